This is an optimization exercise on Yosys and OpenROAD, whose aim is small area, a short achievable clock period and few clock cycles, not a production implementation. Where RTL was checked, it was by simulation tests only, not by an equivalence proof against the original. The runs stand in the order in which they began. Some may have run side by side, so a run need not build on the results above it, and the first need not be the original design. The series may have gaps, and a smaller design here may also do less where the tests do not look. For runs 4 to 12 and 14, only the layout was checked, not whether the RTL still works. Power figures rest on the tool's default switching activity, not on a simulated workload.

==> flow/design.v <==
`default_nettype none
package pfti_pkg;
    localparam int IndexBits = 31;
    localparam int CountBits = 16;
    localparam int FaceBits  = 30;
    localparam int PaddrBits = 3;
    localparam int PdataBits = 32;
    localparam logic [PaddrBits-1:0] CfgAddrFlip = 3'd0;
    localparam logic FuncHeader = 1'b0;
    localparam logic FuncVertex = 1'b1;
    localparam logic [1:0] HideNone  = 2'd0;
    localparam logic [1:0] HideFirst = 2'd1;
    localparam logic [1:0] HideLast  = 2'd2;
    localparam logic [1:0] HideBoth  = 2'd3;
    localparam int ItemBits = 1 + CountBits + 1 + IndexBits;
    localparam int ResultBits = 3 * IndexBits + FaceBits + 2 + IndexBits;
    localparam logic [1:0] FAN_SINGLE = 2'd0;
    localparam logic [1:0] FAN_FIRST  = 2'd1;
    localparam logic [1:0] FAN_MIDDLE = 2'd2;
    localparam logic [1:0] FAN_LAST   = 2'd3;
    localparam int JobBits = 3 * IndexBits + FaceBits + 2 + IndexBits + CountBits;
endpackage
`default_nettype wire
`default_nettype none
module pfti_front (
    input  wire                            clk,
    input  wire                            rst_n,
    input  wire                            item_valid,
    output logic                           item_ready,
    input  wire [pfti_pkg::ItemBits-1:0]   item_data,
    input  wire                            queue_full,
    output logic                           job_push,
    output logic [pfti_pkg::JobBits-1:0]   job_data
);
    localparam int IndexBits = pfti_pkg::IndexBits;
    localparam int CountBits = pfti_pkg::CountBits;
    localparam int FaceBits  = pfti_pkg::FaceBits;
    logic                 item_func;
    logic [CountBits-1:0] item_count;
    logic                 item_hole;
    logic [IndexBits-1:0] item_index;
    assign {item_func, item_count, item_hole, item_index} = item_data;
    logic                 header_seen_reg, header_seen_next;
    logic [FaceBits-1:0]  face_counter_reg, face_counter_next;
    logic [CountBits-1:0] face_size_reg, face_size_next;
    logic                 hole_mark_reg, hole_mark_next;
    logic [CountBits-1:0] vertex_position_reg, vertex_position_next;
    logic [IndexBits-1:0] edge_base_reg, edge_base_next;
    logic [IndexBits-1:0] fan_origin_reg, fan_origin_next;
    logic [IndexBits-1:0] previous_vertex_reg, previous_vertex_next;
    logic                 accept;
    logic                 live;
    logic [1:0]           job_kind;
    logic [CountBits-1:0] job_tri_num;
    assign item_ready = !queue_full;
    assign accept     = item_valid && item_ready;
    assign job_data = {fan_origin_reg, previous_vertex_reg, item_index, face_counter_reg,
                       job_kind, edge_base_reg, job_tri_num};
    always_comb
    begin
        header_seen_next     = header_seen_reg;
        face_counter_next    = face_counter_reg;
        face_size_next       = face_size_reg;
        hole_mark_next       = hole_mark_reg;
        vertex_position_next = vertex_position_reg;
        edge_base_next       = edge_base_reg;
        fan_origin_next      = fan_origin_reg;
        previous_vertex_next = previous_vertex_reg;
        job_push             = 1'b0;
        live                 = header_seen_reg && (vertex_position_reg < face_size_reg);
        job_tri_num = vertex_position_reg - CountBits'(2);
        if (face_size_reg == CountBits'(3))
            job_kind = pfti_pkg::FAN_SINGLE;
        else if (vertex_position_reg == CountBits'(2))
            job_kind = pfti_pkg::FAN_FIRST;
        else if (vertex_position_reg == face_size_reg - CountBits'(1))
            job_kind = pfti_pkg::FAN_LAST;
        else
            job_kind = pfti_pkg::FAN_MIDDLE;
        if (accept)
        begin
            if (item_func == pfti_pkg::FuncHeader)
            begin
                if (header_seen_reg)
                begin
                    face_counter_next = face_counter_reg + FaceBits'(1);
                    edge_base_next    = edge_base_reg + IndexBits'(face_size_reg);
                end
                header_seen_next     = 1'b1;
                face_size_next       = item_count;
                hole_mark_next       = item_hole;
                vertex_position_next = '0;
            end
            else if (live)
            begin
                vertex_position_next = vertex_position_reg + CountBits'(1);
                previous_vertex_next = item_index;
                if (vertex_position_reg == '0)
                    fan_origin_next = item_index;
                job_push = (vertex_position_reg >= CountBits'(2))
                        && (face_size_reg >= CountBits'(3)) && !hole_mark_reg;
            end
        end
    end
    always_ff @(posedge clk or negedge rst_n)
    begin
        if (!rst_n)
        begin
            header_seen_reg     <= 1'b0;
            face_counter_reg    <= '0;
            face_size_reg       <= '0;
            hole_mark_reg       <= 1'b0;
            vertex_position_reg <= '0;
            edge_base_reg       <= '0;
            fan_origin_reg      <= '0;
            previous_vertex_reg <= '0;
        end
        else
        begin
            header_seen_reg     <= header_seen_next;
            face_counter_reg    <= face_counter_next;
            face_size_reg       <= face_size_next;
            hole_mark_reg       <= hole_mark_next;
            vertex_position_reg <= vertex_position_next;
            edge_base_reg       <= edge_base_next;
            fan_origin_reg      <= fan_origin_next;
            previous_vertex_reg <= previous_vertex_next;
        end
    end
endmodule
`default_nettype wire
`default_nettype none
module pfti_queue (
    input  wire                           clk,
    input  wire                           rst_n,
    input  wire                           push,
    input  wire [pfti_pkg::JobBits-1:0]   push_data,
    input  wire                           pop,
    output logic                          full,
    output logic                          not_empty,
    output logic [pfti_pkg::JobBits-1:0]  head
);
    logic [pfti_pkg::JobBits-1:0] mem0_reg;
    logic [pfti_pkg::JobBits-1:0] mem1_reg;
    logic                         wr_ptr_reg, wr_ptr_next;
    logic                         rd_ptr_reg, rd_ptr_next;
    logic [1:0]                   count_reg, count_next;
    assign full      = (count_reg == 2'd2);
    assign not_empty = (count_reg != 2'd0);
    assign head      = rd_ptr_reg ? mem1_reg : mem0_reg;
    always_comb
    begin
        wr_ptr_next = push ? !wr_ptr_reg : wr_ptr_reg;
        rd_ptr_next = pop  ? !rd_ptr_reg : rd_ptr_reg;
        count_next  = count_reg + 2'(push) - 2'(pop);
    end
    always_ff @(posedge clk)
    begin
        if (push && !wr_ptr_reg)
            mem0_reg <= push_data;
        if (push && wr_ptr_reg)
            mem1_reg <= push_data;
    end
    always_ff @(posedge clk or negedge rst_n)
    begin
        if (!rst_n)
        begin
            wr_ptr_reg <= 1'b0;
            rd_ptr_reg <= 1'b0;
            count_reg  <= 2'd0;
        end
        else
        begin
            wr_ptr_reg <= wr_ptr_next;
            rd_ptr_reg <= rd_ptr_next;
            count_reg  <= count_next;
        end
    end
endmodule
`default_nettype wire
`default_nettype none
module pfti_back (
    input  wire                              clk,
    input  wire                              rst_n,
    input  wire                              flip_winding,
    input  wire                              job_valid,
    input  wire [pfti_pkg::JobBits-1:0]      job_data,
    output logic                             job_pop,
    output logic                             result_valid,
    input  wire                              result_ready,
    output logic [pfti_pkg::ResultBits-1:0]  result_data
);
    localparam int IndexBits = pfti_pkg::IndexBits;
    localparam int CountBits = pfti_pkg::CountBits;
    localparam int FaceBits  = pfti_pkg::FaceBits;
    logic [IndexBits-1:0] job_origin;
    logic [IndexBits-1:0] job_prev;
    logic [IndexBits-1:0] job_cur;
    logic [FaceBits-1:0]  job_face;
    logic [1:0]           job_kind;
    logic [IndexBits-1:0] job_base;
    logic [CountBits-1:0] job_tri_num;
    assign {job_origin, job_prev, job_cur, job_face, job_kind, job_base, job_tri_num} = job_data;
    logic                           out_valid_reg, out_valid_next;
    logic [pfti_pkg::ResultBits-1:0] out_data_reg, out_data_next;
    logic [IndexBits-1:0] corner_a;
    logic [IndexBits-1:0] corner_b;
    logic [IndexBits-1:0] corner_c;
    logic [1:0]           hidden_edges;
    logic [IndexBits-1:0] edge_number;
    assign job_pop      = job_valid && (!out_valid_reg || result_ready);
    assign result_valid = out_valid_reg;
    assign result_data  = out_data_reg;
    assign out_data_next = {corner_a, corner_b, corner_c, job_face, hidden_edges, edge_number};
    always_comb
    begin
        out_valid_next = out_valid_reg;
        if (result_ready)
            out_valid_next = 1'b0;
        if (job_pop)
            out_valid_next = 1'b1;
        corner_a    = job_origin;
        corner_b    = flip_winding ? job_prev : job_cur;
        corner_c    = flip_winding ? job_cur  : job_prev;
        edge_number = job_base + IndexBits'(job_tri_num) + IndexBits'(1);
        case (job_kind)
            pfti_pkg::FAN_SINGLE:
            begin
                hidden_edges = pfti_pkg::HideNone;
                edge_number  = job_base;
            end
            pfti_pkg::FAN_FIRST:
            begin
                hidden_edges = pfti_pkg::HideFirst;
                if (flip_winding)
                begin
                    corner_a = job_prev;
                    corner_b = job_cur;
                    corner_c = job_origin;
                end
            end
            pfti_pkg::FAN_LAST:
            begin
                hidden_edges = pfti_pkg::HideLast;
                if (flip_winding)
                begin
                    corner_a = job_cur;
                    corner_b = job_origin;
                    corner_c = job_prev;
                end
            end
            default:
                hidden_edges = pfti_pkg::HideBoth;
        endcase
    end
    always_ff @(posedge clk)
    begin
        if (job_pop)
            out_data_reg <= out_data_next;
    end
    always_ff @(posedge clk or negedge rst_n)
    begin
        if (!rst_n)
            out_valid_reg <= 1'b0;
        else
            out_valid_reg <= out_valid_next;
    end
endmodule
`default_nettype wire
`default_nettype none
module polygon_fan_triangle_indexer (
    input  wire                                  clk,
    input  wire                                  rst_n,
    input  wire                                  item_valid,
    output logic                                 item_ready,
    input  wire [pfti_pkg::ItemBits-1:0]         item_data,
    output logic                                 result_valid,
    input  wire                                  result_ready,
    output logic [pfti_pkg::ResultBits-1:0]      result_data,
    input  wire                                  psel,
    input  wire                                  penable,
    input  wire                                  pwrite,
    input  wire [pfti_pkg::PaddrBits-1:0]        paddr,
    input  wire [pfti_pkg::PdataBits-1:0]        pwdata,
    output logic [pfti_pkg::PdataBits-1:0]       prdata,
    output logic                                 pready
);
    logic flip_winding_reg, flip_winding_next;
    logic cfg_write;
    logic job_push;
    logic [pfti_pkg::JobBits-1:0] job_in;
    logic queue_full;
    logic job_valid;
    logic [pfti_pkg::JobBits-1:0] job_head;
    logic job_pop;
    assign pready    = 1'b1;
    assign cfg_write = psel && penable && pwrite && pready && (paddr == pfti_pkg::CfgAddrFlip);
    assign prdata    = (paddr == pfti_pkg::CfgAddrFlip) ? pfti_pkg::PdataBits'(flip_winding_reg) : '0;
    always_comb
    begin
        flip_winding_next = cfg_write ? pwdata[0] : flip_winding_reg;
    end
    always_ff @(posedge clk or negedge rst_n)
    begin
        if (!rst_n)
            flip_winding_reg <= 1'b0;
        else
            flip_winding_reg <= flip_winding_next;
    end
    pfti_front u_front (
        .clk        (clk),
        .rst_n      (rst_n),
        .item_valid (item_valid),
        .item_ready (item_ready),
        .item_data  (item_data),
        .queue_full (queue_full),
        .job_push   (job_push),
        .job_data   (job_in)
    );
    pfti_queue u_queue (
        .clk       (clk),
        .rst_n     (rst_n),
        .push      (job_push),
        .push_data (job_in),
        .pop       (job_pop),
        .full      (queue_full),
        .not_empty (job_valid),
        .head      (job_head)
    );
    pfti_back u_back (
        .clk          (clk),
        .rst_n        (rst_n),
        .flip_winding (flip_winding_reg),
        .job_valid    (job_valid),
        .job_data     (job_head),
        .job_pop      (job_pop),
        .result_valid (result_valid),
        .result_ready (result_ready),
        .result_data  (result_data)
    );
endmodule
`default_nettype wire
==> flow/run.sh <==
#!/bin/bash
# synth_recipe.tcl (not shown) runs the flow's synth.tcl, then flattens the netlist and writes it again
# the make line also repeats each setting of config.mk as NAME=value (left out here)
make -C /OpenROAD-flow-scripts/flow DESIGN_CONFIG=/design/flow/config.mk WORK_HOME=/design/flow/orfs CLKGATE_MAP_FILE= SYNTH_SCRIPT=/design/flow/synth_recipe.tcl finish
==> flow/config.mk <==
export PLATFORM = sky130hd
export DESIGN_NAME = polygon_fan_triangle_indexer
export DESIGN_NICKNAME = polygon_fan_triangle_indexer
export VERILOG_FILES = /design/flow/design.v
export SDC_FILE = /design/flow/constraint.sdc
export NUM_CORES = 4
export LEC_CHECK = 0
export CAP_MARGIN = 20
export CORE_MARGIN = 2
export CORE_UTILIZATION = 40
export SLEW_MARGIN = 20
==> flow/constraint.sdc <==
create_clock -name core_clock -period 4.0 [get_ports {clk}]
set_input_delay 0.8000 -clock core_clock [delete_from_list [all_inputs] [get_ports {clk}]]
set_output_delay 0.8000 -clock core_clock [all_outputs]
set_load 0.01 [all_outputs]
==> flow_summary.ini, run 1 <==
[outcome]
outcome = complete, no violations

[clocking]
holdBufCountCts = 0
post_cts.repair.setup_buffers = 0
ctsResizeCount = 0
h-tree-depth = 3
cts.sinks = 663
tritoncts = built
cts_buffers = 73
cts_root_buf = clkbuf_16
clk_latency_ns = 0.60
cts.path.max_buffers = 3
clk_pin_slew_ns = 0.06

[layout]
drive_gt1_share_pct = 16.0
final_common_cell = edfxtp_1
fillers = 6047
synthToLayoutAreaGrowth_pct = 21.6
nNetsFinal = 2382
postLayoutCoreUtil_pct = 49.2
mostFrequentLayoutCells = edfxtp_1 (500), clkdlybuf4s50_1 (217), a22o_1 (186), dfrtp_1 (161), mux2_2 (154)

[power]
combPwrFrac_pct = 33.6
pwr-share-clk_pct = 26.3
seqPwrFrac_pct = 40.1
switchingPower_mw = 8.41
ir_drop_mv = 0.406
p_int_mw = 18.2
p_sw_share_pct = 31.6
power.density_mw_per_mm2 = 757
leakage_nw = 13.0

[sta]
fin_setup_tns_ns = 0
drv_slew = 0
maxSlewHeadroom_pct = 33.9
finalSetupViolations = 0
max_freq_mhz = 272
grt_setup_unrepaired = false
period_minus_slack_ns = 3.68
skew_ns = 0.0175
tightest_slew_ns = 0.991
holdWs_ns = 0.264
hold_viol_final = 0
fin_ws_ns = 0.322
timing.final.crit_share_pct = 91.9

[placement]
post-place-ws_ns = 0.126
gp_congestion = 0.855
port_buffers = 218
dp_hpwl_um = 42000

[setup_path]
crit_path_max_incr_delay_ns = 0.71
worstSetupEndpointType = flop
r2r_cells = 10
slowest_stage = or4_2
cp-start-kind = flop
cp_cell_sequence = inv_1 -> ha_1 -> a21oi_1 -> o21ai_0 -> a221o_1 -> or4_2 -> a2111o_1 -> nor2_4 -> buf_12 -> buf_12
crit_path_max_fanout = 25
crit-reg2reg-launch = u_front.face_size_reg[9]$_DFFE_PN0P_
crit_family = compound AO/OA/AOI/OAI gates
path_buf_inv = 3
critPathRequiredTime_ns = 4.29
cpMostUsedCell = buf_12
r2r_setup_slack_ns = 0.32
regToRegEndpoint = u_queue.mem1_reg[31]$_DFFE_PP_
worstSetupPathType = reg -> reg
cp.arrival_ns = 3.96

[global_routing]
grt_overflow = 0
grt_util_all_layers_pct = 16.7
grt_max_degree = 150
grt_pass1_vias = 17202
grt_pass1_wl_um = 97300
antenna_found_initial = 1

[yosys]
synth-seq-cells = 663
synth_flop_cell = edfxtp_1
yosys.area_share.adder_pct = 2.78
synth_edf_count = 500
ys_types = 68
synth_xor_area_share_pct = 3.79
synth_comb_area_leader = compound AO/OA/AOI/OAI gates
async_flop_share_pct = 24.6
synth-compound-area-share_pct = 9.71
yosysSeqAreaShare_pct = 66.1
yosys.area_share.simple_pct = 5.96
yosysWarnings = 4
avgSynthCellArea_um2 = 14.7
muxShareOfSynthArea_pct = 8.90
synth_area_mm2 = 0.0289
syn_inst = 1971

[floorplan]
start_util_pct = 40.4
rows = 98
die_x_um = 273
core_area_mm2 = 0.0715
ioPinCount = 282
die_y_um = 273
die_area_mm2 = 0.0744

[detailed_routing]
drt-pass1-iter-count = 7
drt_wl_total_um = 63100
routed_via_density = 5.27
wl_per_cell_um = 19.5
drt_iter0_drc = 1271
vias = 17064
drc = 0
ant_nets = 0

[job]
cap_viol_max_count = 0

[hold_path]
worstHoldPathType = in -> async
[kinds of logic (layout without fill, tap and decap cells)]
logic type	after synthesis	after routing
AND/OR/NAND/NOR	343	343
other	2	33
flip-flops	663	663
buffers and inverters	175	462
XOR/XNOR	125	125
multiplexers	230	230
AO/OA/AOI/OAI	370	370
adder cells (fa/ha/maj)	63	63
[area by class of cell]
class	instances	area, µm²	share of cell area [%]
inverters	43	169	0.481
diodes	1	2.50	0.00712
well taps	950	1190	3.38
multi-input cells	1163	9210	26.2
clock inverters	48	592	1.68
repair buffers	284	2920	8.30
clock buffers	87	1960	5.58
flip-flops and latches	663	19100	54.4
[stage by stage]
step / instance area [µm²] / power [mW] / std cells
3_3_place_gp: 32600 / 19.6 / 3103
4_1_cts: 35100 / 26.9 / 3238
5_1_grt: 35100 / 28.1 / 3239
2_1_floorplan: 29100 / 16.3 / 2001
6_report: 35100 / 26.6 / 3239
3_5_place_dp: 32600 / 19.8 / 3103
[worst max-delay path by stage]
stage | startpoint | endpoint | slack [ns] | depth (start not counted)
6_report | u_front.face_size_reg[9]$_DFFE_PN0P_ | u_queue.mem1_reg[31]$_DFFE_PP_ | 0.32 | 10
5_1_grt | u_front.face_size_reg[9]$_DFFE_PN0P_ | u_queue.mem0_reg[150]$_DFFE_PP_ | 0.18 | 10
3_5_place_dp | item_valid | u_queue.mem0_reg[98]$_DFFE_PP_ | 0.13 | 8
2_1_floorplan | u_front.face_size_reg[14]$_DFFE_PN0P_ | u_queue.mem0_reg[0]$_DFFE_PP_ | -1.40 | 9
4_1_cts | u_front.face_size_reg[9]$_DFFE_PN0P_ | u_queue.mem0_reg[170]$_DFFE_PP_ | 0.35 | 10
3_3_place_gp | item_valid | u_queue.mem0_reg[98]$_DFFE_PP_ | 0.15 | 8
[layer usage]
metal	up-vias	GRT usage (%)	part of all wire, %
li1	8005	-	-
met1	8494	22.2	44
met2	473	28.1	49
met3	92	2.88	5.1
met4	0	4.99	2.2
met5	-	0	0
[Yosys cell counts (all sizes together), types with 32 or more instances]
cell	count	area [µm²]
xor2	49	429
mux2	216	2430
o21ai	65	325
clkbuf	74	278
edfxtp	500	15000
a21oi	40	200
nor2	60	228
nand3	43	215
buf	58	359
xnor2	76	666
nand2	101	379
dfrtp	163	4080
inv	43	161
a22o	186	1630
ha	61	763
nand4	32	200
[power by group through the flow]
stage / Combinational, mW / Sequential, mW / Clock (mW)
after detailed placement: 9.00 / 10.8 / 0
after global placement: 8.83 / 10.8 / 0
final: 8.95 / 10.7 / 6.99
after floorplan: 5.50 / 10.9 / 0
after global routing: 9.76 / 10.9 / 7.47
after CTS: 9.04 / 10.7 / 7.17
Testbench counts, summed over its fixed seeds: cycles 36,904.
==> inputs of run 2 (changes only) <==
==> flow/design.v (replaced) <==
`default_nettype none
package pfti_pkg;
    localparam int IndexBits = 31;
    localparam int CountBits = 16;
    localparam int FaceBits  = 30;
    localparam int PaddrBits = 3;
    localparam int PdataBits = 32;
    localparam logic [PaddrBits-1:0] CfgAddrFlip = 3'd0;
    localparam logic FuncHeader = 1'b0;
    localparam logic FuncVertex = 1'b1;
    localparam logic [1:0] HideNone  = 2'd0;
    localparam logic [1:0] HideFirst = 2'd1;
    localparam logic [1:0] HideLast  = 2'd2;
    localparam logic [1:0] HideBoth  = 2'd3;
    localparam int ItemBits = 1 + CountBits + 1 + IndexBits;
    localparam int ResultBits = 3 * IndexBits + FaceBits + 2 + IndexBits;
    localparam logic [1:0] FAN_SINGLE = 2'd0;
    localparam logic [1:0] FAN_FIRST  = 2'd1;
    localparam logic [1:0] FAN_MIDDLE = 2'd2;
    localparam logic [1:0] FAN_LAST   = 2'd3;
    localparam int JobBits = 3 * IndexBits + FaceBits + 2 + IndexBits + CountBits;
endpackage
`default_nettype wire
`default_nettype none
module polygon_fan_triangle_indexer (
    input  wire                                  clk,
    input  wire                                  rst_n,
    input  wire                                  item_valid,
    output logic                                 item_ready,
    input  wire [pfti_pkg::ItemBits-1:0]         item_data,
    output logic                                 result_valid,
    input  wire                                  result_ready,
    output logic [pfti_pkg::ResultBits-1:0]      result_data,
    input  wire                                  psel,
    input  wire                                  penable,
    input  wire                                  pwrite,
    input  wire [pfti_pkg::PaddrBits-1:0]        paddr,
    input  wire [pfti_pkg::PdataBits-1:0]        pwdata,
    output logic [pfti_pkg::PdataBits-1:0]       prdata,
    output logic                                 pready
);
    localparam int IndexBits = pfti_pkg::IndexBits;
    localparam int CountBits = pfti_pkg::CountBits;
    localparam int FaceBits  = pfti_pkg::FaceBits;
    logic flip_reg;
    logic cfg_write;
    assign pready    = 1'b1;
    assign cfg_write = psel && penable && pwrite && (paddr == pfti_pkg::CfgAddrFlip);
    assign prdata    = {31'b0, flip_reg && (paddr == pfti_pkg::CfgAddrFlip)};
    always_ff @(posedge clk or negedge rst_n)
    begin
        if (!rst_n)
            flip_reg <= 1'b0;
        else if (cfg_write)
            flip_reg <= pwdata[0];
    end
    logic                 item_func;
    logic [CountBits-1:0] item_count;
    logic                 item_hole;
    logic [IndexBits-1:0] item_index;
    assign {item_func, item_count, item_hole, item_index} = item_data;
    logic                 seen_reg;
    logic [FaceBits-1:0]  face_reg;
    logic [IndexBits-1:0] base_reg;
    logic [CountBits-1:0] size_reg;
    logic [CountBits-1:0] pos_reg;
    logic                 hole_reg;
    logic [IndexBits-1:0] origin_reg;
    logic [IndexBits-1:0] prev_reg;      
    logic [IndexBits-1:0] prev2_reg;     
    logic [1:0]           hide_reg;      
    logic                 pend_reg;      
    logic live;
    logic take_header;
    logic take_vertex;
    logic emit;
    logic hold;
    assign live = seen_reg && (pos_reg < size_reg);
    assign hold = pend_reg && !result_ready;
    assign item_ready = !hold || (item_func == pfti_pkg::FuncVertex && !live);
    assign take_header = item_valid && !hold && item_func == pfti_pkg::FuncHeader;
    assign take_vertex = item_valid && !hold && item_func == pfti_pkg::FuncVertex && live;
    assign emit        = take_vertex && (pos_reg >= CountBits'(2))
                      && (size_reg >= CountBits'(3)) && !hole_reg;
    logic [1:0] hide_next;
    always_comb
    begin
        if (size_reg == CountBits'(3))
            hide_next = pfti_pkg::HideNone;
        else if (pos_reg == CountBits'(2))
            hide_next = pfti_pkg::HideFirst;
        else if (pos_reg == size_reg - CountBits'(1))
            hide_next = pfti_pkg::HideLast;
        else
            hide_next = pfti_pkg::HideBoth;
    end
    always_ff @(posedge clk or negedge rst_n)
    begin
        if (!rst_n)
        begin
            seen_reg <= 1'b0;
            face_reg <= '0;
            base_reg <= '0;
            pend_reg <= 1'b0;
        end
        else
        begin
            if (take_header)
            begin
                seen_reg <= 1'b1;
                if (seen_reg)
                begin
                    face_reg <= face_reg + FaceBits'(1);
                    base_reg <= base_reg + IndexBits'(size_reg);
                end
            end
            if (!hold)
                pend_reg <= emit;
        end
    end
    always_ff @(posedge clk)
    begin
        if (take_header)
        begin
            size_reg <= item_count;
            hole_reg <= item_hole;
            pos_reg  <= '0;
        end
        if (take_vertex)
        begin
            pos_reg   <= pos_reg + CountBits'(1);
            prev_reg  <= item_index;
            prev2_reg <= prev_reg;
            if (pos_reg == '0)
                origin_reg <= item_index;
            hide_reg  <= hide_next;
        end
    end
    logic [IndexBits-1:0] o, u, v;
    logic [IndexBits-1:0] corner_a, corner_b, corner_c;
    logic [IndexBits-1:0] edge_number;
    assign o = origin_reg;
    assign u = prev2_reg;
    assign v = prev_reg;
    always_comb
    begin
        corner_a = o;
        corner_b = flip_reg ? u : v;
        corner_c = flip_reg ? v : u;
        edge_number = base_reg + IndexBits'(pos_reg) - IndexBits'(2);
        case (hide_reg)
            pfti_pkg::HideNone:
                edge_number = base_reg;
            pfti_pkg::HideFirst:
                if (flip_reg)
                begin
                    corner_a = u;
                    corner_b = v;
                    corner_c = o;
                end
            pfti_pkg::HideLast:
                if (flip_reg)
                begin
                    corner_a = v;
                    corner_b = o;
                    corner_c = u;
                end
            default: ;
        endcase
    end
    assign result_valid = pend_reg;
    assign result_data  = {corner_a, corner_b, corner_c, face_reg, hide_reg, edge_number};
endmodule
`default_nettype wire
==> run 2 against run 1 <==
- now fails the layout checks on setup timing
- worst setup slack got worse by 0.52 ns
- critical path depth rose by 7
- total power down 60%
- count of clock-buffer cells in the layout shrank 67
- sequential cell count shrank 471
- combinational power down 29%
- sequential power shrank 76%
- area after synthesis fell by 51%
==> flow_summary.ini, run 2 <==
[sta]
skew_ns = 0.0143
max_freq_mhz = 238
timing.final.crit_share_pct = 105
tightest_slew_ns = 0.912
hold_viol_final = 0
grt_setup_unrepaired = true
period_minus_slack_ns = 4.20
drv_slew = 0
finalSetupViolations = 21
fin_ws_ns = -0.200
maxSlewHeadroom_pct = 39.2

[floorplan]
die_area_mm2 = 0.0371
core_area_mm2 = 0.0353
die_y_um = 193
start_util_pct = 40.3
die_x_um = 193
ioPinCount = 282
rows = 69

[power]
power.density_mw_per_mm2 = 573
leakage_nw = 7.53
ir_drop_mv = 0.741

[setup_path]
crit_path_max_fanout = 2
worstSetupEndpointType = output port
r2r_cells = 12
cp-start-kind = flop
slowest_stage = fa_2
cp.arrival_ns = 3.40
r2r_setup_slack_ns = 0.65
cp_cell_sequence = inv_2 -> ha_4 -> inv_2 -> ha_4 -> fa_2 -> a211oi_2 -> nor2_2 -> o31ai_2 -> buf_4 -> buf_6 -> o211ai_1 -> buf_4 -> nand2b_1 -> nand2_1 -> xnor2_1 -> o21ai_0 -> buf_2
crit_path_max_incr_delay_ns = 0.37
worstSetupPathType = reg -> out
crit-reg2reg-launch = pos_reg[6]$_SDFFCE_PN0P_
critPathRequiredTime_ns = 3.20
regToRegEndpoint = prev2_reg[24]$_DFFE_PP_

[placement]
placed_area_mm2 = 0.0175
dp_hpwl_um = 28600
post-place-ws_ns = -0.367
port_buffers = 218
gp_congestion = 0.850

[global_routing]
grt_pass1_wl_um = 62000
antenna_found_initial = 2
grt_max_degree = 97
grt_util_all_layers_pct = 21.2
grt_pass1_vias = 11752
grt_overflow = 0

[layout]
synthToLayoutAreaGrowth_pct = 30.9
nNetsFinal = 2003
drive_gt1_share_pct = 15.4
mostFrequentLayoutCells = clkdlybuf4s50_1 (191), edfxtp_1 (128), nand2_1 (110), buf_4 (109), a21oi_1 (99)
stdcell_area_mm2 = 0.0186
final_common_cell = clkdlybuf4s50_1

[yosys]
yosysWarnings = 1
synth-seq-cells = 192
yosysSeqAreaShare_pct = 38.3
synth.top_cell.area_share_pct = 27.0
synth.top_cells.by_area = edfxtp_1 (27%), dfrtp_1 (11%), ha_1 (8.7%), xnor2_1 (4.9%), a21o_1 (4.5%)
synthTopCellsByCount = edfxtp_1 (128), nand2_1 (111), a21oi_1 (109), inv_1 (109), ha_1 (99)
ys_types = 66
yosysMostFrequentCell = edfxtp_1
synth_edf_count = 128
synth_flop_cell = edfxtp_1
synth_area_mm2 = 0.0142
async_flop_share_pct = 33.3
avgSynthCellArea_um2 = 9.29
yosysTopAreaCell = edfxtp_1
syn_inst = 1531

[detailed_routing]
drt_wl_total_um = 40200
drt_iter0_drc = 705
drc = 0
vias = 12418
drt-pass1-iter-count = 5
ant_nets = 0
wl_per_cell_um = 17.6
routed_via_density = 5.43

[clocking]
cts_root_buf = clkbuf_16
cts_buffers = 17
clk_latency_ns = 0.44
h-tree-depth = 4
cts.sinks = 192
cts.path.max_buffers = 2
clk_pin_slew_ns = 0.07
tritoncts = built

[hold_path]
worstHoldPathType = in -> async

[outcome]
failed_checks = setup timing
outcome = finished with violations

[job]
cap_viol_max_count = 0
-- run 2: cell count changes in the layout (fill, tap and decap cells not counted), moves of 61 or more --
cell / before / now
buf_4: 47 / 109
dfrtp_1: 161 / 63
a22o_1: 186 / 64
mux2_1: 62 / 0
a211oi_1: 6 / 70
a21o_1: 12 / 86
mux2_2: 154 / 6
a22oi_1: 2 / 63
edfxtp_1: 500 / 128
-- run 2: worst max-delay path by stage --
stage                        startpoint         endpoint  slack [ns]
2_1_floorplan  pos_reg[1]$_SDFFCE_PN0P_  result_data[27]        0.03
3_3_place_gp   pos_reg[1]$_SDFFCE_PN0P_  result_data[16]       -0.34
3_5_place_dp   pos_reg[1]$_SDFFCE_PN0P_  result_data[27]       -0.37
4_1_cts        pos_reg[1]$_SDFFCE_PN0P_  result_data[23]       -0.32
5_1_grt        pos_reg[1]$_SDFFCE_PN0P_  result_data[23]       -0.46
6_report       pos_reg[1]$_SDFFCE_PN0P_  result_data[25]       -0.20
-- run 2: metrics by stage --
| stage | TNS (ns) | power (mW) | cells | utilization [%] | hold slack, ns |
|---|---|---|---|---|---|
| floorplan | 0 | 5.74 | 1561 | - | 0.465 |
| global placement | -5.15 | 8.37 | 2236 | 49.6 | 0.461 |
| detailed placement | -5.57 | 8.44 | 2236 | 49.6 | 0.470 |
| CTS | -3.49 | 10.4 | 2278 | 52.1 | 0.486 |
| global route | -7.10 | 11.4 | 2287 | 52.7 | 0.491 |
| finish | -2.50 | 10.7 | 2288 | 52.8 | 0.469 |
-- run 2: cell families (layout without fill, tap and decap cells) --
group,count (synthesis),count (layout),synth area share (%)
AOI/OAI and AO/OA,529,529,25.4
DFF,192,192,38.3
adders and majority gates,101,101,8.99
and+or+nand+nor,369,369,13.2
buffers and inverters,220,483,6.65
muxes,9,9,0.686
other,2,35,0.0528
xor gates and xnor gates,109,109,6.71
-- run 2: critical path, delay by kind of cell (launching register included) --
kind | cells | cell delay [ns]
xor+xnor | 1 | 0.15
compound gates | 4 | 0.76
flops | 1 | 0.36
fa+ha+maj | 3 | 0.78
simple gates | 3 | 0.21
buf+inv | 6 | 0.69
-- run 2: final cells by class --
class	instances	area (µm²)
fillers	3225	16700
clock buffers	20	447
diodes	3	7.51
clock inverters	12	150
inverters	109	422
well taps	461	577
repair buffers	342	3160
flip-flops and latches	192	5450
multi-input cells	1149	8420
-- run 2: what timing repair did --
item / 4_1_cts / 5_1_grt
setup buffers: 13 / 8
gates cloned: 0 / 0
gates resized for setup: 167 / 48
endpoints found under the setup margin: 26 / 26
hold endpoints to repair: 0 / 0
pin swaps: 39 / 35
hold buffers: 0 / 0
-- run 2: routing by layer --
layer | track usage, % | wire [µm] | share of wire, %
met5 | 0 | 0 | 0
met4 | 6.58 | 663 | 1.6
met3 | 3.73 | 2160 | 5.4
met2 | 36.0 | 19800 | 49
met1 | 27.3 | 17600 | 44
-- run 2: power breakdown --
part	internal (mW)	switching, mW
Clock	0.953	0.805
Combinational	3.11	3.28
Sequential	2.33	0.204
Testbench counts for the RTL of run 2, summed over its fixed seeds: cycles 38,260.
==> inputs of run 3 (changes only) <==
--- a/flow/design.v
+++ b/flow/design.v
@@ -59,61 +59,47 @@
     logic                 item_hole;
     logic [IndexBits-1:0] item_index;
     assign {item_func, item_count, item_hole, item_index} = item_data;
-    logic                 seen_reg;
     logic [FaceBits-1:0]  face_reg;
-    logic [IndexBits-1:0] base_reg;
-    logic [CountBits-1:0] size_reg;
-    logic [CountBits-1:0] pos_reg;
-    logic                 hole_reg;
+    logic [IndexBits-1:0] end_reg;
+    logic [IndexBits-1:0] edge_reg;      
+    logic [CountBits-1:0] rem_reg;       
+    logic                 live_reg;      
+    logic [1:0]           pc_reg;        
+    logic                 n3_reg;        
+    logic                 fan_reg;       
     logic [IndexBits-1:0] origin_reg;
     logic [IndexBits-1:0] prev_reg;      
     logic [IndexBits-1:0] prev2_reg;     
     logic [1:0]           hide_reg;      
     logic                 pend_reg;      
-    logic live;
+    logic hold;
     logic take_header;
     logic take_vertex;
     logic emit;
-    logic hold;
-    assign live = seen_reg && (pos_reg < size_reg);
     assign hold = pend_reg && !result_ready;
-    assign item_ready = !hold || (item_func == pfti_pkg::FuncVertex && !live);
+    assign item_ready = !hold || (item_func == pfti_pkg::FuncVertex && !live_reg);
     assign take_header = item_valid && !hold && item_func == pfti_pkg::FuncHeader;
-    assign take_vertex = item_valid && !hold && item_func == pfti_pkg::FuncVertex && live;
-    assign emit        = take_vertex && (pos_reg >= CountBits'(2))
-                      && (size_reg >= CountBits'(3)) && !hole_reg;
-    logic [1:0] hide_next;
-    always_comb
-    begin
-        if (size_reg == CountBits'(3))
-            hide_next = pfti_pkg::HideNone;
-        else if (pos_reg == CountBits'(2))
-            hide_next = pfti_pkg::HideFirst;
-        else if (pos_reg == size_reg - CountBits'(1))
-            hide_next = pfti_pkg::HideLast;
-        else
-            hide_next = pfti_pkg::HideBoth;
-    end
+    assign take_vertex = item_valid && !hold && item_func == pfti_pkg::FuncVertex && live_reg;
+    assign emit        = take_vertex && pc_reg[1] && fan_reg;
     always_ff @(posedge clk or negedge rst_n)
     begin
         if (!rst_n)
         begin
-            seen_reg <= 1'b0;
-            face_reg <= '0;
-            base_reg <= '0;
+            face_reg <= '1;
+            end_reg  <= '0;
+            live_reg <= 1'b0;
             pend_reg <= 1'b0;
         end
         else
         begin
             if (take_header)
             begin
-                seen_reg <= 1'b1;
-                if (seen_reg)
-                begin
-                    face_reg <= face_reg + FaceBits'(1);
-                    base_reg <= base_reg + IndexBits'(size_reg);
-                end
+                face_reg <= face_reg + FaceBits'(1);
+                end_reg  <= end_reg + IndexBits'(item_count);
+                live_reg <= (item_count != '0);
             end
+            else if (take_vertex)
+                live_reg <= (rem_reg != CountBits'(1));
             if (!hold)
                 pend_reg <= emit;
         end
@@ -122,23 +108,35 @@
     begin
         if (take_header)
         begin
-            size_reg <= item_count;
-            hole_reg <= item_hole;
-            pos_reg  <= '0;
+            edge_reg <= end_reg;
+            rem_reg  <= item_count;
+            pc_reg   <= 2'd0;
+            n3_reg   <= (item_count == CountBits'(3));
+            fan_reg  <= (item_count >= CountBits'(3)) && !item_hole;
         end
         if (take_vertex)
         begin
-            pos_reg   <= pos_reg + CountBits'(1);
+            rem_reg   <= rem_reg - CountBits'(1);
+            if (pc_reg != 2'd3)
+                pc_reg <= pc_reg + 2'd1;
+            if (pc_reg[1] && !n3_reg)
+                edge_reg <= edge_reg + IndexBits'(1);
             prev_reg  <= item_index;
             prev2_reg <= prev_reg;
-            if (pos_reg == '0)
+            if (pc_reg == 2'd0)
                 origin_reg <= item_index;
-            hide_reg  <= hide_next;
+            if (n3_reg)
+                hide_reg <= pfti_pkg::HideNone;
+            else if (pc_reg == 2'd2)
+                hide_reg <= pfti_pkg::HideFirst;
+            else if (rem_reg == CountBits'(1))
+                hide_reg <= pfti_pkg::HideLast;
+            else
+                hide_reg <= pfti_pkg::HideBoth;
         end
     end
     logic [IndexBits-1:0] o, u, v;
     logic [IndexBits-1:0] corner_a, corner_b, corner_c;
-    logic [IndexBits-1:0] edge_number;
     assign o = origin_reg;
     assign u = prev2_reg;
     assign v = prev_reg;
@@ -147,28 +145,20 @@
         corner_a = o;
         corner_b = flip_reg ? u : v;
         corner_c = flip_reg ? v : u;
-        edge_number = base_reg + IndexBits'(pos_reg) - IndexBits'(2);
-        case (hide_reg)
-            pfti_pkg::HideNone:
-                edge_number = base_reg;
-            pfti_pkg::HideFirst:
-                if (flip_reg)
-                begin
-                    corner_a = u;
-                    corner_b = v;
-                    corner_c = o;
-                end
-            pfti_pkg::HideLast:
-                if (flip_reg)
-                begin
-                    corner_a = v;
-                    corner_b = o;
-                    corner_c = u;
-                end
-            default: ;
-        endcase
+        if (flip_reg && hide_reg == pfti_pkg::HideFirst)
+        begin
+            corner_a = u;
+            corner_b = v;
+            corner_c = o;
+        end
+        else if (flip_reg && hide_reg == pfti_pkg::HideLast)
+        begin
+            corner_a = v;
+            corner_b = o;
+            corner_c = u;
+        end
     end
     assign result_valid = pend_reg;
-    assign result_data  = {corner_a, corner_b, corner_c, face_reg, hide_reg, edge_number};
+    assign result_data  = {corner_a, corner_b, corner_c, face_reg, hide_reg, edge_reg};
 endmodule
 `default_nettype wire
==> run 3 against run 2 <==
- now clean on timing, DRC and antenna
- sequential cell count rose by 18
- combinational power fell by 65%
- sequential share of layout area rose by 8.0 points
- largest power group is now sequential cells
- critical endpoint is now result_data[146]
- clock skew fell by 0.0029 ns
- sequential power rose by 17%
- area after synthesis fell by 17%
- wire length fell by 20%
- non-clock buffer count fell by 99
- worst setup slack improved by 0.50 ns
- synthesized cell count fell by 21%
- final cell count fell by 20%
==> flow_summary.ini, run 3 <==
[setup_path]
cp-start-kind = flop
crit_path_max_fanout = 19
path_buf_inv = 2
cp_cell_sequence = nand2b_1 -> or2_4 -> buf_4 -> mux2i_1 -> o21ai_0 -> clkdlybuf4s50_1
crit_path_max_incr_delay_ns = 0.60
crit_family = buffers and inverters
cp.arrival_ns = 2.90
slowest_stage = clkdlybuf4s50_1
worstSetupEndpointType = output port
worstSetupPathType = reg -> out
critPathRequiredTime_ns = 3.20

[sta]
finalSetupViolations = 0
holdWs_ns = 0.344
period_minus_slack_ns = 3.70
grt_setup_unrepaired = false
fin_ws_ns = 0.300
maxSlewHeadroom_pct = 36.8
fin_setup_tns_ns = 0
timing.final.crit_share_pct = 92.5
skew_ns = 0.0113
tightest_slew_ns = 0.948
drv_slew = 0
hold_viol_final = 0
max_freq_mhz = 270

[power]
total_power_mw = 7.54
seqPwrFrac_pct = 39.4
p_int_mw = 5.13
combPwrFrac_pct = 29.6
power.density_mw_per_mm2 = 494
p_sw_share_pct = 31.9
leakage_nw = 5.87
switchingPower_mw = 2.41
pwr-share-clk_pct = 31.0
ir_drop_mv = 0.295

[yosys]
synthTopCellsByCount = nand2_1 (158), o21ai_0 (131), edfxtp_1 (113), nor2_1 (68)
async_flop_share_pct = 30.5
synth_area_mm2 = 0.0119
synth_flop_cell = edfxtp_1
ys_types = 72
synth-seq-cells = 210
yosysMostFrequentCell = nand2_1
synth_edf_count = 113
synth.top_cell.area_share_pct = 28.6
yosysTopAreaCell = edfxtp_1
yosysWarnings = 1
avgSynthCellArea_um2 = 9.83
yosysSeqAreaShare_pct = 48.0
syn_inst = 1205
synth.top_cells.by_area = edfxtp_1 (29%), dfrtp_1 (7.2%), dfstp_2 (6.7%), dfxtp_1 (5.6%), o21ai_0 (5.5%)

[detailed_routing]
wl_per_cell_um = 17.7
drc = 0
ant_nets = 0
drt_wl_total_um = 32200
drt-pass1-iter-count = 5
drt_iter0_drc = 547
vias = 9832
routed_via_density = 5.40

[layout]
antennaDiodeCount = 0
drive_gt1_share_pct = 10.4
nNetsFinal = 1526
fillers = 2656
final_common_cell = clkdlybuf4s50_1
stdcell_count = 1821
synthToLayoutAreaGrowth_pct = 28.8
mostFrequentLayoutCells = clkdlybuf4s50_1 (217), nand2_1 (158), o21ai_0 (131), edfxtp_1 (113), nor2_1 (68)

[floorplan]
start_util_pct = 40.3
die_x_um = 176
die_area_mm2 = 0.0310
ioPinCount = 282
rows = 63
die_y_um = 176
core_area_mm2 = 0.0294

[clocking]
cts_root_buf = clkbuf_16
cts_buffers = 26
tritoncts = built
h-tree-depth = 1
cts.path.max_buffers = 3
clk_pin_slew_ns = 0.06
clk_latency_ns = 0.53
post_cts.repair.setup_buffers = 0
cts.sinks = 210
holdBufCountCts = 0

[placement]
port_buffers = 218
gp_congestion = 0.837
dp_hpwl_um = 22100
dp_cells = 1772
post-place-ws_ns = 0.404

[global_routing]
grt_max_degree = 95
antenna_found_initial = 0
grt_overflow = 0
grt_util_all_layers_pct = 20.1
grt_pass1_wl_um = 50600
grt_pass1_vias = 9359

[hold_path]
worstHoldPathType = in -> async

[job]
cap_viol_max_count = 0

[outcome]
outcome = complete, no violations
==> run 3: timing repair <==
item,4_1_cts,5_1_grt
endpoints found under the setup margin,0,12
endpoints found under the hold margin,0,0
resized for setup,0,1
==> run 3: through the flow <==
stage               utilization [%]  area, µm²
floorplan                         -      12000
global placement               49.0      14400
detailed placement             49.0      14400
CTS                            51.9      15300
global route                   51.9      15300
finish                         51.9      15300
==> run 3: worst reg2reg max path: stages, from the launching register on <==
cell	delay, ns
dfrtp_1	0.42
ha_1	0.41
o211ai_1	0.12
o22ai_1	0.37
a21oi_1	0.28
o31ai_2	0.56
nand3_1	0.17
xnor2_1	0.16
==> run 3: final cells by class <==
class	count	area [µm²]	share of cell area, %
clock buffers	37	757	4.96
clock inverters	11	109	0.713
inverters	17	63.8	0.418
multi-input cells	913	5740	37.6
flip-flops and latches	210	5690	37.3
well taps	390	488	3.20
repair buffers	243	2410	15.8
==> run 3: power by group through the flow <==
| stage | clock, mW | combinational, mW | sequential [mW] |
|---|---|---|---|
| floorplan | 0 | 1.32 | 2.94 |
| detailed placement | 0 | 2.24 | 3.00 |
| global route | 2.49 | 2.47 | 3.02 |
| finish | 2.34 | 2.24 | 2.97 |
| global placement | 0 | 2.21 | 3.00 |
| CTS | 2.41 | 2.25 | 2.97 |
==> run 3: final timing paths <==
check | from | to | slack (ns) | cells after the start
setup / recovery | flip_reg$_DFFE_PN0P_ | result_data[146] | 0.30 | 6
max in group asynchronous | rst_n | flip_reg$_DFFE_PN0P_ | 2.69 | 2
hold reg to reg | face_reg[1]$_DFFE_PN1P_ | face_reg[1]$_DFFE_PN1P_ | 0.48 | 2
hold / removal | rst_n | pend_reg$_DFFE_PN0N_ | 0.34 | 1
min in group core_clock | face_reg[1]$_DFFE_PN1P_ | face_reg[1]$_DFFE_PN1P_ | 0.48 | 2
setup reg to reg | end_reg[4]$_DFFE_PN0P_ | end_reg[26]$_DFFE_PN0P_ | 1.40 | 7
==> run 3: logic make-up after synthesis <==
family          Yosys count  synth area share (%)
flops                   210                  48.0
xor+xnor                 65                  4.80
buf+inv                 113                  4.71
compound gates          303                  15.2
simple gates            393                  16.3
mux                      95                  8.36
fa+ha+maj                24                  2.60
other cells               2                0.0634
==> run 3: metal layers <==
layer | share of wire, % | GRT usage (%) | vias up
met4 | 2.3 | 5.44 | 0
met2 | 47 | 33.8 | 283
met3 | 5.7 | 2.78 | 50
li1 | - | - | 4789
met1 | 45 | 27.4 | 4710
met5 | 0 | 0 | -
Testbench counts for the RTL of run 3, summed over its fixed seeds: cycles 38,260.
==> inputs of run 4 (changes only) <==
--- a/flow/design.v
+++ b/flow/design.v
@@ -60,18 +60,19 @@
     logic [IndexBits-1:0] item_index;
     assign {item_func, item_count, item_hole, item_index} = item_data;
     logic [FaceBits-1:0]  face_reg;
-    logic [IndexBits-1:0] end_reg;
-    logic [IndexBits-1:0] edge_reg;      
+    logic [IndexBits-1:0] edge_reg;
     logic [CountBits-1:0] rem_reg;       
     logic                 live_reg;      
     logic [1:0]           pc_reg;        
     logic                 n3_reg;        
     logic                 fan_reg;       
-    logic [IndexBits-1:0] origin_reg;
-    logic [IndexBits-1:0] prev_reg;      
-    logic [IndexBits-1:0] prev2_reg;     
+    logic [IndexBits-1:0] ca_reg;
+    logic [IndexBits-1:0] cb_reg;
+    logic [IndexBits-1:0] cc_reg;
     logic [1:0]           hide_reg;      
+    logic [1:0]           mode_reg;      
     logic                 pend_reg;      
+    logic [1:0] pc_skip;     
     logic hold;
     logic take_header;
     logic take_vertex;
@@ -80,13 +81,16 @@
     assign item_ready = !hold || (item_func == pfti_pkg::FuncVertex && !live_reg);
     assign take_header = item_valid && !hold && item_func == pfti_pkg::FuncHeader;
     assign take_vertex = item_valid && !hold && item_func == pfti_pkg::FuncVertex && live_reg;
+    assign pc_skip     = (n3_reg || !pc_reg[1]) ? pc_reg : 2'd2;
     assign emit        = take_vertex && pc_reg[1] && fan_reg;
     always_ff @(posedge clk or negedge rst_n)
     begin
         if (!rst_n)
         begin
             face_reg <= '1;
-            end_reg  <= '0;
+            edge_reg <= '0;
+            rem_reg  <= '0;
+            pc_reg   <= 2'd0;
             live_reg <= 1'b0;
             pend_reg <= 1'b0;
         end
@@ -95,11 +99,20 @@
             if (take_header)
             begin
                 face_reg <= face_reg + FaceBits'(1);
-                end_reg  <= end_reg + IndexBits'(item_count);
+                edge_reg <= edge_reg + IndexBits'(rem_reg) + IndexBits'(pc_skip);
+                rem_reg  <= item_count;
+                pc_reg   <= 2'd0;
                 live_reg <= (item_count != '0);
             end
             else if (take_vertex)
+            begin
                 live_reg <= (rem_reg != CountBits'(1));
+                rem_reg  <= rem_reg - CountBits'(1);
+                if (pc_reg != 2'd3)
+                    pc_reg <= pc_reg + 2'd1;
+                if (pc_reg[1] && !n3_reg)
+                    edge_reg <= edge_reg + IndexBits'(1);
+            end
             if (!hold)
                 pend_reg <= emit;
         end
@@ -108,57 +121,56 @@
     begin
         if (take_header)
         begin
-            edge_reg <= end_reg;
-            rem_reg  <= item_count;
-            pc_reg   <= 2'd0;
             n3_reg   <= (item_count == CountBits'(3));
             fan_reg  <= (item_count >= CountBits'(3)) && !item_hole;
         end
         if (take_vertex)
         begin
-            rem_reg   <= rem_reg - CountBits'(1);
-            if (pc_reg != 2'd3)
-                pc_reg <= pc_reg + 2'd1;
-            if (pc_reg[1] && !n3_reg)
-                edge_reg <= edge_reg + IndexBits'(1);
-            prev_reg  <= item_index;
-            prev2_reg <= prev_reg;
-            if (pc_reg == 2'd0)
-                origin_reg <= item_index;
-            if (n3_reg)
-                hide_reg <= pfti_pkg::HideNone;
-            else if (pc_reg == 2'd2)
-                hide_reg <= pfti_pkg::HideFirst;
-            else if (rem_reg == CountBits'(1))
-                hide_reg <= pfti_pkg::HideLast;
-            else
-                hide_reg <= pfti_pkg::HideBoth;
+            ca_reg    <= ca_next;
+            cb_reg    <= cb_next;
+            cc_reg    <= cc_next;
+            hide_reg  <= hide_next;
+            mode_reg  <= mode_next;
         end
     end
-    logic [IndexBits-1:0] o, u, v;
-    logic [IndexBits-1:0] corner_a, corner_b, corner_c;
-    assign o = origin_reg;
-    assign u = prev2_reg;
-    assign v = prev_reg;
+    logic [1:0] hide_next;
+    logic [1:0] mode_next;
+    logic [IndexBits-1:0] o, v, o_new, u_new;
+    logic [IndexBits-1:0] ca_next, cb_next, cc_next;
     always_comb
     begin
-        corner_a = o;
-        corner_b = flip_reg ? u : v;
-        corner_c = flip_reg ? v : u;
-        if (flip_reg && hide_reg == pfti_pkg::HideFirst)
-        begin
-            corner_a = u;
-            corner_b = v;
-            corner_c = o;
-        end
-        else if (flip_reg && hide_reg == pfti_pkg::HideLast)
-        begin
-            corner_a = v;
-            corner_b = o;
-            corner_c = u;
-        end
+        if (n3_reg)
+            hide_next = pfti_pkg::HideNone;
+        else if (pc_reg == 2'd2)
+            hide_next = pfti_pkg::HideFirst;
+        else if (rem_reg == CountBits'(1))
+            hide_next = pfti_pkg::HideLast;
+        else
+            hide_next = pfti_pkg::HideBoth;
+        if (!flip_reg)
+            mode_next = 2'd0;
+        else if (hide_next == pfti_pkg::HideFirst)
+            mode_next = 2'd2;
+        else if (hide_next == pfti_pkg::HideLast)
+            mode_next = 2'd3;
+        else
+            mode_next = 2'd1;
+        case (mode_reg)
+            2'd0:    begin o = ca_reg; v = cb_reg; end
+            2'd1:    begin o = ca_reg; v = cc_reg; end
+            2'd2:    begin o = cc_reg; v = cb_reg; end
+            default: begin o = cb_reg; v = ca_reg; end
+        endcase
+        o_new = (pc_reg == 2'd0) ? item_index : o;
+        u_new = v;
+        case (mode_next)
+            2'd0:    begin ca_next = o_new;      cb_next = item_index; cc_next = u_new;      end
+            2'd1:    begin ca_next = o_new;      cb_next = u_new;      cc_next = item_index; end
+            2'd2:    begin ca_next = u_new;      cb_next = item_index; cc_next = o_new;      end
+            default: begin ca_next = item_index; cb_next = o_new;      cc_next = u_new;      end
+        endcase
     end
     assign result_valid = pend_reg;
-    assign result_data  = {corner_a, corner_b, corner_c, face_reg, hide_reg, edge_reg};
+    assign result_data  = {ca_reg, cb_reg, cc_reg, face_reg, hide_reg, edge_reg};
 endmodule
 `default_nettype wire
--- a/flow/config.mk
+++ b/flow/config.mk
@@ -7,5 +7,6 @@
 export LEC_CHECK = 0
 export CAP_MARGIN = 20
 export CORE_MARGIN = 2
-export CORE_UTILIZATION = 40
+export CORE_UTILIZATION = 50
+export SETUP_SLACK_MARGIN = 1.2
 export SLEW_MARGIN = 20
==> run 4 against run 3 <==
- worst setup slack better by 0.37 ns
- global-route usage is 7.8 points higher
- critical path type is now reg -> reg
- sequential share of layout area is 6.3 points lower
- largest power group is now combinational logic
- count of clock-buffer cells in the layout is 20 lower
- via count is 13% higher
- critical path depth is 5 higher
- die area is 18% lower
- maximum frequency is 11% higher
- total power is 11% higher
- sequential cell count is 29 lower
- still clean
==> flow_summary.ini, run 4 <==
[yosys]
syn_inst = 1351
synth_edf_count = 99
yosysTopAreaCell = edfxtp_1
synth.top_cells.by_area = edfxtp_1 (25%), dfrtp_1 (11%), dfstp_2 (6.5%), a21oi_1 (6.3%), mux2i_1 (5.7%)
synth.top_cell.area_share_pct = 24.6
synth_flop_cell = edfxtp_1
yosysWarnings = 1
yosysMostFrequentCell = nand2_1
avgSynthCellArea_um2 = 8.94
async_flop_share_pct = 45.3
synth-seq-cells = 181
ys_types = 62
synthTopCellsByCount = nand2_1 (159), a21oi_1 (151), o21ai_0 (115), nor2_1 (101), edfxtp_1 (99)
yosysSeqAreaShare_pct = 41.9
synth_area_mm2 = 0.0121

[detailed_routing]
routed_via_density = 5.87
vias = 11127
drc = 0
ant_nets = 0
drt-pass1-iter-count = 5
drt_wl_total_um = 36900
wl_per_cell_um = 19.5
drt_iter0_drc = 906

[floorplan]
die_area_mm2 = 0.0254
core_area_mm2 = 0.0236
rows = 56
die_y_um = 159
ioPinCount = 282
start_util_pct = 51.2
die_x_um = 159

[setup_path]
cp-start-kind = flop
slowest_stage = or4_4
crit_family = simple AND/OR/NAND/NOR gates
path_buf_inv = 3
crit_path_max_incr_delay_ns = 0.55
worstSetupPathType = reg -> reg
critPathRequiredTime_ns = 4.19
cp.arrival_ns = 3.52
crit_path_max_fanout = 21
cp_cell_sequence = or4_4 -> or4b_4 -> nor3b_4 -> a21oi_2 -> ha_4 -> nand2b_4 -> inv_2 -> ha_4 -> buf_4 -> buf_16 -> o21ai_0
cpMostUsedCell = ha_4
worstSetupEndpointType = flop

[sta]
maxSlewHeadroom_pct = 44.4
drv_slew = 0
period_minus_slack_ns = 3.33
max_freq_mhz = 300
timing.final.crit_share_pct = 83.3
finalSetupViolations = 0
fin_setup_tns_ns = 0
tightest_slew_ns = 0.833
skew_ns = 0.0236
hold_viol_final = 0
grt_setup_unrepaired = true

[clocking]
clk_latency_ns = 0.45
cts_root_buf = clkbuf_16
cts.sinks = 181
cts_buffers = 17
cts.path.max_buffers = 2
clk_pin_slew_ns = 0.08
h-tree-depth = 4
tritoncts = built
holdBufCountCts = 0

[power]
power.density_mw_per_mm2 = 513
leakage_nw = 6.34
ir_drop_mv = 0.426

[global_routing]
grt_overflow = 0
use_met2_pct = 48.2
grt_util_all_layers_pct = 27.9
antenna_found_initial = 1
grt_max_degree = 76
grt_pass1_vias = 10348
grt_pass1_wl_um = 56800
grtUsageMet1_pct = 35.7
gr-max-usage-layer = met2
grt.met3_usage_pct = 5.73

[hold_path]
worstHoldPathType = in -> async

[layout]
drive_gt1_share_pct = 16.3
mostFrequentLayoutCells = clkdlybuf4s50_1 (214), nand2_1 (155), a21oi_1 (145), o21ai_0 (107), nor2_1 (100)
postLayoutCoreUtil_pct = 69.3
synthToLayoutAreaGrowth_pct = 35.4
final_common_cell = clkdlybuf4s50_1
nNetsFinal = 1698

[job]
cap_viol_max_count = 0

[placement]
dp_hpwl_um = 22300
gp_congestion = 0.926
port_buffers = 218

[outcome]
outcome = complete, no violations
run 4: cell count changes after synthesis, moves of 19 or more:
cell	before	now
mux2_2	32	1
nand3b_1	31	2
a21oi_1	63	151
a22oi_1	1	64
inv_1	15	54
dfxtp_1	33	0
a221oi_1	0	33
ha_1	23	42
nor2_1	68	101
run 4: worst register-to-register path: stages, from the launching register on:
cell and delay, ns:
dfrtp_2 0.41, or4_4 0.55, or4b_4 0.51, nor3b_4 0.24, a21oi_2 0.10, ha_4 0.21
nand2b_4 0.17, inv_2 0.13, ha_4 0.30, buf_4 0.18, buf_16 0.16, o21ai_0 0.11
run 4: where the power goes:
part	switching [mW]	leakage [nW]	total (mW)	internal, mW
logic	2.19	4.18	4.00	1.81
clock network	0.869	0.295	1.72	0.849
registers	0.343	1.86	2.67	2.33
run 4: metrics by stage:
| stage | instances | power [mW] | hold WS [ns] | setup WS (ns) | instance area, µm² |
|---|---|---|---|---|---|
| finish | 1895 | 8.39 | 0.431 | 0.668 | 16400 |
| global route | 1894 | 8.89 | 0.484 | 0.527 | 16400 |
| CTS | 1878 | 8.11 | 0.461 | 0.661 | 16000 |
| detailed placement | 1816 | 6.13 | 0.469 | 0.284 | 14800 |
| global placement | 1816 | 6.09 | 0.453 | 0.316 | 14800 |
| floorplan | 1381 | 5.13 | 0.449 | 0.443 | 12800 |
run 4: logic make-up after synthesis:
family,synth area share [%]
buffers and inverters,6.92
DFF,41.9
muxes,5.81
xor gates and xnor gates,4.13
adders and majority gates,4.85
other,0.0622
AOI/OAI and AO/OA,21.1
and+or+nand+nor,15.2
run 4: cell type report:
| class | count | area, µm² |
|---|---|---|
| Fill cell | 1908 | 7250 |
| Tap cell | 319 | 399 |
| Antenna cell | 1 | 2.50 |
| Multi-Input combinational cell | 1018 | 6960 |
| Inverter | 54 | 209 |
| Sequential cell | 181 | 5070 |
| Clock buffer | 17 | 425 |
| Clock inverter | 15 | 174 |
| Timing Repair Buffer | 290 | 3130 |
run 4: metal layers:
layer	vias to the layer above	share of wire, %
met5	-	0
met4	0	2.5
met3	60	7.3
met2	440	50
met1	5317	41
li1	5310	-
run 4: path summary, 6_finish.rpt:
kind                                     endpoint  cells past startpoint                    from  slack, ns
max                          cb_reg[29]$_DFFE_PP_                     11  rem_reg[3]$_DFFE_PN0P_       0.67
min                        rem_reg[3]$_DFFE_PN0P_                      1                   rst_n       0.43
max reg2reg                  cb_reg[29]$_DFFE_PP_                     11  rem_reg[3]$_DFFE_PN0P_       0.67
min reg2reg                  pend_reg$_DFFE_PN0N_                      2       fan_reg$_DFFE_PP_       0.48
max in group asynchronous   pc_reg[1]$_DFFE_PN0P_                      2                   rst_n       2.74
min in group core_clock      pend_reg$_DFFE_PN0N_                      2       fan_reg$_DFFE_PP_       0.48
run 4: repair_timing:
action | 4_1_cts | 5_1_grt
setup buffers | 20 | 12
endpoints found under the setup margin | 116 | 114
gates cloned | 10 | 4
resized for setup | 46 | 56
pin swaps | 15 | 29
==> inputs of run 5 (changes only) <==
--- a/flow/config.mk
+++ b/flow/config.mk
@@ -7,6 +7,5 @@
 export LEC_CHECK = 0
 export CAP_MARGIN = 20
 export CORE_MARGIN = 2
-export CORE_UTILIZATION = 50
-export SETUP_SLACK_MARGIN = 1.2
+export CORE_UTILIZATION = 40
 export SLEW_MARGIN = 20
==> run 5 against run 4 <==
- maximum frequency decreased by 12%
- global-route usage decreased by 6.2 points
- largest power group unchanged
- first-iteration DRC count increased by 4.4%
- still clean on timing, DRC and antenna
==> flow_summary.ini, run 5 <==
[detailed_routing]
drc = 0
routed_via_density = 5.60
drt-pass1-iter-count = 5
drt_wl_total_um = 34500
drt_iter0_drc = 946
wl_per_cell_um = 18.0
vias = 10760
ant_nets = 0

[yosys]
yosysSeqAreaShare_pct = 41.9
async_flop_share_pct = 45.3
syn_inst = 1351
synth_edf_count = 99
ys_types = 62
yosysWarnings = 1
synth_area_mm2 = 0.0121
synth.top_cells.by_area = edfxtp_1 (25%), dfrtp_1 (11%), dfstp_2 (6.5%), a21oi_1 (6.3%), mux2i_1 (5.7%)
synthTopCellsByCount = nand2_1 (159), a21oi_1 (151), o21ai_0 (115), nor2_1 (101), edfxtp_1 (99)
synth-seq-cells = 181
yosysMostFrequentCell = nand2_1
yosysTopAreaCell = edfxtp_1
synth.top_cell.area_share_pct = 24.6
synth_flop_cell = edfxtp_1
avgSynthCellArea_um2 = 8.94

[setup_path]
worstSetupEndpointType = flop
cp.arrival_ns = 3.95
crit_path_max_fanout = 27
startpoint = rem_reg[4]$_DFFE_PN0P_
worstSetupPathType = reg -> reg
critPathRequiredTime_ns = 4.17
crit-reg2reg-launch = rem_reg[4]$_DFFE_PN0P_
cp-start-kind = flop

[layout]
drive_gt1_share_pct = 7.19
mostFrequentLayoutCells = clkdlybuf4s50_1 (217), nand2_1 (159), a21oi_1 (151), o21ai_0 (115), nor2_1 (100)
final_common_cell = clkdlybuf4s50_1
fillers = 2796
antennaDiodeCount = 0
nNetsFinal = 1653
synthToLayoutAreaGrowth_pct = 25.6

[clocking]
cts_root_buf = clkbuf_16
cts_buffers = 17
clk_pin_slew_ns = 0.09
post_cts.repair.setup_buffers = 0
cts.path.max_buffers = 2
h-tree-depth = 4
clk_latency_ns = 0.43
tritoncts = built
holdBufCountCts = 0
cts.sinks = 181

[sta]
hold_viol_final = 0
fin_setup_tns_ns = 0
fin_ws_ns = 0.219
maxSlewHeadroom_pct = 49.2
max_freq_mhz = 264
period_minus_slack_ns = 3.78
drv_slew = 0
skew_ns = 0.0254
timing.final.crit_share_pct = 94.5
grt_setup_unrepaired = false
tightest_slew_ns = 0.761
finalSetupViolations = 0

[placement]
dp_hpwl_um = 23700
post-place-ws_ns = 0.222
gp_congestion = 0.884
port_buffers = 218

[power]
ir_drop_mv = 0.351
leakage_nw = 5.87
power.density_mw_per_mm2 = 506

[floorplan]
die_y_um = 178
die_area_mm2 = 0.0316
die_x_um = 178
start_util_pct = 40.7
core_area_mm2 = 0.0297
rows = 63
ioPinCount = 282

[global_routing]
grt_pass1_wl_um = 54700
grt_pass1_vias = 10097
antenna_found_initial = 0
grt_overflow = 0
grt_max_degree = 94
grt_util_all_layers_pct = 21.7

[job]
cap_viol_max_count = 0

[hold_path]
worstHoldPathType = in -> async

[outcome]
outcome = complete, no violations
run 5: cell counts after synthesis:
No cell type changed its count.
run 5: cell families (layout without fill, tap and decap cells):
logic type	count (synthesis)	after routing	synth area share, %
multiplexers	70	70	5.81
buffers and inverters	185	334	6.92
XOR/XNOR	57	57	4.13
other	2	32	0.0622
flip-flops	181	181	41.9
adder cells (fa/ha/maj)	45	45	4.85
AND/OR/NAND/NOR	389	389	15.2
AO/OA/AOI/OAI	422	422	21.1
run 5: per-layer routing:
layer,global-route usage [%],part of all wire (%),vias to the layer above
met3,4.76,6.7,34
met4,5.50,1.3,0
met2,34.3,46,362
met1,30.2,46,5175
li1,-,-,5189
met5,0,0,-
run 5: worst max-delay path, stage by stage, from the launching register on:
cell and delay (ns):
dfrtp_1 0.38, or4_4 0.58, or4b_1 0.54, nor3b_4 0.25, a21oi_1 0.12, ha_1 0.17, nand2b_1 0.29, ha_2 0.26
or2_2 0.34, buf_12 0.20, a221oi_1 0.30, a21oi_1 0.07
run 5: timing repair:
item | CTS | global route
resized for setup | 0 | 1
setup endpoints to repair | 0 | 6
hold endpoints to repair | 0 | 0
run 5: path summary, 6_finish.rpt:
check / end / slack, ns / depth (start not counted)
min in group core_clock: edge_reg[30]$_DFFE_PN0P_ / 0.48 / 1
min: edge_reg[2]$_DFFE_PN0P_ / 0.41 / 1
max reg2reg: ca_reg[11]$_DFFE_PP_ / 0.22 / 11
max: ca_reg[11]$_DFFE_PP_ / 0.22 / 11
min reg2reg: edge_reg[30]$_DFFE_PN0P_ / 0.48 / 1
max in group asynchronous: edge_reg[25]$_DFFE_PN0P_ / 3.06 / 1
run 5: metrics by stage:
step / std cells / hold slack, ns / util (%) / total power [mW] / instance area, µm²
floorplan: 1381 / 0.453 / - / 4.87 / 12200
global placement: 1888 / 0.466 / 49.2 / 6.00 / 14600
detailed placement: 1888 / 0.458 / 49.2 / 6.04 / 14600
CTS: 1920 / 0.479 / 51.0 / 7.70 / 15200
global route: 1920 / 0.469 / 51.1 / 8.22 / 15200
finish: 1920 / 0.405 / 51.1 / 7.68 / 15200
run 5: layout make-up:
cell class	count	area (µm²)	share of cell area, %
clock inverter	14	124	0.816
sequential	181	5060	33.4
clock buffer	18	429	2.83
tap	390	488	3.22
inverter	54	203	1.34
multi-input combinational	1015	6330	41.7
timing repair buffer	248	2530	16.7
run 5: report_power, final:
group / leakage [nW] / switching, mW / internal (mW)
Sequential: 1.87 / 0.341 / 2.33
Clock: 0.249 / 0.816 / 0.817
Combinational: 3.75 / 1.91 / 1.47
Total: 5.87 / 3.07 / 4.61
==> inputs of run 6 (changes only) <==
--- a/flow/design.v
+++ b/flow/design.v
@@ -61,7 +61,7 @@
     assign {item_func, item_count, item_hole, item_index} = item_data;
     logic [FaceBits-1:0]  face_reg;
     logic [IndexBits-1:0] edge_reg;
-    logic [CountBits-1:0] rem_reg;       
+    logic [CountBits-1:0] span_reg;
     logic                 live_reg;      
     logic [1:0]           pc_reg;        
     logic                 n3_reg;        
@@ -70,26 +70,38 @@
     logic [IndexBits-1:0] cb_reg;
     logic [IndexBits-1:0] cc_reg;
     logic [1:0]           hide_reg;      
+    logic [1:0]           hn_reg;        
     logic [1:0]           mode_reg;      
     logic                 pend_reg;      
-    logic [1:0] pc_skip;     
     logic hold;
     logic take_header;
     logic take_vertex;
     logic emit;
+    logic step;              
+    logic live_next;
+    logic last;              
     assign hold = pend_reg && !result_ready;
     assign item_ready = !hold || (item_func == pfti_pkg::FuncVertex && !live_reg);
     assign take_header = item_valid && !hold && item_func == pfti_pkg::FuncHeader;
     assign take_vertex = item_valid && !hold && item_func == pfti_pkg::FuncVertex && live_reg;
-    assign pc_skip     = (n3_reg || !pc_reg[1]) ? pc_reg : 2'd2;
     assign emit        = take_vertex && pc_reg[1] && fan_reg;
+    assign step        = take_vertex && pc_reg[1] && !n3_reg;
+    assign last        = (span_reg == CountBits'(3));
+    always_comb
+    begin
+        case (pc_reg)
+            2'd0:    live_next = (span_reg > CountBits'(1));
+            2'd1:    live_next = (span_reg > CountBits'(2));
+            default: live_next = !n3_reg && !last;
+        endcase
+    end
     always_ff @(posedge clk or negedge rst_n)
     begin
         if (!rst_n)
         begin
             face_reg <= '1;
             edge_reg <= '0;
-            rem_reg  <= '0;
+            span_reg <= '0;
             pc_reg   <= 2'd0;
             live_reg <= 1'b0;
             pend_reg <= 1'b0;
@@ -99,20 +111,20 @@
             if (take_header)
             begin
                 face_reg <= face_reg + FaceBits'(1);
-                edge_reg <= edge_reg + IndexBits'(rem_reg) + IndexBits'(pc_skip);
-                rem_reg  <= item_count;
+                span_reg <= item_count;
                 pc_reg   <= 2'd0;
                 live_reg <= (item_count != '0);
             end
             else if (take_vertex)
             begin
-                live_reg <= (rem_reg != CountBits'(1));
-                rem_reg  <= rem_reg - CountBits'(1);
+                live_reg <= live_next;
                 if (pc_reg != 2'd3)
                     pc_reg <= pc_reg + 2'd1;
-                if (pc_reg[1] && !n3_reg)
-                    edge_reg <= edge_reg + IndexBits'(1);
+                if (step)
+                    span_reg <= span_reg - CountBits'(1);
             end
+            if (take_header || step)
+                edge_reg <= edge_reg + (take_header ? IndexBits'(span_reg) : IndexBits'(1));
             if (!hold)
                 pend_reg <= emit;
         end
@@ -130,23 +142,26 @@
             cb_reg    <= cb_next;
             cc_reg    <= cc_next;
             hide_reg  <= hide_next;
+            hn_reg    <= hn_next;
             mode_reg  <= mode_next;
         end
     end
     logic [1:0] hide_next;
+    logic [1:0] hn_next;
     logic [1:0] mode_next;
     logic [IndexBits-1:0] o, v, o_new, u_new;
     logic [IndexBits-1:0] ca_next, cb_next, cc_next;
     always_comb
     begin
         if (n3_reg)
-            hide_next = pfti_pkg::HideNone;
-        else if (pc_reg == 2'd2)
-            hide_next = pfti_pkg::HideFirst;
-        else if (rem_reg == CountBits'(1))
-            hide_next = pfti_pkg::HideLast;
+            hn_next = pfti_pkg::HideNone;
+        else if (pc_reg == 2'd1)
+            hn_next = pfti_pkg::HideFirst;
+        else if (span_reg == CountBits'(4))
+            hn_next = pfti_pkg::HideLast;
         else
-            hide_next = pfti_pkg::HideBoth;
+            hn_next = pfti_pkg::HideBoth;
+        hide_next = hn_reg;
         if (!flip_reg)
             mode_next = 2'd0;
         else if (hide_next == pfti_pkg::HideFirst)
--- a/flow/config.mk
+++ b/flow/config.mk
@@ -7,5 +7,6 @@
 export LEC_CHECK = 0
 export CAP_MARGIN = 20
 export CORE_MARGIN = 2
-export CORE_UTILIZATION = 40
+export CORE_UTILIZATION = 50
+export SETUP_SLACK_MARGIN = 1.6
 export SLEW_MARGIN = 20
==> run 6 against run 5 <==
- maximum frequency grew 45%
- largest cell class unchanged
- critical endpoint is now edge_reg[20]$_DFFE_PN0N_
- still clean
- clock skew shrank 0.010 ns
- wire length shrank 8.3%
- count of clock-buffer cells in the layout shrank 1
- via count shrank 5.1%
==> flow_summary.ini, run 6 <==
[global_routing]
grt_pass1_wl_um = 49600
antenna_found_initial = 1
grt_util_all_layers_pct = 25.5
grt_pass1_vias = 9685
grt_max_degree = 100
grt_overflow = 0

[yosys]
yosysWarnings = 1
ys_types = 56
synth_edf_count = 101
muxShareOfSynthArea_pct = 5.61
synth.top_cells.by_area = edfxtp_1 (26%), dfrtp_1 (11%), dfstp_2 (6.9%), a21oi_1 (5.5%), mux2i_1 (5.4%)
synth.top_cell.area_share_pct = 26.4
yosys.area_share.simple_pct = 15.4
synth-compound-area-share_pct = 19.7
syn_inst = 1275
synth-seq-cells = 183
yosysTopAreaCell = edfxtp_1
synth_area_mm2 = 0.0115
yosysMostFrequentCell = nand2_1
synth_flop_cell = edfxtp_1
avgSynthCellArea_um2 = 9.00
yosys.area_share.adder_pct = 3.45
synth_xor_area_share_pct = 4.43
async_flop_share_pct = 44.8
yosysSeqAreaShare_pct = 44.7
synth_comb_area_leader = compound AO/OA/AOI/OAI gates
synthTopCellsByCount = nand2_1 (163), a21oi_1 (126), o21ai_0 (123), nor2_1 (103), edfxtp_1 (101)

[floorplan]
start_util_pct = 50.8
core_area_mm2 = 0.0226
rows = 55
die_x_um = 155
die_area_mm2 = 0.0242
ioPinCount = 282
die_y_um = 155

[hold_path]
worstHoldPathType = reg -> reg
worstHoldPathCells = 0

[clocking]
cts_buffers = 17
holdBufCountCts = 0
h-tree-depth = 4
clk_pin_slew_ns = 0.08
cts_root_buf = clkbuf_16
tritoncts = built
clk_latency_ns = 0.44
cts.sinks = 183
cts.path.max_buffers = 2

[layout]
final_common_cell = clkdlybuf4s50_1
nNetsFinal = 1605
drive_gt1_share_pct = 14.6
multiInputGateArea_mm2 = 0.00632
layout.area.seq_mm2 = 0.00512
synthToLayoutAreaGrowth_pct = 33.8
antennaDiodeCount = 0
mostFrequentLayoutCells = clkdlybuf4s50_1 (199), nand2_1 (159), a21oi_1 (117), o21ai_0 (115), edfxtp_1 (101)
fillers = 1797
stdcell_count = 1781

[setup_path]
cp-start-kind = input pin
crit_path_max_incr_delay_ns = 0.36
cp_num_cells = 14
crit_family = compound AO/OA/AOI/OAI gates
worstSetupEndpointType = flop
slowest_stage = fa_2
path_buf_inv = 3
cp.arrival_ns = 2.97
worstSetupPathType = in -> reg
cp_cell_sequence = buf_6 -> nand2b_4 -> nand3_4 -> clkinv_8 -> nand2_4 -> ha_4 -> fa_2 -> a21oi_4 -> o22ai_4 -> buf_4 -> o21ai_4 -> a31oi_4 -> o2111ai_2 -> xnor2_1
crit_path_max_fanout = 7
critPathRequiredTime_ns = 4.37
r2r_cells = 13

[sta]
max_freq_mhz = 385
finalSetupViolations = 0
drv_slew = 0
fin_setup_tns_ns = 0
timing.final.crit_share_pct = 65.0
grt_setup_unrepaired = true
skew_ns = 0.0150
tightest_slew_ns = 0.963
hold_viol_final = 0
period_minus_slack_ns = 2.60
maxSlewHeadroom_pct = 35.8

[placement]
dp_hpwl_um = 19700
port_buffers = 218
dp_cells = 1716
gp_congestion = 0.909

[outcome]
outcome = complete, no violations

[detailed_routing]
drt-pass1-iter-count = 5
wl_per_cell_um = 17.8
routed_via_density = 5.74
drc = 0
drt_iter0_drc = 665
vias = 10215
drt_wl_total_um = 31600
ant_nets = 0

[power]
leakage_nw = 6.08
power.density_mw_per_mm2 = 508
ir_drop_mv = 0.355

[job]
cap_viol_max_count = 0
==> run 6: changes by cell type in the layout (fill, tap and decap cells not counted), sizes merged, moves of 5 or more <==
cell,change
dlygate4sd2,+6
o21ai,+9
and2,+13
a21oi,-25
clkdlybuf4s50,-18
mux2i,-7
clkinv,+7
clkinvlp,-5
buf,+28
o22ai,-17
dlymetal6s2s,+7
ha,-12
==> run 6: kinds of logic (layout without fill, tap and decap cells) <==
family / after synthesis / count (layout)
adder cells (fa/ha/maj): 31 / 31
multiplexers: 64 / 64
other: 2 / 32
AND/OR/NAND/NOR: 392 / 393
XOR/XNOR: 58 / 58
buffers and inverters: 167 / 357
AO/OA/AOI/OAI: 378 / 378
flip-flops: 183 / 183
==> run 6: worst register-to-register path: stages (launching register included) <==
cell       delay, ns
dfrtp_1         0.42
nand2b_4        0.10
nand3_4         0.14
clkinv_8        0.10
nand2_4         0.06
ha_4            0.18
fa_2            0.36
a21oi_4         0.18
o22ai_4         0.12
buf_4           0.16
o21ai_4         0.20
a31oi_4         0.13
o2111ai_2       0.22
xnor2_1         0.13
==> run 6: cell type report <==
cell class,instances,area share [%]
clock inverter,15,1.17
clock buffer,17,2.77
timing repair buffer,273,17.7
timing repair inverter,2,0.130
multi-input combinational,956,41.2
sequential,183,33.4
tap,285,2.32
inverter,50,1.35
==> run 6: routing by layer <==
layer,global-route usage (%),share of wire (%),vias up
li1,-,-,4962
met1,33.3,42,4828
met2,42.8,49,373
met3,4.71,6.5,50
met4,8.96,2.4,2
met5,0,0.022,-
==> run 6: per-stage QoR <==
| step | hold slack, ns | power, mW | utilization, % | area, µm² | setup WS (ns) |
|---|---|---|---|---|---|
| after global routing | 0.476 | 8.27 | 68.0 | 15300 | 1.32 |
| after CTS | 0.464 | 7.67 | 66.8 | 15100 | 1.45 |
| after detailed placement | 0.445 | 5.73 | 62.1 | 14000 | 0.251 |
| after global placement | 0.447 | 5.68 | 62.1 | 14000 | 0.330 |
| final | 0.461 | 7.80 | 68.0 | 15300 | 1.40 |
| after floorplan | 0.426 | 4.71 | - | 11900 | 1.07 |
==> run 6: timing repair <==
action / in CTS / in global routing
setup buffers: 22 / 8
pin swaps: 26 / 24
resized for setup: 68 / 47
cloned: 2 / 1
hold endpoints to repair: 0 / 0
setup endpoints to repair: 143 / 88
==> run 6: path summary, 6_finish.rpt <==
check / slack, ns / end / from
setup / recovery: 1.40 / edge_reg[20]$_DFFE_PN0N_ / result_ready
hold / removal: 0.46 / hide_reg[1]$_DFFE_PP_ / hn_reg[1]$_SDFFCE_PP0P_
setup reg to reg: 1.46 / edge_reg[20]$_DFFE_PN0N_ / pend_reg$_DFFE_PN0N_
hold reg to reg: 0.46 / hide_reg[1]$_DFFE_PP_ / hn_reg[1]$_SDFFCE_PP0P_
max in group asynchronous: 2.71 / face_reg[17]$_DFFE_PN1N_ / rst_n
min in group asynchronous: 0.51 / edge_reg[29]$_DFFE_PN0N_ / rst_n
==> run 6: power by group <==
group / switching [mW] / internal, mW / leakage [nW]
clock network: 0.878 / 0.852 / 0.296
logic: 1.78 / 1.54 / 3.88
registers: 0.312 / 2.44 / 1.90
==> inputs of run 7 (changes only) <==
--- a/flow/config.mk
+++ b/flow/config.mk
@@ -8,5 +8,5 @@
 export CAP_MARGIN = 20
 export CORE_MARGIN = 2
 export CORE_UTILIZATION = 50
-export SETUP_SLACK_MARGIN = 1.6
+export SETUP_SLACK_MARGIN = 1.0
 export SLEW_MARGIN = 20
==> run 7 against run 6 <==
- sequential power barely moved
- wire length fell by 4.5%
- register-to-register slack got worse by 0.13 ns
- first-iteration DRC count rose by 5.9%
- worst hold slack got worse by 0.080 ns
- sequential share of layout area rose by 1.7 points
- maximum frequency fell by 10%
- highest routed layer unchanged
==> flow_summary.ini, run 7 <==
[sta]
hold_viol_final = 0
period_minus_slack_ns = 2.90
grt_setup_unrepaired = false
fin_setup_tns_ns = 0
drv_slew = 0
skew_ns = 0.0169
finalSetupViolations = 0
holdWs_ns = 0.382
tightest_slew_ns = 1.01
timing.final.crit_share_pct = 72.5
max_freq_mhz = 345
maxSlewHeadroom_pct = 32.7

[yosys]
synth_edf_count = 101
ys_types = 56
synth_area_mm2 = 0.0115
yosysTopAreaCell = edfxtp_1
synth-seq-cells = 183
synth.top_cells.by_area = edfxtp_1 (26%), dfrtp_1 (11%), dfstp_2 (6.9%), a21oi_1 (5.5%), mux2i_1 (5.4%)
synthTopCellsByCount = nand2_1 (163), a21oi_1 (126), o21ai_0 (123), nor2_1 (103), edfxtp_1 (101)
async_flop_share_pct = 44.8
yosysWarnings = 1
synth_flop_cell = edfxtp_1
yosysMostFrequentCell = nand2_1
syn_inst = 1275
synth.top_cell.area_share_pct = 26.4
avgSynthCellArea_um2 = 9.00
yosysSeqAreaShare_pct = 44.7

[clocking]
h-tree-depth = 4
cts_root_buf = clkbuf_16
holdBufCountCts = 0
cts.path.max_buffers = 2
cts_buffers = 17
cts.sinks = 183
clk_latency_ns = 0.44
tritoncts = built
clk_pin_slew_ns = 0.08

[layout]
nNetsFinal = 1576
mostFrequentLayoutCells = clkdlybuf4s50_1 (213), nand2_1 (163), a21oi_1 (124), o21ai_0 (121)
postLayoutCoreUtil_pct = 64.7
drive_gt1_share_pct = 8.93
synthToLayoutAreaGrowth_pct = 27.4
final_common_cell = clkdlybuf4s50_1

[setup_path]
worstSetupEndpointType = output port
crit_path_max_fanout = 2
path_buf_inv = 2
cpMostUsedCell = clkdlybuf4s50_1
crit_family = buffers and inverters
worstSetupPathType = in -> out
cp-start-kind = input pin
crit_path_max_incr_delay_ns = 0.54
cp.arrival_ns = 2.10
cp_cell_sequence = clkdlybuf4s50_1 -> nor3_2 -> and2_1 -> clkdlybuf4s50_1
critPathRequiredTime_ns = 3.20
slowest_stage = clkdlybuf4s50_1

[global_routing]
grt_pass1_vias = 9403
grt_util_all_layers_pct = 24.8
grt_overflow = 0
grt_max_degree = 83
antenna_found_initial = 2
grt_pass1_wl_um = 48300

[power]
power.density_mw_per_mm2 = 505
pwr-share-clk_pct = 23.8
p_sw_share_pct = 37.9
total_power_mw = 7.38
ir_drop_mv = 0.326
combPwrFrac_pct = 39.2
switchingPower_mw = 2.80
p_int_mw = 4.59
seqPwrFrac_pct = 37.0
leakage_nw = 5.74

[placement]
port_buffers = 218
gp_congestion = 0.865
dp_hpwl_um = 20000

[detailed_routing]
ant_nets = 0
vias = 10057
wl_per_cell_um = 17.2
drc = 0
drt_wl_total_um = 30200
routed_via_density = 5.74
drt-pass1-iter-count = 5
drt_iter0_drc = 704

[job]
cap_viol_max_count = 0

[floorplan]
die_x_um = 155
ioPinCount = 282
die_y_um = 155
core_area_mm2 = 0.0226
start_util_pct = 50.8
rows = 55
die_area_mm2 = 0.0242

[hold_path]
worstHoldPathType = in -> async

[outcome]
outcome = complete, no violations
[run 7: cell types whose count changed in the layout (fill, tap and decap cells not counted), sizes merged]
cell / delta
dlymetal6s2s: -4
or2: -1
diode: +1
buf: -30
clkinv: -1
dlygate4sd2: -5
clkdlybuf4s50: +14
clkbuf: -2
[run 7: layout make-up]
cell class	instances	area (µm²)
Fill cell	1919	7960
Multi-Input combinational cell	955	5860
Sequential cell	183	5120
Timing Repair Buffer	246	2440
Clock buffer	17	425
Tap cell	285	357
Inverter	50	200
Clock inverter	15	199
Timing Repair inverter	1	5.00
Antenna cell	1	2.50
[run 7: metrics by stage]
step | cells | worst slack (ns) | area (µm²)
finish | 1753 | 1.10 | 14600
global route | 1752 | 1.00 | 14600
CTS | 1748 | 0.985 | 14500
global placement | 1712 | 0.309 | 13800
floorplan | 1305 | 0.985 | 11600
detailed placement | 1712 | 0.273 | 13800
[run 7: what timing repair did]
| action | CTS | global route |
|---|---|---|
| pin swaps | 7 | 10 |
| setup buffers | 3 | 4 |
| gates cloned | 1 | 0 |
| hold endpoints to repair | 0 | 0 |
| endpoints found under the setup margin | 21 | 54 |
| resized for setup | 10 | 16 |
[run 7: path summary, 6_finish.rpt]
check | cells past startpoint | endpoint | from | slack [ns]
min in group core_clock | 0 | hide_reg[1]$_DFFE_PP_ | hn_reg[1]$_SDFFCE_PP0P_ | 0.46
min | 1 | edge_reg[10]$_DFFE_PN0N_ | rst_n | 0.38
max in group asynchronous | 1 | edge_reg[30]$_DFFE_PN0N_ | rst_n | 3.07
max reg2reg | 6 | cc_reg[8]$_DFFE_PP_ | hn_reg[0]$_SDFFCE_PP0P_ | 1.33
max | 4 | prdata[0] | paddr[1] | 1.10
min reg2reg | 0 | hide_reg[1]$_DFFE_PP_ | hn_reg[1]$_SDFFCE_PP0P_ | 0.46
[run 7: metal layers]
layer / track usage, % / routed length [µm] / vias up
met5: 0 / 13 / -
met2: 41.5 / 14700 / 368
met1: 33.1 / 13200 / 4763
li1: - / - / 4891
met3: 5.52 / 1990 / 33
met4: 5.94 / 368 / 2
[run 7: cell families after synthesis]
family | share of synthesized area (%)
and+or+nand+nor | 15.4
AOI/OAI and AO/OA | 19.7
DFF | 44.7
buffers and inverters | 6.63
muxes | 5.61
xor gates and xnor gates | 4.43
adders and majority gates | 3.45
other | 0.0655
[run 7: power by group through the flow]
stage / Sequential (mW) / Combinational, mW / Clock (mW)
after global placement: 2.76 / 2.76 / 0
final: 2.73 / 2.89 / 1.76
after global routing: 2.78 / 3.21 / 1.87
after floorplan: 2.80 / 1.74 / 0
after CTS: 2.73 / 2.84 / 1.80
after detailed placement: 2.76 / 2.80 / 0
==> inputs of run 8 (changes only) <==
--- a/flow/design.v
+++ b/flow/design.v
@@ -79,6 +79,7 @@
     logic emit;
     logic step;              
     logic live_next;
+    logic [IndexBits-1:0] edge_sum;
     logic last;              
     assign hold = pend_reg && !result_ready;
     assign item_ready = !hold || (item_func == pfti_pkg::FuncVertex && !live_reg);
@@ -87,6 +88,8 @@
     assign emit        = take_vertex && pc_reg[1] && fan_reg;
     assign step        = take_vertex && pc_reg[1] && !n3_reg;
     assign last        = (span_reg == CountBits'(3));
+    assign edge_sum = edge_reg + ((item_func == pfti_pkg::FuncHeader) ? IndexBits'(span_reg)
+                                                                     : IndexBits'(1));
     always_comb
     begin
         case (pc_reg)
@@ -124,7 +127,7 @@
                     span_reg <= span_reg - CountBits'(1);
             end
             if (take_header || step)
-                edge_reg <= edge_reg + (take_header ? IndexBits'(span_reg) : IndexBits'(1));
+                edge_reg <= edge_sum;
             if (!hold)
                 pend_reg <= emit;
         end
==> flow/flow/run.sh (new file) <==
#!/bin/bash
# The standard layout, with plain buffers on the ports instead of the delay cell that
# buffer_ports picks by default. The full output of the run goes to standard.log.
set -euo pipefail
export BUFFER_PORTS_ARGS="-buffer_cell sky130_fd_sc_hd__buf_1"
bash standard.sh > standard.log 2>&1
==> flow/standard.sh (new file) <==
#!/bin/bash
# synth_recipe.tcl (not shown) runs the flow's synth.tcl, then flattens the netlist and writes it again
# the make line also repeats each setting of config.mk as NAME=value (left out here)
make -C /OpenROAD-flow-scripts/flow DESIGN_CONFIG=/design/flow/config.mk WORK_HOME=/design/flow/orfs CLKGATE_MAP_FILE= SYNTH_SCRIPT=/design/flow/synth_recipe.tcl "${@:-finish}"
removed: flow/run.sh
==> run 8 against run 7 <==
- critical endpoint is now ca_reg[16]$_DFFE_PP_
- clock power is essentially flat
- combinational power fell by 21%
- final cell count down 0.63%
- critical path depth is 5 higher
- design area shrank 9.4%
- clock skew fell by 0.0039 ns
- wire length down 2.7%
==> flow_summary.ini, run 8 <==
[detailed_routing]
drc = 0
routed_via_density = 5.60
drt_iter0_drc = 609
vias = 9752
ant_nets = 0
wl_met2_um = 14000
route.met3.wl_um = 1920
drt_wl_total_um = 29400
top_layer = met4
wl_per_cell_um = 16.9
drt-met1-wl_um = 13200
drt-pass1-iter-count = 5

[layout]
antennaDiodeCount = 0
fillers = 2093
drive_gt1_share_pct = 7.96
nNetsFinal = 1566
mostFrequentLayoutCells = buf_1 (216), nand2_1 (159), a21oi_1 (119), o21ai_0 (114), nor2_1 (107)
final_common_cell = buf_1
postLayoutCoreUtil_pct = 58.3
stdcell_area_mm2 = 0.0132
synthToLayoutAreaGrowth_pct = 14.1

[sta]
drv_slew = 0
hold_viol_final = 0
fin_ws_ns = 1.19
finalSetupViolations = 0
grt_setup_unrepaired = false
skew_ns = 0.0130
tightest_slew_ns = 0.860
max_freq_mhz = 356
period_minus_slack_ns = 2.81
maxSlewHeadroom_pct = 42.7
fin_setup_tns_ns = 0
timing.final.crit_share_pct = 70.3

[floorplan]
die_y_um = 156
core_area_mm2 = 0.0227
start_util_pct = 51.1
die_x_um = 156
die_area_mm2 = 0.0244
ioPinCount = 282
rows = 55

[yosys]
synth_edf_count = 101
synthTopCellsByCount = nand2_1 (159), a21oi_1 (119), o21ai_0 (114), nor2_1 (107), edfxtp_1 (101)
async_flop_share_pct = 44.8
synth-seq-cells = 183
yosysMostFrequentCell = nand2_1
syn_inst = 1268
avgSynthCellArea_um2 = 9.15
yosysWarnings = 1
synth.top_cells.by_area = edfxtp_1 (26%), dfrtp_1 (11%), dfstp_2 (6.8%), mux2i_1 (5.5%), nand2_1 (5.1%)
synth.top_cell.area_share_pct = 26.1
yosysTopAreaCell = edfxtp_1
ys_types = 65
synth_area_mm2 = 0.0116
yosysSeqAreaShare_pct = 44.2
synth_flop_cell = edfxtp_1

[power]
leakage_nw = 5.20
power.density_mw_per_mm2 = 500
ir_drop_mv = 0.278
total_power_mw = 6.61

[hold_path]
worstHoldPathCells = 0
worstHoldPathType = reg -> reg

[setup_path]
r2r_cells = 9
cp_cell_sequence = inv_1 -> ha_1 -> nand2b_1 -> buf_4 -> inv_1 -> ha_2 -> or2_2 -> a221oi_1 -> a21oi_1
crit_path_max_fanout = 31
worstSetupPathType = reg -> reg
cpMostUsedCell = inv_1
critPathRequiredTime_ns = 4.16
worstSetupEndpointType = flop
cp-start-kind = flop
cp.arrival_ns = 2.97
crit_path_max_incr_delay_ns = 0.62
slowest_stage = or2_2

[placement]
port_buffers = 218
gp_congestion = 0.846
post-place-ws_ns = 0.626
placed_area_mm2 = 0.0126
dp_hpwl_um = 20100

[clocking]
ctsResizeCount = 0
cts.sinks = 183
clk_latency_ns = 0.44
clk_pin_slew_ns = 0.07
post_cts.repair.setup_buffers = 0
holdBufCountCts = 0
cts_root_buf = clkbuf_16
cts.path.max_buffers = 2
h-tree-depth = 4
cts_buffers = 17
tritoncts = built

[global_routing]
grt_pass1_vias = 9051
grt_overflow = 0
antenna_found_initial = 0
grt_max_degree = 73
grt_pass1_wl_um = 46500
grt_util_all_layers_pct = 23.9

[job]
cap_viol_max_count = 0

[outcome]
outcome = complete, no violations
[run 8: changes by cell type in the layout (fill, tap and decap cells not counted), moves of 7 or more]
cell	previous run	this run
o21ai_0	121	114
nand3_1	26	14
clkdlybuf4s50_1	213	0
nor2b_1	5	12
and2_1	17	7
buf_4	25	17
nand4_1	18	11
nor4_1	13	4
buf_1	0	216
[run 8: final timing paths]
| check | startpoint | end | slack (ns) |
|---|---|---|---|
| setup / recovery | hn_reg[1]$_SDFFCE_PP0P_ | ca_reg[16]$_DFFE_PP_ | 1.19 |
| hold / removal | hn_reg[1]$_SDFFCE_PP0P_ | hide_reg[1]$_DFFE_PP_ | 0.46 |
| setup reg to reg | hn_reg[1]$_SDFFCE_PP0P_ | ca_reg[16]$_DFFE_PP_ | 1.19 |
| hold reg to reg | hn_reg[1]$_SDFFCE_PP0P_ | hide_reg[1]$_DFFE_PP_ | 0.46 |
| max in group asynchronous | rst_n | face_reg[15]$_DFFE_PN1P_ | 2.60 |
| min in group asynchronous | rst_n | edge_reg[7]$_DFFE_PN0N_ | 0.49 |
[run 8: final cells by class]
class	count	area [µm²]	area share, %
Clock buffer	20	489	3.70
Clock inverter	12	115	0.870
Inverter	53	203	1.53
Multi-Input combinational cell	947	5850	44.2
Sequential cell	183	5120	38.7
Tap cell	285	357	2.70
Timing Repair Buffer	242	1090	8.25
[run 8: routing by layer]
layer  GRT usage, %  vias to the layer above
met5              0                        -
met2           38.7                      311
met4           6.90                        0
met1           32.4                     4590
li1               -                     4828
met3           5.18                       23
[run 8: through the flow]
stage	hold slack (ns)	std cells
2_1_floorplan	0.426	1298
5_1_grt	0.471	1742
4_1_cts	0.454	1742
3_3_place_gp	0.433	1710
6_report	0.457	1742
3_5_place_dp	0.445	1710
[run 8: cells by family (layout without fill, tap and decap cells)]
| logic type | after synthesis | count (layout) | synth area share, % |
|---|---|---|---|
| AND/OR/NAND/NOR | 376 | 376 | 15.3 |
| AO/OA/AOI/OAI | 373 | 373 | 19.5 |
| flip-flops | 183 | 183 | 44.2 |
| buffers and inverters | 168 | 327 | 6.61 |
| XOR/XNOR | 70 | 70 | 5.29 |
| multiplexers | 65 | 65 | 5.62 |
| adder cells (fa/ha/maj) | 31 | 31 | 3.41 |
| other | 2 | 32 | 0.0647 |
[run 8: power by group]
group          internal (mW)  switching (mW)  total (mW)
Sequential              2.35           0.241        2.60
Clock                  0.922           0.816        1.74
Combinational          0.863            1.42        2.28
[run 8: critical path: cells and delay by family (launching register included)]
kind            cells  cell delay, ns
compound gates      2            0.51
fa+ha+maj           2            0.34
buf+inv             3            0.58
flops               1            0.38
simple gates        2            0.73
==> inputs of run 9 (changes only) <==
--- a/flow/config.mk
+++ b/flow/config.mk
@@ -8,5 +8,5 @@
 export CAP_MARGIN = 20
 export CORE_MARGIN = 2
 export CORE_UTILIZATION = 50
-export SETUP_SLACK_MARGIN = 1.0
+export SETUP_SLACK_MARGIN = 1.7
 export SLEW_MARGIN = 20
==> run 9 against run 8 <==
- design area is 5.9% higher
- maximum frequency is 13% higher
- non-clock buffer count rose by 24
- still clean on timing, DRC and antenna
- total power increased by 6.2%
- global-route usage grew 1.4 points
- clock power is essentially flat
- worst setup slack better by 0.33 ns
- critical path depth rose by 2
- via count up 2.9%
- combinational power grew 19%
- die area stayed put
- wire length up 8.0%
==> flow_summary.ini, run 9 <==
[clocking]
cts_buffers = 17
clk_pin_slew_ns = 0.08
tritoncts = built
cts_root_buf = clkbuf_16
cts.sinks = 183
cts.path.max_buffers = 2
holdBufCountCts = 0
clk_latency_ns = 0.45
h-tree-depth = 4

[sta]
fin_ws_ns = 1.52
tightest_slew_ns = 0.891
finalSetupViolations = 0
grt_setup_unrepaired = true
skew_ns = 0.0177
drv_slew = 0
timing.final.crit_share_pct = 62.1
hold_viol_final = 0
maxSlewHeadroom_pct = 40.6
fin_setup_tns_ns = 0
max_freq_mhz = 403
period_minus_slack_ns = 2.48

[setup_path]
cpMostUsedCell = buf_12
cp_num_cells = 11
cp_cell_sequence = buf_12 -> buf_12 -> buf_4 -> nor2b_1 -> ha_1 -> a21o_1 -> o21a_1 -> a311o_1 -> a31o_4 -> nand4_1 -> xnor2_1
path_buf_inv = 3
crit_family = compound AO/OA/AOI/OAI gates
cp.arrival_ns = 2.84
r2r_cells = 10
slowest_stage = ha_1
worstSetupPathType = in -> reg
r2r_setup_slack_ns = 1.59
crit_path_max_incr_delay_ns = 0.32
critPathRequiredTime_ns = 4.36
crit_path_max_fanout = 8
cp-start-kind = input pin
worstSetupEndpointType = flop

[power]
leakage_nw = 5.44
ir_drop_mv = 0.358
power.density_mw_per_mm2 = 501

[global_routing]
grt_overflow = 0
grt_pass1_vias = 9243
grt_pass1_wl_um = 48800
grt_util_all_layers_pct = 25.3
grt_max_degree = 69
antenna_found_initial = 1

[yosys]
syn_inst = 1268
ys_types = 65
synth_xor_area_share_pct = 5.29
synth.top_cell.area_share_pct = 26.1
synth.top_cells.by_area = edfxtp_1 (26%), dfrtp_1 (11%), dfstp_2 (6.8%), mux2i_1 (5.5%), nand2_1 (5.1%)
synth_area_mm2 = 0.0116
synthTopCellsByCount = nand2_1 (159), a21oi_1 (119), o21ai_0 (114), nor2_1 (107), edfxtp_1 (101)
yosys.area_share.simple_pct = 15.3
yosysSeqAreaShare_pct = 44.2
synth_edf_count = 101
synth-seq-cells = 183
yosysMostFrequentCell = nand2_1
async_flop_share_pct = 44.8
synth_comb_area_leader = compound AO/OA/AOI/OAI gates
yosysTopAreaCell = edfxtp_1
yosys.area_share.adder_pct = 3.41
synth_flop_cell = edfxtp_1
yosysWarnings = 1
muxShareOfSynthArea_pct = 5.62
avgSynthCellArea_um2 = 9.15
synth-compound-area-share_pct = 19.5

[placement]
dp_hpwl_um = 20000
gp_congestion = 0.899
placed_area_mm2 = 0.0129
dp_cells = 1704
post-place-ws_ns = 0.607
port_buffers = 218

[detailed_routing]
vias = 10036
wl_per_cell_um = 17.9
drt-pass1-iter-count = 5
drt_wl_total_um = 31700
routed_via_density = 5.68
drc = 0
drt_iter0_drc = 732
ant_nets = 0

[floorplan]
core_area_mm2 = 0.0227
ioPinCount = 282
die_x_um = 156
die_y_um = 156
rows = 55
start_util_pct = 51.1
die_area_mm2 = 0.0244

[layout]
drive_gt1_share_pct = 14.8
stdcell_area_mm2 = 0.0140
synthToLayoutAreaGrowth_pct = 20.8
nNetsFinal = 1591
mostFrequentLayoutCells = buf_1 (215), nand2_1 (157), a21oi_1 (112), o21ai_0 (105), nor2_1 (103)
final_common_cell = buf_1
stdcell_count = 1768

[outcome]
outcome = complete, no violations

[hold_path]
worstHoldPathType = reg -> reg
worstHoldPathCells = 0

[job]
cap_viol_max_count = 0
==> run 9: final cells by class <==
type / instances / area (µm²)
inverter: 53 / 210
tap: 285 / 357
clock inverter: 15 / 154
clock buffer: 17 / 425
fill: 2013 / 8700
timing repair buffer: 266 / 1350
multi-input combinational: 948 / 6390
antenna: 1 / 2.50
sequential: 183 / 5130
==> run 9: cells by family after synthesis <==
group                    count (synthesis)
AO/OA/AOI/OAI                          373
XOR/XNOR                                70
adder cells (fa/ha/maj)                 31
flip-flops                             183
multiplexers                            65
buffers and inverters                  168
AND/OR/NAND/NOR                        376
other                                    2
==> run 9: repair_timing <==
item | in CTS | in global routing
pin swaps | 25 | 31
gates cloned | 1 | 0
setup buffers | 14 | 16
setup endpoints to repair | 179 | 129
resized for setup | 25 | 23
hold endpoints to repair | 0 | 0
==> run 9: path summary, 6_finish.rpt <==
path                                    startpoint                        to
max reg2reg                span_reg[0]$_DFFE_PN0P_  edge_reg[28]$_DFFE_PN0N_
min                        hn_reg[1]$_SDFFCE_PP0P_     hide_reg[1]$_DFFE_PP_
max in group asynchronous                    rst_n   face_reg[6]$_DFFE_PN1P_
min in group asynchronous                    rst_n   edge_reg[5]$_DFFE_PN0N_
min reg2reg                hn_reg[1]$_SDFFCE_PP0P_     hide_reg[1]$_DFFE_PP_
max                                  item_data[48]  edge_reg[28]$_DFFE_PN0N_
==> run 9: routing by layer <==
metal / vias up / routed length [µm] / track usage, %
li1: 4888 / - / -
met1: 4786 / 14400 / 35.9
met2: 323 / 14600 / 39.3
met3: 39 / 2210 / 5.46
met4: 0 / 525 / 6.64
met5: - / 0 / 0
==> run 9: per-stage QoR <==
step,hold WS [ns],utilization [%],power [mW]
2_1_floorplan,0.426,-,4.51
3_3_place_gp,0.433,56.7,5.04
3_5_place_dp,0.435,56.7,5.08
4_1_cts,0.460,60.5,6.90
5_1_grt,0.473,61.7,7.46
6_report,0.461,61.7,7.02
==> run 9: power breakdown <==
group          switching, mW  total [mW]  internal (mW)
Clock                  0.867        1.71          0.839
Combinational           1.62        2.71           1.09
Sequential             0.249        2.60           2.35
Total                   2.74        7.02           4.29
==> run 9: worst register-to-register path, stage by stage, from the launching register on <==
cell and delay [ns]:
dfrtp_2 0.46, inv_4 0.11, nand2_4 0.07, ha_4 0.16
fa_2 0.36, a21oi_4 0.18, o211ai_1 0.13, a31o_2 0.32
a31o_4 0.28, nand4_1 0.12, xnor2_1 0.13
==> inputs of run 10 (changes only) <==
--- a/flow/design.v
+++ b/flow/design.v
@@ -88,8 +88,8 @@
     assign emit        = take_vertex && pc_reg[1] && fan_reg;
     assign step        = take_vertex && pc_reg[1] && !n3_reg;
     assign last        = (span_reg == CountBits'(3));
-    assign edge_sum = edge_reg + ((item_func == pfti_pkg::FuncHeader) ? IndexBits'(span_reg)
-                                                                     : IndexBits'(1));
+    assign edge_sum = (item_func == pfti_pkg::FuncHeader) ? edge_reg + IndexBits'(span_reg)
+                                                          : edge_reg + IndexBits'(1);
     always_comb
     begin
         case (pc_reg)
@@ -152,7 +152,6 @@
     logic [1:0] hide_next;
     logic [1:0] hn_next;
     logic [1:0] mode_next;
-    logic [IndexBits-1:0] o, v, o_new, u_new;
     logic [IndexBits-1:0] ca_next, cb_next, cc_next;
     always_comb
     begin
@@ -173,20 +172,60 @@
             mode_next = 2'd3;
         else
             mode_next = 2'd1;
-        case (mode_reg)
-            2'd0:    begin o = ca_reg; v = cb_reg; end
-            2'd1:    begin o = ca_reg; v = cc_reg; end
-            2'd2:    begin o = cc_reg; v = cb_reg; end
-            default: begin o = cb_reg; v = ca_reg; end
+        ca_next = ({IndexBits{sa_reg[0]}} & ca_reg) | ({IndexBits{sa_reg[1]}} & cb_reg)
+                | ({IndexBits{sa_reg[2]}} & cc_reg) | ({IndexBits{sa_reg[3]}} & item_index);
+        cb_next = ({IndexBits{sb_reg[0]}} & ca_reg) | ({IndexBits{sb_reg[1]}} & cb_reg)
+                | ({IndexBits{sb_reg[2]}} & cc_reg) | ({IndexBits{sb_reg[3]}} & item_index);
+        cc_next = ({IndexBits{sc_reg[0]}} & ca_reg) | ({IndexBits{sc_reg[1]}} & cb_reg)
+                | ({IndexBits{sc_reg[2]}} & cc_reg) | ({IndexBits{sc_reg[3]}} & item_index);
+    end
+    localparam logic [3:0] SrcA = 4'b0001;
+    localparam logic [3:0] SrcB = 4'b0010;
+    localparam logic [3:0] SrcC = 4'b0100;
+    localparam logic [3:0] SrcX = 4'b1000;
+    logic [3:0] sa_reg, sb_reg, sc_reg;
+    logic [1:0] pc_d, mode_d, hn_d, mn_d;
+    logic       flip_d;
+    logic [3:0] o_src, u_src, sa_d, sb_d, sc_d;
+    always_comb
+    begin
+        if (take_header)
+            pc_d = 2'd0;
+        else if (take_vertex && pc_reg != 2'd3)
+            pc_d = pc_reg + 2'd1;
+        else
+            pc_d = pc_reg;
+        mode_d = take_vertex ? mode_next : mode_reg;
+        hn_d   = take_vertex ? hn_next : hn_reg;
+        flip_d = cfg_write ? pwdata[0] : flip_reg;
+        if (!flip_d)
+            mn_d = 2'd0;
+        else if (hn_d == pfti_pkg::HideFirst)
+            mn_d = 2'd2;
+        else if (hn_d == pfti_pkg::HideLast)
+            mn_d = 2'd3;
+        else
+            mn_d = 2'd1;
+        case (mode_d)
+            2'd0:    begin o_src = SrcA; u_src = SrcB; end
+            2'd1:    begin o_src = SrcA; u_src = SrcC; end
+            2'd2:    begin o_src = SrcC; u_src = SrcB; end
+            default: begin o_src = SrcB; u_src = SrcA; end
         endcase
-        o_new = (pc_reg == 2'd0) ? item_index : o;
-        u_new = v;
-        case (mode_next)
-            2'd0:    begin ca_next = o_new;      cb_next = item_index; cc_next = u_new;      end
-            2'd1:    begin ca_next = o_new;      cb_next = u_new;      cc_next = item_index; end
-            2'd2:    begin ca_next = u_new;      cb_next = item_index; cc_next = o_new;      end
-            default: begin ca_next = item_index; cb_next = o_new;      cc_next = u_new;      end
+        if (pc_d == 2'd0)
+            o_src = SrcX;
+        case (mn_d)
+            2'd0:    begin sa_d = o_src; sb_d = SrcX;  sc_d = u_src; end
+            2'd1:    begin sa_d = o_src; sb_d = u_src; sc_d = SrcX;  end
+            2'd2:    begin sa_d = u_src; sb_d = SrcX;  sc_d = o_src; end
+            default: begin sa_d = SrcX;  sb_d = o_src; sc_d = u_src; end
         endcase
+    end
+    always_ff @(posedge clk)
+    begin
+        sa_reg <= sa_d;
+        sb_reg <= sb_d;
+        sc_reg <= sc_d;
     end
     assign result_valid = pend_reg;
     assign result_data  = {ca_reg, cb_reg, cc_reg, face_reg, hide_reg, edge_reg};
--- a/flow/config.mk
+++ b/flow/config.mk
@@ -8,5 +8,5 @@
 export CAP_MARGIN = 20
 export CORE_MARGIN = 2
 export CORE_UTILIZATION = 50
-export SETUP_SLACK_MARGIN = 1.7
+export SETUP_SLACK_MARGIN = 1.0
 export SLEW_MARGIN = 20
==> run 10 against run 9 <==
- wire length shrank 13%
- combinational power is about 20% lower
- worst hold slack improved by 0.013 ns
- first-iteration DRC count is 27% lower
- clock power is 5% higher
- critical path depth did not move
- register-to-register slack got worse by 0.44 ns
- sequential share of layout area rose by 7.1 points
- maximum frequency fell by 13%
- total power grew 4.5%
- largest cell class is now registers
==> flow_summary.ini, run 10 <==
[outcome]
outcome = complete, no violations

[detailed_routing]
vias = 8543
drc = 0
drt-pass1-iter-count = 6
routed_via_density = 5.66
ant_nets = 0
drt_iter0_drc = 534
drt_wl_total_um = 27500
wl_per_cell_um = 18.2

[floorplan]
die_area_mm2 = 0.0221
core_area_mm2 = 0.0204
die_x_um = 149
ioPinCount = 282
rows = 52
die_y_um = 149
start_util_pct = 51.3

[global_routing]
grt_pass1_wl_um = 43500
gr-max-usage-layer = met2
grt_max_degree = 62
grt_overflow = 0
antenna_found_initial = 0
grtUsageMet1_pct = 36.0
grt.met3_usage_pct = 3.85
grt_util_all_layers_pct = 24.9
use_met2_pct = 38.9
grt_pass1_vias = 8061

[yosys]
synthTopCellsByCount = a22oi_1 (186), nand2_1 (165), edfxtp_1 (97), dfrtp_1 (52)
synth_flop_cell = edfxtp_1
synth.top_cells.by_area = edfxtp_1 (28%), a22oi_1 (13%), dfrtp_1 (12%), dfstp_2 (7.5%), nand2_1 (5.9%)
avgSynthCellArea_um2 = 10.3
synth.top_cell.area_share_pct = 27.8
syn_inst = 1021
ys_types = 57
synth_area_mm2 = 0.0105
yosysTopAreaCell = edfxtp_1
async_flop_share_pct = 42.1
yosysSeqAreaShare_pct = 50.8
synth_edf_count = 97
synth-seq-cells = 195
yosysMostFrequentCell = a22oi_1
yosysWarnings = 1

[setup_path]
endpoint = edge_reg[22]$_DFFE_PN0P_
crit_path_max_fanout = 17
cp_cell_sequence = buf_1 -> buf_6 -> nor2b_1 -> ha_1 -> and3_1 -> a221o_1 -> a21o_1 -> nor3_1 -> nor2_1 -> nand4_1 -> xnor2_1
critPathRequiredTime_ns = 4.35
r2r_setup_slack_ns = 1.15
worstSetupEndpointType = flop
slowest_stage = ha_1
crit-reg2reg-launch = span_reg[4]$_DFFE_PN0P_
worstSetupPathType = in -> reg
crit_path_max_incr_delay_ns = 0.36
regToRegEndpoint = sc_reg[2]$_DFF_P_
cp-start-kind = input pin
cp.arrival_ns = 3.21
startpoint = item_data[48]
r2r_cells = 12

[clocking]
cts_buffers = 17
clk_pin_slew_ns = 0.08
tritoncts = built
clk_latency_ns = 0.43
h-tree-depth = 4
cts_root_buf = clkbuf_16
holdBufCountCts = 0
cts.path.max_buffers = 2
cts.sinks = 195

[layout]
stdcell_count = 1509
drive_gt1_share_pct = 9.52
final_common_cell = buf_1
synthToLayoutAreaGrowth_pct = 16.6
mostFrequentLayoutCells = buf_1 (217), a22oi_1 (186), nand2_1 (164), edfxtp_1 (97), dfrtp_1 (51)
antennaDiodeCount = 0
nNetsFinal = 1350

[sta]
maxSlewHeadroom_pct = 42.0
fin_setup_tns_ns = 0
skew_ns = 0.0119
finalSetupViolations = 0
max_freq_mhz = 349
hold_viol_final = 0
timing.final.crit_share_pct = 71.5
holdWs_ns = 0.474
grt_setup_unrepaired = true
tightest_slew_ns = 0.869
drv_slew = 0
period_minus_slack_ns = 2.86

[power]
leakage_nw = 4.85
ir_drop_mv = 0.327
power.density_mw_per_mm2 = 601

[placement]
dp_cells = 1473
port_buffers = 218
dp_hpwl_um = 18200
gp_congestion = 0.863

[job]
cap_viol_max_count = 0

[hold_path]
worstHoldPathType = reg -> reg
run 10: cell count changes in the layout (fill, tap and decap cells not counted), sizes merged, moves of 29 or more:
cell	previous run	this run
a21oi	119	30
a221oi	32	0
o21ai	123	33
nor2	107	47
mux2i	64	3
buf	264	235
a22oi	62	186
inv	62	24
run 10: kinds of logic after synthesis:
kind of cell             Yosys count  synth area share, %
multiplexers                       6                0.609
XOR/XNOR                          71                 5.93
other                              2               0.0717
AND/OR/NAND/NOR                  326                 14.6
adder cells (fa/ha/maj)           33                 4.01
AO/OA/AOI/OAI                    288                 19.2
flip-flops                       195                 50.8
buffers and inverters            100                 4.76
run 10: how the worst min path moves through the flow:
stage | start | cells past startpoint | endpoint | slack (ns)
after floorplan | hn_reg[1]$_DFF_P_ | 0 | hide_reg[1]$_DFFE_PN_ | 0.43
after global placement | edge_reg[30]$_DFFE_PN0P_ | 1 | edge_reg[30]$_DFFE_PN0P_ | 0.46
after detailed placement | edge_reg[30]$_DFFE_PN0P_ | 1 | edge_reg[30]$_DFFE_PN0P_ | 0.46
after CTS | edge_reg[30]$_DFFE_PN0P_ | 1 | edge_reg[30]$_DFFE_PN0P_ | 0.48
after global routing | edge_reg[30]$_DFFE_PN0P_ | 1 | edge_reg[30]$_DFFE_PN0P_ | 0.50
final | edge_reg[30]$_DFFE_PN0P_ | 1 | edge_reg[30]$_DFFE_PN0P_ | 0.47
run 10: worst max-delay path, delay by kind of cell:
kind,cells,cell delay [ns]
buffers and inverters,2,0.32
AND/OR/NAND/NOR,5,1.06
adder cells (fa/ha/maj),1,0.36
AO/OA/AOI/OAI,2,0.55
XOR/XNOR,1,0.12
run 10: repair_timing:
action | 4_1_cts | 5_1_grt
pin swaps | 2 | 3
setup buffers | 2 | 2
setup endpoints to repair | 10 | 16
endpoints found under the hold margin | 0 | 0
resized for setup | 9 | 10
run 10: final cells by class:
class,count,area (µm²)
clock inverters,10,92.6
clock buffers,22,539
well taps,270,338
inverters,20,78.8
multi-input cells,756,4850
repair buffers,236,986
fillers,1851,8210
flip-flops and latches,195,5330
run 10: where the power goes:
| part | switching, mW | internal, mW | total (mW) |
|---|---|---|---|
| Combinational | 1.25 | 0.926 | 2.18 |
| Clock | 0.793 | 1.01 | 1.80 |
| Sequential | 0.717 | 2.64 | 3.36 |
run 10: stage by stage:
stage / utilization (%) / power, mW / instance area [µm²] / setup slack, ns
floorplan: - / 4.72 / 10600 / 0.933
global placement: 56.2 / 5.49 / 11500 / 0.661
detailed placement: 56.2 / 5.53 / 11500 / 0.659
CTS: 59.6 / 7.36 / 12200 / 1.02
global route: 59.8 / 7.83 / 12200 / 0.996
finish: 59.8 / 7.34 / 12200 / 1.14
run 10: metal layers:
metal  wire (µm)  vias up  part of all wire, %
met4         465        0                  1.7
met2       12800      308                   47
met1       12300     4075                   45
met5           0        -                    0
li1            -     4133                    -
met3        1930       27                  7.0
==> inputs of run 11 (changes only) <==
--- a/flow/config.mk
+++ b/flow/config.mk
@@ -8,5 +8,5 @@
 export CAP_MARGIN = 20
 export CORE_MARGIN = 2
 export CORE_UTILIZATION = 50
-export SETUP_SLACK_MARGIN = 1.0
+export SETUP_SLACK_MARGIN = 1.7
 export SLEW_MARGIN = 20
==> run 11 against run 10 <==
- still clean
- register-to-register slack improved by 0.16 ns
- design area up 8.7%
- wire length rose by 5.1%
- worst setup slack improved by 0.17 ns
- global-route usage is 0.56 points higher
- count of clock-buffer cells in the layout unchanged
- synthesized cell count unchanged
- sequential power fell by 4%
- core utilization is 5.2 points higher
- total power increased by 6.9%
- die area unchanged
- highest routed layer unchanged
==> flow_summary.ini, run 11 <==
[floorplan]
rows = 52
die_y_um = 149
core_area_mm2 = 0.0204
die_area_mm2 = 0.0221
ioPinCount = 282
start_util_pct = 51.3
die_x_um = 149

[setup_path]
worstSetupPathType = reg -> reg
critPathRequiredTime_ns = 4.32
crit_path_max_incr_delay_ns = 0.59
cp-start-kind = flop
crit_path_max_fanout = 6
slowest_stage = or4_4
cp_cell_sequence = or4_4 -> nor2_2 -> nand2_2 -> nor2_4 -> a41o_1 -> o21ai_2 -> ha_4 -> nor2_4 -> buf_6 -> ha_4 -> nor2b_4 -> o21a_1
worstSetupEndpointType = flop
r2r_cells = 12
cp.arrival_ns = 3.01

[detailed_routing]
drt_iter0_drc = 583
routed_via_density = 5.64
drt_wl_total_um = 28900
vias = 8843
wl_per_cell_um = 18.4
drt-pass1-iter-count = 5
drc = 0
ant_nets = 0

[clocking]
tritoncts = built
h-tree-depth = 4
cts.path.max_buffers = 2
clk_latency_ns = 0.43
cts_root_buf = clkbuf_16
holdBufCountCts = 0
cts_buffers = 17
clk_pin_slew_ns = 0.07
cts.sinks = 195

[sta]
holdWs_ns = 0.437
drv_slew = 0
max_freq_mhz = 371
finalSetupViolations = 0
skew_ns = 0.0133
grt_setup_unrepaired = true
tightest_slew_ns = 0.873
fin_ws_ns = 1.31
timing.final.crit_share_pct = 67.3
period_minus_slack_ns = 2.69
maxSlewHeadroom_pct = 41.8
fin_setup_tns_ns = 0
hold_viol_final = 0

[layout]
fillers = 1694
drive_gt1_share_pct = 19.5
final_common_cell = buf_1
stdcell_count = 1569
stdcell_area_mm2 = 0.0133
synthToLayoutAreaGrowth_pct = 26.7
antennaDiodeCount = 0
nNetsFinal = 1410
multiInputGateArea_mm2 = 0.00541
mostFrequentLayoutCells = buf_1 (215), a22oi_1 (186), nand2_1 (159), edfxtp_1 (97), buf_4 (56)
layout.area.seq_mm2 = 0.00533

[yosys]
async_flop_share_pct = 42.1
yosysSeqAreaShare_pct = 50.8
yosysTopAreaCell = edfxtp_1
yosysMostFrequentCell = a22oi_1
synth.top_cells.by_area = edfxtp_1 (28%), a22oi_1 (13%), dfrtp_1 (12%), dfstp_2 (7.5%), nand2_1 (5.9%)
ys_types = 57
avgSynthCellArea_um2 = 10.3
syn_inst = 1021
yosysWarnings = 1
synth_flop_cell = edfxtp_1
synth_edf_count = 97
synthTopCellsByCount = a22oi_1 (186), nand2_1 (165), edfxtp_1 (97), dfrtp_1 (52)
synth_area_mm2 = 0.0105
synth-seq-cells = 195
synth.top_cell.area_share_pct = 27.8

[placement]
dp_cells = 1476
placed_area_mm2 = 0.0117
port_buffers = 218
dp_hpwl_um = 18000
post-place-ws_ns = 0.756
gp_congestion = 0.852

[job]
cap_viol_max_count = 0

[global_routing]
grt_overflow = 0
antenna_found_initial = 0
grt_util_all_layers_pct = 25.4
grt_pass1_wl_um = 44300
grt_pass1_vias = 8254
grt_max_degree = 55

[outcome]
outcome = complete, no violations

[power]
leakage_nw = 5.27
ir_drop_mv = 0.409
power.density_mw_per_mm2 = 590

[hold_path]
worstHoldPathType = in -> async
==> run 11: logic make-up after synthesis <==
logic type / synth area share (%)
buffers and inverters: 4.76
other: 0.0717
AO/OA/AOI/OAI: 19.2
multiplexers: 0.609
flip-flops: 50.8
XOR/XNOR: 5.93
AND/OR/NAND/NOR: 14.6
adder cells (fa/ha/maj): 4.01
==> run 11: through the flow <==
step / utilization (%) / total power [mW]
after floorplan: - / 4.81
after global placement: 57.1 / 5.57
after detailed placement: 57.1 / 5.61
after CTS: 62.6 / 7.57
after global routing: 65.0 / 8.33
final: 65.0 / 7.84
==> run 11: final cells by class <==
class                           count  share of cell area [%]
Clock buffer                       22                    3.74
Clock inverter                     10                   0.509
Inverter                           20                   0.725
Multi-Input combinational cell    756                    40.7
Sequential cell                   195                    40.2
Tap cell                          270                    2.54
Timing Repair Buffer              296                    11.6
==> run 11: worst max-delay path, delay by kind of cell (launching register included) <==
kind / cells / cell delay [ns]
adders and majority gates: 2 / 0.43
DFF: 1 / 0.42
and+or+nand+nor: 6 / 1.08
AOI/OAI and AO/OA: 3 / 0.49
buffers and inverters: 1 / 0.15
==> run 11: final timing paths <==
| kind | start | to | slack (ns) |
|---|---|---|---|
| min reg2reg | edge_reg[30]$_DFFE_PN0P_ | edge_reg[30]$_DFFE_PN0P_ | 0.48 |
| min | rst_n | span_reg[13]$_DFFE_PN0P_ | 0.44 |
| min in group core_clock | edge_reg[30]$_DFFE_PN0P_ | edge_reg[30]$_DFFE_PN0P_ | 0.48 |
| max | span_reg[4]$_DFFE_PN0P_ | sc_reg[3]$_DFF_P_ | 1.31 |
| max in group asynchronous | rst_n | face_reg[27]$_DFFE_PN1P_ | 2.78 |
| max reg2reg | span_reg[4]$_DFFE_PN0P_ | sc_reg[3]$_DFF_P_ | 1.31 |
==> run 11: report_power, final <==
| group | total (mW) | switching [mW] | internal (mW) |
|---|---|---|---|
| clock | 1.66 | 0.770 | 0.893 |
| combinational | 2.96 | 1.65 | 1.31 |
| sequential | 3.21 | 0.574 | 2.64 |
| total | 7.84 | 2.99 | 4.85 |
==> run 11: repair_timing <==
action | CTS | global route
endpoints found under the setup margin | 87 | 82
pin swaps | 50 | 62
gates resized for setup | 60 | 72
setup buffers | 37 | 23
gates cloned | 1 | 0
==> run 11: routing by layer <==
layer	up-vias	track usage [%]	wire, µm
met4	0	8.48	615
met1	4201	35.8	12600
met5	-	0	0
li1	4254	-	-
met2	345	40.3	13600
met3	43	4.25	2110
==> inputs of run 12 (changes only) <==
--- a/flow/design.v
+++ b/flow/design.v
@@ -141,9 +141,12 @@
         end
         if (take_vertex)
         begin
-            ca_reg    <= ca_next;
-            cb_reg    <= cb_next;
-            cc_reg    <= cc_next;
+            if (!sa_reg[0])
+                ca_reg <= ca_next;
+            if (!sb_reg[1])
+                cb_reg <= cb_next;
+            if (!sc_reg[2])
+                cc_reg <= cc_next;
             hide_reg  <= hide_next;
             hn_reg    <= hn_next;
             mode_reg  <= mode_next;
@@ -172,12 +175,12 @@
             mode_next = 2'd3;
         else
             mode_next = 2'd1;
-        ca_next = ({IndexBits{sa_reg[0]}} & ca_reg) | ({IndexBits{sa_reg[1]}} & cb_reg)
-                | ({IndexBits{sa_reg[2]}} & cc_reg) | ({IndexBits{sa_reg[3]}} & item_index);
-        cb_next = ({IndexBits{sb_reg[0]}} & ca_reg) | ({IndexBits{sb_reg[1]}} & cb_reg)
-                | ({IndexBits{sb_reg[2]}} & cc_reg) | ({IndexBits{sb_reg[3]}} & item_index);
+        ca_next = ({IndexBits{sa_reg[1]}} & cb_reg) | ({IndexBits{sa_reg[2]}} & cc_reg)
+                | ({IndexBits{sa_reg[3]}} & item_index);
+        cb_next = ({IndexBits{sb_reg[0]}} & ca_reg) | ({IndexBits{sb_reg[2]}} & cc_reg)
+                | ({IndexBits{sb_reg[3]}} & item_index);
         cc_next = ({IndexBits{sc_reg[0]}} & ca_reg) | ({IndexBits{sc_reg[1]}} & cb_reg)
-                | ({IndexBits{sc_reg[2]}} & cc_reg) | ({IndexBits{sc_reg[3]}} & item_index);
+                | ({IndexBits{sc_reg[3]}} & item_index);
     end
     localparam logic [3:0] SrcA = 4'b0001;
     localparam logic [3:0] SrcB = 4'b0010;
==> run 12 against run 11 <==
- combinational power decreased by 6%
- sequential share of layout area increased by 2.0 points
- global-route usage decreased by 0.35 points
- worst hold slack got worse by 0.15 ns
- register-to-register slack got worse by 0.13 ns
- highest routed layer unchanged
- critical endpoint is now sc_reg[2]$_DFF_P_
- count of clock-buffer cells in the layout decreased by 3
- first-iteration DRC count increased by 54%
- final cell count decreased by 7.0%
- design area decreased by 4.8%
- clock power about the same
- worst setup slack got worse by 0.13 ns
- die area decreased by 4.0%
==> flow_summary.ini, run 12 <==
[yosys]
synth_area_mm2 = 0.0100
synthTopCellsByCount = inv_1 (110), edfxtp_1 (97), a222oi_1 (93), nand2_1 (74), dfrtp_1 (52)
yosysMostFrequentCell = inv_1
ys_types = 62
synth-compound-area-share_pct = 16.5
yosys.area_share.simple_pct = 11.5
yosys.area_share.adder_pct = 4.18
muxShareOfSynthArea_pct = 0.398
async_flop_share_pct = 42.1
avgSynthCellArea_um2 = 10.9
synth.top_cells.by_area = edfxtp_1 (29%), dfrtp_1 (13%), a222oi_1 (9.3%), dfstp_2 (7.8%), inv_1 (4.1%)
synth.top_cell.area_share_pct = 29.0
yosysTopAreaCell = edfxtp_1
yosysSeqAreaShare_pct = 53.0
synth-seq-cells = 195
syn_inst = 923
synth_xor_area_share_pct = 6.01
synth_comb_area_leader = compound AO/OA/AOI/OAI gates
synth_flop_cell = edfxtp_1
synth_edf_count = 97
yosysWarnings = 1

[floorplan]
die_y_um = 146
ioPinCount = 282
core_area_mm2 = 0.0196
rows = 51
start_util_pct = 51.3
die_area_mm2 = 0.0212
die_x_um = 146

[placement]
placed_area_mm2 = 0.0113
dp_hpwl_um = 17700
port_buffers = 218
dp_cells = 1378
gp_congestion = 0.810

[global_routing]
antenna_found_initial = 0
grt_util_all_layers_pct = 25.1
grt_pass1_wl_um = 42600
grt_overflow = 0
grt_pass1_vias = 7968
grt_max_degree = 38

[sta]
grt_setup_unrepaired = true
skew_ns = 0.00809
finalSetupViolations = 0
drv_slew = 0
tightest_slew_ns = 0.966
fin_setup_tns_ns = 0
timing.final.crit_share_pct = 70.6
period_minus_slack_ns = 2.83
maxSlewHeadroom_pct = 35.5
hold_viol_final = 0
max_freq_mhz = 354

[setup_path]
cp.arrival_ns = 3.16
cp_cell_sequence = or3_4 -> or3_4 -> nor4_4 -> a211oi_2 -> a21o_1 -> ha_4 -> nor2_4 -> inv_2 -> ha_4 -> nand2_4 -> o32ai_2
worstSetupEndpointType = flop
crit_path_max_incr_delay_ns = 0.41
crit_family = simple AND/OR/NAND/NOR gates
slowest_stage = or3_4
cp-start-kind = flop
crit_path_max_fanout = 5
worstSetupPathType = reg -> reg
path_buf_inv = 1
critPathRequiredTime_ns = 4.34

[detailed_routing]
drt-pass1-iter-count = 10
routed_via_density = 5.65
vias = 8237
drt_wl_total_um = 27100
wl_per_cell_um = 18.6
ant_nets = 0
drt_iter0_drc = 895
drc = 0

[layout]
mostFrequentLayoutCells = buf_1 (216), inv_1 (104), edfxtp_1 (97), a222oi_1 (93), nand2_1 (69)
antennaDiodeCount = 0
nNetsFinal = 1305
synthToLayoutAreaGrowth_pct = 25.8
final_common_cell = buf_1
postLayoutCoreUtil_pct = 64.5
drive_gt1_share_pct = 19.3
stdcell_count = 1459
stdcell_area_mm2 = 0.0126

[outcome]
outcome = complete, no violations

[power]
p_sw_share_pct = 37.4
p_int_mw = 4.67
switchingPower_mw = 2.79
pwr-share-clk_pct = 22.2
ir_drop_mv = 0.422
seqPwrFrac_pct = 40.4
power.density_mw_per_mm2 = 591
leakage_nw = 5.27
combPwrFrac_pct = 37.4

[clocking]
cts.sinks = 195
clk_pin_slew_ns = 0.07
tritoncts = built
clk_latency_ns = 0.43
h-tree-depth = 4
cts_root_buf = clkbuf_16
cts_buffers = 17
cts.path.max_buffers = 2

[job]
cap_viol_max_count = 0

[hold_path]
worstHoldPathType = in -> async
run 12: cell types whose count changed after synthesis, moves of 6 or more:
cell,change
a211oi_1,+7
a21oi_1,-7
a222oi_1,+93
a22oi_1,-186
inv_1,+91
nand2_1,-91
nand4_1,-7
nor2_1,-6
nor3_1,-8
run 12: layer usage:
metal,up-vias,wire length (µm),track usage [%]
li1,3883,-,-
met1,3973,11100,32.5
met2,345,13400,42.1
met3,36,2060,4.92
met4,0,522,8.82
met5,-,0,0
run 12: what timing repair did:
item	4_1_cts	5_1_grt
pin swaps	39	35
gates cloned	1	0
resized for setup	55	33
setup buffers	32	16
hold buffers	0	0
endpoints found under the hold margin	0	0
endpoints found under the setup margin	71	45
run 12: worst paths after layout:
path	slack [ns]	cells after the start	to	from
setup / recovery	1.17	11	sc_reg[2]$_DFF_P_	span_reg[9]$_DFFE_PN0P_
hold / removal	0.29	1	edge_reg[0]$_DFFE_PN0N_	rst_n
setup reg to reg	1.17	11	sc_reg[2]$_DFF_P_	span_reg[9]$_DFFE_PN0P_
hold reg to reg	0.47	0	hide_reg[1]$_DFFE_PN_	hn_reg[1]$_DFF_P_
max in group asynchronous	2.90	2	face_reg[15]$_DFFE_PN1P_	rst_n
min in group core_clock	0.47	0	hide_reg[1]$_DFFE_PN_	hn_reg[1]$_DFF_P_
run 12: metrics by stage:
stage | power (mW) | setup WS, ns | hold slack (ns)
3_3_place_gp | 5.40 | 0.782 | 0.447
6_report | 7.46 | 1.17 | 0.287
3_5_place_dp | 5.43 | 0.766 | 0.454
5_1_grt | 7.91 | 1.06 | 0.304
2_1_floorplan | 4.71 | 1.17 | 0.430
4_1_cts | 7.36 | 1.08 | 0.279
run 12: cell families after synthesis:
group	Yosys count
AO/OA/AOI/OAI	206
adder cells (fa/ha/maj)	33
XOR/XNOR	69
other	2
multiplexers	4
AND/OR/NAND/NOR	227
buffers and inverters	187
flip-flops	195
run 12: worst register-to-register path: stages (launching register included):
cell,delay (ns)
dfrtp_1,0.39
or3_4,0.39
or3_4,0.41
nor4_4,0.24
a211oi_2,0.11
a21o_1,0.20
ha_4,0.22
nor2_4,0.14
inv_2,0.08
ha_4,0.29
nand2_4,0.06
o32ai_2,0.21
run 12: final cells by class:
cell class / count / area (µm²)
fillers: 1638 / 6950
multi-input cells: 571 / 4580
clock inverters: 13 / 114
well taps: 265 / 332
inverters: 111 / 430
flip-flops and latches: 195 / 5320
clock buffers: 19 / 453
repair buffers: 285 / 1410
run 12: power by group through the flow:
stage               Sequential, mW  Combinational [mW]  Clock [mW]
floorplan                     3.07                1.64           0
detailed placement            3.03                2.40           0
global route                  3.07                3.07        1.77
global placement              3.02                2.38           0
CTS                           3.00                2.68        1.69
finish                        3.02                2.79        1.66
==> inputs of run 13 (changes only) <==
--- a/flow/design.v
+++ b/flow/design.v
@@ -62,6 +62,7 @@
     logic [FaceBits-1:0]  face_reg;
     logic [IndexBits-1:0] edge_reg;
     logic [CountBits-1:0] span_reg;
+    logic                 gt1_reg, gt2_reg, eq3_reg, eq4_reg;
     logic                 live_reg;      
     logic [1:0]           pc_reg;        
     logic                 n3_reg;        
@@ -74,6 +75,8 @@
     logic [1:0]           mode_reg;      
     logic                 pend_reg;      
     logic hold;
+    logic stepping;
+    logic cut;
     logic take_header;
     logic take_vertex;
     logic emit;
@@ -82,19 +85,21 @@
     logic [IndexBits-1:0] edge_sum;
     logic last;              
     assign hold = pend_reg && !result_ready;
-    assign item_ready = !hold || (item_func == pfti_pkg::FuncVertex && !live_reg);
-    assign take_header = item_valid && !hold && item_func == pfti_pkg::FuncHeader;
+    assign stepping = pc_reg[1] && !n3_reg && live_reg;
+    assign item_ready = (!hold && (item_func == pfti_pkg::FuncVertex || !stepping))
+                     || (item_func == pfti_pkg::FuncVertex && !live_reg);
+    assign cut = item_valid && !hold && item_func == pfti_pkg::FuncHeader && stepping;
+    assign take_header = item_valid && !hold && item_func == pfti_pkg::FuncHeader && !stepping;
     assign take_vertex = item_valid && !hold && item_func == pfti_pkg::FuncVertex && live_reg;
     assign emit        = take_vertex && pc_reg[1] && fan_reg;
     assign step        = take_vertex && pc_reg[1] && !n3_reg;
-    assign last        = (span_reg == CountBits'(3));
-    assign edge_sum = (item_func == pfti_pkg::FuncHeader) ? edge_reg + IndexBits'(span_reg)
-                                                          : edge_reg + IndexBits'(1);
+    assign last        = eq3_reg;
+    assign edge_sum = stepping ? edge_reg + IndexBits'(1) : edge_reg + IndexBits'(span_reg);
     always_comb
     begin
         case (pc_reg)
-            2'd0:    live_next = (span_reg > CountBits'(1));
-            2'd1:    live_next = (span_reg > CountBits'(2));
+            2'd0:    live_next = gt1_reg;
+            2'd1:    live_next = gt2_reg;
             default: live_next = !n3_reg && !last;
         endcase
     end
@@ -105,6 +110,10 @@
             face_reg <= '1;
             edge_reg <= '0;
             span_reg <= '0;
+            gt1_reg  <= 1'b0;
+            gt2_reg  <= 1'b0;
+            eq3_reg  <= 1'b0;
+            eq4_reg  <= 1'b0;
             pc_reg   <= 2'd0;
             live_reg <= 1'b0;
             pend_reg <= 1'b0;
@@ -115,16 +124,28 @@
             begin
                 face_reg <= face_reg + FaceBits'(1);
                 span_reg <= item_count;
+                gt1_reg  <= (item_count > CountBits'(1));
+                gt2_reg  <= (item_count > CountBits'(2));
+                eq3_reg  <= (item_count == CountBits'(3));
+                eq4_reg  <= (item_count == CountBits'(4));
                 pc_reg   <= 2'd0;
                 live_reg <= (item_count != '0);
             end
+            else if (cut)
+                live_reg <= 1'b0;
             else if (take_vertex)
             begin
                 live_reg <= live_next;
                 if (pc_reg != 2'd3)
                     pc_reg <= pc_reg + 2'd1;
                 if (step)
+                begin
                     span_reg <= span_reg - CountBits'(1);
+                    gt1_reg  <= (span_reg > CountBits'(2));
+                    gt2_reg  <= (span_reg > CountBits'(3));
+                    eq3_reg  <= (span_reg == CountBits'(4));
+                    eq4_reg  <= (span_reg == CountBits'(5));
+                end
             end
             if (take_header || step)
                 edge_reg <= edge_sum;
@@ -162,7 +183,7 @@
             hn_next = pfti_pkg::HideNone;
         else if (pc_reg == 2'd1)
             hn_next = pfti_pkg::HideFirst;
-        else if (span_reg == CountBits'(4))
+        else if (eq4_reg)
             hn_next = pfti_pkg::HideLast;
         else
             hn_next = pfti_pkg::HideBoth;
==> run 13 against run 12 <==
- still clean on timing, DRC and antenna
- maximum frequency grew 5.0%
- count of clock-buffer cells in the layout is 1 lower
- global-route usage fell by 0.59 points
- design area rose by 1.3%
- core utilization is 0.82 points lower
- critical path depth is 1 higher
- non-clock buffer count decreased by 5
- worst hold slack improved by 0.18 ns
==> flow_summary.ini, run 13 <==
[outcome]
outcome = complete, no violations

[setup_path]
cp-start-kind = flop
endpoint = edge_reg[21]$_DFFE_PN0P_
r2r_setup_slack_ns = 1.31
crit_path_max_fanout = 7
crit-reg2reg-launch = pc_reg[1]$_DFFE_PN0P_
worstSetupPathType = reg -> reg
cp.arrival_ns = 3.05
regToRegEndpoint = edge_reg[21]$_DFFE_PN0P_
startpoint = pc_reg[1]$_DFFE_PN0P_
r2r_cells = 12
critPathRequiredTime_ns = 4.36
worstSetupEndpointType = flop

[floorplan]
core_area_mm2 = 0.0201
ioPinCount = 282
die_area_mm2 = 0.0215
start_util_pct = 50.7
rows = 52
die_y_um = 147
die_x_um = 147

[yosys]
synth_flop_cell = edfxtp_1
synth-seq-cells = 199
synthTopCellsByCount = inv_1 (114), edfxtp_1 (97), a222oi_1 (93), nand2_1 (73), dfrtp_1 (56)
synth.top_cell.area_share_pct = 28.6
yosysTopAreaCell = edfxtp_1
async_flop_share_pct = 43.2
yosysMostFrequentCell = inv_1
syn_inst = 938
avgSynthCellArea_um2 = 10.9
synth.top_cells.by_area = edfxtp_1 (29%), dfrtp_1 (14%), a222oi_1 (9.1%), dfstp_2 (7.7%), inv_1 (4.2%)
yosysSeqAreaShare_pct = 53.2
synth_edf_count = 97
ys_types = 69
yosysWarnings = 1
synth_area_mm2 = 0.0102

[power]
total_power_mw = 8.04
leakage_nw = 5.29
power.density_mw_per_mm2 = 628
ir_drop_mv = 0.446

[global_routing]
grt_overflow = 0
grt_pass1_wl_um = 42200
grt_util_all_layers_pct = 24.5
grt_pass1_vias = 7859
grt_max_degree = 66
antenna_found_initial = 0

[detailed_routing]
drc = 0
drt_iter0_drc = 869
vias = 8319
drt_wl_total_um = 26800
ant_nets = 0
drt-pass1-iter-count = 9
wl_per_cell_um = 18.1
routed_via_density = 5.63

[clocking]
cts_buffers = 17
clk_pin_slew_ns = 0.07
cts.path.max_buffers = 2
cts.sinks = 199
holdBufCountCts = 0
clk_latency_ns = 0.44
tritoncts = built
h-tree-depth = 4
cts_root_buf = clkbuf_16

[placement]
gp_congestion = 0.825
port_buffers = 218
dp_hpwl_um = 17500
post-place-ws_ns = 0.716

[layout]
nNetsFinal = 1318
postLayoutCoreUtil_pct = 63.7
synthToLayoutAreaGrowth_pct = 25.8
drive_gt1_share_pct = 20.2
mostFrequentLayoutCells = buf_1 (214), inv_1 (110), edfxtp_1 (97), a222oi_1 (93), nand2_1 (70)
fillers = 1736
antennaDiodeCount = 0
final_common_cell = buf_1

[sta]
tightest_slew_ns = 0.964
timing.final.crit_share_pct = 67.3
max_freq_mhz = 372
skew_ns = 0.0172
fin_ws_ns = 1.31
grt_setup_unrepaired = true
hold_viol_final = 0
drv_slew = 0
maxSlewHeadroom_pct = 35.8
finalSetupViolations = 0
fin_setup_tns_ns = 0
period_minus_slack_ns = 2.69

[hold_path]
worstHoldPathCells = 0
worstHoldPathType = reg -> reg

[job]
cap_viol_max_count = 0
==> run 13: changes by cell type after synthesis, moves of 7 or more <==
cell     previous run  this run
nor2b_1            17         7
o21ai_0            27        38
and2_1              7        16
nand3_1            16        28
a21oi_1            23        31
o22ai_1             7         0
==> run 13: worst min path at each step <==
stage / from / end / slack (ns)
3_3_place_gp: edge_reg[30]$_DFFE_PN0P_ / edge_reg[30]$_DFFE_PN0P_ / 0.46
5_1_grt: hn_reg[1]$_DFF_P_ / hide_reg[1]$_DFFE_PN_ / 0.48
6_report: hn_reg[1]$_DFF_P_ / hide_reg[1]$_DFFE_PN_ / 0.47
3_5_place_dp: hn_reg[1]$_DFF_P_ / hide_reg[1]$_DFFE_PN_ / 0.46
4_1_cts: hn_reg[1]$_DFF_P_ / hide_reg[1]$_DFFE_PN_ / 0.47
2_1_floorplan: hn_reg[1]$_DFF_P_ / hide_reg[1]$_DFFE_PN_ / 0.43
==> run 13: final cells by class <==
class / count / area [µm²] / share of cell area, %
well taps: 270 / 338 / 2.64
flip-flops and latches: 199 / 5430 / 42.4
clock buffers: 18 / 439 / 3.43
inverters: 114 / 437 / 3.41
repair buffers: 280 / 1330 / 10.4
multi-input cells: 583 / 4710 / 36.7
clock inverters: 14 / 131 / 1.03
==> run 13: logic make-up (layout without fill, tap and decap cells) <==
group	count (synthesis)	count (layout)	share of synthesized area (%)
mux	4	4	0.418
buf+inv	186	426	8.11
flops	199	199	53.2
fa+ha+maj	32	32	4.01
simple gates	232	232	11.6
other cells	2	32	0.0737
compound gates	219	219	17.0
xor+xnor	64	64	5.50
==> run 13: worst max-delay path, cell delays in order, from the launching register on <==
cell      delay, ns
dfrtp_2        0.42
and3b_2        0.25
nor2_4         0.16
ha_4           0.23
a211oi_2       0.25
nor2_2         0.07
o31ai_2        0.17
buf_4          0.17
o211ai_1       0.08
buf_4          0.15
a311o_2        0.42
nand3_2        0.13
xnor2_2        0.11
==> run 13: metal layers <==
| layer | track usage (%) | up-vias | share of wire (%) |
|---|---|---|---|
| li1 | - | 3927 | - |
| met1 | 32.5 | 4022 | 42 |
| met2 | 41.5 | 349 | 49 |
| met3 | 5.34 | 21 | 7.6 |
| met4 | 5.53 | 0 | 1.2 |
| met5 | 0 | - | 0 |
==> run 13: per-stage QoR <==
| stage | hold slack, ns | instances | instance area [µm²] |
|---|---|---|---|
| after global placement | 0.457 | 1407 | 11500 |
| after global routing | 0.479 | 1478 | 12800 |
| final | 0.465 | 1478 | 12800 |
| after detailed placement | 0.456 | 1407 | 11500 |
| after floorplan | 0.430 | 968 | 10600 |
| after CTS | 0.474 | 1461 | 12500 |
==> run 13: what timing repair did <==
action                                  CTS  global route
pin swaps                                24            27
setup buffers                            22            17
endpoints found under the setup margin   89            65
resized for setup                        49            51
==> run 13: power by group <==
part | total (mW) | switching [mW] | leakage, nW | internal, mW
clock network | 1.67 | 0.811 | 0.286 | 0.864
logic | 3.32 | 1.88 | 2.96 | 1.44
registers | 3.05 | 0.366 | 2.04 | 2.68
Testbench counts for the RTL of run 13, summed over its fixed seeds: cycles 38,260.
==> inputs of run 14 (changes only) <==
--- a/flow/design.v
+++ b/flow/design.v
@@ -64,6 +64,7 @@
     logic [CountBits-1:0] span_reg;
     logic                 gt1_reg, gt2_reg, eq3_reg, eq4_reg;
     logic                 live_reg;      
+    logic                 stepping_reg;  
     logic [1:0]           pc_reg;        
     logic                 n3_reg;        
     logic                 fan_reg;       
@@ -85,7 +86,7 @@
     logic [IndexBits-1:0] edge_sum;
     logic last;              
     assign hold = pend_reg && !result_ready;
-    assign stepping = pc_reg[1] && !n3_reg && live_reg;
+    assign stepping = stepping_reg;
     assign item_ready = (!hold && (item_func == pfti_pkg::FuncVertex || !stepping))
                      || (item_func == pfti_pkg::FuncVertex && !live_reg);
     assign cut = item_valid && !hold && item_func == pfti_pkg::FuncHeader && stepping;
@@ -116,6 +117,7 @@
             eq4_reg  <= 1'b0;
             pc_reg   <= 2'd0;
             live_reg <= 1'b0;
+            stepping_reg <= 1'b0;
             pend_reg <= 1'b0;
         end
         else
@@ -130,12 +132,17 @@
                 eq4_reg  <= (item_count == CountBits'(4));
                 pc_reg   <= 2'd0;
                 live_reg <= (item_count != '0);
+                stepping_reg <= 1'b0;
             end
             else if (cut)
+            begin
                 live_reg <= 1'b0;
+                stepping_reg <= 1'b0;
+            end
             else if (take_vertex)
             begin
                 live_reg <= live_next;
+                stepping_reg <= (pc_reg != 2'd0) && !n3_reg && live_next;
                 if (pc_reg != 2'd3)
                     pc_reg <= pc_reg + 2'd1;
                 if (step)
==> run 14 against run 13 <==
- design area up 2.6%
- global-route usage is 0.099 points lower
- synthesized cell count rose by 2.9%
- sequential share of layout area fell by 0.88 points
- largest power group is now sequential cells
- final cell count grew 2.8%
- clock power is essentially flat
- still clean on timing, DRC and antenna
- critical path type unchanged
- wire length is 5.2% higher
- sequential power down 4%
- worst hold slack worse by 0.20 ns
- area after synthesis increased by 3.2%
- die area grew 3.1%
==> flow_summary.ini, run 14 <==
[outcome]
outcome = complete, no violations

[power]
leakage_nw = 5.38
ir_drop_mv = 0.376
power.density_mw_per_mm2 = 570
total_power_mw = 7.50

[yosys]
synth_flop_cell = edfxtp_1
yosysWarnings = 1
synth_edf_count = 97
synth_area_mm2 = 0.0105
synth.top_cells.by_area = edfxtp_1 (28%), dfrtp_1 (14%), a222oi_1 (8.9%), dfstp_2 (7.5%), inv_1 (4.0%)
synth-seq-cells = 200
avgSynthCellArea_um2 = 10.9
synthTopCellsByCount = inv_1 (113), edfxtp_1 (97), a222oi_1 (93), nand2_1 (69), dfrtp_1 (57)
syn_inst = 965
synth.top_cell.area_share_pct = 27.7
yosysTopAreaCell = edfxtp_1
ys_types = 80
yosysMostFrequentCell = inv_1
yosysSeqAreaShare_pct = 51.8
async_flop_share_pct = 43.5

[clocking]
cts_root_buf = clkbuf_16
clk_pin_slew_ns = 0.08
cts.path.max_buffers = 2
tritoncts = built
cts_buffers = 17
clk_latency_ns = 0.44
h-tree-depth = 4
cts.sinks = 200
holdBufCountCts = 0

[setup_path]
cp.arrival_ns = 2.98
worstSetupEndpointType = flop
cp_cell_sequence = or2_4 -> ha_4 -> fa_2 -> a211oi_2 -> o21ai_2 -> a31oi_4 -> nor4_4 -> buf_6 -> o211ai_1 -> xnor2_1
cp-start-kind = flop
critPathRequiredTime_ns = 4.37
worstSetupPathType = reg -> reg
crit_path_max_incr_delay_ns = 0.53
slowest_stage = dfrtp_4
crit_path_max_fanout = 8
crit_family = compound AO/OA/AOI/OAI gates
r2r_setup_slack_ns = 1.39
path_buf_inv = 1

[floorplan]
core_area_mm2 = 0.0208
start_util_pct = 50.5
rows = 53
die_y_um = 149
die_area_mm2 = 0.0222
ioPinCount = 282
die_x_um = 149

[sta]
fin_ws_ns = 1.39
finalSetupViolations = 0
hold_viol_final = 0
grt_setup_unrepaired = true
fin_setup_tns_ns = 0
skew_ns = 0.0161
period_minus_slack_ns = 2.61
max_freq_mhz = 383
timing.final.crit_share_pct = 65.3
tightest_slew_ns = 0.611
drv_slew = 0
maxSlewHeadroom_pct = 59.2

[layout]
drive_gt1_share_pct = 19.6
antennaDiodeCount = 0
synthToLayoutAreaGrowth_pct = 25.1
stdcell_count = 1520
postLayoutCoreUtil_pct = 63.1
nNetsFinal = 1355
mostFrequentLayoutCells = buf_1 (213), inv_1 (109), edfxtp_1 (97), a222oi_1 (93), buf_4 (62)
final_common_cell = buf_1

[detailed_routing]
vias = 8603
drt_iter0_drc = 882
drt-pass1-iter-count = 9
drc = 0
routed_via_density = 5.66
wl_per_cell_um = 18.6
ant_nets = 0
drt_wl_total_um = 28200

[global_routing]
grt_pass1_wl_um = 42500
grt_pass1_vias = 8031
grt_max_degree = 72
antenna_found_initial = 0
grt_overflow = 0
grt_util_all_layers_pct = 24.4

[placement]
post-place-ws_ns = 0.699
dp_hpwl_um = 17800
gp_congestion = 0.852
port_buffers = 218
dp_cells = 1428

[hold_path]
worstHoldPathType = in -> async

[job]
cap_viol_max_count = 0
[run 14: changes by cell type after synthesis, sizes merged, moves of 5 or more]
cell   previous run  this run
o21ai            39        44
xnor2            40        45
a22oi             5         0
nand2            74        69
and2             17         3
nor2b             7        22
a21oi            31        41
nor2             42        49
[run 14: metrics by stage]
step,hold WS [ns],instance area [µm²]
after global placement,0.457,11600
after global routing,0.266,13100
after detailed placement,0.450,11600
after floorplan,0.425,10800
final,0.267,13100
after CTS,0.475,12800
[run 14: cell families (layout without fill, tap and decap cells)]
group | Yosys count | count (layout) | synth area share [%]
and+or+nand+nor | 244 | 244 | 12.5
AOI/OAI and AO/OA | 220 | 221 | 16.6
DFF | 200 | 200 | 51.8
buffers and inverters | 191 | 440 | 8.44
xor gates and xnor gates | 71 | 71 | 5.92
adders and majority gates | 32 | 32 | 3.88
muxes | 5 | 5 | 0.714
other | 2 | 32 | 0.0715
[run 14: cell type report]
class | count | area (µm²)
Sequential cell | 200 | 5450
Timing Repair inverter | 2 | 22.5
Timing Repair Buffer | 291 | 1480
Inverter | 115 | 460
Clock inverter | 13 | 106
Tap cell | 275 | 344
Fill cell | 1765 | 7680
Multi-Input combinational cell | 605 | 4830
Clock buffer | 19 | 443
[run 14: timing repair]
| action | in CTS | in global routing |
|---|---|---|
| pin swaps | 33 | 33 |
| endpoints found under the setup margin | 102 | 93 |
| gates cloned | 1 | 2 |
| gates resized for setup | 65 | 44 |
| setup buffers | 37 | 19 |
[run 14: worst paths after layout]
path	end	start	depth (start not counted)
max	edge_reg[22]$_DFFE_PN0N_	stepping_reg$_DFFE_PN0P_	10
min	edge_reg[21]$_DFFE_PN0N_	rst_n	1
max reg2reg	edge_reg[22]$_DFFE_PN0N_	stepping_reg$_DFFE_PN0P_	10
min reg2reg	pend_reg$_DFFE_PN0N_	fan_reg$_DFFE_PP_	1
max in group asynchronous	face_reg[2]$_DFFE_PN1P_	rst_n	3
min in group core_clock	pend_reg$_DFFE_PN0N_	fan_reg$_DFFE_PP_	1
[run 14: worst register-to-register path: cells and delay by family (launching register included)]
family,cells,cell delay [ns]
AOI/OAI and AO/OA,4,0.88
DFF,1,0.53
adders and majority gates,2,0.52
and+or+nand+nor,2,0.33
buffers and inverters,1,0.15
xor gates and xnor gates,1,0.14
[run 14: power by group]
group          internal, mW  switching, mW  total (mW)
clock network         0.834          0.815        1.65
logic                  1.26           1.65        2.91
registers              2.57          0.364        2.94
[run 14: per-layer routing]
layer / part of all wire [%] / vias to the layer above / track usage [%]
li1: - / 4055 / -
met1: 43 / 4135 / 34.1
met2: 47 / 381 / 38.8
met3: 8.1 / 32 / 4.46
met4: 1.7 / 0 / 7.62
met5: 0 / - / 0
==> inputs of run 15 (changes only) <==
--- a/flow/design.v
+++ b/flow/design.v
@@ -83,7 +83,9 @@
     logic emit;
     logic step;              
     logic live_next;
-    logic [IndexBits-1:0] edge_sum;
+    logic [16:0] edge_lo_sum;
+    logic        edge_hi_up;
+    logic        carry_reg;      
     logic last;              
     assign hold = pend_reg && !result_ready;
     assign stepping = stepping_reg;
@@ -95,7 +97,8 @@
     assign emit        = take_vertex && pc_reg[1] && fan_reg;
     assign step        = take_vertex && pc_reg[1] && !n3_reg;
     assign last        = eq3_reg;
-    assign edge_sum = stepping ? edge_reg + IndexBits'(1) : edge_reg + IndexBits'(span_reg);
+    assign edge_lo_sum = {1'b0, edge_reg[15:0]} + (stepping ? 17'd1 : {1'b0, span_reg});
+    assign edge_hi_up  = carry_reg || (step && (&edge_reg[15:0]));
     always_comb
     begin
         case (pc_reg)
@@ -110,6 +113,7 @@
         begin
             face_reg <= '1;
             edge_reg <= '0;
+            carry_reg <= 1'b0;
             span_reg <= '0;
             gt1_reg  <= 1'b0;
             gt2_reg  <= 1'b0;
@@ -155,9 +159,25 @@
                 end
             end
             if (take_header || step)
-                edge_reg <= edge_sum;
+                edge_reg[15:0] <= edge_lo_sum[15:0];
+            if (edge_hi_up)
+                edge_reg[30:16] <= edge_reg[30:16] + 15'd1;
+            carry_reg <= take_header && edge_lo_sum[16];
             if (!hold)
                 pend_reg <= emit;
+        end
+    end
+    always_ff @(posedge clk or negedge rst_n)
+    begin
+        if (!rst_n)
+        begin
+            hn_reg   <= 2'd0;
+            mode_reg <= 2'd0;
+        end
+        else if (take_vertex)
+        begin
+            hn_reg   <= hn_next;
+            mode_reg <= mode_next;
         end
     end
     always_ff @(posedge clk)
@@ -176,8 +196,6 @@
             if (!sc_reg[2])
                 cc_reg <= cc_next;
             hide_reg  <= hide_next;
-            hn_reg    <= hn_next;
-            mode_reg  <= mode_next;
         end
     end
     logic [1:0] hide_next;
==> run 15 against run 14 <==
- worst setup slack better by 0.19 ns
- core utilization grew 0.48 points
- design area decreased by 1.1%
- via count barely moved
- combinational power up 1%
- first-iteration DRC count is 12% lower
- clock skew down 0.0028 ns
- synthesized cell count is 1.9% higher
- highest routed layer unchanged
- wire length increased by 0.52%
- worst hold slack improved by 0.16 ns
- maximum frequency rose by 7.9%
==> flow_summary.ini, run 15 <==
[yosys]
yosysMostFrequentCell = inv_1
ys_types = 66
synth-seq-cells = 201
synth_area_mm2 = 0.0105
yosysTopAreaCell = edfxtp_1
synth.top_cells.by_area = edfxtp_1 (28%), dfrtp_1 (15%), a222oi_1 (8.9%), dfstp_2 (7.5%), inv_1 (4.2%)
async_flop_share_pct = 45.8
avgSynthCellArea_um2 = 10.7
syn_inst = 983
synthTopCellsByCount = inv_1 (118), edfxtp_1 (97), a222oi_1 (93), nand2_1 (69), dfrtp_1 (62)
yosysSeqAreaShare_pct = 52.4
yosysWarnings = 1
synth.top_cell.area_share_pct = 27.8
synth_flop_cell = edfxtp_1
synth_edf_count = 97

[clocking]
cts_buffers = 23
clk_pin_slew_ns = 0.06
cts.path.max_buffers = 3
cts_root_buf = clkbuf_16
cts.sinks = 201
tritoncts = built
h-tree-depth = 1
clk_latency_ns = 0.51

[setup_path]
r2r_setup_slack_ns = 1.58
cp.arrival_ns = 2.81
worstSetupEndpointType = flop
cp_cell_sequence = buf_6 -> or2_4 -> ha_4 -> fa_2 -> a211oi_4 -> o21ai_4 -> a21oi_4 -> nor4b_4 -> nor3_1
critPathRequiredTime_ns = 4.39
slowest_stage = dfrtp_2
path_buf_inv = 1
crit_path_max_incr_delay_ns = 0.46
crit_path_max_fanout = 6
cp-start-kind = flop
worstSetupPathType = reg -> reg
crit_family = compound AO/OA/AOI/OAI gates

[global_routing]
grt_pass1_vias = 8046
grt_pass1_wl_um = 43400
grt_overflow = 0
grt_max_degree = 73
grt_util_all_layers_pct = 24.4
antenna_found_initial = 1

[power]
ir_drop_mv = 0.399
pwr-share-clk_pct = 26.9
p_int_mw = 5.24
total_power_mw = 8.24
power.density_mw_per_mm2 = 634
seqPwrFrac_pct = 37.2
combPwrFrac_pct = 35.8
leakage_nw = 5.44
p_sw_share_pct = 36.3
switchingPower_mw = 2.99

[placement]
gp_congestion = 0.847
dp_hpwl_um = 18500
port_buffers = 218
post-place-ws_ns = 0.783
dp_cells = 1442

[layout]
nNetsFinal = 1340
stdcell_count = 1504
final_common_cell = buf_1
fillers = 1747
mostFrequentLayoutCells = buf_1 (213), inv_1 (115), edfxtp_1 (97), a222oi_1 (93), nand2_1 (67)
drive_gt1_share_pct = 15.0
synthToLayoutAreaGrowth_pct = 23.9

[sta]
timing.final.crit_share_pct = 60.6
fin_ws_ns = 1.58
period_minus_slack_ns = 2.42
holdWs_ns = 0.431
maxSlewHeadroom_pct = 37.6
skew_ns = 0.0134
tightest_slew_ns = 0.936
grt_setup_unrepaired = true
hold_viol_final = 0
fin_setup_tns_ns = 0
finalSetupViolations = 0
max_freq_mhz = 413
drv_slew = 0

[hold_path]
worstHoldPathType = in -> async

[floorplan]
core_area_mm2 = 0.0204
die_x_um = 149
start_util_pct = 51.4
ioPinCount = 282
die_area_mm2 = 0.0222
rows = 52
die_y_um = 149

[detailed_routing]
wl_per_cell_um = 18.9
vias = 8599
drc = 0
drt_wl_total_um = 28400
drt_iter0_drc = 780
drt-pass1-iter-count = 11
routed_via_density = 5.72
ant_nets = 0

[outcome]
outcome = complete, no violations

[job]
cap_viol_max_count = 0
==> run 15: cell count changes after synthesis, moves of 7 or more <==
| cell | change |
|---|---|
| xnor2_1 | -21 |
| xor2_1 | +17 |
| nand4_1 | +16 |
| a21oi_1 | -12 |
| o22ai_1 | +10 |
| nor4_1 | +9 |
| nand2b_1 | +7 |
| nor3_1 | +7 |
==> run 15: final cells by class <==
class                      instances  area (µm²)  share of cell area (%)
sequential                       201        5500                    42.3
multi-input combinational        616        4750                    36.5
clock buffer                      30         602                    4.63
inverter                         120         489                    3.77
timing repair buffer             254        1130                    8.68
tap                              270         338                    2.60
antenna                            1        2.50                  0.0193
clock inverter                    12         193                    1.48
==> run 15: metal layers <==
layer / wire, µm / up-vias / global-route usage [%]
li1: - / 4075 / -
met1: 12200 / 4155 / 34.1
met2: 13400 / 339 / 40.6
met3: 2210 / 30 / 3.79
met4: 523 / 0 / 5.62
met5: 0 / - / 0
==> run 15: logic make-up after synthesis <==
group / count (synthesis) / synth area share, %
AO/OA/AOI/OAI: 200 / 15.1
XOR/XNOR: 67 / 5.59
adder cells (fa/ha/maj): 33 / 4.01
buffers and inverters: 196 / 8.26
flip-flops: 201 / 52.4
multiplexers: 7 / 0.692
other: 2 / 0.0716
AND/OR/NAND/NOR: 277 / 13.9
==> run 15: power by group through the flow <==
stage	Sequential, mW	Clock (mW)	Combinational [mW]
floorplan	3.05	0	1.84
global placement	3.09	0	2.52
detailed placement	3.09	0	2.56
CTS	3.06	2.26	2.67
global route	3.12	2.34	3.27
finish	3.07	2.22	2.95
==> run 15: through the flow <==
step                cell area, µm²  util (%)
floorplan                    10800         -
global placement             11700      57.1
detailed placement           11700      57.1
CTS                          12600      61.9
global route                 13000      63.6
finish                       13000      63.6
==> run 15: final timing paths <==
path	startpoint	endpoint	cells past startpoint
worst max-delay path	stepping_reg$_DFFE_PN0P_	edge_reg[14]$_DFFE_PN0P_	9
worst min-delay path	rst_n	span_reg[4]$_DFFE_PN0P_	1
worst min register to register	edge_reg[30]$_DFFE_PN0P_	edge_reg[30]$_DFFE_PN0P_	1
min in group core_clock	edge_reg[30]$_DFFE_PN0P_	edge_reg[30]$_DFFE_PN0P_	1
max in group asynchronous	rst_n	edge_reg[29]$_DFFE_PN0P_	2
worst max register to register	stepping_reg$_DFFE_PN0P_	edge_reg[14]$_DFFE_PN0P_	9
==> run 15: timing repair <==
item	in CTS	in global routing
hold buffers	0	0
setup endpoints to repair	118	28
setup buffers	8	11
pin swaps	10	20
resized for setup	30	53
Testbench counts for the RTL of run 15, summed over its fixed seeds: cycles 38,260.
==> inputs of run 16 (changes only) <==
--- a/flow/design.v
+++ b/flow/design.v
@@ -232,44 +232,43 @@
     localparam logic [3:0] SrcB = 4'b0010;
     localparam logic [3:0] SrcC = 4'b0100;
     localparam logic [3:0] SrcX = 4'b1000;
-    logic [3:0] sa_reg, sb_reg, sc_reg;
-    logic [1:0] pc_d, mode_d, hn_d, mn_d;
-    logic       flip_d;
-    logic [3:0] o_src, u_src, sa_d, sb_d, sc_d;
-    always_comb
-    begin
-        if (take_header)
-            pc_d = 2'd0;
-        else if (take_vertex && pc_reg != 2'd3)
-            pc_d = pc_reg + 2'd1;
-        else
-            pc_d = pc_reg;
-        mode_d = take_vertex ? mode_next : mode_reg;
-        hn_d   = take_vertex ? hn_next : hn_reg;
-        flip_d = cfg_write ? pwdata[0] : flip_reg;
-        if (!flip_d)
-            mn_d = 2'd0;
-        else if (hn_d == pfti_pkg::HideFirst)
-            mn_d = 2'd2;
-        else if (hn_d == pfti_pkg::HideLast)
-            mn_d = 2'd3;
-        else
-            mn_d = 2'd1;
-        case (mode_d)
+    function automatic logic [11:0] sources(input logic pc0, input logic [1:0] mode,
+                                            input logic [1:0] hn, input logic flip);
+        logic [1:0] mn;
+        logic [3:0] o_src, u_src;
+        if (!flip)
+            mn = 2'd0;
+        else if (hn == pfti_pkg::HideFirst)
+            mn = 2'd2;
+        else if (hn == pfti_pkg::HideLast)
+            mn = 2'd3;
+        else
+            mn = 2'd1;
+        case (mode)
             2'd0:    begin o_src = SrcA; u_src = SrcB; end
             2'd1:    begin o_src = SrcA; u_src = SrcC; end
             2'd2:    begin o_src = SrcC; u_src = SrcB; end
             default: begin o_src = SrcB; u_src = SrcA; end
         endcase
-        if (pc_d == 2'd0)
+        if (pc0)
             o_src = SrcX;
-        case (mn_d)
-            2'd0:    begin sa_d = o_src; sb_d = SrcX;  sc_d = u_src; end
-            2'd1:    begin sa_d = o_src; sb_d = u_src; sc_d = SrcX;  end
-            2'd2:    begin sa_d = u_src; sb_d = SrcX;  sc_d = o_src; end
-            default: begin sa_d = SrcX;  sb_d = o_src; sc_d = u_src; end
+        case (mn)
+            2'd0:    sources = {o_src, SrcX,  u_src};
+            2'd1:    sources = {o_src, u_src, SrcX};
+            2'd2:    sources = {u_src, SrcX,  o_src};
+            default: sources = {SrcX,  o_src, u_src};
         endcase
-    end
+    endfunction
+    logic [3:0]  sa_reg, sb_reg, sc_reg;
+    logic [3:0]  sa_d, sb_d, sc_d;
+    logic        flip_d;
+    logic [11:0] src_vertex, src_header, src_idle;
+    assign flip_d     = cfg_write ? pwdata[0] : flip_reg;
+    assign src_vertex = sources(1'b0, mode_next, hn_next, flip_d);
+    assign src_header = sources(1'b1, mode_reg, hn_reg, flip_d);
+    assign src_idle   = sources(pc_reg == 2'd0, mode_reg, hn_reg, flip_d);
+    assign {sa_d, sb_d, sc_d} = take_vertex ? src_vertex
+                              : take_header ? src_header : src_idle;
     always_ff @(posedge clk)
     begin
         sa_reg <= sa_d;
--- a/flow/config.mk
+++ b/flow/config.mk
@@ -8,5 +8,5 @@
 export CAP_MARGIN = 20
 export CORE_MARGIN = 2
 export CORE_UTILIZATION = 50
-export SETUP_SLACK_MARGIN = 1.7
+export SETUP_SLACK_MARGIN = 2.0
 export SLEW_MARGIN = 20
==> run 16 against run 15 <==
- synthesized cell count is 5.6% higher
- sequential cell count stayed put
- worst setup slack better by 0.076 ns
- clock power is 3% higher
- sequential share of layout area is 6.2 points lower
- register-to-register slack better by 0.08 ns
- final cell count is 11% higher
- area after synthesis is 3.0% higher
- design area is 18% higher
- via count is 14% higher
- critical path depth stayed put
- first-iteration DRC count is 23% higher
==> flow_summary.ini, run 16 <==
[sta]
tightest_slew_ns = 0.927
skew_ns = 0.0102
grt_setup_unrepaired = true
fin_ws_ns = 1.65
hold_viol_final = 0
finalSetupViolations = 0
period_minus_slack_ns = 2.35
timing.final.crit_share_pct = 58.7
maxSlewHeadroom_pct = 38.1
max_freq_mhz = 426
drv_slew = 0
fin_setup_tns_ns = 0

[clocking]
h-tree-depth = 1
cts.sinks = 201
cts_root_buf = clkbuf_16
clk_pin_slew_ns = 0.06
cts_buffers = 23
cts.path.max_buffers = 3
clk_latency_ns = 0.51
holdBufCountCts = 0
tritoncts = built

[setup_path]
worstSetupPathType = reg -> reg
cp_cell_sequence = buf_8 -> nor2b_4 -> ha_4 -> a21oi_2 -> nand2_1 -> o21ai_4 -> nand2_2 -> a211o_1 -> a32o_1
cp-start-kind = flop
slowest_stage = dfrtp_4
r2r_cells = 9
cp_num_cells = 9
worstSetupEndpointType = flop
path_buf_inv = 1
cp.arrival_ns = 2.75
crit_path_max_fanout = 7
crit_path_max_incr_delay_ns = 0.55
critPathRequiredTime_ns = 4.40
crit_family = compound AO/OA/AOI/OAI gates

[yosys]
synth-seq-cells = 201
yosysSeqAreaShare_pct = 50.8
yosysTopAreaCell = edfxtp_1
yosysWarnings = 1
synth_flop_cell = edfxtp_1
synth_edf_count = 97
yosysMostFrequentCell = inv_1
synth_area_mm2 = 0.0108
syn_inst = 1038
synth.top_cells.by_area = edfxtp_1 (27%), dfrtp_1 (14%), a222oi_1 (8.6%), dfstp_2 (7.3%), inv_1 (4.0%)
async_flop_share_pct = 45.8
synth.top_cell.area_share_pct = 27.0
synthTopCellsByCount = inv_1 (114), edfxtp_1 (97), a222oi_1 (93), nand2_1 (81), nor2_1 (63)
ys_types = 78
avgSynthCellArea_um2 = 10.4

[placement]
port_buffers = 218
dp_hpwl_um = 19300
post-place-ws_ns = 0.909
gp_congestion = 0.803

[global_routing]
grt_max_degree = 93
grt_util_all_layers_pct = 27.3
grt_pass1_wl_um = 49100
antenna_found_initial = 0
grt_overflow = 0
grt_pass1_vias = 9087

[floorplan]
ioPinCount = 282
core_area_mm2 = 0.0211
start_util_pct = 51.3
die_x_um = 151
rows = 53
die_area_mm2 = 0.0228
die_y_um = 151

[detailed_routing]
drt_iter0_drc = 958
routed_via_density = 5.87
drt_wl_total_um = 33800
wl_per_cell_um = 20.3
ant_nets = 0
drc = 0
drt-pass1-iter-count = 9
vias = 9782

[layout]
layout.area.seq_mm2 = 0.00551
multiInputGateArea_mm2 = 0.00570
postLayoutCoreUtil_pct = 72.4
synthToLayoutAreaGrowth_pct = 41.3
antennaDiodeCount = 0
final_common_cell = buf_1
drive_gt1_share_pct = 31.9
fillers = 1501
nNetsFinal = 1498
mostFrequentLayoutCells = buf_1 (180), inv_1 (106), buf_4 (106), edfxtp_1 (97), a222oi_1 (93)

[job]
cap_viol_max_count = 0

[hold_path]
worstHoldPathType = in -> async

[power]
power.density_mw_per_mm2 = 582
leakage_nw = 6.44
ir_drop_mv = 0.367

[outcome]
outcome = complete, no violations
==> run 16: changes by cell type after synthesis, sizes merged, moves of 7 or more <==
cell and delta:
xor2 -15, o22ai -9, xnor2 +15, nand2 +12, nor2 +17, o21ai +13
and3 +8, nor4b -7, nor4 -9
==> run 16: stage by stage <==
stage | total power, mW | std cells | hold slack (ns) | cell area, µm²
after floorplan | 4.79 | 1068 | 0.426 | 11400
after global placement | 5.45 | 1491 | 0.451 | 12100
after detailed placement | 5.49 | 1491 | 0.452 | 12100
after CTS | 8.29 | 1616 | 0.376 | 14200
after global routing | 9.33 | 1666 | 0.399 | 15300
final | 8.89 | 1666 | 0.333 | 15300
==> run 16: kinds of logic after synthesis <==
kind of cell / count (synthesis) / share of synthesized area (%)
simple gates: 297 / 14.2
compound gates: 236 / 16.9
flops: 201 / 50.8
buf+inv: 200 / 8.42
xor+xnor: 67 / 5.43
fa+ha+maj: 33 / 3.89
other cells: 2 / 0.0695
mux: 2 / 0.197
==> run 16: final timing paths <==
path / start / end / slack (ns)
max in group asynchronous: rst_n / stepping_reg$_DFFE_PN0P_ / 3.21
setup / recovery: stepping_reg$_DFFE_PN0P_ / edge_reg[14]$_DFFE_PN0P_ / 1.65
hold reg to reg: edge_reg[30]$_DFFE_PN0P_ / edge_reg[30]$_DFFE_PN0P_ / 0.46
hold / removal: rst_n / edge_reg[13]$_DFFE_PN0P_ / 0.33
min in group core_clock: edge_reg[30]$_DFFE_PN0P_ / edge_reg[30]$_DFFE_PN0P_ / 0.46
setup reg to reg: stepping_reg$_DFFE_PN0P_ / edge_reg[14]$_DFFE_PN0P_ / 1.65
==> run 16: power breakdown <==
part | total, mW | internal, mW | switching [mW]
combinational | 3.62 | 1.66 | 1.96
sequential | 2.97 | 2.59 | 0.380
clock | 2.29 | 1.44 | 0.851
==> run 16: per-layer routing <==
| metal | global-route usage, % | share of wire, % |
|---|---|---|
| met5 | 0 | 0 |
| met4 | 7.20 | 2.2 |
| met3 | 4.67 | 8.5 |
| met2 | 45.4 | 49 |
| met1 | 37.2 | 41 |
==> run 16: layout make-up <==
type,count,share of cell area (%)
well taps,275,2.25
clock inverters,16,1.50
repair buffers,362,15.8
repair inverters,1,0.106
clock buffers,26,3.84
inverters,116,3.09
multi-input cells,669,37.3
flip-flops and latches,201,36.0
==> run 16: repair_timing <==
action	in CTS	in global routing
setup buffers	79	46
pin swaps	59	87
endpoints found under the setup margin	217	197
resized for setup	148	149
cloned	4	4
Testbench counts for the RTL of run 16, summed over its fixed seeds: cycles 38,260.
==> inputs of run 17 (changes only) <==
--- a/flow/config.mk
+++ b/flow/config.mk
@@ -8,5 +8,5 @@
 export CAP_MARGIN = 20
 export CORE_MARGIN = 2
 export CORE_UTILIZATION = 50
-export SETUP_SLACK_MARGIN = 2.0
+export SETUP_SLACK_MARGIN = 1.7
 export SLEW_MARGIN = 20
==> run 17 against run 16 <==
- still clean
- global-route usage shrank 3.1 points
- sequential share of layout area grew 5.7 points
- sequential power about the same
- wire length decreased by 13%
- worst hold slack got worse by 0.073 ns
- synthesized cell count stayed put
- maximum frequency up 2.0%
- design area down 14%
- register-to-register slack gained 0.06 ns
- count of clock-buffer cells in the layout is 7 higher
- sequential cell count stayed put
- largest cell class is now registers
==> flow_summary.ini, run 17 <==
[outcome]
outcome = complete, no violations

[floorplan]
core_area_mm2 = 0.0211
die_x_um = 151
ioPinCount = 282
die_area_mm2 = 0.0228
die_y_um = 151
rows = 53
start_util_pct = 51.3

[setup_path]
r2r_cells = 10
worstSetupEndpointType = flop
worstSetupPathType = in -> reg
crit-reg2reg-launch = stepping_reg$_DFFE_PN0P_
cp_cell_sequence = buf_1 -> nor3_4 -> nand3_2 -> and2_4 -> or2_4 -> inv_4 -> ha_4 -> nor3b_4 -> nand2_1 -> nor2_1 -> a311oi_1 -> a31oi_1
cp-start-kind = input pin
crit_path_max_fanout = 7
cp.arrival_ns = 2.68
critPathRequiredTime_ns = 4.38
startpoint = paddr[1]
r2r_setup_slack_ns = 1.71
crit_path_max_incr_delay_ns = 0.31
regToRegEndpoint = edge_reg[14]$_DFFE_PN0P_
slowest_stage = a311oi_1

[power]
total_power_mw = 7.68
power.density_mw_per_mm2 = 583
leakage_nw = 5.43
ir_drop_mv = 0.452

[placement]
gp_congestion = 0.856
port_buffers = 218
dp_hpwl_um = 19100

[global_routing]
grt_overflow = 0
grt_pass1_wl_um = 44000
antenna_found_initial = 0
grt_util_all_layers_pct = 24.2
grt_max_degree = 60
grt_pass1_vias = 8306

[yosys]
synth.top_cells.by_area = edfxtp_1 (27%), dfrtp_1 (14%), a222oi_1 (8.6%), dfstp_2 (7.3%), inv_1 (4.0%)
synthTopCellsByCount = inv_1 (114), edfxtp_1 (97), a222oi_1 (93), nand2_1 (81), nor2_1 (63)
synth-seq-cells = 201
yosysTopAreaCell = edfxtp_1
synth.top_cell.area_share_pct = 27.0
synth_edf_count = 97
yosysWarnings = 1
yosysMostFrequentCell = inv_1
async_flop_share_pct = 45.8
avgSynthCellArea_um2 = 10.4
synth_flop_cell = edfxtp_1
ys_types = 78
yosysSeqAreaShare_pct = 50.8
syn_inst = 1038
synth_area_mm2 = 0.0108

[sta]
skew_ns = 0.0126
hold_viol_final = 0
tightest_slew_ns = 0.606
finalSetupViolations = 0
drv_slew = 0
period_minus_slack_ns = 2.30
timing.final.crit_share_pct = 57.5
max_freq_mhz = 435
fin_setup_tns_ns = 0
grt_setup_unrepaired = true
maxSlewHeadroom_pct = 59.4

[clocking]
cts.sinks = 201
cts_root_buf = clkbuf_16
holdBufCountCts = 0
tritoncts = built
h-tree-depth = 1
clk_pin_slew_ns = 0.06
cts_buffers = 23
cts.path.max_buffers = 3
clk_latency_ns = 0.52

[layout]
drive_gt1_share_pct = 16.1
postLayoutCoreUtil_pct = 62.4
final_common_cell = buf_1
antennaDiodeCount = 0
fillers = 1801
synthToLayoutAreaGrowth_pct = 21.8
nNetsFinal = 1399
mostFrequentLayoutCells = buf_1 (214), inv_1 (108), edfxtp_1 (97), a222oi_1 (93), nand2_1 (79)

[detailed_routing]
ant_nets = 0
routed_via_density = 5.71
drc = 0
wl_per_cell_um = 18.7
vias = 8950
drt_wl_total_um = 29200
drt_iter0_drc = 989
drt-pass1-iter-count = 10

[hold_path]
worstHoldPathType = in -> async

[job]
cap_viol_max_count = 0
==> run 17: worst max path at each step <==
stage / endpoint / slack [ns] / cells past startpoint
after floorplan: sb_reg[0]$_DFF_P_ / 1.46 / 12
after global placement: face_reg[29]$_DFFE_PN1P_ / 1.03 / 6
after detailed placement: face_reg[29]$_DFFE_PN1P_ / 1.01 / 6
after CTS: edge_reg[14]$_DFFE_PN0P_ / 1.67 / 8
after global routing: item_ready / 1.64 / 4
final: sc_reg[0]$_DFF_P_ / 1.70 / 12
==> run 17: layout make-up <==
cell class	count	area [µm²]	area share, %
tap	275	344	2.61
timing repair buffer	265	1190	9.08
clock buffer	33	643	4.89
timing repair inverter	1	11.3	0.0856
inverter	116	464	3.53
clock inverter	9	53.8	0.409
sequential	201	5500	41.8
multi-input combinational	667	4950	37.6
==> run 17: worst max-delay path: cells and delay by family <==
kind	cells	cell delay (ns)
compound gates	2	0.38
fa+ha+maj	1	0.23
buf+inv	2	0.19
simple gates	7	1.07
==> run 17: metal layers <==
metal / up-vias / track usage, % / routed length, µm
li1: 4266 / - / -
met3: 37 / 4.07 / 2450
met2: 411 / 39.8 / 13800
met5: - / 0 / 0
met1: 4236 / 33.4 / 12500
met4: 0 / 6.07 / 507
==> run 17: repair_timing <==
action	CTS	global route
cloned	0	1
pin swaps	8	21
setup endpoints to repair	48	34
setup buffers	8	22
gates resized for setup	21	58
==> run 17: logic make-up (layout without fill, tap and decap cells) <==
group | count (synthesis) | after routing | share of synthesized area (%)
xor gates and xnor gates | 67 | 67 | 5.43
and+or+nand+nor | 297 | 297 | 14.2
muxes | 2 | 2 | 0.197
AOI/OAI and AO/OA | 236 | 236 | 16.9
DFF | 201 | 201 | 50.8
adders and majority gates | 33 | 33 | 3.89
other | 2 | 32 | 0.0695
buffers and inverters | 200 | 424 | 8.42
==> run 17: per-stage QoR <==
stage,std cells,area [µm²],setup slack [ns],hold WS (ns)
CTS,1544,12700,1.67,0.265
finish,1567,13200,1.70,0.260
floorplan,1068,11100,1.46,0.426
global placement,1494,11900,1.03,0.463
detailed placement,1494,11900,1.01,0.450
global route,1567,13200,1.64,0.291
==> run 17: where the power goes <==
| part | leakage (nW) | internal [mW] | switching [mW] |
|---|---|---|---|
| clock network | 0.343 | 1.12 | 0.838 |
| registers | 2.08 | 2.59 | 0.358 |
| logic | 3.00 | 1.16 | 1.61 |
==> inputs of run 18 (changes only) <==
--- a/flow/config.mk
+++ b/flow/config.mk
@@ -8,5 +8,5 @@
 export CAP_MARGIN = 20
 export CORE_MARGIN = 2
 export CORE_UTILIZATION = 50
-export SETUP_SLACK_MARGIN = 1.7
+export SETUP_SLACK_MARGIN = 1.45
 export SLEW_MARGIN = 20
==> run 18 against run 17 <==
- design area shrank 3.8%
- register-to-register slack lost 0.14 ns
- clock skew is essentially flat
- count of clock-buffer cells in the layout shrank 1
- worst hold slack gained 0.0031 ns
- critical path depth shrank 1
- final cell count shrank 1.3%
==> flow_summary.ini, run 18 <==
[outcome]
outcome = complete, no violations

[detailed_routing]
wl_met2_um = 13500
routed_via_density = 5.75
route.met3.wl_um = 2440
drt-met1-wl_um = 12400
drc = 0
top_layer = met4
drt_iter0_drc = 722
drt_wl_total_um = 28800
vias = 8889
drt-pass1-iter-count = 9
ant_nets = 0
wl_per_cell_um = 18.6

[sta]
period_minus_slack_ns = 2.46
hold_viol_final = 0
tightest_slew_ns = 1.00
grt_setup_unrepaired = true
drv_slew = 0
max_freq_mhz = 407
finalSetupViolations = 0
fin_ws_ns = 1.54
skew_ns = 0.0126
fin_setup_tns_ns = 0
timing.final.crit_share_pct = 61.4
maxSlewHeadroom_pct = 33.0

[placement]
post-place-ws_ns = 1.01
dp_hpwl_um = 19500
port_buffers = 218
gp_congestion = 0.889

[yosys]
synth_edf_count = 97
yosysSeqAreaShare_pct = 50.8
yosysTopAreaCell = edfxtp_1
synth.top_cell.area_share_pct = 27.0
yosysWarnings = 1
synth.top_cells.by_area = edfxtp_1 (27%), dfrtp_1 (14%), a222oi_1 (8.6%), dfstp_2 (7.3%), inv_1 (4.0%)
ys_types = 78
synth-seq-cells = 201
syn_inst = 1038
async_flop_share_pct = 45.8
avgSynthCellArea_um2 = 10.4
synthTopCellsByCount = inv_1 (114), edfxtp_1 (97), a222oi_1 (93), nand2_1 (81), nor2_1 (63)
yosysMostFrequentCell = inv_1
synth_flop_cell = edfxtp_1
synth_area_mm2 = 0.0108

[floorplan]
start_util_pct = 51.3
die_y_um = 151
ioPinCount = 282
die_area_mm2 = 0.0228
core_area_mm2 = 0.0211
die_x_um = 151
rows = 53

[setup_path]
r2r_cells = 9
crit_path_max_fanout = 11
worstSetupPathType = in -> reg
critPathRequiredTime_ns = 4.39
r2r_setup_slack_ns = 1.57
cp-start-kind = input pin
cp.arrival_ns = 2.84
worstSetupEndpointType = flop

[clocking]
holdBufCountCts = 0
cts_buffers = 23
cts.path.max_buffers = 3
cts.sinks = 201
h-tree-depth = 1
clk_latency_ns = 0.51
tritoncts = built
clk_pin_slew_ns = 0.06
cts_root_buf = clkbuf_16

[layout]
synthToLayoutAreaGrowth_pct = 17.1
antennaDiodeCount = 0
drive_gt1_share_pct = 10.6
mostFrequentLayoutCells = buf_1 (217), inv_1 (112), edfxtp_1 (97), a222oi_1 (93), nand2_1 (81)
final_common_cell = buf_1
nNetsFinal = 1378
fillers = 1881

[global_routing]
grt_pass1_wl_um = 44000
antenna_found_initial = 0
grt_max_degree = 75
grt_util_all_layers_pct = 24.2
grt_pass1_vias = 8359
grt_overflow = 0

[hold_path]
worstHoldPathType = in -> async

[power]
leakage_nw = 5.24
power.density_mw_per_mm2 = 578
ir_drop_mv = 0.370

[job]
cap_viol_max_count = 0
-- run 18: final cells by class --
cell class / count / area, µm² / area share [%]
Timing Repair Buffer: 245 / 1040 / 8.19
Multi-Input combinational cell: 667 / 4680 / 37.0
Tap cell: 275 / 344 / 2.72
Sequential cell: 201 / 5500 / 43.4
Inverter: 116 / 440 / 3.48
Clock inverter: 10 / 46.3 / 0.366
Clock buffer: 32 / 609 / 4.81
-- run 18: kinds of logic after synthesis --
kind of cell | Yosys count | synth area share (%)
other | 2 | 0.0695
buffers and inverters | 200 | 8.42
multiplexers | 2 | 0.197
flip-flops | 201 | 50.8
adder cells (fa/ha/maj) | 33 | 3.89
AO/OA/AOI/OAI | 236 | 16.9
AND/OR/NAND/NOR | 297 | 14.2
XOR/XNOR | 67 | 5.43
-- run 18: routing by layer --
layer / GRT usage, % / vias to the layer above
li1: - / 4214
met1: 33.9 / 4263
met2: 39.5 / 378
met3: 3.89 / 34
met4: 5.84 / 0
met5: 0 / -
-- run 18: worst paths after layout --
kind | end | startpoint
min reg2reg | face_reg[1]$_DFFE_PN1P_ | face_reg[1]$_DFFE_PN1P_
max reg2reg | edge_reg[14]$_DFFE_PN0P_ | stepping_reg$_DFFE_PN0P_
max | sc_reg[2]$_DFF_P_ | paddr[2]
min in group core_clock | face_reg[1]$_DFFE_PN1P_ | face_reg[1]$_DFFE_PN1P_
max in group asynchronous | face_reg[6]$_DFFE_PN1P_ | rst_n
min | span_reg[12]$_DFFE_PN0P_ | rst_n
-- run 18: per-stage QoR --
step           utilization, %  cells  power [mW]  area [µm²]  hold WS (ns)
3_5_place_dp             56.1   1495        5.39       11800         0.452
6_report                 60.0   1546        7.32       12700         0.263
4_1_cts                  59.4   1540        7.31       12500         0.475
3_3_place_gp             56.1   1495        5.34       11800         0.453
5_1_grt                  60.0   1546        7.80       12700         0.299
2_1_floorplan               -   1068        4.67       11000         0.426
-- run 18: power by group --
part / internal, mW / total (mW) / switching, mW
logic: 0.986 / 2.45 / 1.46
clock network: 1.06 / 1.87 / 0.810
registers: 2.59 / 2.99 / 0.402
total: 4.64 / 7.32 / 2.68
-- run 18: repair_timing --
item                                    in CTS  in global routing
gates resized for setup                      4                 16
pin swaps                                    0                  6
endpoints found under the setup margin       8                 15
setup buffers                                3                  5
-- run 18: worst max-delay path: stages --
cell      delay [ns]
buf_1           0.10
nor3_4          0.24
a21bo_2         0.20
and2_4          0.23
or2_4           0.20
inv_1           0.12
ha_4            0.22
o21ai_0         0.15
o21ai_0         0.16
a221oi_1        0.31
nor3_1          0.10
==> inputs of run 19 (changes only) <==
--- a/flow/config.mk
+++ b/flow/config.mk
@@ -8,5 +8,7 @@
 export CAP_MARGIN = 20
 export CORE_MARGIN = 2
 export CORE_UTILIZATION = 50
-export SETUP_SLACK_MARGIN = 1.45
+export CTS_CLUSTER_DIAMETER = 150
+export CTS_CLUSTER_SIZE = 22
+export SETUP_SLACK_MARGIN = 1.7
 export SLEW_MARGIN = 20
==> run 19 against run 18 <==
- combinational power grew 18%
- sequential cell count did not move
- final cell count shrank 0.13%
- wire length is 0.55% higher
- synthesized cell count did not move
- via count is essentially flat
- die area unchanged
- clock power down 28%
- highest routed layer unchanged
==> flow_summary.ini, run 19 <==
[outcome]
outcome = complete, no violations

[yosys]
synth-seq-cells = 201
yosysTopAreaCell = edfxtp_1
synth_area_mm2 = 0.0108
async_flop_share_pct = 45.8
yosysMostFrequentCell = inv_1
synthTopCellsByCount = inv_1 (114), edfxtp_1 (97), a222oi_1 (93), nand2_1 (81), nor2_1 (63)
synth_comb_area_leader = compound AO/OA/AOI/OAI gates
synth_edf_count = 97
muxShareOfSynthArea_pct = 0.197
yosys.area_share.simple_pct = 14.2
synth_flop_cell = edfxtp_1
synth.top_cell.area_share_pct = 27.0
avgSynthCellArea_um2 = 10.4
synth_xor_area_share_pct = 5.43
syn_inst = 1038
yosys.area_share.adder_pct = 3.89
yosysWarnings = 1
ys_types = 78
synth.top_cells.by_area = edfxtp_1 (27%), dfrtp_1 (14%), a222oi_1 (8.6%), dfstp_2 (7.3%), inv_1 (4.0%)
synth-compound-area-share_pct = 16.9
yosysSeqAreaShare_pct = 50.8

[power]
ir_drop_mv = 0.342
power.density_mw_per_mm2 = 556
leakage_nw = 5.27

[clocking]
cts.sinks = 201
h-tree-depth = 1
cts_root_buf = clkbuf_16
cts_buffers = 13
tritoncts = built
clk_pin_slew_ns = 0.10
cts.path.max_buffers = 3
clk_latency_ns = 0.48

[layout]
synthToLayoutAreaGrowth_pct = 19.4
final_common_cell = buf_1
mostFrequentLayoutCells = buf_1 (212), inv_1 (109), edfxtp_1 (97), a222oi_1 (93), nand2_1 (79)
drive_gt1_share_pct = 15.3
stdcell_count = 1544
nNetsFinal = 1386
antennaDiodeCount = 0

[sta]
hold_viol_final = 0
grt_setup_unrepaired = true
fin_setup_tns_ns = 0
maxSlewHeadroom_pct = 58.7
tightest_slew_ns = 0.616
max_freq_mhz = 433
period_minus_slack_ns = 2.31
finalSetupViolations = 0
drv_slew = 0
skew_ns = 0.0315
timing.final.crit_share_pct = 57.7
holdWs_ns = 0.286

[detailed_routing]
drt-pass1-iter-count = 12
vias = 8895
routed_via_density = 5.76
drt_iter0_drc = 912
wl_per_cell_um = 18.7
drt_wl_total_um = 28900
drc = 0
ant_nets = 0

[setup_path]
cp.arrival_ns = 1.51
cpMostUsedCell = buf_6
critPathRequiredTime_ns = 3.20
startpoint = paddr[1]
crit-reg2reg-launch = span_reg[4]$_DFFE_PN0P_
cp-start-kind = input pin
worstSetupPathType = in -> out
crit_family = simple AND/OR/NAND/NOR gates
cp_cell_sequence = buf_6 -> nor3_4 -> buf_4 -> and2_4 -> buf_6
slowest_stage = nor3_4
crit_path_max_incr_delay_ns = 0.23
worstSetupEndpointType = output port
crit_path_max_fanout = 3
path_buf_inv = 3

[global_routing]
antenna_found_initial = 0
grt_max_degree = 60
grt_pass1_wl_um = 43700
grt_overflow = 0
grt_util_all_layers_pct = 23.9
grt_pass1_vias = 8217

[job]
cap_viol_max_count = 0

[floorplan]
start_util_pct = 51.3
core_area_mm2 = 0.0211
rows = 53
die_x_um = 151
ioPinCount = 282
die_y_um = 151
die_area_mm2 = 0.0228

[placement]
dp_hpwl_um = 19100
dp_cells = 1494
port_buffers = 218
gp_congestion = 0.856

[hold_path]
worstHoldPathType = in -> async
## run 19: layer usage
layer	track usage [%]	vias to the layer above	routed length, µm
met5	0	-	0
met1	33.5	4293	12700
met2	40.0	350	13600
li1	-	4217	-
met3	3.58	35	2130
met4	4.77	0	546
## run 19: cell type report
cell class / instances / area (µm²)
inverters: 116 / 464
well taps: 275 / 344
clock inverters: 2 / 28.8
fillers: 1834 / 8180
multi-input cells: 667 / 5030
flip-flops and latches: 201 / 5500
repair buffers: 263 / 1190
clock buffers: 20 / 352
## run 19: what timing repair did
| action | CTS | global route |
|---|---|---|
| setup buffers | 11 | 17 |
| pin swaps | 19 | 23 |
| endpoints found under the setup margin | 51 | 34 |
| resized for setup | 30 | 69 |
| hold buffers | 0 | 0 |
## run 19: stage by stage
step           instance area [µm²]  worst slack, ns  utilization [%]  power, mW
3_3_place_gp                 11900             1.03             56.3       5.36
3_5_place_dp                 11900             1.01             56.3       5.40
6_report                     12900             1.69             61.2       7.18
5_1_grt                      12900             1.62             61.2       7.61
4_1_cts                      12500             1.63             59.1       6.89
2_1_floorplan                11100             1.46                -       4.70
## run 19: power by group
group / switching (mW) / internal, mW
clock: 0.715 / 0.630
combinational: 1.66 / 1.22
sequential: 0.363 / 2.59
## run 19: worst paths after layout
path                            slack (ns)                       end  cells past startpoint
worst max register to register        1.71  edge_reg[13]$_DFFE_PN0P_                      8
worst min register to register        0.46      pend_reg$_DFFE_PN0N_                      1
worst max-delay path                  1.69                 prdata[0]                      5
max in group asynchronous             2.87  face_reg[25]$_DFFE_PN1P_                      2
min in group core_clock               0.46      pend_reg$_DFFE_PN0N_                      1
worst min-delay path                  0.29  span_reg[10]$_DFFE_PN0P_                      1
## run 19: cells by family after synthesis
family	Yosys count
buffers and inverters	200
AND/OR/NAND/NOR	297
adder cells (fa/ha/maj)	33
multiplexers	2
AO/OA/AOI/OAI	236
other	2
XOR/XNOR	67
flip-flops	201
## run 19: worst reg2reg max path, stage by stage, from the launching register on
cell     delay (ns)
dfrtp_2        0.44
buf_4          0.15
nor2b_2        0.16
ha_2           0.37
o21a_1         0.18
nand2_1        0.12
o211a_1        0.31
or3_1          0.32
a31oi_1        0.17
==> inputs of run 20 (changes only) <==
--- a/flow/config.mk
+++ b/flow/config.mk
@@ -9,6 +9,6 @@
 export CORE_MARGIN = 2
 export CORE_UTILIZATION = 50
 export CTS_CLUSTER_DIAMETER = 150
-export CTS_CLUSTER_SIZE = 22
+export CTS_CLUSTER_SIZE = 26
 export SETUP_SLACK_MARGIN = 1.7
 export SLEW_MARGIN = 20
==> run 20 against run 19 <==
- worst hold slack gained 0.011 ns
- highest routed layer unchanged
- total power shrank 2.8%
- worst setup slack better by 0.0037 ns
- final cell count up 0.19%
- critical endpoint unchanged
- sequential share of layout area up 0.15 points
==> flow_summary.ini, run 20 <==
[outcome]
outcome = complete, no violations

[clocking]
clk_pin_slew_ns = 0.10
clk_latency_ns = 0.47
cts_buffers = 11
cts.sinks = 201
cts.path.max_buffers = 3
holdBufCountCts = 0
tritoncts = built
h-tree-depth = 1
cts_root_buf = clkbuf_16

[global_routing]
grt_max_degree = 60
grt_util_all_layers_pct = 23.8
grt_pass1_wl_um = 43500
grt_overflow = 0
grt_pass1_vias = 8202
antenna_found_initial = 0

[sta]
grt_setup_unrepaired = true
skew_ns = 0.0159
max_freq_mhz = 434
maxSlewHeadroom_pct = 59.2
tightest_slew_ns = 0.609
fin_setup_tns_ns = 0
hold_viol_final = 0
period_minus_slack_ns = 2.31
finalSetupViolations = 0
drv_slew = 0
timing.final.crit_share_pct = 57.6

[detailed_routing]
vias = 8897
drt-pass1-iter-count = 13
routed_via_density = 5.75
drt_iter0_drc = 887
ant_nets = 0
wl_per_cell_um = 18.8
drt_wl_total_um = 29100
drc = 0

[placement]
gp_congestion = 0.856
placed_area_mm2 = 0.0119
port_buffers = 218
dp_hpwl_um = 19100

[layout]
nNetsFinal = 1392
multiInputGateArea_mm2 = 0.00500
antennaDiodeCount = 0
mostFrequentLayoutCells = buf_1 (212), inv_1 (108), edfxtp_1 (97), a222oi_1 (93), nand2_1 (79)
layout.area.seq_mm2 = 0.00550
synthToLayoutAreaGrowth_pct = 19.0
final_common_cell = buf_1
stdcell_area_mm2 = 0.0129
drive_gt1_share_pct = 15.7
fillers = 1854

[yosys]
synth_area_mm2 = 0.0108
synth.top_cells.by_area = edfxtp_1 (27%), dfrtp_1 (14%), a222oi_1 (8.6%), dfstp_2 (7.3%), inv_1 (4.0%)
yosysWarnings = 1
async_flop_share_pct = 45.8
synth-seq-cells = 201
yosysSeqAreaShare_pct = 50.8
synth_edf_count = 97
avgSynthCellArea_um2 = 10.4
yosysTopAreaCell = edfxtp_1
yosysMostFrequentCell = inv_1
synth_flop_cell = edfxtp_1
synthTopCellsByCount = inv_1 (114), edfxtp_1 (97), a222oi_1 (93), nand2_1 (81), nor2_1 (63)
synth.top_cell.area_share_pct = 27.0
syn_inst = 1038
ys_types = 78

[floorplan]
die_x_um = 151
die_y_um = 151
core_area_mm2 = 0.0211
ioPinCount = 282
die_area_mm2 = 0.0228
start_util_pct = 51.3
rows = 53

[setup_path]
worstSetupEndpointType = output port
critPathRequiredTime_ns = 3.20
worstSetupPathType = in -> out
crit_path_max_fanout = 3
cp.arrival_ns = 1.51
startpoint = paddr[1]
crit-reg2reg-launch = stepping_reg$_DFFE_PN0P_
cp-start-kind = input pin
r2r_cells = 10
r2r_setup_slack_ns = 1.71
regToRegEndpoint = edge_reg[14]$_DFFE_PN0P_

[power]
ir_drop_mv = 0.371
power.density_mw_per_mm2 = 542
leakage_nw = 5.27

[hold_path]
worstHoldPathType = in -> async

[job]
cap_viol_max_count = 0
run 20: where the power goes:
| part | internal (mW) | leakage, nW | total [mW] | switching, mW |
|---|---|---|---|---|
| Clock | 0.522 | 0.146 | 1.19 | 0.663 |
| Sequential | 2.59 | 2.08 | 2.95 | 0.362 |
| Combinational | 1.20 | 3.05 | 2.84 | 1.64 |
run 20: cell families (layout without fill, tap and decap cells):
kind of cell,count (synthesis),after routing,share of synthesized area [%]
compound gates,236,236,16.9
xor+xnor,67,67,5.43
fa+ha+maj,33,33,3.89
buf+inv,200,404,8.42
flops,201,201,50.8
mux,2,2,0.197
other cells,2,32,0.0695
simple gates,297,297,14.2
run 20: routing by layer:
| layer | wire length (µm) | part of all wire [%] | GRT usage, % | up-vias |
|---|---|---|---|---|
| met5 | 0 | 0 | 0 | - |
| met4 | 619 | 2.1 | 5.42 | 0 |
| met3 | 2330 | 8.0 | 3.16 | 42 |
| met2 | 13600 | 47 | 39.5 | 356 |
| met1 | 12500 | 43 | 33.5 | 4271 |
| li1 | - | - | - | 4228 |
run 20: worst max-delay path, stage by stage:
cell and delay, ns:
buf_6 0.10, nor3_4 0.23, buf_4 0.15, and2_4 0.13, buf_6 0.09
run 20: layout make-up:
class | instances | area share (%)
multi-input cells | 667 | 38.8
well taps | 275 | 2.67
clock buffers | 16 | 2.29
inverters | 116 | 3.61
flip-flops and latches | 201 | 42.7
clock inverters | 1 | 0.0681
repair buffers | 270 | 9.70
repair inverters | 1 | 0.0875
run 20: what timing repair did:
item                       CTS  global route
pin swaps                    8            33
setup buffers                9            26
gates cloned                 0             1
setup endpoints to repair   53            34
resized for setup           28            67
run 20: worst max-delay path by stage:
stage                                     to  slack (ns)  cells past startpoint
finish                             prdata[0]        1.69                      5
global route        edge_reg[29]$_DFFE_PN0P_        1.59                      6
CTS                 edge_reg[14]$_DFFE_PN0P_        1.64                     10
detailed placement  face_reg[29]$_DFFE_PN1P_        1.01                      6
global placement    face_reg[29]$_DFFE_PN1P_        1.03                      6
floorplan                  sb_reg[0]$_DFF_P_        1.46                     12
run 20: through the flow:
| step | util (%) | std cells | setup slack, ns | total power, mW | hold WS, ns |
|---|---|---|---|---|---|
| floorplan | - | 1068 | 1.46 | 4.70 | 0.426 |
| global placement | 56.3 | 1494 | 1.03 | 5.36 | 0.463 |
| detailed placement | 56.3 | 1494 | 1.01 | 5.40 | 0.450 |
| CTS | 58.7 | 1520 | 1.64 | 6.69 | 0.311 |
| global route | 61.0 | 1547 | 1.59 | 7.40 | 0.325 |
| finish | 61.0 | 1547 | 1.69 | 6.97 | 0.297 |

-- afterwards: timing with drivers on the ports --
How much do the figures lean on ideal ports? The routed layouts below were timed once more, with nothing changed but the port constraints. Step 1, drivers: a clkbuf_16 drives clk and a buf_2 each remaining input, both assumed. Step 2 times the ports against the registers' clock, not the clock port: input delays grow and output delays shrink by t, the midpoint of the rising clock arrivals with the driver on. Three values: ideal ports, drivers, drivers and shift; two values: the first two.
run	t (ns)	setup slack, ns	worst register clock-pin slew, ns	pins driven straight from the clock port
run 1	0.653	0.322 / 0.322 / 0.118	0.06 / 0.06	1
run 2	0.492	-0.200 / -0.254 / 0.238	0.08 / 0.08	1
run 3	0.569	0.300 / 0.252 / 0.427	0.06 / 0.06	1
run 4	0.490	0.668 / 0.668 / 0.653	0.08 / 0.08	1
run 5	0.468	0.219 / 0.219 / 0.219	0.09 / 0.09	1
run 6	0.474	1.400 / 1.376 / 0.903	0.08 / 0.08	1
run 7	0.480	1.100 / 1.078 / 0.835	0.08 / 0.08	1
run 8	0.474	1.188 / 1.188 / 0.753	0.08 / 0.08	1
run 9	0.483	1.517 / 1.511 / 1.027	0.08 / 0.08	1
run 10	0.476	1.139 / 1.155 / 0.682	0.08 / 0.08	1
run 11	0.476	1.307 / 1.307 / 0.931	0.08 / 0.08	1
run 12	0.469	1.174 / 1.174 / 0.979	0.07 / 0.07	1
run 13	0.473	1.308 / 1.308 / 0.992	0.08 / 0.08	1
run 14	0.482	1.387 / 1.387 / 1.113	0.08 / 0.08	1
run 15	0.548	1.578 / 1.578 / 1.101	0.06 / 0.06	1
run 16	0.556	1.654 / 1.654 / 1.123	0.07 / 0.07	1
run 17	0.560	1.700 / 1.677 / 1.166	0.06 / 0.06	1
run 18	0.550	1.542 / 1.565 / 1.020	0.06 / 0.06	1
run 19	0.510	1.691 / 1.655 / 1.258	0.10 / 0.10	1
run 20	0.503	1.695 / 1.659 / 1.242	0.10 / 0.10	1
For run 17, which loses most, drivers alone change the setup slack by -0.023 ns; drivers and shift together by -0.534 ns.
